Background: an optimization exercise with open tools, aiming at a short achievable clock period and few clock cycles. Do not read the settings as production practice. At most, simulation tests tie the RTL to the original design; equivalence was not proved. Order is by start time. A run may have started before the one above it ended, and the first run may already hold edits. Not every run is shown, and edits may drop behaviour that the tests do not exercise. Function not checked in runs 1 and 4 to 7: the RTL went through the layout flow alone. The flow treats the clock pin as an ideal source, which a real chip does not have. Power figures rest on the tool's default switching activity, not on a simulated workload.

### design/flow/run.sh
#!/bin/bash
# synth_recipe.tcl (not shown) runs the flow's synth.tcl, then flattens the netlist and writes it again
# the make line also repeats each setting of config.mk as NAME=value (left out here)
make -C /OpenROAD-flow-scripts/flow DESIGN_CONFIG=/design/flow/config.mk WORK_HOME=/design/flow/orfs CLKGATE_MAP_FILE= SYNTH_SCRIPT=/design/flow/synth_recipe.tcl finish
### design/flow/config.mk
export PLATFORM = sky130hd
export DESIGN_NAME = riscv_core
export DESIGN_NICKNAME = riscv_core
export VERILOG_FILES = /design/flow/design.v
export SDC_FILE = /design/flow/constraint.sdc
export NUM_CORES = 4
export LEC_CHECK = 0
export ABC_CLOCK_PERIOD_IN_PS = 2500
export CAP_MARGIN = 20
export CORE_MARGIN = 2
export CORE_UTILIZATION = 40
export SETUP_SLACK_MARGIN = 4.5
export SLEW_MARGIN = 20
### design/flow/constraint.sdc
create_clock -name core_clock -period 7.6 [get_ports {sys_clk}]
set_input_delay 1.5200 -clock core_clock [delete_from_list [all_inputs] [get_ports {sys_clk}]]
set_output_delay 1.5200 -clock core_clock [all_outputs]
set_load 0.01 [all_outputs]
### design/flow/design.v
package rv_pkg;
  localparam int XLEN       = 32;
  localparam int REG_ADDR_W = 5;
  typedef logic [XLEN-1:0]       word_t;
  typedef logic [REG_ADDR_W-1:0] reg_addr_t;
  localparam logic [6:0] OP_LUI    = 7'b0110111;
  localparam logic [6:0] OP_LOAD   = 7'b0000011;
  localparam logic [6:0] OP_STORE  = 7'b0100011;
  localparam logic [6:0] OP_R_IMM  = 7'b0010011;
  localparam logic [6:0] OP_R_TYPE = 7'b0110011;
  localparam logic [2:0] F3_WORD = 3'b010;
  localparam int A_ADD  = 0;
  localparam int A_SUB  = 1;
  localparam int A_SLL  = 2;
  localparam int A_SLT  = 3;
  localparam int A_SLTU = 4;
  localparam int A_XOR  = 5;
  localparam int A_SRL  = 6;
  localparam int A_SRA  = 7;
  localparam int A_OR   = 8;
  localparam int A_AND  = 9;
  localparam int A_N    = 10;
endpackage
`timescale 1ns/1ps
module reg_file (
  input  logic              sys_clk,
  input  rv_pkg::reg_addr_t rs1_addr,
  input  rv_pkg::reg_addr_t rs2_addr,
  output rv_pkg::word_t     rs1_rdata,
  output rv_pkg::word_t     rs2_rdata,
  input  logic              wb_en,
  input  rv_pkg::reg_addr_t wb_rd,
  input  rv_pkg::word_t     wb_data
);
  rv_pkg::word_t regs [1:31];
  always_ff @(posedge sys_clk) begin
    if (wb_en && (wb_rd != '0)) begin
      regs[wb_rd] <= wb_data;
    end
  end
  assign rs1_rdata = (rs1_addr == '0) ? '0 : regs[rs1_addr];
  assign rs2_rdata = (rs2_addr == '0) ? '0 : regs[rs2_addr];
endmodule
`timescale 1ns/1ps
module fetch_decode (
  input  rv_pkg::word_t       instr,
  output logic                is_instr,    
  output logic                is_load,
  output logic                is_store,
  output logic                reg_write,   
  output logic                use_imm,
  output rv_pkg::reg_addr_t   rs1,         
  output rv_pkg::reg_addr_t   rs2,         
  output rv_pkg::reg_addr_t   rd,
  output logic [rv_pkg::A_N-1:0] alu_sel,
  output rv_pkg::word_t       imm
);
  logic [6:0] opcode;
  logic [2:0] f3;
  logic       alt;
  logic       lui, ld, st, opi, opr;
  assign opcode = instr[6:0];
  assign f3     = instr[14:12];
  assign alt    = instr[30];
  assign lui = (opcode == rv_pkg::OP_LUI);
  assign ld  = (opcode == rv_pkg::OP_LOAD)  && (f3 == rv_pkg::F3_WORD);
  assign st  = (opcode == rv_pkg::OP_STORE) && (f3 == rv_pkg::F3_WORD);
  assign opi = (opcode == rv_pkg::OP_R_IMM);
  assign opr = (opcode == rv_pkg::OP_R_TYPE);
  assign is_instr  = lui || ld || st || opi || opr;
  assign is_load   = ld;
  assign is_store  = st;
  assign rd        = instr[11:7];
  assign reg_write = (lui || ld || opi || opr) && (instr[11:7] != '0);
  assign use_imm   = !opr;
  assign rs1       = (ld || st || opi || opr) ? instr[19:15] : '0;
  assign rs2       = (st || opr) ? instr[24:20] : '0;
  always_comb begin
    if (lui)     imm = {instr[31:12], 12'b0};
    else if (st) imm = {{20{instr[31]}}, instr[31:25], instr[11:7]};
    else         imm = {{20{instr[31]}}, instr[31:20]};
  end
  always_comb begin
    alu_sel = '0;
    if (opi || opr) begin
      case (f3)
        3'd0: if (opr && alt) alu_sel[rv_pkg::A_SUB] = 1'b1; else alu_sel[rv_pkg::A_ADD] = 1'b1;
        3'd1: alu_sel[rv_pkg::A_SLL]  = 1'b1;
        3'd2: alu_sel[rv_pkg::A_SLT]  = 1'b1;
        3'd3: alu_sel[rv_pkg::A_SLTU] = 1'b1;
        3'd4: alu_sel[rv_pkg::A_XOR]  = 1'b1;
        3'd5: if (alt) alu_sel[rv_pkg::A_SRA] = 1'b1; else alu_sel[rv_pkg::A_SRL] = 1'b1;
        3'd6: alu_sel[rv_pkg::A_OR]   = 1'b1;
        default: alu_sel[rv_pkg::A_AND] = 1'b1;
      endcase
    end else begin
      alu_sel[rv_pkg::A_ADD] = 1'b1;   
    end
  end
endmodule
`timescale 1ns/1ps
module execute_stage (
  input  rv_pkg::word_t          op_a,
  input  rv_pkg::word_t          op_b,
  input  logic [rv_pkg::A_N-1:0] sel,
  output rv_pkg::word_t          result
);
  rv_pkg::word_t sum;
  logic [32:0]   diff;
  logic          lt, ltu;
  rv_pkg::word_t sll, srl, sra;
  assign sum  = op_a + op_b;
  assign diff = {1'b0, op_a} - {1'b0, op_b};
  assign ltu  = diff[32];
  assign lt   = (op_a[31] != op_b[31]) ? op_a[31] : diff[31];
  assign sll  = op_a << op_b[4:0];
  assign srl  = op_a >> op_b[4:0];
  assign sra  = rv_pkg::word_t'($signed(op_a) >>> op_b[4:0]);
  assign result = ({32{sel[rv_pkg::A_ADD]}}  & sum)
                | ({32{sel[rv_pkg::A_SUB]}}  & diff[31:0])
                | ({32{sel[rv_pkg::A_SLL]}}  & sll)
                | ({32{sel[rv_pkg::A_SLT]}}  & {31'b0, lt})
                | ({32{sel[rv_pkg::A_SLTU]}} & {31'b0, ltu})
                | ({32{sel[rv_pkg::A_XOR]}}  & (op_a ^ op_b))
                | ({32{sel[rv_pkg::A_SRL]}}  & srl)
                | ({32{sel[rv_pkg::A_SRA]}}  & sra)
                | ({32{sel[rv_pkg::A_OR]}}   & (op_a | op_b))
                | ({32{sel[rv_pkg::A_AND]}}  & (op_a & op_b));
endmodule
`timescale 1ns/1ps
module memory_writeback (
  input  logic          wb_is_load,
  input  rv_pkg::word_t wb_alu,
  input  rv_pkg::word_t dmem_read_data,
  output rv_pkg::word_t wb_data
);
  assign wb_data = wb_is_load ? dmem_read_data : wb_alu;
endmodule
`timescale 1ns/1ps
module riscv_core #(
  parameter rv_pkg::word_t RESET_PC = 32'h0
) (
  input  logic  sys_clk,
  input  logic  reset_n,
  output rv_pkg::word_t imem_addr,
  input  rv_pkg::word_t imem_read_data,
  output logic  dmem_read_cmd_valid,
  output logic  dmem_write_cmd_valid,
  output rv_pkg::word_t dmem_addr,
  output rv_pkg::word_t dmem_write_data,
  input  rv_pkg::word_t dmem_read_data
);
  localparam int N = rv_pkg::A_N;
  logic          fetch_valid;    
  logic          skid_valid;     
  rv_pkg::word_t skid;
  rv_pkg::word_t f_instr;
  logic          stall;
  assign f_instr = skid_valid ? skid : imem_read_data;
  logic              f_is_instr, f_is_load, f_is_store, f_reg_write, f_use_imm;
  rv_pkg::reg_addr_t f_rs1, f_rs2, f_rd;
  logic [N-1:0]      f_alu_sel;
  rv_pkg::word_t     f_imm;
  fetch_decode i_fetch_decode (
    .instr     (f_instr),
    .is_instr  (f_is_instr),
    .is_load   (f_is_load),
    .is_store  (f_is_store),
    .reg_write (f_reg_write),
    .use_imm   (f_use_imm),
    .rs1       (f_rs1),
    .rs2       (f_rs2),
    .rd        (f_rd),
    .alu_sel   (f_alu_sel),
    .imm       (f_imm)
  );
  logic              d_valid, d_is_load, d_is_store, d_reg_write, d_use_imm;
  rv_pkg::reg_addr_t d_rs1, d_rs2, d_rd;
  logic [N-1:0]      d_alu_sel;
  rv_pkg::word_t     d_imm;
  always_ff @(posedge sys_clk) begin
    if (!reset_n) begin
      imem_addr   <= RESET_PC;
      fetch_valid <= 1'b0;
      skid_valid  <= 1'b0;
      d_valid     <= 1'b0;
    end else begin
      fetch_valid <= 1'b1;
      if (stall) begin
        if (!skid_valid) begin
          skid_valid <= fetch_valid;
        end
      end else begin
        imem_addr  <= imem_addr + 32'd4;
        skid_valid <= 1'b0;
        d_valid    <= (skid_valid || fetch_valid) && f_is_instr;
      end
    end
  end
  always_ff @(posedge sys_clk) begin
    if (stall && !skid_valid) begin
      skid <= imem_read_data;
    end
    if (!stall) begin
      d_is_load   <= f_is_load;
      d_is_store  <= f_is_store;
      d_reg_write <= f_reg_write;
      d_use_imm   <= f_use_imm;
      d_rs1       <= f_rs1;
      d_rs2       <= f_rs2;
      d_rd        <= f_rd;
      d_alu_sel   <= f_alu_sel;
      d_imm       <= f_imm;
    end
  end
  logic              e_valid, e_is_load, e_is_store, e_reg_write;
  rv_pkg::reg_addr_t e_rd;
  logic [N-1:0]      e_alu_sel;
  logic              e_fwd_a, e_fwd_b, e_fwd_s;
  rv_pkg::word_t     e_a, e_b, e_s;
  logic              m_alu_write;    
  logic              m_load_write;   
  rv_pkg::reg_addr_t m_rd;
  rv_pkg::word_t     m_res;
  logic              w_write, w_is_load;
  rv_pkg::reg_addr_t w_rd;
  rv_pkg::word_t     w_alu;
  rv_pkg::word_t     w_data;
  memory_writeback i_memory_writeback (
    .wb_is_load     (w_is_load),
    .wb_alu         (w_alu),
    .dmem_read_data (dmem_read_data),
    .wb_data        (w_data)
  );
  rv_pkg::word_t rf_rs1, rf_rs2;
  reg_file i_reg_file (
    .sys_clk   (sys_clk),
    .rs1_addr  (d_rs1),
    .rs2_addr  (d_rs2),
    .rs1_rdata (rf_rs1),
    .rs2_rdata (rf_rs2),
    .wb_en     (w_write),
    .wb_rd     (w_rd),
    .wb_data   (w_data)
  );
  logic          m_hit1, m_hit2, w_hit1, w_hit2;
  rv_pkg::word_t d_v1, d_v2;
  assign m_hit1 = m_alu_write && (m_rd == d_rs1);
  assign m_hit2 = m_alu_write && (m_rd == d_rs2);
  assign w_hit1 = w_write && (w_rd == d_rs1);
  assign w_hit2 = w_write && (w_rd == d_rs2);
  assign d_v1 = m_hit1 ? m_res : w_hit1 ? w_data : rf_rs1;
  assign d_v2 = m_hit2 ? m_res : w_hit2 ? w_data : rf_rs2;
  logic e_load_write;
  assign e_load_write = e_valid && e_is_load && e_reg_write;
  assign stall = d_valid &&
                 ((e_load_write && ((e_rd == d_rs1) || (e_rd == d_rs2))) ||
                  (m_load_write && ((m_rd == d_rs1) || (m_rd == d_rs2))));
  logic e_alu_write;
  assign e_alu_write = e_valid && e_reg_write && !e_is_load;
  always_ff @(posedge sys_clk) begin
    if (!reset_n) begin
      e_valid <= 1'b0;
    end else begin
      e_valid <= d_valid && !stall;
    end
  end
  always_ff @(posedge sys_clk) begin
    e_is_load   <= d_is_load;
    e_is_store  <= d_is_store;
    e_reg_write <= d_reg_write;
    e_rd        <= d_rd;
    e_alu_sel   <= d_alu_sel;
    e_fwd_a     <= e_alu_write && (e_rd == d_rs1) && (d_rs1 != '0);
    e_fwd_b     <= e_alu_write && (e_rd == d_rs2) && (d_rs2 != '0) && !d_use_imm;
    e_fwd_s     <= e_alu_write && (e_rd == d_rs2) && (d_rs2 != '0);
    e_a         <= d_v1;
    e_b         <= d_use_imm ? d_imm : d_v2;
    e_s         <= d_v2;
  end
  rv_pkg::word_t op_a, op_b, alu_result, st_data, addr;
  assign op_a    = e_fwd_a ? m_res : e_a;
  assign op_b    = e_fwd_b ? m_res : e_b;
  assign st_data = e_fwd_s ? m_res : e_s;
  assign addr    = op_a + e_b;
  execute_stage i_execute_stage (
    .op_a   (op_a),
    .op_b   (op_b),
    .sel    (e_alu_sel),
    .result (alu_result)
  );
  always_ff @(posedge sys_clk) begin
    if (!reset_n) begin
      dmem_read_cmd_valid  <= 1'b0;
      dmem_write_cmd_valid <= 1'b0;
      m_alu_write          <= 1'b0;
      m_load_write         <= 1'b0;
    end else begin
      dmem_read_cmd_valid  <= e_valid && e_is_load;
      dmem_write_cmd_valid <= e_valid && e_is_store;
      m_alu_write          <= e_alu_write;
      m_load_write         <= e_load_write;
    end
  end
  always_ff @(posedge sys_clk) begin
    m_rd            <= e_rd;
    m_res           <= alu_result;
    dmem_addr       <= addr;
    dmem_write_data <= st_data;
  end
  always_ff @(posedge sys_clk) begin
    if (!reset_n) begin
      w_write   <= 1'b0;
      w_is_load <= 1'b0;
    end else begin
      w_write   <= m_alu_write || m_load_write;
      w_is_load <= m_load_write;
    end
  end
  always_ff @(posedge sys_clk) begin
    w_rd  <= m_rd;
    w_alu <= m_res;
  end
endmodule
==> results of run 1 <==
registers in the layout, indices dropped and copies added (netlist names), 10 cells and up, named ones only:
| register | cells |
|---|---|
| i_reg_file.regs | 992 |
| d_imm | 32 |
| dmem_addr | 32 |
| dmem_write_data | 32 |
| e_a | 32 |
| e_b | 32 |
| e_s | 32 |
| m_res | 32 |
| skid | 32 |
| w_alu | 32 |
| imem_addr | 30 |
| d_alu_sel | 10 |
| e_alu_sel | 10 |
worst max-delay path by stage:
stage / from / to / slack, ns / cells after the start
floorplan: e_fwd_b$_DFF_P_ / m_res[31]$_DFF_P_ / 3.33 / 22
global placement: e_fwd_a$_DFF_P_ / m_res[31]$_DFF_P_ / 2.25 / 18
detailed placement: e_fwd_a$_DFF_P_ / m_res[31]$_DFF_P_ / 2.22 / 18
CTS: e_fwd_a$_DFF_P_ / m_res[31]$_DFF_P_ / 3.06 / 20
global route: e_fwd_a$_DFF_P_ / m_res[31]$_DFF_P_ / 3.03 / 20
finish: e_fwd_a$_DFF_P_ / m_res[31]$_DFF_P_ / 3.14 / 20
metrics by stage:
stage	setup slack, ns	cell area [um^2]	instances
after floorplan	3.327	69630	4683
after global placement	2.247	73760	6918
after detailed placement	2.217	73760	6918
after CTS	3.060	81120	7297
after global routing	3.028	82230	7346
final	3.141	82230	7347
power by group through the flow:
stage | Combinational [mW] | Clock, mW | Sequential (mW)
floorplan | 0.505 | 0 | 8.55
finish | 0.922 | 7.38 | 8.46
detailed placement | 0.825 | 0 | 8.61
global placement | 0.820 | 0 | 8.62
CTS | 0.879 | 7.49 | 8.46
global route | 0.985 | 7.77 | 8.46
cell type report:
cell class / instances / area [um^2] / area share, %
well taps: 2310 / 2890 / 3.515
repair inverters: 2 / 13.76 / 0.01674
inverters: 159 / 615.6 / 0.7486
flip-flops and latches: 1390 / 38750 / 47.13
clock buffers: 183 / 3940 / 4.792
multi-input cells: 2807 / 30610 / 37.22
diodes: 1 / 2.502 / 0.003043
repair buffers: 408 / 4438 / 5.397
clock inverters: 87 / 965.9 / 1.175
Yosys cell counts (all sizes together) (7+ instances only):
library cell	count	area, um^2
mux2i	312	3178
nand4	10	62.56
nand3	50	250.2
a22oi	7	52.55
xor2	35	306.5
or2	12	75.07
a211o	8	70.07
nor2	301	1132
o22ai	19	118.9
nor2b	17	106.4
nor4	10	62.56
o221ai	74	648.1
o31ai	9	67.56
a31oi	21	131.4
inv	157	589.3
a221oi	18	157.7
nand2	186	698.2
or3	8	50.05
mux2	94	1059
xnor2	61	534.3
a21boi	11	82.58
a211oi	90	675.7
o221a	8	90.09
ha	129	1614
o311ai	8	70.07
and2	36	225.2
and3	17	106.4
o21a	77	578.1
clkbuf	212	795.8
nor3	35	175.2
buf	117	523.0
dfxtp	305	6106
a21o	26	195.2
o2111ai	12	105.1
nand3b	7	52.55
o211ai	23	172.7
o21bai	14	105.1
o21ai	151	755.7
edfxtp	1085	32580
nand2b	22	137.6
a21oi	248	1241
mux4	558	12570
logic make-up after synthesis:
| logic type | count (synthesis) | share of synthesized area [%] |
|---|---|---|
| other cells | 1 | 0.005428 |
| compound gates | 882 | 8.482 |
| fa+ha+maj | 133 | 2.452 |
| mux | 964 | 24.32 |
| simple gates | 728 | 4.742 |
| xor+xnor | 96 | 1.217 |
| flops | 1390 | 56.00 |
| buf+inv | 488 | 2.773 |
per-layer routing:
metal | up-vias | global-route usage [%] | wire, um
met1 | 23910 | 35.36 | 92500
met3 | 525 | 4.556 | 19440
met2 | 2360 | 43.21 | 115000
met5 | - | 0 | 27
met4 | 4 | 12.72 | 13130
li1 | 19153 | - | -
repair_timing:
| item | 4_1_cts | 5_1_grt |
|---|---|---|
| endpoints found under the setup margin | 430 | 184 |
| hold buffers | 0 | 0 |
| setup buffers | 95 | 38 |
| pin swaps | 43 | 32 |
| gates cloned | 14 | 11 |
| gates resized for setup | 397 | 126 |
==> impl_metrics.json, run 1 <==
{
  "run_status": "finished clean",
  "core_area_um2": 171500,
  "p_sw_share_pct": 23.08,
  "clock_power_share_pct": 44.0,
  "period_needed_ns": 4.459,
  "ioPinCount": 164,
  "synth_area_um2": 69080,
  "grt.total_usage_pct": 26.81,
  "die-area_um2": 176000,
  "finalWirelength_um": 240100,
  "drt_iter0_drc": 5185,
  "timing.slew.headroom_pct": 28.13,
  "cp-end-kind": "flop",
  "cts_made_buffers": 150,
  "clock_latency_ns": 0.83,
  "drv_cap": 0,
  "hold_path.class": "flop to flop",
  "fmaxAchievable_mhz": 224.3,
  "hold_violations": 0,
  "fin_skew_ns": 0.04696,
  "cell_internal_pwr_mw": 12.89,
  "grt_antenna_before_repair": 3,
  "crit_required_ns": 8.30,
  "core.rowCount": 152,
  "area_growth_pct": 19.03,
  "place_hpwl_um": 142400,
  "critPathSlowestCell": "dfxtp_4",
  "clk_pin_slew_ns": 0.07,
  "hold-path-cell-count": 0,
  "drive_above_1_share_pct": 29.33,
  "fillers": 14726,
  "p_sw_mw": 3.870,
  "fin_nets": 5117,
  "syn-instance-count": 4682,
  "initial_core_util_pct": 40.27,
  "peakVddDrop_mv": 0.2107,
  "pwr-share-comb_pct": 5.5,
  "start_kind": "flop",
  "tightestPinTransition_ns": 1.078,
  "async_flop_share_pct": 0,
  "critical_path_class": "flop to flop",
  "rsz0062_at_grt": "yes",
  "die_w_um": 419.6,
  "hold_ws_ns": 0.3359,
  "drc": 0,
  "ys_seq_area_share_pct": 56.00,
  "dr_total_vias": 45952,
  "cts_tree": "done",
  "die_h_um": 419.6,
  "finalCoreUtilization_pct": 47.93,
  "total_power_mw": 16.76,
  "fin_crit_sh_pct": 58.67,
  "fin_tns_setup_ns": 0,
  "maxSlewViolCount": 0,
  "synth-main-ff-cell": "edfxtp_1",
  "io_buffers": 161,
  "firstDrtPassIters": 6,
  "ys_ff_latch": 1390,
  "crit_family": "compound AO/OA/AOI/OAI gates",
  "crit_arrival_ns": 5.16,
  "synth-edff-count": 1085,
  "gp_congestion": 0.9472,
  "cp_cell_sequence": "buf_12 > buf_12 > mux2i_4 > ha_4 > nor2_4 > o311a_4 > o21ba_4 > o21ai_2 > o211ai_1 > buf_4 > a31o_4 > a2111o_1 > a21oi_2 > o21bai_1 > fa_2 > nand2_1 > o211ai_1 > nor4_1 > o21ai_1 > a221o_1",
  "ant_nets": 0,
  "grt_pass1_vias": 45143,
  "grt.overflow.total": 0,
  "clockRootBuffer": "clkbuf_16",
  "grt_pass1_wl_um": 336200,
  "htree_levels": 4,
  "ctsLongestPathBuffers": 3,
  "cp_max_fo": 6,
  "r2r_cells": 20,
  "cp_slowest_stage_delay_ns": 0.45,
  "syn_area_per_cell_um2": 14.75,
  "rrSetupSlack_ns": 3.14,
  "final_common_cell": "edfxtp_1",
  "layout_common_cells": "edfxtp_1 (1085), mux4_2 (558), dfxtp_1 (273), nor2_1 (272), mux2i_1 (229)",
  "clkSinkCount": 1390,
  "min-delay-start": "d_is_load$_DFFE_PN_",
  "yosys_warnings": 3,
  "min_to": "e_is_load$_DFF_P_",
  "synth_cell_types": 92,
  "setup_violations": 0,
  "critPathBufInv": 3,
  "grt_max_degree": 71,
  "rr_startpoint": "e_fwd_a$_DFF_P_",
  "power.density_nw_per_um2": 203.9,
  "reg2reg_to": "m_res[31]$_DFF_P_",
  "power_frac_seq_pct": 50.5,
  "power.leakage_nw": 27.03,
  "wl_per_cell_um": 32.67,
  "via_per_inst": 6.255
}
==> inputs of run 2 (changes only) <==
--- a/design/flow/design.v
+++ b/design/flow/design.v
@@ -175,6 +175,7 @@
     .imm       (f_imm)
   );
   logic              d_valid, d_is_load, d_is_store, d_reg_write, d_use_imm;
+  logic              d_early;    
   rv_pkg::reg_addr_t d_rs1, d_rs2, d_rd;
   logic [N-1:0]      d_alu_sel;
   rv_pkg::word_t     d_imm;
@@ -203,6 +204,7 @@
     end
     if (!stall) begin
       d_is_load   <= f_is_load;
+      d_early     <= f_is_load && (f_rs1 == '0);
       d_is_store  <= f_is_store;
       d_reg_write <= f_reg_write;
       d_use_imm   <= f_use_imm;
@@ -214,12 +216,14 @@
     end
   end
   logic              e_valid, e_is_load, e_is_store, e_reg_write;
+  logic              e_late_mem;     
   rv_pkg::reg_addr_t e_rd;
   logic [N-1:0]      e_alu_sel;
   logic              e_fwd_a, e_fwd_b, e_fwd_s;
   rv_pkg::word_t     e_a, e_b, e_s;
   logic              m_alu_write;    
   logic              m_load_write;   
+  logic              m_early_write;  
   rv_pkg::reg_addr_t m_rd;
   rv_pkg::word_t     m_res;
   logic              w_write, w_is_load;
@@ -243,16 +247,20 @@
     .wb_rd     (w_rd),
     .wb_data   (w_data)
   );
-  logic          m_hit1, m_hit2, w_hit1, w_hit2;
+  logic          m_hit1, m_hit2, l_hit1, l_hit2, w_hit1, w_hit2;
   rv_pkg::word_t d_v1, d_v2;
   assign m_hit1 = m_alu_write && (m_rd == d_rs1);
   assign m_hit2 = m_alu_write && (m_rd == d_rs2);
+  assign l_hit1 = m_early_write && (m_rd == d_rs1);
+  assign l_hit2 = m_early_write && (m_rd == d_rs2);
   assign w_hit1 = w_write && (w_rd == d_rs1);
   assign w_hit2 = w_write && (w_rd == d_rs2);
-  assign d_v1 = m_hit1 ? m_res : w_hit1 ? w_data : rf_rs1;
-  assign d_v2 = m_hit2 ? m_res : w_hit2 ? w_data : rf_rs2;
+  assign d_v1 = m_hit1 ? m_res : l_hit1 ? dmem_read_data : w_hit1 ? w_data : rf_rs1;
+  assign d_v2 = m_hit2 ? m_res : l_hit2 ? dmem_read_data : w_hit2 ? w_data : rf_rs2;
   logic e_load_write;
   assign e_load_write = e_valid && e_is_load && e_reg_write;
+  logic load_early_now;
+  assign load_early_now = d_valid && d_early && !stall && !(e_valid && e_late_mem);
   assign stall = d_valid &&
                  ((e_load_write && ((e_rd == d_rs1) || (e_rd == d_rs2))) ||
                   (m_load_write && ((m_rd == d_rs1) || (m_rd == d_rs2))));
@@ -264,6 +272,7 @@
     end else begin
       e_valid <= d_valid && !stall;
     end
+    e_late_mem <= (d_is_load && !load_early_now) || d_is_store;
   end
   always_ff @(posedge sys_clk) begin
     e_is_load   <= d_is_load;
@@ -295,17 +304,19 @@
       dmem_write_cmd_valid <= 1'b0;
       m_alu_write          <= 1'b0;
       m_load_write         <= 1'b0;
+      m_early_write        <= 1'b0;
     end else begin
-      dmem_read_cmd_valid  <= e_valid && e_is_load;
+      dmem_read_cmd_valid  <= (e_valid && e_is_load && e_late_mem) || load_early_now;
       dmem_write_cmd_valid <= e_valid && e_is_store;
       m_alu_write          <= e_alu_write;
-      m_load_write         <= e_load_write;
+      m_load_write         <= e_load_write && e_late_mem;
+      m_early_write        <= e_load_write && !e_late_mem;
     end
   end
   always_ff @(posedge sys_clk) begin
     m_rd            <= e_rd;
     m_res           <= alu_result;
-    dmem_addr       <= addr;
+    dmem_addr       <= (d_early && !(e_valid && e_late_mem)) ? d_imm : addr;
     dmem_write_data <= st_data;
   end
   always_ff @(posedge sys_clk) begin
@@ -313,12 +324,12 @@
       w_write   <= 1'b0;
       w_is_load <= 1'b0;
     end else begin
-      w_write   <= m_alu_write || m_load_write;
+      w_write   <= m_alu_write || m_load_write || m_early_write;
       w_is_load <= m_load_write;
     end
   end
   always_ff @(posedge sys_clk) begin
     w_rd  <= m_rd;
-    w_alu <= m_res;
+    w_alu <= m_early_write ? dmem_read_data : m_res;
   end
 endmodule
==> run 2 against run 1 <==
Net effect:
- non-clock buffer count rose by 83
- die area rose by 2.8%
- final cell count rose by 4.8%
- synthesized cell count rose by 5.7%
- sequential share of layout area fell by 2.2 points
- critical endpoint is now m_res[0]$_DFF_P_
- largest power group unchanged
==> impl_metrics.json, run 2 <==
{
  "cp-end-kind": "flop",
  "cts_tree": "done",
  "power.leakage_nw": 28.57,
  "die_w_um": 425.3,
  "fin_skew_ns": 0.03695,
  "yosys_warnings": 3,
  "timing.slew.headroom_pct": 13.75,
  "core.rowCount": 154,
  "grt.overflow.total": 0,
  "synth_most_common_cell": "edfxtp_1",
  "ys_ff_latch": 1393,
  "synth_area_um2": 71010,
  "drc": 0,
  "initial_core_util_pct": 40.28,
  "via_per_inst": 6.366,
  "grt_max_degree": 84,
  "placed_cell_area_um2": 75620,
  "maxSlewViolCount": 0,
  "grt_pass1_wl_um": 354700,
  "clock_latency_ns": 0.80,
  "htree_levels": 4,
  "area_growth_pct": 21.55,
  "core_area_um2": 176300,
  "io_buffers": 161,
  "layout_common_cells": "edfxtp_1 (1086), mux4_2 (556), dfxtp_1 (279), nand2_1 (259), nor2_1 (239)",
  "cts_made_buffers": 149,
  "regArea_um2": 38820,
  "hold_path.class": "flop to flop",
  "run_status": "finished clean",
  "startpoint": "e_fwd_b$_DFF_P_",
  "grt_antenna_before_repair": 14,
  "clk_pin_slew_ns": 0.07,
  "start_kind": "flop",
  "crit_required_ns": 8.25,
  "dr_total_vias": 49023,
  "drt_iter0_drc": 5618,
  "yosysTopAreaCellShare_pct": 45.93,
  "yosys.area.top_type": "edfxtp_1",
  "finalWirelength_um": 253700,
  "die_h_um": 425.3,
  "min-delay-start": "d_rd[1]$_DFFE_PN_",
  "largest_register_ffs": 992,
  "hold_violations": 0,
  "fin_tns_setup_ns": 0,
  "gp_congestion": 0.9661,
  "drv_cap": 0,
  "syn-instance-count": 4949,
  "grt.total_usage_pct": 27.32,
  "firstDrtPassIters": 6,
  "cp_cell_sequence": "buf_12 > mux2i_4 > ha_4 > or3_4 > o21bai_4 > a31oi_4 > a211o_1 > nor3b_4 > o2111ai_2 > a21oi_2 > nor2_1 > o21bai_1 > fa_2 > o22ai_2 > a221oi_2 > o211ai_1 > a21oi_1 > o211ai_1",
  "grt_pass1_vias": 47885,
  "period_needed_ns": 4.063,
  "rr_startpoint": "e_fwd_b$_DFF_P_",
  "clockRootBuffer": "clkbuf_16",
  "clkSinkCount": 1393,
  "fillers": 14898,
  "rrSetupSlack_ns": 3.54,
  "top_register": "i_reg_file.regs",
  "fin_nets": 5437,
  "critPathSlowestCell": "dfxtp_4",
  "cp_slowest_stage_delay_ns": 0.41,
  "rsz0062_at_grt": "yes",
  "stdcell_area_um2": 86310,
  "syn_area_per_cell_um2": 14.35,
  "async_flop_share_pct": 0,
  "synth-main-ff-cell": "edfxtp_1",
  "tightestPinTransition_ns": 1.294,
  "ys_seq_area_share_pct": 54.58,
  "cp_max_fo": 7,
  "hold_buffers": 0,
  "fin_crit_sh_pct": 53.46,
  "peakVddDrop_mv": 0.2562,
  "ioPinCount": 164,
  "synth_area_leaders": "edfxtp_1 (46%), mux4_2 (18%), dfxtp_1 (8.7%)",
  "ant_nets": 0,
  "synth_commonest_cells": "edfxtp_1 (1086), mux4_2 (556), mux2i_1 (330), dfxtp_1 (307), nor2_1 (278)",
  "die-area_um2": 180900,
  "synth-edff-count": 1086,
  "wl_per_cell_um": 32.94,
  "place_hpwl_um": 150700,
  "setup_violations": 0,
  "crit_arrival_ns": 4.71,
  "drive_above_1_share_pct": 32.39,
  "critical_path.most_common_cell": "o211ai_1",
  "ctsLongestPathBuffers": 3,
  "critical_path_class": "flop to flop",
  "synth_cell_types": 93,
  "power.density_nw_per_um2": 196.0,
  "final_common_cell": "edfxtp_1",
  "multi_input_area_um2": 33240,
  "fmaxAchievable_mhz": 246.1
}
## run 2: cell families after synthesis
logic type	synth area share [%]
flip-flops	54.58
multiplexers	24.60
AO/OA/AOI/OAI	9.104
AND/OR/NAND/NOR	5.126
buffers and inverters	3.027
adder cells (fa/ha/maj)	2.386
XOR/XNOR	1.172
other	0.005281
## run 2: per-stage QoR
stage	hold WS, ns	setup slack (ns)	cells	utilization (%)	total power, mW
6_report	0.3368	3.537	7701	48.96	16.91
5_1_grt	0.3477	3.376	7700	48.96	17.35
4_1_cts	0.3350	3.529	7605	47.84	16.93
3_5_place_dp	0.3279	2.120	7185	42.89	9.494
3_3_place_gp	0.3262	2.228	7185	42.89	9.487
2_1_floorplan	0.3233	3.670	4950	-	9.102
## run 2: repair_timing
item                       in CTS  in global routing
gates cloned                   33                 14
setup endpoints to repair     306                154
setup buffers                 123                 72
gates resized for setup       547                206
pin swaps                      73                110
## run 2: worst paths after layout
| path | to | cells after the start |
|---|---|---|
| max reg2reg | m_res[0]$_DFF_P_ | 18 |
| max | m_res[0]$_DFF_P_ | 18 |
| min | e_rd[1]$_DFF_P_ | 0 |
| min reg2reg | e_rd[1]$_DFF_P_ | 0 |
## run 2: layout make-up
type                    count  area share, %
multi-input cells        3041          38.51
well taps                2340          3.392
repair buffers            491          6.641
flip-flops and latches   1393          44.98
repair inverters            2        0.02029
inverters                 160         0.7755
clock buffers             186          4.710
clock inverters            78         0.9480
diodes                     10        0.02899
## run 2: power breakdown
| group | leakage [nW] | internal, mW | switching [mW] |
|---|---|---|---|
| logic | 13.7 | 0.397 | 0.669 |
| clock network | 2.39 | 4.27 | 3.10 |
| registers | 12.4 | 8.36 | 0.122 |
| total | 28.6 | 13.0 | 3.89 |
## run 2: worst max-delay path: cells and delay by family (launching register included)
kind	cells	cell delay, ns
buffers and inverters	1	0.16
adder cells (fa/ha/maj)	2	0.57
multiplexers	1	0.28
AO/OA/AOI/OAI	11	1.73
AND/OR/NAND/NOR	3	0.76
flip-flops	1	0.41
## run 2: metal layers
layer  wire length, um  GRT usage [%]  vias to the layer above  share of wire (%)
met3             21240          5.073                      585                8.4
li1                  -              -                    20369                  -
met4             15010          13.98                        2                5.9
met1             96050          34.88                    25532                 38
met5                13              0                        -             0.0051
met2            121400          44.51                     2535                 48
Testbench counts for the RTL of run 2, summed over its fixed seeds: cycles 12,400.
==> inputs of run 3 (changes only) <==
--- a/design/flow/design.v
+++ b/design/flow/design.v
@@ -100,32 +100,65 @@
 endmodule
 `timescale 1ns/1ps
 module execute_stage (
-  input  rv_pkg::word_t          op_a,
-  input  rv_pkg::word_t          op_b,
-  input  logic [rv_pkg::A_N-1:0] sel,
-  output rv_pkg::word_t          result
+  input  rv_pkg::word_t e_a,        
+  input  rv_pkg::word_t e_b,        
+  input  rv_pkg::word_t m_res,      
+  input  logic          fwd_a,      
+  input  logic          fwd_b,      
+  input  logic          sub,        
+  input  logic          k_add00,    
+  input  logic          k_add10,    
+  input  logic          k_add01,    
+  input  logic          k_sub01,    
+  input  logic          k_add11,    
+  input  logic          k_slt,      
+  input  logic          k_sltu,     
+  input  logic          k_sll,
+  input  logic          k_srl,
+  input  logic          k_sra,
+  input  logic          k_xor,
+  input  logic          k_or,
+  input  logic          k_and,
+  output rv_pkg::word_t result,
+  output rv_pkg::word_t addr        
 );
-  rv_pkg::word_t sum;
-  logic [32:0]   diff;
+  logic [32:0]   s00, s10, s01, d01;
+  rv_pkg::word_t s11;
+  logic          lt00, lt10, lt01, ltu00, ltu10, ltu01;
   logic          lt, ltu;
+  rv_pkg::word_t op_a, op_b;
   rv_pkg::word_t sll, srl, sra;
-  assign sum  = op_a + op_b;
-  assign diff = {1'b0, op_a} - {1'b0, op_b};
-  assign ltu  = diff[32];
-  assign lt   = (op_a[31] != op_b[31]) ? op_a[31] : diff[31];
+  assign s00 = {1'b0, e_a}   + {1'b0, e_b} + {32'b0, sub};
+  assign s10 = {1'b0, m_res} + {1'b0, e_b} + {32'b0, sub};
+  assign s01 = {1'b0, e_a}   + {1'b0, m_res};
+  assign d01 = {1'b0, e_a}   + {1'b0, ~m_res} + 33'd1;
+  assign s11 = sub ? 32'b0 : {m_res[30:0], 1'b0};
+  assign ltu00 = !s00[32];
+  assign ltu10 = !s10[32];
+  assign ltu01 = !d01[32];
+  assign lt00  = (e_a[31]   == e_b[31]) ? e_a[31]   : ltu00;
+  assign lt10  = (m_res[31] == e_b[31]) ? m_res[31] : ltu10;
+  assign lt01  = (e_a[31]   != m_res[31]) ? e_a[31] : ltu01;
+  assign ltu = fwd_a ? (fwd_b ? 1'b0 : ltu10) : (fwd_b ? ltu01 : ltu00);
+  assign lt  = fwd_a ? (fwd_b ? 1'b0 : lt10)  : (fwd_b ? lt01  : lt00);
+  assign op_a = fwd_a ? m_res : e_a;
+  assign op_b = fwd_b ? m_res : e_b;
   assign sll  = op_a << op_b[4:0];
   assign srl  = op_a >> op_b[4:0];
   assign sra  = rv_pkg::word_t'($signed(op_a) >>> op_b[4:0]);
-  assign result = ({32{sel[rv_pkg::A_ADD]}}  & sum)
-                | ({32{sel[rv_pkg::A_SUB]}}  & diff[31:0])
-                | ({32{sel[rv_pkg::A_SLL]}}  & sll)
-                | ({32{sel[rv_pkg::A_SLT]}}  & {31'b0, lt})
-                | ({32{sel[rv_pkg::A_SLTU]}} & {31'b0, ltu})
-                | ({32{sel[rv_pkg::A_XOR]}}  & (op_a ^ op_b))
-                | ({32{sel[rv_pkg::A_SRL]}}  & srl)
-                | ({32{sel[rv_pkg::A_SRA]}}  & sra)
-                | ({32{sel[rv_pkg::A_OR]}}   & (op_a | op_b))
-                | ({32{sel[rv_pkg::A_AND]}}  & (op_a & op_b));
+  assign result = ({32{k_add00}} & s00[31:0])
+                | ({32{k_add10}} & s10[31:0])
+                | ({32{k_add01}} & s01[31:0])
+                | ({32{k_sub01}} & d01[31:0])
+                | ({32{k_add11}} & s11)
+                | {31'b0, (k_slt && lt) || (k_sltu && ltu)}
+                | ({32{k_sll}}   & sll)
+                | ({32{k_srl}}   & srl)
+                | ({32{k_sra}}   & sra)
+                | ({32{k_xor}}   & (op_a ^ op_b))
+                | ({32{k_or}}    & (op_a | op_b))
+                | ({32{k_and}}   & (op_a & op_b));
+  assign addr = fwd_a ? s10[31:0] : s00[31:0];
 endmodule
 `timescale 1ns/1ps
 module memory_writeback (
@@ -218,8 +251,9 @@
   logic              e_valid, e_is_load, e_is_store, e_reg_write;
   logic              e_late_mem;     
   rv_pkg::reg_addr_t e_rd;
-  logic [N-1:0]      e_alu_sel;
-  logic              e_fwd_a, e_fwd_b, e_fwd_s;
+  logic              e_fwd_a, e_fwd_b, e_fwd_s, e_sub;
+  logic              e_k_add00, e_k_add10, e_k_add01, e_k_sub01, e_k_add11;
+  logic              e_k_slt, e_k_sltu, e_k_sll, e_k_srl, e_k_sra, e_k_xor, e_k_or, e_k_and;
   rv_pkg::word_t     e_a, e_b, e_s;
   logic              m_alu_write;    
   logic              m_load_write;   
@@ -274,29 +308,63 @@
     end
     e_late_mem <= (d_is_load && !load_early_now) || d_is_store;
   end
+  logic          d_fwd_a, d_fwd_b, d_sub, d_add;
+  rv_pkg::word_t d_b;
+  assign d_fwd_a = e_alu_write && (e_rd == d_rs1) && (d_rs1 != '0);
+  assign d_fwd_b = e_alu_write && (e_rd == d_rs2) && (d_rs2 != '0) && !d_use_imm;
+  assign d_sub   = d_alu_sel[rv_pkg::A_SUB] || d_alu_sel[rv_pkg::A_SLT] || d_alu_sel[rv_pkg::A_SLTU];
+  assign d_add   = d_alu_sel[rv_pkg::A_ADD] || d_alu_sel[rv_pkg::A_SUB];
+  assign d_b     = d_use_imm ? d_imm : d_v2;
   always_ff @(posedge sys_clk) begin
     e_is_load   <= d_is_load;
     e_is_store  <= d_is_store;
     e_reg_write <= d_reg_write;
     e_rd        <= d_rd;
-    e_alu_sel   <= d_alu_sel;
-    e_fwd_a     <= e_alu_write && (e_rd == d_rs1) && (d_rs1 != '0);
-    e_fwd_b     <= e_alu_write && (e_rd == d_rs2) && (d_rs2 != '0) && !d_use_imm;
+    e_fwd_a     <= d_fwd_a;
+    e_fwd_b     <= d_fwd_b;
     e_fwd_s     <= e_alu_write && (e_rd == d_rs2) && (d_rs2 != '0);
+    e_sub       <= d_sub;
+    e_k_add00   <= d_add && !d_fwd_a && !d_fwd_b;
+    e_k_add10   <= d_add &&  d_fwd_a && !d_fwd_b;
+    e_k_add01   <= d_alu_sel[rv_pkg::A_ADD] && !d_fwd_a && d_fwd_b;
+    e_k_sub01   <= d_alu_sel[rv_pkg::A_SUB] && !d_fwd_a && d_fwd_b;
+    e_k_add11   <= d_add &&  d_fwd_a &&  d_fwd_b;
+    e_k_slt     <= d_alu_sel[rv_pkg::A_SLT];
+    e_k_sltu    <= d_alu_sel[rv_pkg::A_SLTU];
+    e_k_sll     <= d_alu_sel[rv_pkg::A_SLL];
+    e_k_srl     <= d_alu_sel[rv_pkg::A_SRL];
+    e_k_sra     <= d_alu_sel[rv_pkg::A_SRA];
+    e_k_xor     <= d_alu_sel[rv_pkg::A_XOR];
+    e_k_or      <= d_alu_sel[rv_pkg::A_OR];
+    e_k_and     <= d_alu_sel[rv_pkg::A_AND];
     e_a         <= d_v1;
-    e_b         <= d_use_imm ? d_imm : d_v2;
+    e_b         <= d_sub ? ~d_b : d_b;
     e_s         <= d_v2;
   end
-  rv_pkg::word_t op_a, op_b, alu_result, st_data, addr;
-  assign op_a    = e_fwd_a ? m_res : e_a;
-  assign op_b    = e_fwd_b ? m_res : e_b;
+  rv_pkg::word_t alu_result, st_data, addr;
   assign st_data = e_fwd_s ? m_res : e_s;
-  assign addr    = op_a + e_b;
   execute_stage i_execute_stage (
-    .op_a   (op_a),
-    .op_b   (op_b),
-    .sel    (e_alu_sel),
-    .result (alu_result)
+    .e_a     (e_a),
+    .e_b     (e_b),
+    .m_res   (m_res),
+    .fwd_a   (e_fwd_a),
+    .fwd_b   (e_fwd_b),
+    .sub     (e_sub),
+    .k_add00 (e_k_add00),
+    .k_add10 (e_k_add10),
+    .k_add01 (e_k_add01),
+    .k_sub01 (e_k_sub01),
+    .k_add11 (e_k_add11),
+    .k_slt   (e_k_slt),
+    .k_sltu  (e_k_sltu),
+    .k_sll   (e_k_sll),
+    .k_srl   (e_k_srl),
+    .k_sra   (e_k_sra),
+    .k_xor   (e_k_xor),
+    .k_or    (e_k_or),
+    .k_and   (e_k_and),
+    .result  (alu_result),
+    .addr    (addr)
   );
   always_ff @(posedge sys_clk) begin
     if (!reset_n) begin
==> run 3 against run 2 <==
Net effect:
- still clean
- largest power group unchanged
- die area rose by 4.6%
- highest routed layer unchanged
- sequential share of layout area fell by 1.8 points
- sequential cell count rose by 4
- critical endpoint is now m_res[31]$_DFF_P_
- sequential power rose by 2%
- register-to-register slack improved by 0.71 ns
- worst hold slack improved by 0.0016 ns
- cell area rose by 4.6%
- synthesized cell count rose by 9.1%
- clock skew rose by 0.010 ns
- setup slack improved by 0.71 ns
- core utilization fell by 0.15 points
==> impl_metrics.json, run 3 <==
{
  "run_status": "finished clean",
  "timing.slew.headroom_pct": 16.60,
  "ant_nets": 0,
  "period_needed_ns": 3.348,
  "clockRootBuffer": "clkbuf_16",
  "syn_area_per_cell_um2": 13.76,
  "hold_ws_ns": 0.3384,
  "met1_usage_pct": 36.80,
  "fin_nets": 5968,
  "place_hpwl_um": 172300,
  "die_w_um": 434.9,
  "yosysTopAreaCellShare_pct": 43.91,
  "gp_congestion": 0.9662,
  "cts_tree": "done",
  "async_flop_share_pct": 0,
  "gr-max-usage-layer": "met2",
  "fin_tns_setup_ns": 0,
  "wl_per_cell_um": 33.58,
  "cp-end-kind": "flop",
  "clkSinkCount": 1397,
  "ys_seq_area_share_pct": 52.29,
  "drt_iter0_drc": 6677,
  "hold-path-cell-count": 0,
  "power.density_nw_per_um2": 200.2,
  "reg2reg_to": "m_res[31]$_DFF_P_",
  "setup_violations": 0,
  "met3_usage_pct": 4.619,
  "ctsLongestPathBuffers": 3,
  "grt.total_usage_pct": 28.39,
  "grt_max_degree": 101,
  "synth_cell_types": 91,
  "top_register": "i_reg_file.regs",
  "stdcell_area_um2": 90310,
  "min-delay-start": "d_rd[3]$_DFFE_PN_",
  "critical_path_class": "flop to flop",
  "start_kind": "flop",
  "crit_required_ns": 8.29,
  "fin_skew_ns": 0.04717,
  "clock_latency_ns": 0.84,
  "power.leakage_nw": 30.21,
  "placed_cell_area_um2": 78880,
  "setup_ws_ns": 4.252,
  "area_growth_pct": 21.59,
  "rr_startpoint": "m_res[18]$_DFF_P_",
  "rsz0062_at_grt": "yes",
  "grt_util_met2_pct": 46.35,
  "final_common_cell": "edfxtp_1",
  "multi_input_area_um2": 36390,
  "peakVddDrop_mv": 0.2390,
  "hold_violations": 0,
  "synth_area_leaders": "edfxtp_1 (44%), mux4_2 (17%), dfxtp_1 (8.4%)",
  "ioPinCount": 164,
  "cp_max_fo": 10,
  "layout_common_cells": "edfxtp_1 (1086), mux4_2 (559), mux2i_1 (307), nand2_1 (287), nor2_1 (263)",
  "grt_pass1_vias": 51532,
  "r2r_cells": 11,
  "drive_above_1_share_pct": 31.17,
  "synth_commonest_cells": "edfxtp_1 (1086), mux4_2 (559), mux2i_1 (410), dfxtp_1 (311), nor2_1 (298)",
  "syn-instance-count": 5398,
  "finalWirelength_um": 279300,
  "drc": 0,
  "synth_most_common_cell": "edfxtp_1",
  "hold_path.class": "flop to flop",
  "synth-edff-count": 1086,
  "synth_area_um2": 74270,
  "fmaxAchievable_mhz": 298.6,
  "grt_pass1_wl_um": 387100,
  "fin_crit_sh_pct": 44.06,
  "rrSetupSlack_ns": 4.25,
  "regArea_um2": 39020,
  "min_to": "e_rd[3]$_DFF_P_",
  "core_area_um2": 185000,
  "via_per_inst": 6.393,
  "tightestPinTransition_ns": 1.246,
  "die_h_um": 434.9,
  "yosys_warnings": 3,
  "initial_core_util_pct": 40.14,
  "largest_register_ffs": 992,
  "pre_cts_slack_ns": 2.979,
  "synth-main-ff-cell": "edfxtp_1",
  "drv_cap": 0,
  "yosys.area.top_type": "edfxtp_1",
  "die-area_um2": 189100,
  "crit_arrival_ns": 4.04,
  "maxSlewViolCount": 0,
  "cts_made_buffers": 153,
  "ys_ff_latch": 1397,
  "dr_total_vias": 53174,
  "clk_pin_slew_ns": 0.06,
  "core.rowCount": 158,
  "grt.overflow.total": 0,
  "grt_antenna_before_repair": 16,
  "firstDrtPassIters": 8,
  "io_buffers": 161,
  "htree_levels": 4,
  "fillers": 15914
}
==> run 3: cell types whose count changed in the layout (fill, tap and decap cells not counted), moves of 26 or more <==
cell      before  now
ha_1          83  158
mux2i_1      236  307
inv_1        129  181
mux2_2       129   77
buf_4        199  246
dfxtp_1      279  233
xnor2_1       36   78
o211ai_1      28   66
a21oi_1      212  241
nand2_1      259  287
dfxtp_2       16   42
==> run 3: through the flow <==
step	utilization (%)	std cells	power, mW
2_1_floorplan	-	5399	9.705
4_1_cts	47.29	8193	18.01
3_5_place_dp	42.63	7782	10.36
6_report	48.81	8317	18.08
3_3_place_gp	42.63	7782	10.36
5_1_grt	48.80	8315	18.60
==> run 3: where the power goes <==
part / total [mW] / internal [mW] / switching (mW)
clock network: 7.56 / 4.32 / 3.24
logic: 1.85 / 0.637 / 1.21
registers: 8.67 / 8.50 / 0.177
==> run 3: worst max path at each step <==
| stage | depth (start not counted) | endpoint | slack, ns | startpoint |
|---|---|---|---|---|
| 3_5_place_dp | 10 | m_res[31]$_DFF_P_ | 2.98 | m_res[0]$_DFF_P_ |
| 3_3_place_gp | 11 | m_res[29]$_DFF_P_ | 2.96 | e_fwd_b$_DFF_P_ |
| 6_report | 11 | m_res[31]$_DFF_P_ | 4.25 | m_res[18]$_DFF_P_ |
| 4_1_cts | 11 | m_res[31]$_DFF_P_ | 4.20 | m_res[4]$_DFF_P_ |
| 2_1_floorplan | 3 | i_reg_file.regs[10][0]$_DFFE_PP_ | 4.11 | w_rd[3]$_DFF_P_ |
| 5_1_grt | 11 | m_res[31]$_DFF_P_ | 4.20 | m_res[18]$_DFF_P_ |
==> run 3: critical path, stage by stage, from the launching register on <==
cell	delay (ns)
dfxtp_4	0.43
inv_1	0.10
ha_2	0.35
or4_4	0.54
nor4_4	0.21
nand3_2	0.16
a211oi_4	0.39
o31ai_4	0.10
nand2_2	0.15
a211oi_4	0.11
mux2i_1	0.16
or4_1	0.52
==> run 3: cells by family after synthesis <==
| logic type | synth area share (%) |
|---|---|
| muxes | 23.88 |
| AOI/OAI and AO/OA | 9.975 |
| adders and majority gates | 3.379 |
| DFF | 52.29 |
| and+or+nand+nor | 5.584 |
| buffers and inverters | 3.155 |
| xor gates and xnor gates | 1.733 |
| other | 0.005049 |
==> run 3: layout make-up <==
type | count | share of cell area [%]
Tap cell | 2480 | 3.436
Antenna cell | 10 | 0.02771
Timing Repair inverter | 2 | 0.01801
Timing Repair Buffer | 528 | 6.606
Clock buffer | 179 | 4.393
Clock inverter | 98 | 1.155
Multi-Input combinational cell | 3425 | 40.29
Sequential cell | 1397 | 43.21
Inverter | 198 | 0.8617
==> run 3: layer usage <==
metal,wire (um),up-vias
li1,-,22145
met1,107900,27554
met4,16360,8
met3,22360,607
met5,55,-
met2,132600,2860
==> run 3: timing repair <==
item / CTS / global route
hold buffers: 0 / 0
pin swaps: 57 / 94
setup endpoints to repair: 343 / 276
gates resized for setup: 574 / 307
gates cloned: 22 / 21
setup buffers: 112 / 93
hold endpoints to repair: 0 / 0
Testbench counts for the RTL of run 3, summed over its fixed seeds: cycles 12,400.
==> inputs of run 4 (changes only) <==
--- a/design/flow/design.v
+++ b/design/flow/design.v
@@ -24,22 +24,29 @@
 `timescale 1ns/1ps
 module reg_file (
   input  logic              sys_clk,
-  input  rv_pkg::reg_addr_t rs1_addr,
-  input  rv_pkg::reg_addr_t rs2_addr,
+  input  logic [31:1]       rd1_sel,
+  input  logic [31:1]       rd2_sel,
   output rv_pkg::word_t     rs1_rdata,
   output rv_pkg::word_t     rs2_rdata,
-  input  logic              wb_en,
-  input  rv_pkg::reg_addr_t wb_rd,
-  input  rv_pkg::word_t     wb_data
+  input  logic [31:1]       wr_en,
+  input  rv_pkg::word_t     wr_data
 );
   rv_pkg::word_t regs [1:31];
   always_ff @(posedge sys_clk) begin
-    if (wb_en && (wb_rd != '0)) begin
-      regs[wb_rd] <= wb_data;
+    for (int i = 1; i < 32; i++) begin
+      if (wr_en[i]) begin
+        regs[i] <= wr_data;
+      end
+    end
+  end
+  always_comb begin
+    rs1_rdata = '0;
+    rs2_rdata = '0;
+    for (int i = 1; i < 32; i++) begin
+      rs1_rdata = rs1_rdata | ({32{rd1_sel[i]}} & regs[i]);
+      rs2_rdata = rs2_rdata | ({32{rd2_sel[i]}} & regs[i]);
     end
   end
-  assign rs1_rdata = (rs1_addr == '0) ? '0 : regs[rs1_addr];
-  assign rs2_rdata = (rs2_addr == '0) ? '0 : regs[rs2_addr];
 endmodule
 `timescale 1ns/1ps
 module fetch_decode (
@@ -51,6 +58,8 @@
   output logic                use_imm,
   output rv_pkg::reg_addr_t   rs1,         
   output rv_pkg::reg_addr_t   rs2,         
+  output logic                use_rs1,
+  output logic                use_rs2,
   output rv_pkg::reg_addr_t   rd,
   output logic [rv_pkg::A_N-1:0] alu_sel,
   output rv_pkg::word_t       imm
@@ -73,8 +82,10 @@
   assign rd        = instr[11:7];
   assign reg_write = (lui || ld || opi || opr) && (instr[11:7] != '0);
   assign use_imm   = !opr;
-  assign rs1       = (ld || st || opi || opr) ? instr[19:15] : '0;
-  assign rs2       = (st || opr) ? instr[24:20] : '0;
+  assign use_rs1   = ld || st || opi || opr;
+  assign use_rs2   = st || opr;
+  assign rs1       = use_rs1 ? instr[19:15] : '0;
+  assign rs2       = use_rs2 ? instr[24:20] : '0;
   always_comb begin
     if (lui)     imm = {instr[31:12], 12'b0};
     else if (st) imm = {{20{instr[31]}}, instr[31:25], instr[11:7]};
@@ -191,6 +202,7 @@
   logic          stall;
   assign f_instr = skid_valid ? skid : imem_read_data;
   logic              f_is_instr, f_is_load, f_is_store, f_reg_write, f_use_imm;
+  logic              f_use1, f_use2;
   rv_pkg::reg_addr_t f_rs1, f_rs2, f_rd;
   logic [N-1:0]      f_alu_sel;
   rv_pkg::word_t     f_imm;
@@ -203,12 +215,15 @@
     .use_imm   (f_use_imm),
     .rs1       (f_rs1),
     .rs2       (f_rs2),
+    .use_rs1   (f_use1),
+    .use_rs2   (f_use2),
     .rd        (f_rd),
     .alu_sel   (f_alu_sel),
     .imm       (f_imm)
   );
-  logic              d_valid, d_is_load, d_is_store, d_reg_write, d_use_imm;
-  logic              d_early;    
+  logic              d_valid, d_is_load, d_is_store, d_reg_write, d_use_imm, d_early;
+  logic              d_use1, d_use2, d_sub;
+  rv_pkg::reg_addr_t d_rs1_raw, d_rs2_raw;
   rv_pkg::reg_addr_t d_rs1, d_rs2, d_rd;
   logic [N-1:0]      d_alu_sel;
   rv_pkg::word_t     d_imm;
@@ -237,22 +252,27 @@
     end
     if (!stall) begin
       d_is_load   <= f_is_load;
-      d_early     <= f_is_load && (f_rs1 == '0);
       d_is_store  <= f_is_store;
       d_reg_write <= f_reg_write;
       d_use_imm   <= f_use_imm;
+      d_early     <= f_is_load && (f_rs1 == '0);
       d_rs1       <= f_rs1;
+      d_rs1_raw   <= f_instr[19:15];
+      d_rs2_raw   <= f_instr[24:20];
+      d_use1      <= f_use1;
+      d_use2      <= f_use2;
+      d_sub       <= f_alu_sel[rv_pkg::A_SUB] || f_alu_sel[rv_pkg::A_SLT] || f_alu_sel[rv_pkg::A_SLTU];
       d_rs2       <= f_rs2;
       d_rd        <= f_rd;
       d_alu_sel   <= f_alu_sel;
-      d_imm       <= f_imm;
+      d_imm       <= f_use_imm ? (f_imm ^ {32{f_alu_sel[rv_pkg::A_SLT] || f_alu_sel[rv_pkg::A_SLTU]}}) : '0;
     end
   end
   logic              e_valid, e_is_load, e_is_store, e_reg_write;
   logic              e_late_mem;     
   rv_pkg::reg_addr_t e_rd;
-  logic              e_fwd_a, e_fwd_b, e_fwd_s, e_sub;
-  logic              e_k_add00, e_k_add10, e_k_add01, e_k_sub01, e_k_add11;
+  logic              e_fwd_a, e_fwd_b, e_fwd_s;
+  logic              e_sub, e_k_add00, e_k_add10, e_k_add01, e_k_sub01, e_k_add11;
   logic              e_k_slt, e_k_sltu, e_k_sll, e_k_srl, e_k_sra, e_k_xor, e_k_or, e_k_and;
   rv_pkg::word_t     e_a, e_b, e_s;
   logic              m_alu_write;    
@@ -260,8 +280,8 @@
   logic              m_early_write;  
   rv_pkg::reg_addr_t m_rd;
   rv_pkg::word_t     m_res;
-  logic              w_write, w_is_load;
-  rv_pkg::reg_addr_t w_rd;
+  logic              w_is_load;
+  logic [31:1]       w_we;
   rv_pkg::word_t     w_alu;
   rv_pkg::word_t     w_data;
   memory_writeback i_memory_writeback (
@@ -270,36 +290,73 @@
     .dmem_read_data (dmem_read_data),
     .wb_data        (w_data)
   );
+  logic [31:1]   r1_sel, r2_sel;      
+  logic          r1_m, r2_m;          
+  logic          r1_in, r2_in;        
+  logic          r1_w, r2_w;          
+  logic          r1_byp, r2_byp;      
+  logic          st_e, st_m;          
   rv_pkg::word_t rf_rs1, rf_rs2;
   reg_file i_reg_file (
     .sys_clk   (sys_clk),
-    .rs1_addr  (d_rs1),
-    .rs2_addr  (d_rs2),
+    .rd1_sel   (r1_sel),
+    .rd2_sel   (r2_sel),
     .rs1_rdata (rf_rs1),
     .rs2_rdata (rf_rs2),
-    .wb_en     (w_write),
-    .wb_rd     (w_rd),
-    .wb_data   (w_data)
+    .wr_en     (w_we),
+    .wr_data   (w_data)
   );
-  logic          m_hit1, m_hit2, l_hit1, l_hit2, w_hit1, w_hit2;
   rv_pkg::word_t d_v1, d_v2;
-  assign m_hit1 = m_alu_write && (m_rd == d_rs1);
-  assign m_hit2 = m_alu_write && (m_rd == d_rs2);
-  assign l_hit1 = m_early_write && (m_rd == d_rs1);
-  assign l_hit2 = m_early_write && (m_rd == d_rs2);
-  assign w_hit1 = w_write && (w_rd == d_rs1);
-  assign w_hit2 = w_write && (w_rd == d_rs2);
-  assign d_v1 = m_hit1 ? m_res : l_hit1 ? dmem_read_data : w_hit1 ? w_data : rf_rs1;
-  assign d_v2 = m_hit2 ? m_res : l_hit2 ? dmem_read_data : w_hit2 ? w_data : rf_rs2;
-  logic e_load_write;
-  assign e_load_write = e_valid && e_is_load && e_reg_write;
+  assign d_v1 = r1_byp ? (({32{r1_m}} & m_res) | ({32{r1_in}} & dmem_read_data) | ({32{r1_w}} & w_alu))
+                      : rf_rs1;
+  assign d_v2 = r2_byp ? (({32{r2_m}} & m_res) | ({32{r2_in}} & dmem_read_data) | ({32{r2_w}} & w_alu))
+                      : rf_rs2;
+  assign stall = d_valid && (st_e || st_m);
+  rv_pkg::reg_addr_t n_rs1, n_rs2;    
+  logic              n_use1, n_use2;
+  logic              e_alu_write, e_early_write, e_late_write, m_write;
+  assign n_rs1  = stall ? d_rs1_raw : f_instr[19:15];
+  assign n_rs2  = stall ? d_rs2_raw : f_instr[24:20];
+  assign n_use1 = stall ? d_use1 : f_use1;
+  assign n_use2 = stall ? d_use2 : f_use2;
+  assign e_alu_write   = e_valid && e_reg_write && !e_is_load;
+  assign e_early_write = e_valid && e_reg_write && e_is_load && !e_late_mem;
+  assign e_late_write  = e_valid && e_reg_write && e_is_load && e_late_mem;
+  assign m_write       = m_alu_write || m_load_write || m_early_write;
+  function automatic logic [31:1] onehot(input rv_pkg::reg_addr_t r);
+    onehot = '0;
+    for (int i = 1; i < 32; i++) begin
+      if (r == 5'(i)) onehot[i] = 1'b1;
+    end
+  endfunction
+  logic e1, e2, m1, m2, n1_m, n1_l, n1_w, n2_m, n2_l, n2_w;
+  assign e1   = (e_rd == n_rs1);
+  assign e2   = (e_rd == n_rs2);
+  assign m1   = (m_rd == n_rs1);
+  assign m2   = (m_rd == n_rs2);
+  assign n1_m = e_alu_write && e1;
+  assign n1_l = e_early_write && e1;
+  assign n1_w = m_write && m1 && !((e_alu_write || e_early_write) && e1);
+  assign n2_m = e_alu_write && e2;
+  assign n2_l = e_early_write && e2;
+  assign n2_w = m_write && m2 && !((e_alu_write || e_early_write) && e2);
+  always_ff @(posedge sys_clk) begin
+    r1_sel <= onehot(n_rs1) & {31{n_use1}};
+    r2_sel <= onehot(n_rs2) & {31{n_use2}};
+    r1_byp <= (n1_m || n1_l || n1_w) && n_use1;
+    r2_byp <= (n2_m || n2_l || n2_w) && n_use2;
+    r1_m   <= n1_m;
+    r2_m   <= n2_m;
+    r1_in  <= n1_l || (n1_w && m_load_write);
+    r2_in  <= n2_l || (n2_w && m_load_write);
+    r1_w   <= n1_w && !m_load_write;
+    r2_w   <= n2_w && !m_load_write;
+    st_e   <= !stall && d_valid && d_is_load && d_reg_write &&
+              (((d_rd == f_instr[19:15]) && f_use1) || ((d_rd == f_instr[24:20]) && f_use2));
+    st_m   <= e_late_write && ((e1 && n_use1) || (e2 && n_use2));
+  end
   logic load_early_now;
   assign load_early_now = d_valid && d_early && !stall && !(e_valid && e_late_mem);
-  assign stall = d_valid &&
-                 ((e_load_write && ((e_rd == d_rs1) || (e_rd == d_rs2))) ||
-                  (m_load_write && ((m_rd == d_rs1) || (m_rd == d_rs2))));
-  logic e_alu_write;
-  assign e_alu_write = e_valid && e_reg_write && !e_is_load;
   always_ff @(posedge sys_clk) begin
     if (!reset_n) begin
       e_valid <= 1'b0;
@@ -308,13 +365,10 @@
     end
     e_late_mem <= (d_is_load && !load_early_now) || d_is_store;
   end
-  logic          d_fwd_a, d_fwd_b, d_sub, d_add;
-  rv_pkg::word_t d_b;
-  assign d_fwd_a = e_alu_write && (e_rd == d_rs1) && (d_rs1 != '0);
-  assign d_fwd_b = e_alu_write && (e_rd == d_rs2) && (d_rs2 != '0) && !d_use_imm;
-  assign d_sub   = d_alu_sel[rv_pkg::A_SUB] || d_alu_sel[rv_pkg::A_SLT] || d_alu_sel[rv_pkg::A_SLTU];
+  logic d_fwd_a, d_fwd_b, d_add;
+  assign d_fwd_a = e_alu_write && (e_rd == d_rs1);
+  assign d_fwd_b = e_alu_write && (e_rd == d_rs2) && !d_use_imm;
   assign d_add   = d_alu_sel[rv_pkg::A_ADD] || d_alu_sel[rv_pkg::A_SUB];
-  assign d_b     = d_use_imm ? d_imm : d_v2;
   always_ff @(posedge sys_clk) begin
     e_is_load   <= d_is_load;
     e_is_store  <= d_is_store;
@@ -322,7 +376,7 @@
     e_rd        <= d_rd;
     e_fwd_a     <= d_fwd_a;
     e_fwd_b     <= d_fwd_b;
-    e_fwd_s     <= e_alu_write && (e_rd == d_rs2) && (d_rs2 != '0);
+    e_fwd_s     <= e_alu_write && (e_rd == d_rs2);
     e_sub       <= d_sub;
     e_k_add00   <= d_add && !d_fwd_a && !d_fwd_b;
     e_k_add10   <= d_add &&  d_fwd_a && !d_fwd_b;
@@ -338,7 +392,7 @@
     e_k_or      <= d_alu_sel[rv_pkg::A_OR];
     e_k_and     <= d_alu_sel[rv_pkg::A_AND];
     e_a         <= d_v1;
-    e_b         <= d_sub ? ~d_b : d_b;
+    e_b         <= d_imm | ({32{!d_use_imm}} & (d_v2 ^ {32{d_sub}}));
     e_s         <= d_v2;
   end
   rv_pkg::word_t alu_result, st_data, addr;
@@ -377,8 +431,8 @@
       dmem_read_cmd_valid  <= (e_valid && e_is_load && e_late_mem) || load_early_now;
       dmem_write_cmd_valid <= e_valid && e_is_store;
       m_alu_write          <= e_alu_write;
-      m_load_write         <= e_load_write && e_late_mem;
-      m_early_write        <= e_load_write && !e_late_mem;
+      m_load_write         <= e_late_write;
+      m_early_write        <= e_early_write;
     end
   end
   always_ff @(posedge sys_clk) begin
@@ -389,15 +443,14 @@
   end
   always_ff @(posedge sys_clk) begin
     if (!reset_n) begin
-      w_write   <= 1'b0;
+      w_we      <= '0;
       w_is_load <= 1'b0;
     end else begin
-      w_write   <= m_alu_write || m_load_write || m_early_write;
+      w_we      <= m_write ? onehot(m_rd) : '0;
       w_is_load <= m_load_write;
     end
   end
   always_ff @(posedge sys_clk) begin
-    w_rd  <= m_rd;
     w_alu <= m_early_write ? dmem_read_data : m_res;
   end
 endmodule
==> run 4 against run 3 <==
Net effect:
- still clean on timing, DRC and antenna
- clock skew increased by 0.0058 ns
- final cell count rose by 6.4%
- synthesized cell count is 14% higher
- core utilization is 0.96 points lower
- wire length increased by 23%
- total power increased by 5.0%
- register-to-register slack lost 0.39 ns
- global-route usage rose by 8.0 points
- critical endpoint is now m_res[0]$_DFF_P_
- highest routed layer unchanged
==> impl_metrics.json, run 4 <==
{
  "io_buffers": 161,
  "setup_violations": 0,
  "core.rowCount": 155,
  "fin_tns_setup_ns": 0,
  "drc": 0,
  "tightestPinTransition_ns": 1.278,
  "core_area_um2": 178000,
  "period_needed_ns": 3.742,
  "met1_usage_pct": 48.39,
  "synth_commonest_cells": "edfxtp_1 (1087), dfxtp_1 (410), a22oi_1 (404), nand2_1 (396), nor2_1 (388)",
  "synth-main-ff-cell": "edfxtp_1",
  "largest_register_ffs": 992,
  "wl_per_cell_um": 38.94,
  "gp_congestion": 1.021,
  "yosys.area.top_type": "edfxtp_1",
  "cts_made_buffers": 162,
  "initial_core_util_pct": 40.14,
  "drive_above_1_share_pct": 18.19,
  "yosys_warnings": 4,
  "top_register": "i_reg_file.regs",
  "synth_most_common_cell": "edfxtp_1",
  "ant_nets": 0,
  "cell_internal_pwr_mw": 14.18,
  "clk_pin_slew_ns": 0.06,
  "hold_violations": 0,
  "clock_power_share_pct": 43.3,
  "synth_cell_types": 91,
  "fin_skew_ns": 0.05300,
  "hold_path.class": "flop to flop",
  "rsz0062_at_grt": "yes",
  "grt_antenna_before_repair": 13,
  "placed_cell_area_um2": 75950,
  "pre_cts_slack_ns": 3.027,
  "p_sw_mw": 4.802,
  "fmaxAchievable_mhz": 267.3,
  "die-area_um2": 182100,
  "die_w_um": 426.7,
  "synth_area_leaders": "edfxtp_1 (46%), dfxtp_1 (11%), a221oi_1 (4.3%)",
  "maxSlewViolCount": 0,
  "clock_latency_ns": 0.85,
  "cts_tree": "done",
  "htree_levels": 4,
  "syn_area_per_cell_um2": 11.64,
  "grt.total_usage_pct": 36.38,
  "ys_ff_latch": 1497,
  "grt_pass1_wl_um": 464100,
  "synth-edff-count": 1087,
  "timing.slew.headroom_pct": 14.16,
  "dr_total_vias": 62972,
  "fin_crit_sh_pct": 49.23,
  "grt.overflow.total": 0,
  "die_h_um": 426.7,
  "cp_slowest_stage_delay_ns": 0.63,
  "drt_iter0_drc": 11544,
  "power_frac_seq_pct": 48.0,
  "crit_required_ns": 8.26,
  "finalWirelength_um": 344600,
  "hold_buffers": 0,
  "place_hpwl_um": 202900,
  "clockRootBuffer": "clkbuf_16",
  "ctsLongestPathBuffers": 3,
  "grt_util_met2_pct": 49.15,
  "run_status": "finished clean",
  "critPathSlowestCell": "o41ai_4",
  "stdcell_area_um2": 85170,
  "drv_cap": 0,
  "async_flop_share_pct": 0,
  "pwr-share-comb_pct": 8.6,
  "cp_cell_sequence": "fa_2 > inv_2 > fa_2 > nand2b_4 > a21oi_4 > o211ai_1 > buf_4 > a21oi_2 > buf_6 > o211ai_1 > a21oi_2 > nor2b_2 > o21ai_2 > and4b_1 > o41ai_4",
  "ys_seq_area_share_pct": 57.15,
  "cp-end-kind": "flop",
  "final_common_cell": "edfxtp_1",
  "crit_arrival_ns": 4.40,
  "met3_usage_pct": 14.60,
  "gr-max-usage-layer": "met2",
  "yosysTopAreaCellShare_pct": 45.67,
  "power.density_nw_per_um2": 222.8,
  "start_kind": "flop",
  "critical_path_class": "flop to flop",
  "syn-instance-count": 6140,
  "fin_nets": 6614,
  "clkSinkCount": 1497,
  "synth_area_um2": 71470,
  "grt_max_degree": 65,
  "layout_common_cells": "edfxtp_1 (1087), a22oi_1 (400), nand2_1 (390), nor2_1 (367), a221oi_1 (334)",
  "grt_pass1_vias": 58506,
  "setup_ws_ns": 3.858,
  "ioPinCount": 164,
  "regArea_um2": 41100,
  "fillers": 15958,
  "area_growth_pct": 19.17,
  "multi_input_area_um2": 30900,
  "cp_max_fo": 4,
  "firstDrtPassIters": 9,
  "power.leakage_nw": 29.38,
  "via_per_inst": 7.117,
  "peakVddDrop_mv": 0.2509,
  "p_sw_share_pct": 25.30
}
## run 4: final timing paths
check | start | to | slack, ns | cells past startpoint
setup / recovery | e_a[0]$_DFF_P_ | m_res[0]$_DFF_P_ | 3.86 | 15
hold / removal | d_alu_sel[5]$_SDFFCE_PN0N_ | e_k_xor$_DFF_P_ | 0.34 | 0
setup reg to reg | e_a[0]$_DFF_P_ | m_res[0]$_DFF_P_ | 3.86 | 15
hold reg to reg | d_alu_sel[5]$_SDFFCE_PN0N_ | e_k_xor$_DFF_P_ | 0.34 | 0
## run 4: what timing repair did
action                     CTS  global route
cloned                       3             7
gates resized for setup    378           314
pin swaps                   55           100
setup endpoints to repair  216           124
setup buffers               57            78
## run 4: cell families (layout without fill, tap and decap cells)
logic type | count (synthesis) | after routing | synth area share, %
adder cells (fa/ha/maj) | 197 | 197 | 3.512
multiplexers | 293 | 293 | 4.331
other | 1 | 9 | 0.005247
XOR/XNOR | 165 | 165 | 2.022
buffers and inverters | 581 | 922 | 3.193
AO/OA/AOI/OAI | 2051 | 2052 | 21.03
AND/OR/NAND/NOR | 1355 | 1358 | 8.751
flip-flops | 1497 | 1497 | 57.15
## run 4: final cells by class
class / instances / area share (%)
tap: 2355 / 3.459
clock inverter: 81 / 1.202
timing repair buffer: 452 / 4.748
timing repair inverter: 1 / 0.01028
clock buffer: 218 / 5.237
antenna: 7 / 0.02057
inverter: 170 / 0.7918
sequential: 1497 / 48.25
multi-input combinational: 4067 / 36.28
## run 4: worst max-delay path, delay by kind of cell (launching register included)
| family | cells | cell delay, ns |
|---|---|---|
| adders and majority gates | 2 | 0.64 |
| and+or+nand+nor | 3 | 0.56 |
| DFF | 1 | 0.37 |
| buffers and inverters | 3 | 0.38 |
| AOI/OAI and AO/OA | 7 | 1.60 |
## run 4: layer usage
layer | vias to the layer above | routed length [um]
met3 | 1478 | 57120
met1 | 30845 | 125200
met2 | 5969 | 135100
li1 | 24664 | -
met5 | - | 92
met4 | 16 | 27060
## run 4: per-stage QoR
stage | instances | hold slack [ns] | power [mW] | util, %
global route | 8842 | 0.3491 | 19.39 | 47.83
detailed placement | 8397 | 0.3269 | 10.59 | 42.66
floorplan | 6141 | 0.3233 | 10.01 | -
finish | 8848 | 0.3391 | 18.98 | 47.84
CTS | 8756 | 0.3404 | 18.74 | 46.59
global placement | 8396 | 0.3280 | 10.59 | 42.66
## run 4: power groups by stage
stage	logic, mW	clock network [mW]	registers, mW
floorplan	0.803	0	9.21
global placement	1.31	0	9.28
detailed placement	1.31	0	9.28
CTS	1.39	8.24	9.11
global route	1.72	8.55	9.12
finish	1.64	8.22	9.12
==> inputs of run 5 (changes only) <==
--- a/design/flow/design.v
+++ b/design/flow/design.v
@@ -130,6 +130,8 @@
   input  logic          k_xor,
   input  logic          k_or,
   input  logic          k_and,
+  input  logic          k_ld,       
+  input  rv_pkg::word_t ld_data,
   output rv_pkg::word_t result,
   output rv_pkg::word_t addr        
 );
@@ -168,7 +170,8 @@
                 | ({32{k_sra}}   & sra)
                 | ({32{k_xor}}   & (op_a ^ op_b))
                 | ({32{k_or}}    & (op_a | op_b))
-                | ({32{k_and}}   & (op_a & op_b));
+                | ({32{k_and}}   & (op_a & op_b))
+                | ({32{k_ld}}    & ld_data);
   assign addr = fwd_a ? s10[31:0] : s00[31:0];
 endmodule
 `timescale 1ns/1ps
@@ -223,6 +226,8 @@
   );
   logic              d_valid, d_is_load, d_is_store, d_reg_write, d_use_imm, d_early;
   logic              d_use1, d_use2, d_sub;
+  logic              d_issued;   
+  logic              f_super;    
   rv_pkg::reg_addr_t d_rs1_raw, d_rs2_raw;
   rv_pkg::reg_addr_t d_rs1, d_rs2, d_rd;
   logic [N-1:0]      d_alu_sel;
@@ -255,7 +260,8 @@
       d_is_store  <= f_is_store;
       d_reg_write <= f_reg_write;
       d_use_imm   <= f_use_imm;
-      d_early     <= f_is_load && (f_rs1 == '0);
+      d_early     <= (f_is_load || f_is_store) && (f_rs1 == '0);
+      d_issued    <= f_super;
       d_rs1       <= f_rs1;
       d_rs1_raw   <= f_instr[19:15];
       d_rs2_raw   <= f_instr[24:20];
@@ -269,6 +275,7 @@
     end
   end
   logic              e_valid, e_is_load, e_is_store, e_reg_write;
+  logic              e_super;        
   logic              e_late_mem;     
   rv_pkg::reg_addr_t e_rd;
   logic              e_fwd_a, e_fwd_b, e_fwd_s;
@@ -319,8 +326,8 @@
   assign n_rs2  = stall ? d_rs2_raw : f_instr[24:20];
   assign n_use1 = stall ? d_use1 : f_use1;
   assign n_use2 = stall ? d_use2 : f_use2;
-  assign e_alu_write   = e_valid && e_reg_write && !e_is_load;
-  assign e_early_write = e_valid && e_reg_write && e_is_load && !e_late_mem;
+  assign e_alu_write   = e_valid && e_reg_write && (!e_is_load || e_super);
+  assign e_early_write = e_valid && e_reg_write && e_is_load && !e_late_mem && !e_super;
   assign e_late_write  = e_valid && e_reg_write && e_is_load && e_late_mem;
   assign m_write       = m_alu_write || m_load_write || m_early_write;
   function automatic logic [31:1] onehot(input rv_pkg::reg_addr_t r);
@@ -351,24 +358,30 @@
     r2_in  <= n2_l || (n2_w && m_load_write);
     r1_w   <= n1_w && !m_load_write;
     r2_w   <= n2_w && !m_load_write;
-    st_e   <= !stall && d_valid && d_is_load && d_reg_write &&
+    st_e   <= !stall && d_valid && d_is_load && d_reg_write && !d_issued &&
               (((d_rd == f_instr[19:15]) && f_use1) || ((d_rd == f_instr[24:20]) && f_use2));
     st_m   <= e_late_write && ((e1 && n_use1) || (e2 && n_use2));
   end
-  logic load_early_now;
-  assign load_early_now = d_valid && d_early && !stall && !(e_valid && e_late_mem);
+  logic early_now, load_early_now, store_early_now;
+  assign early_now       = d_valid && d_early && !d_issued && !stall && !(e_valid && e_late_mem) &&
+                           !(d_is_store && e_alu_write && (e_rd == d_rs2));
+  assign load_early_now  = early_now && d_is_load;
+  assign store_early_now = early_now && d_is_store;
+  assign f_super = (skid_valid || fetch_valid) && f_is_load && (f_rs1 == '0) && !stall &&
+                   !(d_valid && (d_is_load || d_is_store) && !d_issued) &&
+                   !(e_valid && e_late_mem);
   always_ff @(posedge sys_clk) begin
     if (!reset_n) begin
       e_valid <= 1'b0;
     end else begin
       e_valid <= d_valid && !stall;
     end
-    e_late_mem <= (d_is_load && !load_early_now) || d_is_store;
+    e_late_mem <= (d_is_load || d_is_store) && !early_now && !d_issued;
   end
   logic d_fwd_a, d_fwd_b, d_add;
   assign d_fwd_a = e_alu_write && (e_rd == d_rs1);
   assign d_fwd_b = e_alu_write && (e_rd == d_rs2) && !d_use_imm;
-  assign d_add   = d_alu_sel[rv_pkg::A_ADD] || d_alu_sel[rv_pkg::A_SUB];
+  assign d_add   = (d_alu_sel[rv_pkg::A_ADD] && !d_issued) || d_alu_sel[rv_pkg::A_SUB];
   always_ff @(posedge sys_clk) begin
     e_is_load   <= d_is_load;
     e_is_store  <= d_is_store;
@@ -378,6 +391,7 @@
     e_fwd_b     <= d_fwd_b;
     e_fwd_s     <= e_alu_write && (e_rd == d_rs2);
     e_sub       <= d_sub;
+    e_super     <= d_issued;
     e_k_add00   <= d_add && !d_fwd_a && !d_fwd_b;
     e_k_add10   <= d_add &&  d_fwd_a && !d_fwd_b;
     e_k_add01   <= d_alu_sel[rv_pkg::A_ADD] && !d_fwd_a && d_fwd_b;
@@ -417,6 +431,8 @@
     .k_xor   (e_k_xor),
     .k_or    (e_k_or),
     .k_and   (e_k_and),
+    .k_ld    (e_super),
+    .ld_data (dmem_read_data),
     .result  (alu_result),
     .addr    (addr)
   );
@@ -428,8 +444,8 @@
       m_load_write         <= 1'b0;
       m_early_write        <= 1'b0;
     end else begin
-      dmem_read_cmd_valid  <= (e_valid && e_is_load && e_late_mem) || load_early_now;
-      dmem_write_cmd_valid <= e_valid && e_is_store;
+      dmem_read_cmd_valid  <= (e_valid && e_is_load && e_late_mem) || load_early_now || f_super;
+      dmem_write_cmd_valid <= (e_valid && e_is_store && e_late_mem) || store_early_now;
       m_alu_write          <= e_alu_write;
       m_load_write         <= e_late_write;
       m_early_write        <= e_early_write;
@@ -438,8 +454,9 @@
   always_ff @(posedge sys_clk) begin
     m_rd            <= e_rd;
     m_res           <= alu_result;
-    dmem_addr       <= (d_early && !(e_valid && e_late_mem)) ? d_imm : addr;
-    dmem_write_data <= st_data;
+    dmem_addr       <= f_super ? f_imm :
+                       (d_early && !(e_valid && e_late_mem)) ? d_imm : addr;
+    dmem_write_data <= (e_valid && e_late_mem) ? st_data : d_v2;
   end
   always_ff @(posedge sys_clk) begin
     if (!reset_n) begin
==> run 5 against run 4 <==
Net effect:
- first-iteration DRC count decreased by 2.4%
- cell area is 3.3% higher
- global-route usage rose by 1.9 points
- core utilization is 1.4 points higher
- clock power fell by 2.4%
- synthesized cell count up 1.7%
- clock-buffer cell count down 7
- combinational power increased by 8%
- sequential cell count rose by 2
==> impl_metrics.json, run 5 <==
{
  "yosysTopAreaCellShare_pct": 45.36,
  "clkSinkCount": 1499,
  "power.leakage_nw": 30.56,
  "synth_comb_area_leader": "compound AO/OA/AOI/OAI gates",
  "critical_path_class": "flop to flop",
  "io_buffers": 161,
  "synthMuxAreaShare_pct": 4.075,
  "yosys.area.top_type": "edfxtp_1",
  "largest_register_ffs": 992,
  "period_needed_ns": 3.408,
  "peakVddDrop_mv": 0.2103,
  "critPathSlowestCell": "a221oi_2",
  "pre_cts_slack_ns": 2.652,
  "top_register": "i_reg_file.regs",
  "maxSlewViolCount": 0,
  "synth_area_leaders": "edfxtp_1 (45%), dfxtp_1 (11%), a22oi_1 (4.4%)",
  "async_flop_share_pct": 0,
  "dr_total_vias": 65262,
  "grt_pass1_vias": 60867,
  "multi_input_area_um2": 32360,
  "synth-main-ff-cell": "edfxtp_1",
  "synth_most_common_cell": "edfxtp_1",
  "start_kind": "flop",
  "setup_violations": 0,
  "initial_core_util_pct": 40.33,
  "clock_latency_ns": 0.84,
  "firstDrtPassIters": 9,
  "grt.total_usage_pct": 38.23,
  "critPathBufInv": 5,
  "fin_nets": 6866,
  "drt_iter0_drc": 11266,
  "drv_cap": 0,
  "yosys.area_share.simple_pct": 8.767,
  "yosys_warnings": 4,
  "finalCoreUtilization_pct": 49.27,
  "synth_area_um2": 72030,
  "grt_pass1_wl_um": 493400,
  "synthXorXnorAreaFrac_pct": 2.116,
  "grt.overflow.total": 0,
  "ys_seq_area_share_pct": 56.78,
  "total_power_mw": 18.89,
  "regArea_um2": 41160,
  "grt_max_degree": 65,
  "die_w_um": 428.4,
  "place_hpwl_um": 223200,
  "drc": 0,
  "fmaxAchievable_mhz": 293.4,
  "syn_area_per_cell_um2": 11.53,
  "crit_arrival_ns": 4.10,
  "htree_levels": 4,
  "hold_buffers": 0,
  "core.rowCount": 155,
  "fin_skew_ns": 0.05045,
  "clockRootBuffer": "clkbuf_16",
  "gp_congestion": 1.035,
  "synth_commonest_cells": "edfxtp_1 (1088), nand2_1 (443), a22oi_1 (419), dfxtp_1 (411), a221oi_1 (358)",
  "synth_fa_ha_area_share_pct": 3.485,
  "layout_common_cells": "edfxtp_1 (1088), nand2_1 (425), a22oi_1 (416), buf_4 (387), a221oi_1 (339)",
  "die-area_um2": 183500,
  "fin_crit_sh_pct": 44.84,
  "syn-instance-count": 6246,
  "run_status": "finished clean",
  "grt_antenna_before_repair": 25,
  "die_h_um": 428.4,
  "cp_cell_sequence": "buf_12 > buf_4 > mux2i_4 > buf_12 > inv_12 > bufbuf_16 > ha_1 > nand2_1 > o21ai_0 > a221oi_2 > nand4_1 > nand3b_1 > or3_1",
  "cts_made_buffers": 160,
  "area_growth_pct": 22.17,
  "via_per_inst": 7.172,
  "power.density_nw_per_um2": 214.7,
  "cp_slowest_stage_delay_ns": 0.48,
  "drive_above_1_share_pct": 21.23,
  "hold_path.class": "flop to flop",
  "fillers": 15687,
  "placed_cell_area_um2": 76800,
  "timing.slew.headroom_pct": 10.21,
  "setup_ws_ns": 4.192,
  "clk_pin_slew_ns": 0.07,
  "ctsLongestPathBuffers": 3,
  "cts_tree": "done",
  "wl_per_cell_um": 40.30,
  "tightestPinTransition_ns": 1.337,
  "cp_max_fo": 18,
  "synth_compound_area_share_pct": 21.58,
  "rsz0062_at_grt": "yes",
  "stdcell_area_um2": 88000,
  "finalWirelength_um": 366700,
  "crit_family": "simple AND/OR/NAND/NOR gates",
  "synth_cell_types": 84,
  "cp-end-kind": "flop",
  "crit_required_ns": 8.29,
  "synth-edff-count": 1088,
  "final_common_cell": "edfxtp_1",
  "ioPinCount": 164,
  "core_area_um2": 178600,
  "ys_ff_latch": 1499,
  "fin_tns_setup_ns": 0,
  "ant_nets": 0,
  "critical_path.most_common_cell": "buf_12",
  "hold_violations": 0
}
[run 5: cell types whose count changed after synthesis, sizes merged, moves of 22 or more]
cell    previous run  this run
a21oi            313       287
clkbuf           309       332
mux2              94        65
mux2i            197       219
nand2            396       443
nor2             388       337
o211ai            39        65
o21ai            225       274
[run 5: layer usage]
layer / vias up / share of wire (%) / track usage, %
li1: 25439 / - / -
met1: 32139 / 37 / 51.36
met2: 6122 / 40 / 52.96
met3: 1552 / 16 / 13.83
met4: 10 / 7.5 / 21.58
met5: - / 0.017 / 0.1821
[run 5: final cells by class]
type,instances,share of cell area (%)
Multi-Input combinational cell,4155,36.77
Timing Repair Buffer,610,6.244
Clock buffer,211,5.085
Sequential cell,1499,46.78
Antenna cell,8,0.02275
Tap cell,2355,3.349
Inverter,177,0.8105
Clock inverter,85,0.9399
[run 5: repair_timing]
| action | 4_1_cts | 5_1_grt |
|---|---|---|
| endpoints found under the setup margin | 284 | 157 |
| pin swaps | 146 | 127 |
| gates resized for setup | 667 | 252 |
| hold endpoints to repair | 0 | 0 |
| setup buffers | 143 | 108 |
| cloned | 8 | 3 |
[run 5: report_power, final]
part | internal (mW) | switching [mW] | total (mW)
combinational | 0.623 | 1.15 | 1.77
clock | 4.54 | 3.48 | 8.02
sequential | 8.95 | 0.145 | 9.10
[run 5: final timing paths]
check,startpoint,to,slack [ns],cells past startpoint
setup / recovery,m_res[0]$_DFF_P_,m_res[0]$_DFF_P_,4.19,13
hold / removal,d_alu_sel[6]$_SDFFCE_PN0N_,e_k_srl$_DFF_P_,0.34,0
setup reg to reg,m_res[0]$_DFF_P_,m_res[0]$_DFF_P_,4.19,13
hold reg to reg,d_alu_sel[6]$_SDFFCE_PN0N_,e_k_srl$_DFF_P_,0.34,0
[run 5: through the flow]
stage | hold WS (ns) | std cells
final | 0.3424 | 9100
after global routing | 0.3488 | 9094
after CTS | 0.3438 | 8979
after detailed placement | 0.3303 | 8532
after global placement | 0.3275 | 8530
after floorplan | 0.3233 | 6247
[run 5: cell families after synthesis]
group | count (synthesis)
AO/OA/AOI/OAI | 2131
XOR/XNOR | 174
adder cells (fa/ha/maj) | 197
buffers and inverters | 596
flip-flops | 1499
multiplexers | 284
other | 1
AND/OR/NAND/NOR | 1364
==> inputs of run 6 (changes only) <==
--- a/design/flow/design.v
+++ b/design/flow/design.v
@@ -114,6 +114,7 @@
   input  rv_pkg::word_t e_a,        
   input  rv_pkg::word_t e_b,        
   input  rv_pkg::word_t m_res,      
+  input  rv_pkg::word_t m_res_n,    
   input  logic          fwd_a,      
   input  logic          fwd_b,      
   input  logic          sub,        
@@ -122,8 +123,12 @@
   input  logic          k_add01,    
   input  logic          k_sub01,    
   input  logic          k_add11,    
-  input  logic          k_slt,      
-  input  logic          k_sltu,     
+  input  logic          k_lt00,     
+  input  logic          k_lt10,     
+  input  logic          k_lt01,     
+  input  logic          k_ltu00,    
+  input  logic          k_ltu10,
+  input  logic          k_ltu01,
   input  logic          k_sll,
   input  logic          k_srl,
   input  logic          k_sra,
@@ -138,13 +143,12 @@
   logic [32:0]   s00, s10, s01, d01;
   rv_pkg::word_t s11;
   logic          lt00, lt10, lt01, ltu00, ltu10, ltu01;
-  logic          lt, ltu;
   rv_pkg::word_t op_a, op_b;
   rv_pkg::word_t sll, srl, sra;
   assign s00 = {1'b0, e_a}   + {1'b0, e_b} + {32'b0, sub};
   assign s10 = {1'b0, m_res} + {1'b0, e_b} + {32'b0, sub};
   assign s01 = {1'b0, e_a}   + {1'b0, m_res};
-  assign d01 = {1'b0, e_a}   + {1'b0, ~m_res} + 33'd1;
+  assign d01 = {1'b0, e_a}   + {1'b0, m_res_n} + 33'd1;
   assign s11 = sub ? 32'b0 : {m_res[30:0], 1'b0};
   assign ltu00 = !s00[32];
   assign ltu10 = !s10[32];
@@ -152,8 +156,6 @@
   assign lt00  = (e_a[31]   == e_b[31]) ? e_a[31]   : ltu00;
   assign lt10  = (m_res[31] == e_b[31]) ? m_res[31] : ltu10;
   assign lt01  = (e_a[31]   != m_res[31]) ? e_a[31] : ltu01;
-  assign ltu = fwd_a ? (fwd_b ? 1'b0 : ltu10) : (fwd_b ? ltu01 : ltu00);
-  assign lt  = fwd_a ? (fwd_b ? 1'b0 : lt10)  : (fwd_b ? lt01  : lt00);
   assign op_a = fwd_a ? m_res : e_a;
   assign op_b = fwd_b ? m_res : e_b;
   assign sll  = op_a << op_b[4:0];
@@ -164,7 +166,8 @@
                 | ({32{k_add01}} & s01[31:0])
                 | ({32{k_sub01}} & d01[31:0])
                 | ({32{k_add11}} & s11)
-                | {31'b0, (k_slt && lt) || (k_sltu && ltu)}
+                | {31'b0, (k_lt00 && lt00) || (k_lt10 && lt10) || (k_lt01 && lt01) ||
+                          (k_ltu00 && ltu00) || (k_ltu10 && ltu10) || (k_ltu01 && ltu01)}
                 | ({32{k_sll}}   & sll)
                 | ({32{k_srl}}   & srl)
                 | ({32{k_sra}}   & sra)
@@ -280,13 +283,15 @@
   rv_pkg::reg_addr_t e_rd;
   logic              e_fwd_a, e_fwd_b, e_fwd_s;
   logic              e_sub, e_k_add00, e_k_add10, e_k_add01, e_k_sub01, e_k_add11;
-  logic              e_k_slt, e_k_sltu, e_k_sll, e_k_srl, e_k_sra, e_k_xor, e_k_or, e_k_and;
+  logic              e_k_lt00, e_k_lt10, e_k_lt01, e_k_ltu00, e_k_ltu10, e_k_ltu01;
+  logic              e_k_sll, e_k_srl, e_k_sra, e_k_xor, e_k_or, e_k_and;
   rv_pkg::word_t     e_a, e_b, e_s;
   logic              m_alu_write;    
   logic              m_load_write;   
   logic              m_early_write;  
   rv_pkg::reg_addr_t m_rd;
   rv_pkg::word_t     m_res;
+  rv_pkg::word_t     m_res_n;        
   logic              w_is_load;
   logic [31:1]       w_we;
   rv_pkg::word_t     w_alu;
@@ -314,9 +319,9 @@
     .wr_data   (w_data)
   );
   rv_pkg::word_t d_v1, d_v2;
-  assign d_v1 = r1_byp ? (({32{r1_m}} & m_res) | ({32{r1_in}} & dmem_read_data) | ({32{r1_w}} & w_alu))
+  assign d_v1 = r1_byp ? (({32{r1_m}} & ~m_res_n) | ({32{r1_in}} & dmem_read_data) | ({32{r1_w}} & w_alu))
                       : rf_rs1;
-  assign d_v2 = r2_byp ? (({32{r2_m}} & m_res) | ({32{r2_in}} & dmem_read_data) | ({32{r2_w}} & w_alu))
+  assign d_v2 = r2_byp ? (({32{r2_m}} & ~m_res_n) | ({32{r2_in}} & dmem_read_data) | ({32{r2_w}} & w_alu))
                       : rf_rs2;
   assign stall = d_valid && (st_e || st_m);
   rv_pkg::reg_addr_t n_rs1, n_rs2;    
@@ -397,8 +402,12 @@
     e_k_add01   <= d_alu_sel[rv_pkg::A_ADD] && !d_fwd_a && d_fwd_b;
     e_k_sub01   <= d_alu_sel[rv_pkg::A_SUB] && !d_fwd_a && d_fwd_b;
     e_k_add11   <= d_add &&  d_fwd_a &&  d_fwd_b;
-    e_k_slt     <= d_alu_sel[rv_pkg::A_SLT];
-    e_k_sltu    <= d_alu_sel[rv_pkg::A_SLTU];
+    e_k_lt00    <= d_alu_sel[rv_pkg::A_SLT]  && !d_fwd_a && !d_fwd_b;
+    e_k_lt10    <= d_alu_sel[rv_pkg::A_SLT]  &&  d_fwd_a && !d_fwd_b;
+    e_k_lt01    <= d_alu_sel[rv_pkg::A_SLT]  && !d_fwd_a &&  d_fwd_b;
+    e_k_ltu00   <= d_alu_sel[rv_pkg::A_SLTU] && !d_fwd_a && !d_fwd_b;
+    e_k_ltu10   <= d_alu_sel[rv_pkg::A_SLTU] &&  d_fwd_a && !d_fwd_b;
+    e_k_ltu01   <= d_alu_sel[rv_pkg::A_SLTU] && !d_fwd_a &&  d_fwd_b;
     e_k_sll     <= d_alu_sel[rv_pkg::A_SLL];
     e_k_srl     <= d_alu_sel[rv_pkg::A_SRL];
     e_k_sra     <= d_alu_sel[rv_pkg::A_SRA];
@@ -410,11 +419,12 @@
     e_s         <= d_v2;
   end
   rv_pkg::word_t alu_result, st_data, addr;
-  assign st_data = e_fwd_s ? m_res : e_s;
+  assign st_data = e_fwd_s ? ~m_res_n : e_s;
   execute_stage i_execute_stage (
     .e_a     (e_a),
     .e_b     (e_b),
     .m_res   (m_res),
+    .m_res_n (m_res_n),
     .fwd_a   (e_fwd_a),
     .fwd_b   (e_fwd_b),
     .sub     (e_sub),
@@ -423,8 +433,12 @@
     .k_add01 (e_k_add01),
     .k_sub01 (e_k_sub01),
     .k_add11 (e_k_add11),
-    .k_slt   (e_k_slt),
-    .k_sltu  (e_k_sltu),
+    .k_lt00  (e_k_lt00),
+    .k_lt10  (e_k_lt10),
+    .k_lt01  (e_k_lt01),
+    .k_ltu00 (e_k_ltu00),
+    .k_ltu10 (e_k_ltu10),
+    .k_ltu01 (e_k_ltu01),
     .k_sll   (e_k_sll),
     .k_srl   (e_k_srl),
     .k_sra   (e_k_sra),
@@ -454,6 +468,7 @@
   always_ff @(posedge sys_clk) begin
     m_rd            <= e_rd;
     m_res           <= alu_result;
+    m_res_n         <= ~alu_result;
     dmem_addr       <= f_super ? f_imm :
                        (d_early && !(e_valid && e_late_mem)) ? d_imm : addr;
     dmem_write_data <= (e_valid && e_late_mem) ? st_data : d_v2;
@@ -468,6 +483,6 @@
     end
   end
   always_ff @(posedge sys_clk) begin
-    w_alu <= m_early_write ? dmem_read_data : m_res;
+    w_alu <= m_early_write ? dmem_read_data : ~m_res_n;
   end
 endmodule
==> run 6 against run 5 <==
Net effect:
- combinational power fell by 13%
- critical path depth increased by 4
- synthesized cell count increased by 1.7%
- sequential cell count grew 36
- wire length increased by 0.30%
- clock power fell by 1%
- core utilization is 0.60 points lower
- sequential share of layout area increased by 0.17 points
- fmax shrank 11%
- highest routed layer unchanged
==> impl_metrics.json, run 6 <==
{
  "run_status": "finished clean",
  "synth_most_common_cell": "edfxtp_1",
  "initial_core_util_pct": 40.25,
  "drive_above_1_share_pct": 19.58,
  "die-area_um2": 187700,
  "cp-end-kind": "flop",
  "firstDrtPassIters": 8,
  "die_h_um": 433.2,
  "grt.total_usage_pct": 38.10,
  "dr_total_vias": 66040,
  "startpoint": "m_res[0]$_DFF_P_",
  "multi_input_area_um2": 33060,
  "setup_violations": 0,
  "cp_max_fo": 4,
  "synth_area_leaders": "edfxtp_1 (44%), dfxtp_1 (12%), a22oi_1 (4.2%)",
  "grt_pass1_wl_um": 497200,
  "fin_crit_sh_pct": 50.36,
  "drv_cap": 0,
  "final_common_cell": "edfxtp_1",
  "peakVddDrop_mv": 0.2046,
  "fmaxAchievable_mhz": 261.3,
  "total_power_mw": 18.72,
  "async_flop_share_pct": 0,
  "fin_skew_ns": 0.03251,
  "clockRootBuffer": "clkbuf_16",
  "ant_nets": 0,
  "regArea_um2": 41840,
  "synth_area_um2": 73680,
  "yosys.area.top_type": "edfxtp_1",
  "htree_levels": 4,
  "yosysTopAreaCellShare_pct": 44.34,
  "io_buffers": 161,
  "synth-edff-count": 1088,
  "syn_area_per_cell_um2": 11.59,
  "rr_startpoint": "m_res[0]$_DFF_P_",
  "yosys_warnings": 4,
  "ctsLongestPathBuffers": 3,
  "period_needed_ns": 3.828,
  "grt.overflow.total": 0,
  "core.rowCount": 157,
  "clock_latency_ns": 0.84,
  "min-delay-start": "d_alu_sel[8]$_SDFFCE_PN0N_",
  "critical_path_class": "flop to flop",
  "power.density_nw_per_um2": 210.1,
  "start_kind": "flop",
  "rsz0062_at_grt": "yes",
  "crit_required_ns": 8.32,
  "power.leakage_nw": 31.23,
  "maxSlewViolCount": 0,
  "synth-main-ff-cell": "edfxtp_1",
  "fin_tns_setup_ns": 0,
  "clkSinkCount": 1535,
  "hold_path.class": "flop to flop",
  "timing.slew.headroom_pct": 12.60,
  "top_register": "i_reg_file.regs",
  "ys_seq_area_share_pct": 56.48,
  "tightestPinTransition_ns": 1.301,
  "synth_cell_types": 87,
  "cts_made_buffers": 165,
  "layout_common_cells": "edfxtp_1 (1088), a22oi_1 (409), nand2_1 (406), a221oi_1 (341), a22o_1 (325)",
  "fillers": 16378,
  "clk_pin_slew_ns": 0.06,
  "crit_arrival_ns": 4.54,
  "cts_tree": "done",
  "hold_violations": 0,
  "ioPinCount": 164,
  "grt_pass1_vias": 61994,
  "gp_congestion": 1.024,
  "wl_per_cell_um": 39.64,
  "place_hpwl_um": 223400,
  "area_growth_pct": 20.93,
  "synth_commonest_cells": "edfxtp_1 (1088), dfxtp_1 (447), nand2_1 (419), a22oi_1 (410), a221oi_1 (349)",
  "fin_nets": 6926,
  "syn-instance-count": 6355,
  "drc": 0,
  "largest_register_ffs": 992,
  "drt_iter0_drc": 12293,
  "via_per_inst": 7.118,
  "grt_antenna_before_repair": 16,
  "grt_max_degree": 68,
  "die_w_um": 433.2,
  "ys_ff_latch": 1535,
  "core_area_um2": 183100,
  "finalWirelength_um": 367800
}
-- run 6: stage by stage --
step / std cells / utilization, % / area (um^2) / setup slack [ns] / hold slack, ns
2_1_floorplan: 6356 / - / 74020 / 4.426 / 0.3233
6_report: 9278 / 48.67 / 89100 / 3.772 / 0.3331
5_1_grt: 9264 / 48.65 / 89070 / 3.717 / 0.3466
4_1_cts: 9189 / 47.68 / 87300 / 3.891 / 0.3328
3_5_place_dp: 8745 / 42.88 / 78510 / 2.390 / 0.3278
3_3_place_gp: 8745 / 42.88 / 78500 / 2.441 / 0.3262
-- run 6: cell families (layout without fill, tap and decap cells) --
group	count (synthesis)	in the layout	share of synthesized area, %
muxes	311	311	4.486
adders and majority gates	197	197	3.406
other	1	19	0.005089
AOI/OAI and AO/OA	2124	2124	21.08
buffers and inverters	575	1015	3.080
xor gates and xnor gates	213	213	2.532
DFF	1535	1535	56.48
and+or+nand+nor	1399	1400	8.929
-- run 6: critical path: stages, from the launching register on --
cell and delay, ns:
dfxtp_4 0.41, fa_2 0.24, inv_2 0.04, fa_2 0.35
nor2b_2 0.16, o2111ai_2 0.16, a31oi_1 0.25, buf_4 0.19
o211ai_1 0.08, buf_4 0.18, o31ai_4 0.37, o31a_1 0.20
buf_6 0.14, buf_6 0.11, a21oi_2 0.04, a41o_1 0.22
a211o_1 0.26, or3_1 0.31
-- run 6: path summary, 6_finish.rpt --
check	endpoint	slack, ns	cells past startpoint
max	m_res[30]$_DFF_P_	3.77	17
min	e_k_or$_DFF_P_	0.33	0
max reg2reg	m_res[30]$_DFF_P_	3.77	17
min reg2reg	e_k_or$_DFF_P_	0.33	0
-- run 6: area by class of cell --
type | count | share of cell area [%]
Timing Repair Buffer | 541 | 5.823
Antenna cell | 17 | 0.04774
Sequential cell | 1535 | 46.95
Clock inverter | 92 | 0.9029
Tap cell | 2464 | 3.460
Clock buffer | 209 | 4.934
Multi-Input combinational cell | 4247 | 37.11
Inverter | 172 | 0.7639
Timing Repair inverter | 1 | 0.009830
-- run 6: repair_timing --
action                     in CTS  in global routing
pin swaps                      92                103
hold buffers                    0                  0
cloned                         12                  0
setup endpoints to repair     310                213
gates resized for setup       618                255
setup buffers                 131                 71
-- run 6: power by group --
| part | switching (mW) | internal [mW] | total, mW |
|---|---|---|---|
| Sequential | 0.145 | 9.10 | 9.24 |
| Clock | 3.50 | 4.44 | 7.94 |
| Combinational | 0.986 | 0.553 | 1.54 |
-- run 6: routing by layer --
metal	share of wire (%)	global-route usage (%)	vias to the layer above
li1	-	-	25805
met1	37	50.43	32171
met2	39	51.25	6387
met3	17	16.42	1653
met4	7.7	22.28	24
met5	0.14	0.3643	-
==> inputs of run 7 (changes only) <==
--- a/design/flow/design.v
+++ b/design/flow/design.v
@@ -112,14 +112,19 @@
 `timescale 1ns/1ps
 module execute_stage (
   input  rv_pkg::word_t e_a,        
+  input  rv_pkg::word_t e_an,       
   input  rv_pkg::word_t e_b,        
   input  rv_pkg::word_t m_res,      
   input  rv_pkg::word_t m_res_n,    
-  input  logic          fwd_a,      
-  input  logic          fwd_b,      
-  input  logic          sub,        
+  input  logic          lg_fwd_a,   
+  input  logic          lg_fwd_b,   
+  input  logic          sh_fwd_a,   
+  input  logic          sh_fwd_b,   
+  input  logic          ad_fwd_a,   
   input  logic          k_add00,    
+  input  logic          k_sub00,    
   input  logic          k_add10,    
+  input  logic          k_sub10,    
   input  logic          k_add01,    
   input  logic          k_sub01,    
   input  logic          k_add11,    
@@ -129,6 +134,9 @@
   input  logic          k_ltu00,    
   input  logic          k_ltu10,
   input  logic          k_ltu01,
+  input  logic [3:0]    sh_lo,      
+  input  logic [3:0]    sh_mid,     
+  input  logic          sh_hi,      
   input  logic          k_sll,
   input  logic          k_srl,
   input  logic          k_sra,
@@ -140,42 +148,74 @@
   output rv_pkg::word_t result,
   output rv_pkg::word_t addr        
 );
-  logic [32:0]   s00, s10, s01, d01;
-  rv_pkg::word_t s11;
-  logic          lt00, lt10, lt01, ltu00, ltu10, ltu01;
-  rv_pkg::word_t op_a, op_b;
+  logic [32:0]   d00, d10, d01;
+  rv_pkg::word_t a00, a10, a01;
+  logic          ltu00, ltu10, ltu01;
+  rv_pkg::word_t op_a, op_b, sh_a;
   rv_pkg::word_t sll, srl, sra;
-  assign s00 = {1'b0, e_a}   + {1'b0, e_b} + {32'b0, sub};
-  assign s10 = {1'b0, m_res} + {1'b0, e_b} + {32'b0, sub};
-  assign s01 = {1'b0, e_a}   + {1'b0, m_res};
-  assign d01 = {1'b0, e_a}   + {1'b0, m_res_n} + 33'd1;
-  assign s11 = sub ? 32'b0 : {m_res[30:0], 1'b0};
-  assign ltu00 = !s00[32];
-  assign ltu10 = !s10[32];
-  assign ltu01 = !d01[32];
-  assign lt00  = (e_a[31]   == e_b[31]) ? e_a[31]   : ltu00;
-  assign lt10  = (m_res[31] == e_b[31]) ? m_res[31] : ltu10;
-  assign lt01  = (e_a[31]   != m_res[31]) ? e_a[31] : ltu01;
-  assign op_a = fwd_a ? m_res : e_a;
-  assign op_b = fwd_b ? m_res : e_b;
-  assign sll  = op_a << op_b[4:0];
-  assign srl  = op_a >> op_b[4:0];
-  assign sra  = rv_pkg::word_t'($signed(op_a) >>> op_b[4:0]);
-  assign result = ({32{k_add00}} & s00[31:0])
-                | ({32{k_add10}} & s10[31:0])
-                | ({32{k_add01}} & s01[31:0])
-                | ({32{k_sub01}} & d01[31:0])
-                | ({32{k_add11}} & s11)
-                | {31'b0, (k_lt00 && lt00) || (k_lt10 && lt10) || (k_lt01 && lt01) ||
-                          (k_ltu00 && ltu00) || (k_ltu10 && ltu10) || (k_ltu01 && ltu01)}
+  logic [3:0]    s_lo, s_mid;
+  logic          s_hi, fill;
+  rv_pkg::word_t l1, l2, r1, r2;
+  assign a00 = e_a + e_b;
+  assign a10 = m_res + e_b;
+  assign a01 = e_a + m_res;
+  assign d00 = {1'b0, e_an}    + {1'b0, e_b};
+  assign d10 = {1'b0, m_res_n} + {1'b0, e_b};
+  assign d01 = {1'b0, e_an}    + {1'b0, m_res};
+  assign ltu00 = d00[32];
+  assign ltu10 = d10[32];
+  assign ltu01 = d01[32];
+  logic          c00, c10, c01, slt_now, slt_bit;
+  assign c00     = k_ltu00 || (k_lt00 && (e_a[31]   == e_b[31]));
+  assign c10     = k_ltu10 || (k_lt10 && (m_res[31] == e_b[31]));
+  assign c01     = k_ltu01 || (k_lt01 && (e_a[31]   == m_res[31]));
+  assign slt_now = (k_lt00 && (e_a[31]   != e_b[31])   && e_a[31]) ||
+                   (k_lt10 && (m_res[31] != e_b[31])   && m_res[31]) ||
+                   (k_lt01 && (e_a[31]   != m_res[31]) && e_a[31]);
+  assign slt_bit = slt_now || (c00 && ltu00) || (c10 && ltu10) || (c01 && ltu01);
+  assign op_a = lg_fwd_a ? m_res : e_a;
+  assign op_b = lg_fwd_b ? m_res : e_b;
+  assign sh_a = sh_fwd_a ? m_res : e_a;
+  assign s_lo  = sh_fwd_b ? (4'b0001 << m_res[1:0]) : sh_lo;
+  assign s_mid = sh_fwd_b ? (4'b0001 << m_res[3:2]) : sh_mid;
+  assign s_hi  = sh_fwd_b ? m_res[4] : sh_hi;
+  assign fill  = k_sra && sh_a[31];
+  always_comb begin
+    for (int i = 0; i < 32; i++) begin
+      l1[i] = (s_lo[0] && sh_a[i]) || (s_lo[1] && (i >= 1) && sh_a[(i + 31) % 32]) ||
+              (s_lo[2] && (i >= 2) && sh_a[(i + 30) % 32]) || (s_lo[3] && (i >= 3) && sh_a[(i + 29) % 32]);
+      r1[i] = (s_lo[0] && sh_a[i]) || (s_lo[1] && ((i + 1 < 32) ? sh_a[(i + 1) % 32] : fill)) ||
+              (s_lo[2] && ((i + 2 < 32) ? sh_a[(i + 2) % 32] : fill)) ||
+              (s_lo[3] && ((i + 3 < 32) ? sh_a[(i + 3) % 32] : fill));
+    end
+    for (int i = 0; i < 32; i++) begin
+      l2[i] = (s_mid[0] && l1[i]) || (s_mid[1] && (i >= 4) && l1[(i + 28) % 32]) ||
+              (s_mid[2] && (i >= 8) && l1[(i + 24) % 32]) || (s_mid[3] && (i >= 12) && l1[(i + 20) % 32]);
+      r2[i] = (s_mid[0] && r1[i]) || (s_mid[1] && ((i + 4 < 32) ? r1[(i + 4) % 32] : fill)) ||
+              (s_mid[2] && ((i + 8 < 32) ? r1[(i + 8) % 32] : fill)) ||
+              (s_mid[3] && ((i + 12 < 32) ? r1[(i + 12) % 32] : fill));
+    end
+    for (int i = 0; i < 32; i++) begin
+      sll[i] = s_hi ? ((i >= 16) && l2[(i + 16) % 32]) : l2[i];
+      srl[i] = s_hi ? ((i + 16 < 32) ? r2[(i + 16) % 32] : fill) : r2[i];
+    end
+  end
+  assign sra = srl;
+  assign result = ({32{k_add00}} & a00)
+                | ({32{k_sub00}} & ~d00[31:0])
+                | ({32{k_add10}} & a10)
+                | ({32{k_sub10}} & ~d10[31:0])
+                | ({32{k_add01}} & a01)
+                | ({32{k_sub01}} & ~d01[31:0])
+                | ({32{k_add11}} & {m_res[30:0], 1'b0})
+                | {31'b0, slt_bit}
                 | ({32{k_sll}}   & sll)
-                | ({32{k_srl}}   & srl)
-                | ({32{k_sra}}   & sra)
+                | ({32{k_srl || k_sra}} & srl)
                 | ({32{k_xor}}   & (op_a ^ op_b))
                 | ({32{k_or}}    & (op_a | op_b))
                 | ({32{k_and}}   & (op_a & op_b))
                 | ({32{k_ld}}    & ld_data);
-  assign addr = fwd_a ? s10[31:0] : s00[31:0];
+  assign addr = ad_fwd_a ? a10 : a00;
 endmodule
 `timescale 1ns/1ps
 module memory_writeback (
@@ -228,7 +268,7 @@
     .imm       (f_imm)
   );
   logic              d_valid, d_is_load, d_is_store, d_reg_write, d_use_imm, d_early;
-  logic              d_use1, d_use2, d_sub;
+  logic              d_use1, d_use2;
   logic              d_issued;   
   logic              f_super;    
   rv_pkg::reg_addr_t d_rs1_raw, d_rs2_raw;
@@ -270,22 +310,24 @@
       d_rs2_raw   <= f_instr[24:20];
       d_use1      <= f_use1;
       d_use2      <= f_use2;
-      d_sub       <= f_alu_sel[rv_pkg::A_SUB] || f_alu_sel[rv_pkg::A_SLT] || f_alu_sel[rv_pkg::A_SLTU];
       d_rs2       <= f_rs2;
       d_rd        <= f_rd;
       d_alu_sel   <= f_alu_sel;
-      d_imm       <= f_use_imm ? (f_imm ^ {32{f_alu_sel[rv_pkg::A_SLT] || f_alu_sel[rv_pkg::A_SLTU]}}) : '0;
+      d_imm       <= f_use_imm ? f_imm : '0;
     end
   end
   logic              e_valid, e_is_load, e_is_store, e_reg_write;
   logic              e_super;        
   logic              e_late_mem;     
   rv_pkg::reg_addr_t e_rd;
-  logic              e_fwd_a, e_fwd_b, e_fwd_s;
-  logic              e_sub, e_k_add00, e_k_add10, e_k_add01, e_k_sub01, e_k_add11;
+  logic              e_fwd_s;
+  logic              e_lg_fwd_a, e_lg_fwd_b, e_sh_fwd_a, e_sh_fwd_b, e_ad_fwd_a;
+  logic              e_k_add00, e_k_sub00, e_k_add10, e_k_sub10, e_k_add01, e_k_sub01, e_k_add11;
   logic              e_k_lt00, e_k_lt10, e_k_lt01, e_k_ltu00, e_k_ltu10, e_k_ltu01;
   logic              e_k_sll, e_k_srl, e_k_sra, e_k_xor, e_k_or, e_k_and;
-  rv_pkg::word_t     e_a, e_b, e_s;
+  rv_pkg::word_t     e_a, e_an, e_b, e_s;
+  logic [3:0]        e_sh_lo, e_sh_mid;
+  logic              e_sh_hi;
   logic              m_alu_write;    
   logic              m_load_write;   
   logic              m_early_write;  
@@ -386,22 +428,26 @@
   logic d_fwd_a, d_fwd_b, d_add;
   assign d_fwd_a = e_alu_write && (e_rd == d_rs1);
   assign d_fwd_b = e_alu_write && (e_rd == d_rs2) && !d_use_imm;
-  assign d_add   = (d_alu_sel[rv_pkg::A_ADD] && !d_issued) || d_alu_sel[rv_pkg::A_SUB];
+  assign d_add   = d_alu_sel[rv_pkg::A_ADD] && !d_issued;
   always_ff @(posedge sys_clk) begin
     e_is_load   <= d_is_load;
     e_is_store  <= d_is_store;
     e_reg_write <= d_reg_write;
     e_rd        <= d_rd;
-    e_fwd_a     <= d_fwd_a;
-    e_fwd_b     <= d_fwd_b;
+    e_lg_fwd_a  <= d_fwd_a && (d_alu_sel[rv_pkg::A_XOR] || d_alu_sel[rv_pkg::A_OR] || d_alu_sel[rv_pkg::A_AND]);
+    e_lg_fwd_b  <= d_fwd_b && (d_alu_sel[rv_pkg::A_XOR] || d_alu_sel[rv_pkg::A_OR] || d_alu_sel[rv_pkg::A_AND]);
+    e_sh_fwd_a  <= d_fwd_a && (d_alu_sel[rv_pkg::A_SLL] || d_alu_sel[rv_pkg::A_SRL] || d_alu_sel[rv_pkg::A_SRA]);
+    e_sh_fwd_b  <= d_fwd_b && (d_alu_sel[rv_pkg::A_SLL] || d_alu_sel[rv_pkg::A_SRL] || d_alu_sel[rv_pkg::A_SRA]);
+    e_ad_fwd_a  <= d_fwd_a && (d_is_load || d_is_store);
     e_fwd_s     <= e_alu_write && (e_rd == d_rs2);
-    e_sub       <= d_sub;
     e_super     <= d_issued;
     e_k_add00   <= d_add && !d_fwd_a && !d_fwd_b;
+    e_k_sub00   <= d_alu_sel[rv_pkg::A_SUB] && !d_fwd_a && !d_fwd_b;
     e_k_add10   <= d_add &&  d_fwd_a && !d_fwd_b;
-    e_k_add01   <= d_alu_sel[rv_pkg::A_ADD] && !d_fwd_a && d_fwd_b;
-    e_k_sub01   <= d_alu_sel[rv_pkg::A_SUB] && !d_fwd_a && d_fwd_b;
-    e_k_add11   <= d_add &&  d_fwd_a &&  d_fwd_b;
+    e_k_sub10   <= d_alu_sel[rv_pkg::A_SUB] &&  d_fwd_a && !d_fwd_b;
+    e_k_add01   <= d_add && !d_fwd_a &&  d_fwd_b;
+    e_k_sub01   <= d_alu_sel[rv_pkg::A_SUB] && !d_fwd_a &&  d_fwd_b;
+    e_k_add11   <= d_add &&  d_fwd_a &&  d_fwd_b;   
     e_k_lt00    <= d_alu_sel[rv_pkg::A_SLT]  && !d_fwd_a && !d_fwd_b;
     e_k_lt10    <= d_alu_sel[rv_pkg::A_SLT]  &&  d_fwd_a && !d_fwd_b;
     e_k_lt01    <= d_alu_sel[rv_pkg::A_SLT]  && !d_fwd_a &&  d_fwd_b;
@@ -415,21 +461,30 @@
     e_k_or      <= d_alu_sel[rv_pkg::A_OR];
     e_k_and     <= d_alu_sel[rv_pkg::A_AND];
     e_a         <= d_v1;
-    e_b         <= d_imm | ({32{!d_use_imm}} & (d_v2 ^ {32{d_sub}}));
+    e_an        <= ~d_v1;
+    e_b         <= d_imm | ({32{!d_use_imm}} & d_v2);
+    e_sh_lo     <= 4'b0001 << (d_use_imm ? d_imm[1:0] : d_v2[1:0]);
+    e_sh_mid    <= 4'b0001 << (d_use_imm ? d_imm[3:2] : d_v2[3:2]);
+    e_sh_hi     <= d_use_imm ? d_imm[4] : d_v2[4];
     e_s         <= d_v2;
   end
   rv_pkg::word_t alu_result, st_data, addr;
   assign st_data = e_fwd_s ? ~m_res_n : e_s;
   execute_stage i_execute_stage (
     .e_a     (e_a),
+    .e_an    (e_an),
     .e_b     (e_b),
     .m_res   (m_res),
     .m_res_n (m_res_n),
-    .fwd_a   (e_fwd_a),
-    .fwd_b   (e_fwd_b),
-    .sub     (e_sub),
+    .lg_fwd_a (e_lg_fwd_a),
+    .lg_fwd_b (e_lg_fwd_b),
+    .sh_fwd_a (e_sh_fwd_a),
+    .sh_fwd_b (e_sh_fwd_b),
+    .ad_fwd_a (e_ad_fwd_a),
     .k_add00 (e_k_add00),
+    .k_sub00 (e_k_sub00),
     .k_add10 (e_k_add10),
+    .k_sub10 (e_k_sub10),
     .k_add01 (e_k_add01),
     .k_sub01 (e_k_sub01),
     .k_add11 (e_k_add11),
@@ -439,6 +494,9 @@
     .k_ltu00 (e_k_ltu00),
     .k_ltu10 (e_k_ltu10),
     .k_ltu01 (e_k_ltu01),
+    .sh_lo   (e_sh_lo),
+    .sh_mid  (e_sh_mid),
+    .sh_hi   (e_sh_hi),
     .k_sll   (e_k_sll),
     .k_srl   (e_k_srl),
     .k_sra   (e_k_sra),
==> run 7 against run 6 <==
Net effect:
- global-route usage hardly changed
- setup slack better by 0.093 ns
- sequential power is 2.8% higher
- register-to-register slack better by 0.09 ns
- total power is 6.1% higher
- highest routed layer unchanged
- sequential cell count is 44 higher
- clock-buffer cell count is 1 lower
- core utilization is 0.22 points higher
- clock power is 6.4% higher
- sequential share of layout area is 0.94 points lower
- cell area is 4.6% higher
- synthesized cell count is 7.3% higher
==> impl_metrics.json, run 7 <==
{
  "hold_violations": 0,
  "critical_path_class": "flop to flop",
  "setup_violations": 0,
  "cts_tree": "done",
  "finalWirelength_um": 390300,
  "hold_path.class": "flop to flop",
  "dr_total_vias": 70116,
  "syn_area_per_cell_um2": 11.28,
  "firstDrtPassIters": 10,
  "crit_arrival_ns": 4.46,
  "power_frac_seq_pct": 47.8,
  "wl_per_cell_um": 39.90,
  "die_w_um": 442.5,
  "cell_internal_pwr_mw": 14.79,
  "die_h_um": 442.5,
  "power.leakage_nw": 32.62,
  "grt.overflow.total": 0,
  "io_buffers": 161,
  "drc": 0,
  "rrSetupSlack_ns": 3.87,
  "synth-edff-count": 1087,
  "period_needed_ns": 3.735,
  "drt_iter0_drc": 11463,
  "ctsLongestPathBuffers": 3,
  "crit_required_ns": 8.32,
  "async_flop_share_pct": 0,
  "tightestPinTransition_ns": 1.157,
  "grt_max_degree": 71,
  "area_growth_pct": 21.15,
  "rsz0062_at_grt": "yes",
  "via_per_inst": 7.168,
  "die-area_um2": 195800,
  "timing.slew.headroom_pct": 22.04,
  "power.density_nw_per_um2": 213.2,
  "p_sw_mw": 5.079,
  "yosys.area.top_type": "edfxtp_1",
  "core.rowCount": 160,
  "place_inst": 9208,
  "ioPinCount": 164,
  "maxSlewViolCount": 0,
  "drv_cap": 0,
  "top_register": "i_reg_file.regs",
  "start_kind": "flop",
  "clock_latency_ns": 0.86,
  "rr_startpoint": "e_b[0]$_DFF_P_",
  "synth_most_common_cell": "edfxtp_1",
  "synth_area_leaders": "edfxtp_1 (42%), dfxtp_1 (13%), a22oi_1 (5.6%)",
  "min_to": "e_k_or$_DFF_P_",
  "cp-end-kind": "flop",
  "layout_common_cells": "edfxtp_1 (1087), a22oi_1 (561), nor2_1 (456), nand2_1 (404), dfxtp_1 (318)",
  "run_status": "finished clean",
  "synth-main-ff-cell": "edfxtp_1",
  "hold-path-cell-count": 0,
  "largest_register_ffs": 992,
  "cts_made_buffers": 165,
  "cp_max_fo": 5,
  "gp_congestion": 1.048,
  "initial_core_util_pct": 40.35,
  "fin_tns_setup_ns": 0,
  "ys_ff_latch": 1579,
  "grt_pass1_vias": 65631,
  "clockRootBuffer": "clkbuf_16",
  "peakVddDrop_mv": 0.2578,
  "clk_pin_slew_ns": 0.06,
  "fin_nets": 7433,
  "htree_levels": 4,
  "hold_buffers": 0,
  "yosysTopAreaCellShare_pct": 42.44,
  "fmaxAchievable_mhz": 267.7,
  "synth_cell_types": 88,
  "r2r_cells": 15,
  "final_common_cell": "edfxtp_1",
  "ant_nets": 0,
  "place_hpwl_um": 235500,
  "syn-instance-count": 6819,
  "grt_pass1_wl_um": 526000,
  "core_area_um2": 190600,
  "p_sw_share_pct": 25.56,
  "synth_area_um2": 76910,
  "clkSinkCount": 1579,
  "fin_skew_ns": 0.04649,
  "pwr-share-comb_pct": 9.7,
  "grt_antenna_before_repair": 22,
  "min-delay-start": "d_alu_sel[8]$_SDFFCE_PN0N_",
  "clock_power_share_pct": 42.6,
  "ys_seq_area_share_pct": 55.25,
  "reg2reg_to": "m_res[28]$_DFF_P_",
  "synth_commonest_cells": "edfxtp_1 (1087), a22oi_1 (572), dfxtp_1 (492), nor2_1 (490), nand2_1 (423)",
  "yosys_warnings": 5,
  "fin_crit_sh_pct": 49.14,
  "drive_above_1_share_pct": 19.51,
  "grt.total_usage_pct": 38.11,
  "stdcell_count": 9782
}
-- run 7: power by group through the flow --
stage	sequential, mW	clock [mW]	combinational (mW)
2_1_floorplan	9.58	0	0.945
3_3_place_gp	9.66	0	1.46
3_5_place_dp	9.66	0	1.47
4_1_cts	9.48	8.46	1.68
5_1_grt	9.49	8.80	2.01
6_report	9.50	8.45	1.92
-- run 7: worst max-delay path: stages (launching register included) --
cell,delay [ns]
dfxtp_4,0.38
buf_6,0.13
ha_4,0.16
fa_2,0.36
a211oi_2,0.23
o21ai_2,0.13
o21ai_4,0.26
o221ai_4,0.21
o31ai_4,0.31
buf_12,0.17
o21ai_4,0.08
o41a_1,0.37
xor2_2,0.17
a22oi_1,0.17
nand2_1,0.10
or4_1,0.39
-- run 7: repair_timing --
item | 4_1_cts | 5_1_grt
cloned | 7 | 1
gates resized for setup | 681 | 295
setup endpoints to repair | 257 | 149
setup buffers | 128 | 107
pin swaps | 154 | 213
-- run 7: area by class of cell --
type / instances / area, um^2
clock inverter: 103 / 1155
multi-input combinational: 4619 / 35770
timing repair buffer: 529 / 4923
fill: 16849 / 97410
sequential: 1579 / 42870
clock buffer: 208 / 4443
antenna: 20 / 50.05
tap: 2511 / 3142
inverter: 213 / 819.5
-- run 7: kinds of logic (layout without fill, tap and decap cells) --
family | after synthesis | count (layout) | synth area share, %
muxes | 250 | 250 | 3.384
other | 1 | 22 | 0.004876
xor gates and xnor gates | 223 | 223 | 2.540
DFF | 1579 | 1579 | 55.25
adders and majority gates | 260 | 260 | 4.288
AOI/OAI and AO/OA | 2241 | 2241 | 21.34
and+or+nand+nor | 1643 | 1643 | 10.08
buffers and inverters | 622 | 1053 | 3.107
-- run 7: through the flow --
stage          setup slack (ns)  power, mW  area [um^2]  hold WS (ns)  util [%]
2_1_floorplan             4.347      10.52        77160        0.3290         -
3_3_place_gp              2.746      11.12        81550        0.3570     42.79
3_5_place_dp              2.948      11.13        81570        0.3546     42.80
4_1_cts                   3.906      19.62        90860        0.3683     47.68
5_1_grt                   3.816      20.30        93140        0.3803     48.87
6_report                  3.865      19.87        93170        0.3649     48.89
-- run 7: worst max path at each step --
| stage | end | from | cells past startpoint |
|---|---|---|---|
| final | m_res[28]$_DFF_P_ | e_b[0]$_DFF_P_ | 15 |
| after detailed placement | m_res[29]$_DFF_P_ | dmem_read_data[29] | 9 |
| after global placement | m_res[29]$_DFF_P_ | e_b[1]$_DFF_P_ | 12 |
| after floorplan | m_res[28]$_DFF_P_ | e_b[0]$_DFF_P_ | 13 |
| after CTS | m_res[28]$_DFF_P_ | e_an[0]$_DFF_P_ | 15 |
| after global routing | m_res[28]$_DFF_P_ | e_b[0]$_DFF_P_ | 15 |
-- run 7: metal layers --
layer / global-route usage [%] / vias up / part of all wire (%)
met5: 0.4151 / - / 0.037
met4: 27.91 / 12 / 9.7
met3: 13.40 / 2002 / 14
met2: 56.99 / 6507 / 42
met1: 45.30 / 34087 / 34
li1: - / 27508 / -
==> inputs of run 8 (changes only) <==
--- a/design/flow/design.v
+++ b/design/flow/design.v
@@ -112,7 +112,6 @@
 `timescale 1ns/1ps
 module execute_stage (
   input  rv_pkg::word_t e_a,        
-  input  rv_pkg::word_t e_an,       
   input  rv_pkg::word_t e_b,        
   input  rv_pkg::word_t m_res,      
   input  rv_pkg::word_t m_res_n,    
@@ -121,10 +120,9 @@
   input  logic          sh_fwd_a,   
   input  logic          sh_fwd_b,   
   input  logic          ad_fwd_a,   
+  input  logic          sub,        
   input  logic          k_add00,    
-  input  logic          k_sub00,    
   input  logic          k_add10,    
-  input  logic          k_sub10,    
   input  logic          k_add01,    
   input  logic          k_sub01,    
   input  logic          k_add11,    
@@ -148,29 +146,28 @@
   output rv_pkg::word_t result,
   output rv_pkg::word_t addr        
 );
-  logic [32:0]   d00, d10, d01;
-  rv_pkg::word_t a00, a10, a01;
+  logic [32:0]   s00, s10, s01, d01;
+  rv_pkg::word_t s11;
   logic          ltu00, ltu10, ltu01;
   rv_pkg::word_t op_a, op_b, sh_a;
   rv_pkg::word_t sll, srl, sra;
   logic [3:0]    s_lo, s_mid;
   logic          s_hi, fill;
   rv_pkg::word_t l1, l2, r1, r2;
-  assign a00 = e_a + e_b;
-  assign a10 = m_res + e_b;
-  assign a01 = e_a + m_res;
-  assign d00 = {1'b0, e_an}    + {1'b0, e_b};
-  assign d10 = {1'b0, m_res_n} + {1'b0, e_b};
-  assign d01 = {1'b0, e_an}    + {1'b0, m_res};
-  assign ltu00 = d00[32];
-  assign ltu10 = d10[32];
-  assign ltu01 = d01[32];
+  assign s00 = {1'b0, e_a}   + {1'b0, e_b} + {32'b0, sub};
+  assign s10 = {1'b0, m_res} + {1'b0, e_b} + {32'b0, sub};
+  assign s01 = {1'b0, e_a}   + {1'b0, m_res};
+  assign d01 = {1'b0, e_a}   + {1'b0, m_res_n} + 33'd1;
+  assign s11 = sub ? 32'b0 : {m_res[30:0], 1'b0};
+  assign ltu00 = !s00[32];
+  assign ltu10 = !s10[32];
+  assign ltu01 = !d01[32];
   logic          c00, c10, c01, slt_now, slt_bit;
-  assign c00     = k_ltu00 || (k_lt00 && (e_a[31]   == e_b[31]));
-  assign c10     = k_ltu10 || (k_lt10 && (m_res[31] == e_b[31]));
+  assign c00     = k_ltu00 || (k_lt00 && (e_a[31]   != e_b[31]));
+  assign c10     = k_ltu10 || (k_lt10 && (m_res[31] != e_b[31]));
   assign c01     = k_ltu01 || (k_lt01 && (e_a[31]   == m_res[31]));
-  assign slt_now = (k_lt00 && (e_a[31]   != e_b[31])   && e_a[31]) ||
-                   (k_lt10 && (m_res[31] != e_b[31])   && m_res[31]) ||
+  assign slt_now = (k_lt00 && (e_a[31]   == e_b[31])   && e_a[31]) ||
+                   (k_lt10 && (m_res[31] == e_b[31])   && m_res[31]) ||
                    (k_lt01 && (e_a[31]   != m_res[31]) && e_a[31]);
   assign slt_bit = slt_now || (c00 && ltu00) || (c10 && ltu10) || (c01 && ltu01);
   assign op_a = lg_fwd_a ? m_res : e_a;
@@ -201,13 +198,11 @@
     end
   end
   assign sra = srl;
-  assign result = ({32{k_add00}} & a00)
-                | ({32{k_sub00}} & ~d00[31:0])
-                | ({32{k_add10}} & a10)
-                | ({32{k_sub10}} & ~d10[31:0])
-                | ({32{k_add01}} & a01)
-                | ({32{k_sub01}} & ~d01[31:0])
-                | ({32{k_add11}} & {m_res[30:0], 1'b0})
+  assign result = ({32{k_add00}} & s00[31:0])
+                | ({32{k_add10}} & s10[31:0])
+                | ({32{k_add01}} & s01[31:0])
+                | ({32{k_sub01}} & d01[31:0])
+                | ({32{k_add11}} & s11)
                 | {31'b0, slt_bit}
                 | ({32{k_sll}}   & sll)
                 | ({32{k_srl || k_sra}} & srl)
@@ -215,7 +210,7 @@
                 | ({32{k_or}}    & (op_a | op_b))
                 | ({32{k_and}}   & (op_a & op_b))
                 | ({32{k_ld}}    & ld_data);
-  assign addr = ad_fwd_a ? a10 : a00;
+  assign addr = ad_fwd_a ? s10[31:0] : s00[31:0];
 endmodule
 `timescale 1ns/1ps
 module memory_writeback (
@@ -268,7 +263,7 @@
     .imm       (f_imm)
   );
   logic              d_valid, d_is_load, d_is_store, d_reg_write, d_use_imm, d_early;
-  logic              d_use1, d_use2;
+  logic              d_use1, d_use2, d_sub;
   logic              d_issued;   
   logic              f_super;    
   rv_pkg::reg_addr_t d_rs1_raw, d_rs2_raw;
@@ -310,10 +305,11 @@
       d_rs2_raw   <= f_instr[24:20];
       d_use1      <= f_use1;
       d_use2      <= f_use2;
+      d_sub       <= f_alu_sel[rv_pkg::A_SUB] || f_alu_sel[rv_pkg::A_SLT] || f_alu_sel[rv_pkg::A_SLTU];
       d_rs2       <= f_rs2;
       d_rd        <= f_rd;
       d_alu_sel   <= f_alu_sel;
-      d_imm       <= f_use_imm ? f_imm : '0;
+      d_imm       <= f_use_imm ? (f_imm ^ {32{f_alu_sel[rv_pkg::A_SLT] || f_alu_sel[rv_pkg::A_SLTU]}}) : '0;
     end
   end
   logic              e_valid, e_is_load, e_is_store, e_reg_write;
@@ -322,10 +318,10 @@
   rv_pkg::reg_addr_t e_rd;
   logic              e_fwd_s;
   logic              e_lg_fwd_a, e_lg_fwd_b, e_sh_fwd_a, e_sh_fwd_b, e_ad_fwd_a;
-  logic              e_k_add00, e_k_sub00, e_k_add10, e_k_sub10, e_k_add01, e_k_sub01, e_k_add11;
+  logic              e_sub, e_k_add00, e_k_add10, e_k_add01, e_k_sub01, e_k_add11;
   logic              e_k_lt00, e_k_lt10, e_k_lt01, e_k_ltu00, e_k_ltu10, e_k_ltu01;
   logic              e_k_sll, e_k_srl, e_k_sra, e_k_xor, e_k_or, e_k_and;
-  rv_pkg::word_t     e_a, e_an, e_b, e_s;
+  rv_pkg::word_t     e_a, e_b, e_s;
   logic [3:0]        e_sh_lo, e_sh_mid;
   logic              e_sh_hi;
   logic              m_alu_write;    
@@ -428,7 +424,7 @@
   logic d_fwd_a, d_fwd_b, d_add;
   assign d_fwd_a = e_alu_write && (e_rd == d_rs1);
   assign d_fwd_b = e_alu_write && (e_rd == d_rs2) && !d_use_imm;
-  assign d_add   = d_alu_sel[rv_pkg::A_ADD] && !d_issued;
+  assign d_add   = (d_alu_sel[rv_pkg::A_ADD] && !d_issued) || d_alu_sel[rv_pkg::A_SUB];
   always_ff @(posedge sys_clk) begin
     e_is_load   <= d_is_load;
     e_is_store  <= d_is_store;
@@ -440,14 +436,13 @@
     e_sh_fwd_b  <= d_fwd_b && (d_alu_sel[rv_pkg::A_SLL] || d_alu_sel[rv_pkg::A_SRL] || d_alu_sel[rv_pkg::A_SRA]);
     e_ad_fwd_a  <= d_fwd_a && (d_is_load || d_is_store);
     e_fwd_s     <= e_alu_write && (e_rd == d_rs2);
+    e_sub       <= d_sub;
     e_super     <= d_issued;
     e_k_add00   <= d_add && !d_fwd_a && !d_fwd_b;
-    e_k_sub00   <= d_alu_sel[rv_pkg::A_SUB] && !d_fwd_a && !d_fwd_b;
     e_k_add10   <= d_add &&  d_fwd_a && !d_fwd_b;
-    e_k_sub10   <= d_alu_sel[rv_pkg::A_SUB] &&  d_fwd_a && !d_fwd_b;
-    e_k_add01   <= d_add && !d_fwd_a &&  d_fwd_b;
-    e_k_sub01   <= d_alu_sel[rv_pkg::A_SUB] && !d_fwd_a &&  d_fwd_b;
-    e_k_add11   <= d_add &&  d_fwd_a &&  d_fwd_b;   
+    e_k_add01   <= d_alu_sel[rv_pkg::A_ADD] && !d_fwd_a && d_fwd_b;
+    e_k_sub01   <= d_alu_sel[rv_pkg::A_SUB] && !d_fwd_a && d_fwd_b;
+    e_k_add11   <= d_add &&  d_fwd_a &&  d_fwd_b;
     e_k_lt00    <= d_alu_sel[rv_pkg::A_SLT]  && !d_fwd_a && !d_fwd_b;
     e_k_lt10    <= d_alu_sel[rv_pkg::A_SLT]  &&  d_fwd_a && !d_fwd_b;
     e_k_lt01    <= d_alu_sel[rv_pkg::A_SLT]  && !d_fwd_a &&  d_fwd_b;
@@ -461,8 +456,7 @@
     e_k_or      <= d_alu_sel[rv_pkg::A_OR];
     e_k_and     <= d_alu_sel[rv_pkg::A_AND];
     e_a         <= d_v1;
-    e_an        <= ~d_v1;
-    e_b         <= d_imm | ({32{!d_use_imm}} & d_v2);
+    e_b         <= d_imm | ({32{!d_use_imm}} & (d_v2 ^ {32{d_sub}}));
     e_sh_lo     <= 4'b0001 << (d_use_imm ? d_imm[1:0] : d_v2[1:0]);
     e_sh_mid    <= 4'b0001 << (d_use_imm ? d_imm[3:2] : d_v2[3:2]);
     e_sh_hi     <= d_use_imm ? d_imm[4] : d_v2[4];
@@ -472,7 +466,6 @@
   assign st_data = e_fwd_s ? ~m_res_n : e_s;
   execute_stage i_execute_stage (
     .e_a     (e_a),
-    .e_an    (e_an),
     .e_b     (e_b),
     .m_res   (m_res),
     .m_res_n (m_res_n),
@@ -481,10 +474,9 @@
     .sh_fwd_a (e_sh_fwd_a),
     .sh_fwd_b (e_sh_fwd_b),
     .ad_fwd_a (e_ad_fwd_a),
+    .sub     (e_sub),
     .k_add00 (e_k_add00),
-    .k_sub00 (e_k_sub00),
     .k_add10 (e_k_add10),
-    .k_sub10 (e_k_sub10),
     .k_add01 (e_k_add01),
     .k_sub01 (e_k_sub01),
     .k_add11 (e_k_add11),
==> run 8 against run 7 <==
Net effect:
- total power fell by 5.7%
- clock skew up 0.00084 ns
- worst hold slack gained 0.0060 ns
- synthesized cell count shrank 7.0%
- sequential cell count down 32
- critical path type unchanged
- largest power group unchanged
==> impl_metrics.json, run 8 <==
{
  "maxSlewViolCount": 0,
  "yosys_warnings": 5,
  "peakVddDrop_mv": 0.2625,
  "largest_register_ffs": 992,
  "hold_path.class": "flop to flop",
  "synth_area_um2": 73530,
  "core_area_um2": 182900,
  "grt_max_degree": 71,
  "reg2reg_to": "m_res[30]$_DFF_P_",
  "period_needed_ns": 3.440,
  "top_register": "i_reg_file.regs",
  "cp_max_fo": 4,
  "synth_comb_area_leader": "compound AO/OA/AOI/OAI gates",
  "start_kind": "flop",
  "power.density_nw_per_um2": 209.5,
  "cts_made_buffers": 161,
  "min-delay-start": "d_alu_sel[6]$_SDFFCE_PN0N_",
  "synth_fa_ha_area_share_pct": 3.396,
  "rr_startpoint": "e_a[0]$_DFF_P_",
  "hold_violations": 0,
  "fillers": 16078,
  "htree_levels": 4,
  "synth-main-ff-cell": "edfxtp_1",
  "power.leakage_nw": 31.10,
  "grt.total_usage_pct": 37.94,
  "cell_internal_pwr_mw": 14.15,
  "grt_antenna_before_repair": 26,
  "clkSinkCount": 1547,
  "fin_tns_setup_ns": 0,
  "core.rowCount": 157,
  "drc": 0,
  "clk_pin_slew_ns": 0.06,
  "grt.overflow.total": 0,
  "yosys.area.top_type": "edfxtp_1",
  "tightestPinTransition_ns": 1.383,
  "setup_violations": 0,
  "fin_crit_sh_pct": 45.26,
  "synth-edff-count": 1088,
  "clockRootBuffer": "clkbuf_16",
  "r2r_cells": 13,
  "io_buffers": 161,
  "multi_input_area_um2": 33270,
  "synth_commonest_cells": "edfxtp_1 (1088), dfxtp_1 (459), a22oi_1 (426), nand2_1 (398), nor2_1 (397)",
  "initial_core_util_pct": 40.21,
  "ys_ff_latch": 1547,
  "crit_arrival_ns": 4.18,
  "fin_nets": 6918,
  "rrSetupSlack_ns": 4.16,
  "synth_area_leaders": "edfxtp_1 (44%), dfxtp_1 (12%), a22oi_1 (4.3%)",
  "run_status": "finished clean",
  "async_flop_share_pct": 0,
  "gp_congestion": 1.066,
  "drive_above_1_share_pct": 21.03,
  "pwr-share-comb_pct": 7.3,
  "yosys.area_share.simple_pct": 9.495,
  "hold_buffers": 0,
  "cp-end-kind": "flop",
  "syn-instance-count": 6339,
  "fmaxAchievable_mhz": 290.7,
  "startpoint": "e_a[0]$_DFF_P_",
  "final_common_cell": "edfxtp_1",
  "total_power_mw": 18.74,
  "place_inst": 8738,
  "die_h_um": 432.8,
  "grt_pass1_vias": 61974,
  "die-area_um2": 187300,
  "yosysTopAreaCellShare_pct": 44.43,
  "firstDrtPassIters": 8,
  "clock_latency_ns": 0.86,
  "ant_nets": 0,
  "crit_end": "m_res[30]$_DFF_P_",
  "timing.slew.headroom_pct": 7.093,
  "syn_area_per_cell_um2": 11.60,
  "place_hpwl_um": 225800,
  "stdcell_count": 9289,
  "p_sw_share_pct": 24.50,
  "ys_seq_area_share_pct": 56.93,
  "synth_most_common_cell": "edfxtp_1",
  "rsz0062_at_grt": "yes",
  "clock_power_share_pct": 42.9,
  "grt_pass1_wl_um": 497000,
  "synth_compound_area_share_pct": 21.20,
  "ctsLongestPathBuffers": 3,
  "drv_cap": 0,
  "synthMuxAreaShare_pct": 3.441,
  "synth_cell_types": 89,
  "synthXorXnorAreaFrac_pct": 2.525,
  "drt_iter0_drc": 11993,
  "dr_total_vias": 67091,
  "fin_skew_ns": 0.04732,
  "regArea_um2": 42200,
  "p_sw_mw": 4.592,
  "ioPinCount": 164,
  "layout_common_cells": "edfxtp_1 (1088), a22oi_1 (414), nand2_1 (378), nor2_1 (357), a221oi_1 (335)",
  "cts_tree": "done",
  "wl_per_cell_um": 39.69,
  "area_growth_pct": 21.67,
  "die_w_um": 432.8,
  "via_per_inst": 7.223,
  "critical_path_class": "flop to flop",
  "finalWirelength_um": 368600,
  "crit_required_ns": 8.34,
  "power_frac_seq_pct": 49.8
}
-- run 8: metal layers --
| layer | part of all wire (%) | track usage [%] | routed length [um] |
|---|---|---|---|
| met1 | 33 | 44.51 | 121600 |
| met2 | 41 | 54.49 | 150700 |
| met3 | 16 | 15.54 | 57270 |
| met4 | 11 | 30.53 | 38930 |
| met5 | 0.043 | 0.1301 | 158 |
-- run 8: power groups by stage --
stage                     registers, mW  clock network, mW  logic (mW)
after global placement             9.50                  0        1.07
after CTS                          9.32               8.03        1.20
after floorplan                    9.40                  0       0.683
final                              9.33               8.04        1.37
after detailed placement           9.50                  0        1.08
after global routing               9.32               8.36        1.44
-- run 8: kinds of logic after synthesis --
kind of cell / Yosys count
xor+xnor: 212
flops: 1547
other cells: 1
mux: 243
buf+inv: 564
compound gates: 2112
fa+ha+maj: 196
simple gates: 1464
-- run 8: area by class of cell --
cell class	instances	share of cell area (%)
flip-flops and latches	1547	47.17
multi-input cells	4239	37.19
repair buffers	533	5.463
clock buffers	213	5.039
well taps	2464	3.446
clock inverters	85	0.8489
inverters	174	0.7524
diodes	34	0.09510
-- run 8: worst max-delay path: stages, from the launching register on --
cell       delay, ns
dfxtp_4         0.39
inv_6           0.05
ha_4            0.16
fa_2            0.37
nor2b_4         0.16
o2111ai_4       0.13
a21boi_2        0.23
o22ai_4         0.17
a211oi_4        0.38
a221oi_4        0.14
a31oi_4         0.29
mux2i_1         0.13
a221o_1         0.40
a2111o_1        0.29
-- run 8: timing repair --
action                                  CTS  global route
setup buffers                            93           107
resized for setup                       648           375
endpoints found under the setup margin  320           239
gates cloned                             13             6
pin swaps                               125           209
-- run 8: metrics by stage --
step           hold slack, ns  worst slack [ns]  instance area (um^2)  utilization [%]
2_1_floorplan          0.3290             4.256                 73690                -
3_3_place_gp           0.3571             2.793                 78270            42.80
3_5_place_dp           0.3579             2.860                 78280            42.80
4_1_cts                0.3697             4.177                 86650            47.38
5_1_grt                0.3754             4.106                 89390            48.88
6_report               0.3709             4.160                 89460            48.92
-- run 8: how the worst min path moves through the flow --
stage | slack (ns) | endpoint | cells past startpoint
final | 0.37 | e_k_srl$_DFF_P_ | 0
after global routing | 0.38 | e_k_sra$_DFF_P_ | 0
after CTS | 0.37 | e_k_srl$_DFF_P_ | 0
after detailed placement | 0.36 | e_k_xor$_DFF_P_ | 0
after global placement | 0.36 | e_k_or$_DFF_P_ | 0
after floorplan | 0.33 | m_rd[0]$_DFF_P_ | 0
Testbench counts for the RTL of run 8, summed over its fixed seeds: cycles 12,194.
==> inputs of run 9 (changes only) <==
--- a/design/flow/design.v
+++ b/design/flow/design.v
@@ -115,11 +115,8 @@
   input  rv_pkg::word_t e_b,        
   input  rv_pkg::word_t m_res,      
   input  rv_pkg::word_t m_res_n,    
-  input  logic          lg_fwd_a,   
-  input  logic          lg_fwd_b,   
-  input  logic          sh_fwd_a,   
-  input  logic          sh_fwd_b,   
-  input  logic          ad_fwd_a,   
+  input  logic          fwd_a,      
+  input  logic          fwd_b,      
   input  logic          sub,        
   input  logic          k_add00,    
   input  logic          k_add10,    
@@ -148,8 +145,8 @@
 );
   logic [32:0]   s00, s10, s01, d01;
   rv_pkg::word_t s11;
-  logic          ltu00, ltu10, ltu01;
-  rv_pkg::word_t op_a, op_b, sh_a;
+  logic          lt00, lt10, lt01, ltu00, ltu10, ltu01;
+  rv_pkg::word_t op_a, op_b;
   rv_pkg::word_t sll, srl, sra;
   logic [3:0]    s_lo, s_mid;
   logic          s_hi, fill;
@@ -162,28 +159,22 @@
   assign ltu00 = !s00[32];
   assign ltu10 = !s10[32];
   assign ltu01 = !d01[32];
-  logic          c00, c10, c01, slt_now, slt_bit;
-  assign c00     = k_ltu00 || (k_lt00 && (e_a[31]   != e_b[31]));
-  assign c10     = k_ltu10 || (k_lt10 && (m_res[31] != e_b[31]));
-  assign c01     = k_ltu01 || (k_lt01 && (e_a[31]   == m_res[31]));
-  assign slt_now = (k_lt00 && (e_a[31]   == e_b[31])   && e_a[31]) ||
-                   (k_lt10 && (m_res[31] == e_b[31])   && m_res[31]) ||
-                   (k_lt01 && (e_a[31]   != m_res[31]) && e_a[31]);
-  assign slt_bit = slt_now || (c00 && ltu00) || (c10 && ltu10) || (c01 && ltu01);
-  assign op_a = lg_fwd_a ? m_res : e_a;
-  assign op_b = lg_fwd_b ? m_res : e_b;
-  assign sh_a = sh_fwd_a ? m_res : e_a;
-  assign s_lo  = sh_fwd_b ? (4'b0001 << m_res[1:0]) : sh_lo;
-  assign s_mid = sh_fwd_b ? (4'b0001 << m_res[3:2]) : sh_mid;
-  assign s_hi  = sh_fwd_b ? m_res[4] : sh_hi;
-  assign fill  = k_sra && sh_a[31];
+  assign lt00  = (e_a[31]   == e_b[31]) ? e_a[31]   : ltu00;
+  assign lt10  = (m_res[31] == e_b[31]) ? m_res[31] : ltu10;
+  assign lt01  = (e_a[31]   != m_res[31]) ? e_a[31] : ltu01;
+  assign op_a = fwd_a ? m_res : e_a;
+  assign op_b = fwd_b ? m_res : e_b;
+  assign s_lo  = fwd_b ? (4'b0001 << m_res[1:0]) : sh_lo;
+  assign s_mid = fwd_b ? (4'b0001 << m_res[3:2]) : sh_mid;
+  assign s_hi  = fwd_b ? m_res[4] : sh_hi;
+  assign fill  = k_sra && op_a[31];
   always_comb begin
     for (int i = 0; i < 32; i++) begin
-      l1[i] = (s_lo[0] && sh_a[i]) || (s_lo[1] && (i >= 1) && sh_a[(i + 31) % 32]) ||
-              (s_lo[2] && (i >= 2) && sh_a[(i + 30) % 32]) || (s_lo[3] && (i >= 3) && sh_a[(i + 29) % 32]);
-      r1[i] = (s_lo[0] && sh_a[i]) || (s_lo[1] && ((i + 1 < 32) ? sh_a[(i + 1) % 32] : fill)) ||
-              (s_lo[2] && ((i + 2 < 32) ? sh_a[(i + 2) % 32] : fill)) ||
-              (s_lo[3] && ((i + 3 < 32) ? sh_a[(i + 3) % 32] : fill));
+      l1[i] = (s_lo[0] && op_a[i]) || (s_lo[1] && (i >= 1) && op_a[(i + 31) % 32]) ||
+              (s_lo[2] && (i >= 2) && op_a[(i + 30) % 32]) || (s_lo[3] && (i >= 3) && op_a[(i + 29) % 32]);
+      r1[i] = (s_lo[0] && op_a[i]) || (s_lo[1] && ((i + 1 < 32) ? op_a[(i + 1) % 32] : fill)) ||
+              (s_lo[2] && ((i + 2 < 32) ? op_a[(i + 2) % 32] : fill)) ||
+              (s_lo[3] && ((i + 3 < 32) ? op_a[(i + 3) % 32] : fill));
     end
     for (int i = 0; i < 32; i++) begin
       l2[i] = (s_mid[0] && l1[i]) || (s_mid[1] && (i >= 4) && l1[(i + 28) % 32]) ||
@@ -203,14 +194,15 @@
                 | ({32{k_add01}} & s01[31:0])
                 | ({32{k_sub01}} & d01[31:0])
                 | ({32{k_add11}} & s11)
-                | {31'b0, slt_bit}
+                | {31'b0, (k_lt00 && lt00) || (k_lt10 && lt10) || (k_lt01 && lt01) ||
+                          (k_ltu00 && ltu00) || (k_ltu10 && ltu10) || (k_ltu01 && ltu01)}
                 | ({32{k_sll}}   & sll)
                 | ({32{k_srl || k_sra}} & srl)
                 | ({32{k_xor}}   & (op_a ^ op_b))
                 | ({32{k_or}}    & (op_a | op_b))
                 | ({32{k_and}}   & (op_a & op_b))
                 | ({32{k_ld}}    & ld_data);
-  assign addr = ad_fwd_a ? s10[31:0] : s00[31:0];
+  assign addr = fwd_a ? s10[31:0] : s00[31:0];
 endmodule
 `timescale 1ns/1ps
 module memory_writeback (
@@ -316,8 +308,7 @@
   logic              e_super;        
   logic              e_late_mem;     
   rv_pkg::reg_addr_t e_rd;
-  logic              e_fwd_s;
-  logic              e_lg_fwd_a, e_lg_fwd_b, e_sh_fwd_a, e_sh_fwd_b, e_ad_fwd_a;
+  logic              e_fwd_a, e_fwd_b, e_fwd_s;
   logic              e_sub, e_k_add00, e_k_add10, e_k_add01, e_k_sub01, e_k_add11;
   logic              e_k_lt00, e_k_lt10, e_k_lt01, e_k_ltu00, e_k_ltu10, e_k_ltu01;
   logic              e_k_sll, e_k_srl, e_k_sra, e_k_xor, e_k_or, e_k_and;
@@ -430,11 +421,8 @@
     e_is_store  <= d_is_store;
     e_reg_write <= d_reg_write;
     e_rd        <= d_rd;
-    e_lg_fwd_a  <= d_fwd_a && (d_alu_sel[rv_pkg::A_XOR] || d_alu_sel[rv_pkg::A_OR] || d_alu_sel[rv_pkg::A_AND]);
-    e_lg_fwd_b  <= d_fwd_b && (d_alu_sel[rv_pkg::A_XOR] || d_alu_sel[rv_pkg::A_OR] || d_alu_sel[rv_pkg::A_AND]);
-    e_sh_fwd_a  <= d_fwd_a && (d_alu_sel[rv_pkg::A_SLL] || d_alu_sel[rv_pkg::A_SRL] || d_alu_sel[rv_pkg::A_SRA]);
-    e_sh_fwd_b  <= d_fwd_b && (d_alu_sel[rv_pkg::A_SLL] || d_alu_sel[rv_pkg::A_SRL] || d_alu_sel[rv_pkg::A_SRA]);
-    e_ad_fwd_a  <= d_fwd_a && (d_is_load || d_is_store);
+    e_fwd_a     <= d_fwd_a;
+    e_fwd_b     <= d_fwd_b;
     e_fwd_s     <= e_alu_write && (e_rd == d_rs2);
     e_sub       <= d_sub;
     e_super     <= d_issued;
@@ -469,11 +457,8 @@
     .e_b     (e_b),
     .m_res   (m_res),
     .m_res_n (m_res_n),
-    .lg_fwd_a (e_lg_fwd_a),
-    .lg_fwd_b (e_lg_fwd_b),
-    .sh_fwd_a (e_sh_fwd_a),
-    .sh_fwd_b (e_sh_fwd_b),
-    .ad_fwd_a (e_ad_fwd_a),
+    .fwd_a   (e_fwd_a),
+    .fwd_b   (e_fwd_b),
     .sub     (e_sub),
     .k_add00 (e_k_add00),
     .k_add10 (e_k_add10),
==> run 9 against run 8 <==
Net effect:
- still clean on timing, DRC and antenna
- setup slack gained 0.0092 ns
- register-to-register slack is essentially flat
- non-clock buffer count grew 82
- sequential share of layout area shrank 0.59 points
- largest cell class unchanged
- fmax grew 0.27%
- first-iteration DRC count grew 4.6%
- total power grew 2.2%
==> impl_metrics.json, run 9 <==
{
  "p_sw_share_pct": 24.53,
  "fin_nets": 6927,
  "synth-main-ff-cell": "edfxtp_1",
  "clk_pin_slew_ns": 0.06,
  "cts_made_buffers": 164,
  "syn-instance-count": 6281,
  "timing.slew.headroom_pct": 6.122,
  "rsz0062_at_grt": "yes",
  "synth_commonest_cells": "edfxtp_1 (1088), dfxtp_1 (456), a22oi_1 (426), nand2_1 (372), a221oi_1 (346)",
  "regArea_um2": 42040,
  "power_frac_seq_pct": 48.6,
  "tightestPinTransition_ns": 1.397,
  "power.leakage_nw": 31.61,
  "ys_seq_area_share_pct": 56.90,
  "synth_cell_types": 97,
  "yosys_warnings": 5,
  "core_area_um2": 182900,
  "stdcell_count": 9278,
  "hold_buffers": 0,
  "firstDrtPassIters": 10,
  "htree_levels": 4,
  "cell_internal_pwr_mw": 14.45,
  "die-area_um2": 187100,
  "finalCoreUtilization_pct": 49.34,
  "fmaxAchievable_mhz": 291.5,
  "cp_max_fo": 3,
  "grt.total_usage_pct": 37.77,
  "drc": 0,
  "synth-edff-count": 1088,
  "period_needed_ns": 3.431,
  "run_status": "finished clean",
  "r2r_cells": 12,
  "drv_cap": 0,
  "min_to": "e_k_and$_DFF_P_",
  "crit_arrival_ns": 3.96,
  "min-delay-start": "d_alu_sel[9]$_SDFFCE_PN0N_",
  "place_hpwl_um": 220800,
  "drive_above_1_share_pct": 21.83,
  "async_flop_share_pct": 0,
  "clockRootBuffer": "clkbuf_16",
  "yosys.area.top_type": "edfxtp_1",
  "fillers": 16070,
  "die_h_um": 432.6,
  "grt_pass1_vias": 61940,
  "clkSinkCount": 1544,
  "grt_antenna_before_repair": 14,
  "syn_area_per_cell_um2": 11.70,
  "grt_pass1_wl_um": 492800,
  "setup_violations": 0,
  "pwr-share-comb_pct": 7.1,
  "layout_common_cells": "edfxtp_1 (1088), a22oi_1 (418), nand2_1 (358), buf_4 (355), a22o_1 (331)",
  "via_per_inst": 7.141,
  "crit_required_ns": 8.13,
  "hold-path-cell-count": 0,
  "peakVddDrop_mv": 0.1861,
  "rr_startpoint": "m_res_n[0]$_DFF_P_",
  "initial_core_util_pct": 40.17,
  "top_register": "i_reg_file.regs",
  "place_inst": 8689,
  "cts_tree": "done",
  "fin_crit_sh_pct": 45.14,
  "synth_most_common_cell": "edfxtp_1",
  "io_buffers": 161,
  "rrSetupSlack_ns": 4.17,
  "critical_path_class": "flop to flop",
  "clock_power_share_pct": 44.3,
  "ys_ff_latch": 1544,
  "clock_latency_ns": 0.86,
  "ioPinCount": 164,
  "largest_register_ffs": 992,
  "power.density_nw_per_um2": 212.2,
  "final_common_cell": "edfxtp_1",
  "core.rowCount": 157,
  "dr_total_vias": 66257,
  "synth_area_um2": 73470,
  "reg2reg_to": "m_res[0]$_DFF_P_",
  "drt_iter0_drc": 12550,
  "p_sw_mw": 4.697,
  "area_growth_pct": 22.83,
  "grt_max_degree": 71,
  "ctsLongestPathBuffers": 3,
  "cp-end-kind": "flop",
  "grt.overflow.total": 0,
  "multi_input_area_um2": 33120,
  "ant_nets": 0,
  "finalWirelength_um": 365800,
  "yosysTopAreaCellShare_pct": 44.47,
  "fin_skew_ns": 0.05988,
  "die_w_um": 432.6,
  "hold_violations": 0,
  "gp_congestion": 1.045,
  "fin_tns_setup_ns": 0,
  "synth_area_leaders": "edfxtp_1 (44%), dfxtp_1 (12%), a22oi_1 (4.4%)",
  "hold_path.class": "flop to flop",
  "maxSlewViolCount": 0,
  "wl_per_cell_um": 39.43,
  "start_kind": "flop"
}
==> run 9: cell count changes in the layout (fill, tap and decap cells not counted), sizes merged, moves of 22 or more <==
cell,before,now
nor2,398,320
nand2,400,372
diode,34,12
mux2i,165,132
buf,367,451
a21oi,267,332
o21ai,234,208
==> run 9: how the worst max path moves through the flow <==
stage	from	end	slack (ns)	depth (start not counted)
floorplan	imem_read_data[1]	r2_sel[16]$_DFF_P_	4.25	9
global placement	imem_read_data[4]	r2_sel[24]$_DFF_P_	2.70	10
detailed placement	imem_read_data[4]	r2_sel[28]$_DFF_P_	2.67	10
CTS	e_b[0]$_DFF_P_	m_res[0]$_DFF_P_	4.29	13
global route	e_b[9]$_DFF_P_	m_res[0]$_DFF_P_	4.15	11
finish	m_res_n[0]$_DFF_P_	m_res[0]$_DFF_P_	4.17	12
==> run 9: kinds of logic after synthesis <==
logic type	synth area share [%]
flip-flops	56.90
adder cells (fa/ha/maj)	3.399
multiplexers	3.307
AND/OR/NAND/NOR	9.169
AO/OA/AOI/OAI	21.70
other	0.005104
XOR/XNOR	2.468
buffers and inverters	3.060
==> run 9: power by group through the flow <==
stage	registers [mW]	clock network, mW	logic [mW]
floorplan	9.39	0	0.689
global placement	9.47	0	1.10
detailed placement	9.47	0	1.11
CTS	9.29	8.47	1.22
global route	9.30	8.81	1.44
finish	9.31	8.47	1.37
==> run 9: cell type report <==
cell class / count / share of cell area, %
repair buffers: 615 / 6.242
clock inverters: 93 / 1.360
clock buffers: 210 / 4.918
flip-flops and latches: 1544 / 46.58
multi-input cells: 4166 / 36.70
diodes: 12 / 0.03328
inverters: 174 / 0.7501
well taps: 2464 / 3.416
==> run 9: critical path: stages (launching register included) <==
cell        delay [ns]
dfxtp_4           0.45
clkinvlp_4        0.20
ha_4              0.23
fa_1              0.39
nand2b_4          0.20
a21oi_4           0.27
o2111ai_4         0.19
nand3_4           0.16
and3_4            0.22
o21ai_2           0.12
nand2b_1          0.10
a211o_1           0.16
nand4b_1          0.41
==> run 9: metal layers <==
metal  GRT usage (%)  vias up  wire (um)
li1                -    25869          -
met1           48.29    32209     130000
met2           51.47     6367     142900
met3           16.07     1788      59960
met4           25.38       24      32740
met5               0        -        200
==> run 9: timing repair <==
item / in CTS / in global routing
setup buffers: 154 / 115
hold endpoints to repair: 0 / 0
endpoints found under the setup margin: 327 / 211
pin swaps: 123 / 162
cloned: 4 / 1
resized for setup: 614 / 297
==> run 9: metrics by stage <==
stage	setup slack (ns)	hold WS [ns]	cell area [um^2]	power, mW
final	4.169	0.3167	90240	19.15
after global placement	2.703	0.3237	78360	10.57
after floorplan	4.253	0.3233	73760	10.08
after global routing	4.147	0.3454	90210	19.55
after CTS	4.287	0.3215	87760	18.98
after detailed placement	2.671	0.3269	78370	10.58
Testbench counts for the RTL of run 9, summed over its fixed seeds: cycles 12,194.
==> inputs of run 10 (changes only) <==
--- a/design/flow/design.v
+++ b/design/flow/design.v
@@ -112,14 +112,19 @@
 `timescale 1ns/1ps
 module execute_stage (
   input  rv_pkg::word_t e_a,        
+  input  rv_pkg::word_t e_an,       
   input  rv_pkg::word_t e_b,        
   input  rv_pkg::word_t m_res,      
   input  rv_pkg::word_t m_res_n,    
-  input  logic          fwd_a,      
-  input  logic          fwd_b,      
-  input  logic          sub,        
+  input  logic          lg_fwd_a,   
+  input  logic          lg_fwd_b,   
+  input  logic          sh_fwd_a,   
+  input  logic          sh_fwd_b,   
+  input  logic          ad_fwd_a,   
   input  logic          k_add00,    
+  input  logic          k_sub00,    
   input  logic          k_add10,    
+  input  logic          k_sub10,    
   input  logic          k_add01,    
   input  logic          k_sub01,    
   input  logic          k_add11,    
@@ -143,38 +148,46 @@
   output rv_pkg::word_t result,
   output rv_pkg::word_t addr        
 );
-  logic [32:0]   s00, s10, s01, d01;
-  rv_pkg::word_t s11;
-  logic          lt00, lt10, lt01, ltu00, ltu10, ltu01;
-  rv_pkg::word_t op_a, op_b;
+  rv_pkg::word_t pa00, pd00, pa10, pd10, pa01, pd01, s11;
+  logic [32:0]   ca00, cd00, ca10, cd10, ca01, cd01;
+  logic          ltu00, ltu10, ltu01;
+  rv_pkg::word_t op_a, op_b, sh_a;
   rv_pkg::word_t sll, srl, sra;
   logic [3:0]    s_lo, s_mid;
   logic          s_hi, fill;
   rv_pkg::word_t l1, l2, r1, r2;
-  assign s00 = {1'b0, e_a}   + {1'b0, e_b} + {32'b0, sub};
-  assign s10 = {1'b0, m_res} + {1'b0, e_b} + {32'b0, sub};
-  assign s01 = {1'b0, e_a}   + {1'b0, m_res};
-  assign d01 = {1'b0, e_a}   + {1'b0, m_res_n} + 33'd1;
-  assign s11 = sub ? 32'b0 : {m_res[30:0], 1'b0};
-  assign ltu00 = !s00[32];
-  assign ltu10 = !s10[32];
-  assign ltu01 = !d01[32];
-  assign lt00  = (e_a[31]   == e_b[31]) ? e_a[31]   : ltu00;
-  assign lt10  = (m_res[31] == e_b[31]) ? m_res[31] : ltu10;
-  assign lt01  = (e_a[31]   != m_res[31]) ? e_a[31] : ltu01;
-  assign op_a = fwd_a ? m_res : e_a;
-  assign op_b = fwd_b ? m_res : e_b;
-  assign s_lo  = fwd_b ? (4'b0001 << m_res[1:0]) : sh_lo;
-  assign s_mid = fwd_b ? (4'b0001 << m_res[3:2]) : sh_mid;
-  assign s_hi  = fwd_b ? m_res[4] : sh_hi;
-  assign fill  = k_sra && op_a[31];
+  ks_carry i_add00 (.a(e_a),     .b(e_b),   .p(pa00), .c(ca00));
+  ks_carry i_sub00 (.a(e_an),    .b(e_b),   .p(pd00), .c(cd00));
+  ks_carry i_add10 (.a(m_res),   .b(e_b),   .p(pa10), .c(ca10));
+  ks_carry i_sub10 (.a(m_res_n), .b(e_b),   .p(pd10), .c(cd10));
+  ks_carry i_add01 (.a(e_a),     .b(m_res), .p(pa01), .c(ca01));
+  ks_carry i_sub01 (.a(e_an),    .b(m_res), .p(pd01), .c(cd01));
+  assign s11 = {m_res[30:0], 1'b0};
+  assign ltu00 = cd00[32];
+  assign ltu10 = cd10[32];
+  assign ltu01 = cd01[32];
+  logic          u00, u10, u01, slt_now, slt_bit;
+  assign u00     = k_ltu00 || (k_lt00 && (e_a[31]   == e_b[31]));
+  assign u10     = k_ltu10 || (k_lt10 && (m_res[31] == e_b[31]));
+  assign u01     = k_ltu01 || (k_lt01 && (e_a[31]   == m_res[31]));
+  assign slt_now = (k_lt00 && (e_a[31]   != e_b[31])   && e_a[31]) ||
+                   (k_lt10 && (m_res[31] != e_b[31])   && m_res[31]) ||
+                   (k_lt01 && (e_a[31]   != m_res[31]) && e_a[31]);
+  assign slt_bit = slt_now || (u00 && ltu00) || (u10 && ltu10) || (u01 && ltu01);
+  assign op_a = lg_fwd_a ? m_res : e_a;
+  assign op_b = lg_fwd_b ? m_res : e_b;
+  assign sh_a = sh_fwd_a ? m_res : e_a;
+  assign s_lo  = sh_fwd_b ? (4'b0001 << m_res[1:0]) : sh_lo;
+  assign s_mid = sh_fwd_b ? (4'b0001 << m_res[3:2]) : sh_mid;
+  assign s_hi  = sh_fwd_b ? m_res[4] : sh_hi;
+  assign fill  = k_sra && sh_a[31];
   always_comb begin
     for (int i = 0; i < 32; i++) begin
-      l1[i] = (s_lo[0] && op_a[i]) || (s_lo[1] && (i >= 1) && op_a[(i + 31) % 32]) ||
-              (s_lo[2] && (i >= 2) && op_a[(i + 30) % 32]) || (s_lo[3] && (i >= 3) && op_a[(i + 29) % 32]);
-      r1[i] = (s_lo[0] && op_a[i]) || (s_lo[1] && ((i + 1 < 32) ? op_a[(i + 1) % 32] : fill)) ||
-              (s_lo[2] && ((i + 2 < 32) ? op_a[(i + 2) % 32] : fill)) ||
-              (s_lo[3] && ((i + 3 < 32) ? op_a[(i + 3) % 32] : fill));
+      l1[i] = (s_lo[0] && sh_a[i]) || (s_lo[1] && (i >= 1) && sh_a[(i + 31) % 32]) ||
+              (s_lo[2] && (i >= 2) && sh_a[(i + 30) % 32]) || (s_lo[3] && (i >= 3) && sh_a[(i + 29) % 32]);
+      r1[i] = (s_lo[0] && sh_a[i]) || (s_lo[1] && ((i + 1 < 32) ? sh_a[(i + 1) % 32] : fill)) ||
+              (s_lo[2] && ((i + 2 < 32) ? sh_a[(i + 2) % 32] : fill)) ||
+              (s_lo[3] && ((i + 3 < 32) ? sh_a[(i + 3) % 32] : fill));
     end
     for (int i = 0; i < 32; i++) begin
       l2[i] = (s_mid[0] && l1[i]) || (s_mid[1] && (i >= 4) && l1[(i + 28) % 32]) ||
@@ -189,20 +202,62 @@
     end
   end
   assign sra = srl;
-  assign result = ({32{k_add00}} & s00[31:0])
-                | ({32{k_add10}} & s10[31:0])
-                | ({32{k_add01}} & s01[31:0])
-                | ({32{k_sub01}} & d01[31:0])
+  rv_pkg::word_t p_sel, c_sel;
+  assign c_sel  = ({32{k_add00}} & ca00[31:0])
+                | ({32{k_sub00}} & cd00[31:0])
+                | ({32{k_add10}} & ca10[31:0])
+                | ({32{k_sub10}} & cd10[31:0])
+                | ({32{k_add01}} & ca01[31:0])
+                | ({32{k_sub01}} & cd01[31:0])
+                | {31'b0, slt_bit};
+  assign result = p_sel ^ c_sel;
+  assign p_sel  = ({32{k_add00}} & pa00)
+                | ({32{k_sub00}} & ~pd00)
+                | ({32{k_add10}} & pa10)
+                | ({32{k_sub10}} & ~pd10)
+                | ({32{k_add01}} & pa01)
+                | ({32{k_sub01}} & ~pd01)
                 | ({32{k_add11}} & s11)
-                | {31'b0, (k_lt00 && lt00) || (k_lt10 && lt10) || (k_lt01 && lt01) ||
-                          (k_ltu00 && ltu00) || (k_ltu10 && ltu10) || (k_ltu01 && ltu01)}
                 | ({32{k_sll}}   & sll)
                 | ({32{k_srl || k_sra}} & srl)
                 | ({32{k_xor}}   & (op_a ^ op_b))
                 | ({32{k_or}}    & (op_a | op_b))
                 | ({32{k_and}}   & (op_a & op_b))
                 | ({32{k_ld}}    & ld_data);
-  assign addr = fwd_a ? s10[31:0] : s00[31:0];
+  assign addr = ad_fwd_a ? (pa10 ^ ca10[31:0]) : (pa00 ^ ca00[31:0]);
+endmodule
+module ks_carry (
+  input  rv_pkg::word_t a,
+  input  rv_pkg::word_t b,
+  output rv_pkg::word_t p,
+  output logic [32:0]   c
+);
+  rv_pkg::word_t g0, p0, g1, p1, g2, p2, g3, p3, g4, p4, g5;
+  assign p = a ^ b;
+  always_comb begin
+    g0 = a & b;
+    p0 = p;
+    for (int i = 0; i < 32; i++) begin
+      g1[i] = (i >= 1) ? (g0[i] | (p0[i] & g0[(i + 31) % 32])) : g0[i];
+      p1[i] = (i >= 1) ? (p0[i] & p0[(i + 31) % 32]) : p0[i];
+    end
+    for (int i = 0; i < 32; i++) begin
+      g2[i] = (i >= 2) ? (g1[i] | (p1[i] & g1[(i + 30) % 32])) : g1[i];
+      p2[i] = (i >= 2) ? (p1[i] & p1[(i + 30) % 32]) : p1[i];
+    end
+    for (int i = 0; i < 32; i++) begin
+      g3[i] = (i >= 4) ? (g2[i] | (p2[i] & g2[(i + 28) % 32])) : g2[i];
+      p3[i] = (i >= 4) ? (p2[i] & p2[(i + 28) % 32]) : p2[i];
+    end
+    for (int i = 0; i < 32; i++) begin
+      g4[i] = (i >= 8) ? (g3[i] | (p3[i] & g3[(i + 24) % 32])) : g3[i];
+      p4[i] = (i >= 8) ? (p3[i] & p3[(i + 24) % 32]) : p3[i];
+    end
+    for (int i = 0; i < 32; i++) begin
+      g5[i] = (i >= 16) ? (g4[i] | (p4[i] & g4[(i + 16) % 32])) : g4[i];
+    end
+  end
+  assign c = {g5, 1'b0};
 endmodule
 `timescale 1ns/1ps
 module memory_writeback (
@@ -255,7 +310,7 @@
     .imm       (f_imm)
   );
   logic              d_valid, d_is_load, d_is_store, d_reg_write, d_use_imm, d_early;
-  logic              d_use1, d_use2, d_sub;
+  logic              d_use1, d_use2;
   logic              d_issued;   
   logic              f_super;    
   rv_pkg::reg_addr_t d_rs1_raw, d_rs2_raw;
@@ -297,22 +352,22 @@
       d_rs2_raw   <= f_instr[24:20];
       d_use1      <= f_use1;
       d_use2      <= f_use2;
-      d_sub       <= f_alu_sel[rv_pkg::A_SUB] || f_alu_sel[rv_pkg::A_SLT] || f_alu_sel[rv_pkg::A_SLTU];
       d_rs2       <= f_rs2;
       d_rd        <= f_rd;
       d_alu_sel   <= f_alu_sel;
-      d_imm       <= f_use_imm ? (f_imm ^ {32{f_alu_sel[rv_pkg::A_SLT] || f_alu_sel[rv_pkg::A_SLTU]}}) : '0;
+      d_imm       <= f_use_imm ? f_imm : '0;
     end
   end
   logic              e_valid, e_is_load, e_is_store, e_reg_write;
   logic              e_super;        
   logic              e_late_mem;     
   rv_pkg::reg_addr_t e_rd;
-  logic              e_fwd_a, e_fwd_b, e_fwd_s;
-  logic              e_sub, e_k_add00, e_k_add10, e_k_add01, e_k_sub01, e_k_add11;
+  logic              e_fwd_s;
+  logic              e_lg_fwd_a, e_lg_fwd_b, e_sh_fwd_a, e_sh_fwd_b, e_ad_fwd_a;
+  logic              e_k_add00, e_k_sub00, e_k_add10, e_k_sub10, e_k_add01, e_k_sub01, e_k_add11;
   logic              e_k_lt00, e_k_lt10, e_k_lt01, e_k_ltu00, e_k_ltu10, e_k_ltu01;
   logic              e_k_sll, e_k_srl, e_k_sra, e_k_xor, e_k_or, e_k_and;
-  rv_pkg::word_t     e_a, e_b, e_s;
+  rv_pkg::word_t     e_a, e_an, e_b, e_s;
   logic [3:0]        e_sh_lo, e_sh_mid;
   logic              e_sh_hi;
   logic              m_alu_write;    
@@ -412,25 +467,30 @@
     end
     e_late_mem <= (d_is_load || d_is_store) && !early_now && !d_issued;
   end
-  logic d_fwd_a, d_fwd_b, d_add;
+  logic d_fwd_a, d_fwd_b, d_add, d_sub;
   assign d_fwd_a = e_alu_write && (e_rd == d_rs1);
   assign d_fwd_b = e_alu_write && (e_rd == d_rs2) && !d_use_imm;
-  assign d_add   = (d_alu_sel[rv_pkg::A_ADD] && !d_issued) || d_alu_sel[rv_pkg::A_SUB];
+  assign d_add   = d_alu_sel[rv_pkg::A_ADD] && !d_issued;
+  assign d_sub   = d_alu_sel[rv_pkg::A_SUB];
   always_ff @(posedge sys_clk) begin
     e_is_load   <= d_is_load;
     e_is_store  <= d_is_store;
     e_reg_write <= d_reg_write;
     e_rd        <= d_rd;
-    e_fwd_a     <= d_fwd_a;
-    e_fwd_b     <= d_fwd_b;
+    e_lg_fwd_a  <= d_fwd_a && (d_alu_sel[rv_pkg::A_XOR] || d_alu_sel[rv_pkg::A_OR] || d_alu_sel[rv_pkg::A_AND]);
+    e_lg_fwd_b  <= d_fwd_b && (d_alu_sel[rv_pkg::A_XOR] || d_alu_sel[rv_pkg::A_OR] || d_alu_sel[rv_pkg::A_AND]);
+    e_sh_fwd_a  <= d_fwd_a && (d_alu_sel[rv_pkg::A_SLL] || d_alu_sel[rv_pkg::A_SRL] || d_alu_sel[rv_pkg::A_SRA]);
+    e_sh_fwd_b  <= d_fwd_b && (d_alu_sel[rv_pkg::A_SLL] || d_alu_sel[rv_pkg::A_SRL] || d_alu_sel[rv_pkg::A_SRA]);
+    e_ad_fwd_a  <= d_fwd_a && (d_is_load || d_is_store);
     e_fwd_s     <= e_alu_write && (e_rd == d_rs2);
-    e_sub       <= d_sub;
     e_super     <= d_issued;
     e_k_add00   <= d_add && !d_fwd_a && !d_fwd_b;
+    e_k_sub00   <= d_sub && !d_fwd_a && !d_fwd_b;
     e_k_add10   <= d_add &&  d_fwd_a && !d_fwd_b;
-    e_k_add01   <= d_alu_sel[rv_pkg::A_ADD] && !d_fwd_a && d_fwd_b;
-    e_k_sub01   <= d_alu_sel[rv_pkg::A_SUB] && !d_fwd_a && d_fwd_b;
-    e_k_add11   <= d_add &&  d_fwd_a &&  d_fwd_b;
+    e_k_sub10   <= d_sub &&  d_fwd_a && !d_fwd_b;
+    e_k_add01   <= d_add && !d_fwd_a &&  d_fwd_b;
+    e_k_sub01   <= d_sub && !d_fwd_a &&  d_fwd_b;
+    e_k_add11   <= d_add &&  d_fwd_a &&  d_fwd_b;   
     e_k_lt00    <= d_alu_sel[rv_pkg::A_SLT]  && !d_fwd_a && !d_fwd_b;
     e_k_lt10    <= d_alu_sel[rv_pkg::A_SLT]  &&  d_fwd_a && !d_fwd_b;
     e_k_lt01    <= d_alu_sel[rv_pkg::A_SLT]  && !d_fwd_a &&  d_fwd_b;
@@ -444,7 +504,8 @@
     e_k_or      <= d_alu_sel[rv_pkg::A_OR];
     e_k_and     <= d_alu_sel[rv_pkg::A_AND];
     e_a         <= d_v1;
-    e_b         <= d_imm | ({32{!d_use_imm}} & (d_v2 ^ {32{d_sub}}));
+    e_an        <= ~d_v1;
+    e_b         <= d_imm | ({32{!d_use_imm}} & d_v2);
     e_sh_lo     <= 4'b0001 << (d_use_imm ? d_imm[1:0] : d_v2[1:0]);
     e_sh_mid    <= 4'b0001 << (d_use_imm ? d_imm[3:2] : d_v2[3:2]);
     e_sh_hi     <= d_use_imm ? d_imm[4] : d_v2[4];
@@ -454,14 +515,19 @@
   assign st_data = e_fwd_s ? ~m_res_n : e_s;
   execute_stage i_execute_stage (
     .e_a     (e_a),
+    .e_an    (e_an),
     .e_b     (e_b),
     .m_res   (m_res),
     .m_res_n (m_res_n),
-    .fwd_a   (e_fwd_a),
-    .fwd_b   (e_fwd_b),
-    .sub     (e_sub),
+    .lg_fwd_a (e_lg_fwd_a),
+    .lg_fwd_b (e_lg_fwd_b),
+    .sh_fwd_a (e_sh_fwd_a),
+    .sh_fwd_b (e_sh_fwd_b),
+    .ad_fwd_a (e_ad_fwd_a),
     .k_add00 (e_k_add00),
+    .k_sub00 (e_k_sub00),
     .k_add10 (e_k_add10),
+    .k_sub10 (e_k_sub10),
     .k_add01 (e_k_add01),
     .k_sub01 (e_k_sub01),
     .k_add11 (e_k_add11),
==> run 10 against run 9 <==
Net effect:
- worst hold slack better by 0.034 ns
- critical path depth down 2
- clock power grew 2.6%
- via count rose by 8.1%
- cell area up 3.4%
- non-clock buffer count shrank 74
- die area increased by 4.6%
- clock-buffer cell count unchanged
- global-route usage increased by 0.99 points
- sequential share of layout area down 0.59 points
==> impl_metrics.json, run 10 <==
{
  "run_status": "finished clean",
  "crit_required_ns": 8.32,
  "timing.slew.headroom_pct": 14.76,
  "async_flop_share_pct": 0,
  "yosys.area.top_type": "edfxtp_1",
  "gp_congestion": 1.061,
  "cts_made_buffers": 170,
  "critPathSlowestCell": "or4_1",
  "die_w_um": 442.3,
  "cts_tree": "done",
  "io_buffers": 161,
  "place_hpwl_um": 237800,
  "synth_area_leaders": "edfxtp_1 (42%), dfxtp_1 (13%), a22oi_1 (5.6%)",
  "fin_tns_setup_ns": 0,
  "area_growth_pct": 21.45,
  "wl_per_cell_um": 40.72,
  "synth_cell_types": 108,
  "final_common_cell": "edfxtp_1",
  "synth_most_common_cell": "edfxtp_1",
  "setup_violations": 0,
  "critical_path_class": "flop to flop",
  "synth-main-ff-cell": "edfxtp_1",
  "initial_core_util_pct": 40.32,
  "p_sw_mw": 5.041,
  "yosys_warnings": 6,
  "p_sw_share_pct": 25.38,
  "period_needed_ns": 3.441,
  "cp-end-kind": "flop",
  "dr_total_vias": 71650,
  "power.leakage_nw": 32.60,
  "core.rowCount": 160,
  "top_register": "i_reg_file.regs",
  "drc": 0,
  "pre_cts_slack_ns": 2.477,
  "cp_max_fo": 6,
  "setup_ws_ns": 4.159,
  "fin_nets": 7398,
  "drv_cap": 0,
  "pwr-share-comb_pct": 8.4,
  "grt.overflow.total": 0,
  "clockRootBuffer": "clkbuf_16",
  "tightestPinTransition_ns": 1.279,
  "ctsLongestPathBuffers": 3,
  "largest_register_ffs": 992,
  "die-area_um2": 195700,
  "cell_internal_pwr_mw": 14.82,
  "fmaxAchievable_mhz": 290.6,
  "fillers": 16928,
  "start_kind": "flop",
  "grt_pass1_vias": 66688,
  "via_per_inst": 7.356,
  "maxSlewViolCount": 0,
  "finalWirelength_um": 396700,
  "ys_seq_area_share_pct": 55.29,
  "htree_levels": 4,
  "grt.total_usage_pct": 38.76,
  "die_h_um": 442.3,
  "fin_skew_ns": 0.07225,
  "rsz0062_at_grt": "yes",
  "ioPinCount": 164,
  "drt_iter0_drc": 13431,
  "hold_violations": 0,
  "critical_path.most_common_cell": "o211ai_1",
  "clock_power_share_pct": 43.8,
  "syn-instance-count": 6782,
  "synth_area_um2": 76850,
  "synth_commonest_cells": "edfxtp_1 (1087), a22oi_1 (573), dfxtp_1 (492), nor2_1 (480), nand2_1 (393)",
  "ant_nets": 0,
  "power.density_nw_per_um2": 212.8,
  "clk_pin_slew_ns": 0.06,
  "clock_latency_ns": 0.87,
  "power_frac_seq_pct": 47.8,
  "cp_cell_sequence": "buf_6 > buf_12 > mux2i_4 > nor2_1 > or4_1 > a21oi_1 > o211ai_1 > o211ai_1 > nand4_1 > xor2_1",
  "cp_slowest_stage_delay_ns": 0.65,
  "synth-edff-count": 1087,
  "firstDrtPassIters": 9,
  "syn_area_per_cell_um2": 11.33,
  "hold_path.class": "flop to flop",
  "peakVddDrop_mv": 0.2364,
  "fin_crit_sh_pct": 45.28,
  "clkSinkCount": 1579,
  "yosysTopAreaCellShare_pct": 42.47,
  "layout_common_cells": "edfxtp_1 (1087), a22oi_1 (565), nor2_1 (448), nand2_1 (382), buf_4 (312)",
  "crit_arrival_ns": 4.17,
  "hold_buffers": 0,
  "ys_ff_latch": 1579,
  "grt_pass1_wl_um": 535500,
  "grt_max_degree": 68,
  "grt_antenna_before_repair": 31,
  "drive_above_1_share_pct": 20.17,
  "core_area_um2": 190600
}
## run 10: worst max-delay path, delay by kind of cell (launching register included)
| kind | cells | cell delay (ns) |
|---|---|---|
| compound gates | 3 | 0.93 |
| xor+xnor | 1 | 0.22 |
| buf+inv | 2 | 0.31 |
| flops | 1 | 0.40 |
| mux | 1 | 0.37 |
| simple gates | 3 | 1.12 |
## run 10: final timing paths
| kind | to | depth (start not counted) | start | slack (ns) |
|---|---|---|---|---|
| hold / removal | e_k_sll$_DFF_P_ | 0 | d_alu_sel[2]$_SDFFCE_PN0N_ | 0.35 |
| setup / recovery | m_res_n[30]$_DFF_P_ | 10 | e_sh_fwd_a$_DFF_P_ | 4.16 |
| setup reg to reg | m_res_n[30]$_DFF_P_ | 10 | e_sh_fwd_a$_DFF_P_ | 4.16 |
| hold reg to reg | e_k_sll$_DFF_P_ | 0 | d_alu_sel[2]$_SDFFCE_PN0N_ | 0.35 |
## run 10: stage by stage
step | hold slack (ns) | util (%) | power (mW) | cells | area [um^2]
2_1_floorplan | 0.3290 | - | 10.37 | 6783 | 76920
4_1_cts | 0.3468 | 47.63 | 19.66 | 9616 | 90780
3_3_place_gp | 0.3595 | 42.66 | 10.96 | 9170 | 81310
5_1_grt | 0.3591 | 48.96 | 20.29 | 9733 | 93310
3_5_place_dp | 0.3633 | 42.67 | 10.97 | 9171 | 81330
6_report | 0.3510 | 48.97 | 19.86 | 9741 | 93330
## run 10: power groups by stage
| stage | Sequential, mW | Clock (mW) | Combinational, mW |
|---|---|---|---|
| after global routing | 9.49 | 9.05 | 1.75 |
| after global placement | 9.66 | 0 | 1.30 |
| final | 9.49 | 8.69 | 1.68 |
| after floorplan | 9.57 | 0 | 0.795 |
| after detailed placement | 9.66 | 0 | 1.31 |
| after CTS | 9.48 | 8.68 | 1.50 |
## run 10: layout make-up
type / instances / area [um^2] / area share, %
tap: 2511 / 3142 / 3.366
antenna: 15 / 37.54 / 0.04022
sequential: 1579 / 42930 / 45.99
inverter: 214 / 834.6 / 0.8941
multi-input combinational: 4570 / 35660 / 38.21
clock inverter: 101 / 1200 / 1.286
clock buffer: 210 / 4598 / 4.927
timing repair buffer: 541 / 4933 / 5.286
## run 10: what timing repair did
item,4_1_cts,5_1_grt
setup buffers,122,108
pin swaps,95,166
resized for setup,669,332
cloned,12,2
endpoints found under the setup margin,307,196
## run 10: per-layer routing
metal,share of wire [%],track usage (%),wire (um)
met3,15,13.91,59880
met1,33,46.34,132400
met5,0.10,0.3907,406
met2,41,57.23,164000
met4,10,28.85,40000
## run 10: cells by family (layout without fill, tap and decap cells)
logic type                 count (synthesis)  in the layout  synth area share [%]
muxes                                    228            228                 3.180
buffers and inverters                    640           1066                 3.258
AOI/OAI and AO/OA                       2341           2345                 22.48
and+or+nand+nor                         1562           1564                 9.612
other                                      1             17              0.004879
xor gates and xnor gates                 175            175                 1.994
adders and majority gates                256            256                 4.187
DFF                                     1579           1579                 55.29
Testbench counts for the RTL of run 10, summed over its fixed seeds: cycles 12,194.
==> inputs of run 11 (changes only) <==
==> design/flow/design.v: back to that of run 9 <==
==> design/flow/flow/run.sh (new file) <==
#!/bin/bash
# The standard layout, with more timing repair: after the usual repair_timing call in CTS and in
# global routing, repair_timing runs again for setup (the same margin), then once more for hold.
# Everything else is the standard flow (standard.sh), including its synthesis.
set -euo pipefail
W=$(pwd)
bash standard.sh finish PRE_CTS_TCL="$W/flow/more_repair.tcl" \
  PRE_GLOBAL_ROUTE_TCL="$W/flow/more_repair.tcl" > "$W/orfs_make.log" 2>&1
==> design/flow/flow/more_repair.tcl (new file) <==
# Sourced by ORFS's cts.tcl and global_route.tcl before their timing repair. Replaces
# repair_timing_helper (scripts/util.tcl) with one that makes the same call and then repeats
# the setup repair, which often gets further from where the first call stopped.
proc repair_timing_helper { args } {
  set additional_args {}
  append_env_var additional_args SETUP_SLACK_MARGIN -setup_margin 1
  append_env_var additional_args HOLD_SLACK_MARGIN -hold_margin 1
  append_env_var additional_args SETUP_MOVE_SEQUENCE -sequence 1
  append_env_var additional_args TNS_END_PERCENT -repair_tns 1
  append_env_var additional_args SKIP_PIN_SWAP -skip_pin_swap 0
  append_env_var additional_args SKIP_GATE_CLONING -skip_gate_cloning 0
  append_env_var additional_args SKIP_BUFFER_REMOVAL -skip_buffer_removal 0
  append_env_var additional_args SKIP_LAST_GASP -skip_last_gasp 0
  append_env_var additional_args SKIP_VT_SWAP -skip_vt_swap 0
  append_env_var additional_args SKIP_CRIT_VT_SWAP -skip_crit_vt_swap 0
  append_env_var additional_args MATCH_CELL_FOOTPRINT -match_cell_footprint 0
  lappend additional_args {*}$args -verbose
  log_cmd repair_timing {*}$additional_args

  set setup_args {}
  append_env_var setup_args SETUP_SLACK_MARGIN -setup_margin 1
  append_env_var setup_args MATCH_CELL_FOOTPRINT -match_cell_footprint 0
  for {set i 0} {$i < 3} {incr i} {
    log_cmd repair_timing -setup {*}$setup_args -repair_tns 100 -verbose
  }
  set hold_args {}
  append_env_var hold_args HOLD_SLACK_MARGIN -hold_margin 1
  append_env_var hold_args MATCH_CELL_FOOTPRINT -match_cell_footprint 0
  log_cmd repair_timing -hold {*}$hold_args -verbose
}
==> design/flow/standard.sh (new file) <==
#!/bin/bash
# synth_recipe.tcl (not shown) runs the flow's synth.tcl, then flattens the netlist and writes it again
# the make line also repeats each setting of config.mk as NAME=value (left out here)
make -C /OpenROAD-flow-scripts/flow DESIGN_CONFIG=/design/flow/config.mk WORK_HOME=/design/flow/orfs CLKGATE_MAP_FILE= SYNTH_SCRIPT=/design/flow/synth_recipe.tcl "${@:-finish}"
removed: design/flow/run.sh
==> run 11 against run 10 <==
Net effect:
- final cell count shrank 4.4%
- worst hold slack lost 0.034 ns
- clock power shrank 2.5%
- sequential share of layout area grew 0.20 points
- global-route usage shrank 0.89 points
- sequential power shrank 2%
- largest cell class unchanged
- largest power group unchanged
==> impl_metrics.json, run 11 <==
{
  "wl_met2_um": 144000,
  "ioPinCount": 164,
  "firstDrtPassIters": 7,
  "fin_skew_ns": 0.05398,
  "critPathSlowestCell": "nand4b_1",
  "layout_common_cells": "edfxtp_1 (1088), a22oi_1 (416), buf_4 (366), nand2_1 (356), a22o_1 (331)",
  "async_flop_share_pct": 0,
  "grt_max_degree": 71,
  "rr_startpoint": "e_fwd_b$_DFF_P_",
  "synth_area_leaders": "edfxtp_1 (44%), dfxtp_1 (12%), a22oi_1 (4.4%)",
  "crit_arrival_ns": 3.99,
  "critical_path_class": "flop to flop",
  "period_needed_ns": 3.468,
  "die_w_um": 432.6,
  "io_buffers": 161,
  "fin_crit_sh_pct": 45.63,
  "grt_pass1_vias": 62148,
  "met1_length_um": 130000,
  "fin_tns_setup_ns": 0,
  "wl_per_cell_um": 39.36,
  "fin_nets": 6962,
  "rsz0062_at_grt": "yes",
  "via_per_inst": 7.146,
  "tightestPinTransition_ns": 1.284,
  "synth_commonest_cells": "edfxtp_1 (1088), dfxtp_1 (456), a22oi_1 (426), nand2_1 (372), a221oi_1 (346)",
  "core_area_um2": 182900,
  "rrSetupSlack_ns": 4.13,
  "dr_total_vias": 66569,
  "top_register": "i_reg_file.regs",
  "gp_congestion": 1.045,
  "largest_register_ffs": 992,
  "die-area_um2": 187100,
  "synth_area_um2": 73470,
  "drive_above_1_share_pct": 23.09,
  "die_h_um": 432.6,
  "drc": 0,
  "yosys.area.top_type": "edfxtp_1",
  "clkSinkCount": 1544,
  "yosys_warnings": 5,
  "hold_violations": 0,
  "cp-end-kind": "flop",
  "grt.total_usage_pct": 37.87,
  "final_common_cell": "edfxtp_1",
  "initial_core_util_pct": 40.17,
  "clk_pin_slew_ns": 0.07,
  "run_status": "finished clean",
  "ys_ff_latch": 1544,
  "maxSlewViolCount": 0,
  "start_kind": "flop",
  "peakVddDrop_mv": 0.1858,
  "startpoint": "e_fwd_b$_DFF_P_",
  "power.density_nw_per_um2": 210.6,
  "timing.slew.headroom_pct": 13.72,
  "area_growth_pct": 23.88,
  "grt.overflow.total": 0,
  "cts_tree": "done",
  "core.rowCount": 157,
  "yosysTopAreaCellShare_pct": 44.47,
  "wl_met3_um": 60450,
  "syn_area_per_cell_um2": 11.70,
  "power.leakage_nw": 31.89,
  "ant_nets": 0,
  "cp_slowest_stage_delay_ns": 0.52,
  "hold_path.class": "flop to flop",
  "fmaxAchievable_mhz": 288.4,
  "cp_max_fo": 40,
  "min-delay-start": "d_alu_sel[9]$_SDFFCE_PN0N_",
  "grt_pass1_wl_um": 494300,
  "syn-instance-count": 6281,
  "setup_violations": 0,
  "synth-edff-count": 1088,
  "crit_family": "simple AND/OR/NAND/NOR gates",
  "cts_made_buffers": 164,
  "grt_antenna_before_repair": 13,
  "crit_required_ns": 8.12,
  "finalWirelength_um": 366600,
  "place_hpwl_um": 220800,
  "finalCoreUtilization_pct": 49.76,
  "cp_cell_sequence": "buf_12 > nand2_1 > o21ai_2 > buf_12 > nor2_1 > buf_4 > nand2_2 > o22ai_1 > nor4_1 > o21ai_2 > nand4b_1",
  "routed.top_layer": "met5",
  "synth_most_common_cell": "edfxtp_1",
  "drv_cap": 0,
  "drt_iter0_drc": 12365,
  "clock_latency_ns": 0.87,
  "ys_seq_area_share_pct": 56.90,
  "synth_cell_types": 97,
  "synth-main-ff-cell": "edfxtp_1",
  "critPathBufInv": 3
}
run 11: cell count changes in the layout (fill, tap and decap cells not counted), sizes merged, moves of 37 or more:
| cell | delta |
|---|---|
| buf | +109 |
| a31oi | +39 |
| a21o | -52 |
| nand3 | -81 |
| o21ai | -47 |
| a22oi | -149 |
| xnor2 | +37 |
| nor2 | -160 |
| a22o | +65 |
| ha | -64 |
run 11: report_power, final:
part | internal, mW | total (mW) | switching [mW]
combinational | 0.501 | 1.39 | 0.888
clock | 4.81 | 8.47 | 3.66
sequential | 9.15 | 9.30 | 0.159
total | 14.5 | 19.2 | 4.70
run 11: metrics by stage:
stage | setup slack [ns] | cells | power, mW | area, um^2 | hold WS, ns
after floorplan | 4.253 | 6282 | 10.08 | 73760 | 0.3233
after global placement | 2.703 | 8688 | 10.57 | 78360 | 0.3237
after global routing | 4.156 | 9301 | 19.57 | 90970 | 0.3454
after CTS | 4.383 | 9191 | 19.00 | 88460 | 0.3215
after detailed placement | 2.671 | 8689 | 10.58 | 78370 | 0.3269
final | 4.132 | 9315 | 19.16 | 91010 | 0.3174
run 11: timing repair:
action	4_1_cts	5_1_grt
gates cloned	5	1
resized for setup	695	320
endpoints found under the setup margin	327	209
setup buffers	194	109
hold buffers	0	0
pin swaps	240	217
run 11: path summary, 6_finish.rpt:
check | endpoint | cells after the start
min | e_k_and$_DFF_P_ | 0
min reg2reg | e_k_and$_DFF_P_ | 0
max | m_res[0]$_DFF_P_ | 11
max reg2reg | m_res[0]$_DFF_P_ | 11
run 11: cell families (layout without fill, tap and decap cells):
group	count (synthesis)	count (layout)	share of synthesized area [%]
AND/OR/NAND/NOR	1373	1374	9.169
other	1	16	0.005104
adder cells (fa/ha/maj)	196	196	3.399
XOR/XNOR	207	207	2.468
flip-flops	1544	1544	56.90
multiplexers	215	215	3.307
buffers and inverters	573	1127	3.060
AO/OA/AOI/OAI	2172	2172	21.70
run 11: layout make-up:
class	count	area, um^2
Tap cell	2464	3083
Multi-Input combinational cell	4166	33490
Timing Repair Buffer	650	6008
Fill cell	15992	91880
Antenna cell	14	35.03
Clock buffer	210	4438
Clock inverter	93	1227
Sequential cell	1544	42040
Inverter	174	681.9
run 11: layer usage:
layer	up-vias	GRT usage [%]
li1	25930	-
met1	32469	48.41
met2	6415	51.63
met3	1735	16.24
met4	20	25.19
met5	-	0
Testbench counts for the RTL of run 11, summed over its fixed seeds: cycles 12,194.
==> inputs of run 12 (changes only) <==
==> design/flow/design.v: back to that of run 10 <==
==> run 12 against run 11 <==
Net effect:
- first-iteration DRC count up 7.9%
- still clean
- critical path depth increased by 3
- sequential power increased by 2%
- synthesized cell count rose by 8.0%
- setup slack gained 0.069 ns
- critical path type unchanged
- combinational power increased by 31%
- clock skew rose by 0.014 ns
- non-clock buffer count down 32
- global-route usage is 1.0 points higher
- synthesized area grew 4.6%
==> impl_metrics.json, run 12 <==
{
  "run_status": "finished clean",
  "synth_fa_ha_area_share_pct": 4.187,
  "fin_skew_ns": 0.06819,
  "syn-instance-count": 6782,
  "r2r_cells": 14,
  "grt.total_usage_pct": 38.92,
  "cts_made_buffers": 170,
  "pre_cts_slack_ns": 2.477,
  "finalWirelength_um": 398700,
  "fin_crit_sh_pct": 44.73,
  "grt_pass1_wl_um": 537600,
  "ant_nets": 0,
  "clk_pin_slew_ns": 0.06,
  "synth_commonest_cells": "edfxtp_1 (1087), a22oi_1 (573), dfxtp_1 (492), nor2_1 (480), nand2_1 (393)",
  "startpoint": "m_res[1]$_DFF_P_",
  "tightestPinTransition_ns": 1.327,
  "yosys_warnings": 6,
  "cp_max_fo": 5,
  "core_area_um2": 190600,
  "initial_core_util_pct": 40.32,
  "yosysTopAreaCellShare_pct": 42.47,
  "cp-end-kind": "flop",
  "yosys.area.top_type": "edfxtp_1",
  "place_hpwl_um": 237800,
  "reg2reg_to": "m_res[30]$_DFF_P_",
  "clkSinkCount": 1579,
  "hold_violations": 0,
  "area_growth_pct": 24.07,
  "grt.overflow.total": 0,
  "power.density_nw_per_um2": 209.7,
  "synthXorXnorAreaFrac_pct": 1.994,
  "grt_max_degree": 68,
  "fmaxAchievable_mhz": 294.2,
  "final_common_cell": "edfxtp_1",
  "crit_end": "m_res[30]$_DFF_P_",
  "drv_cap": 0,
  "start_kind": "flop",
  "cts_tree": "done",
  "syn_area_per_cell_um2": 11.33,
  "die-area_um2": 195700,
  "power.leakage_nw": 33.30,
  "fin_tns_setup_ns": 0,
  "top_register": "i_reg_file.regs",
  "period_needed_ns": 3.399,
  "hold_path.class": "flop to flop",
  "async_flop_share_pct": 0,
  "clock_latency_ns": 0.86,
  "synth_compound_area_share_pct": 22.48,
  "maxSlewViolCount": 0,
  "rr_startpoint": "m_res[1]$_DFF_P_",
  "regArea_um2": 42940,
  "via_per_inst": 7.316,
  "drive_above_1_share_pct": 22.89,
  "synth_comb_area_leader": "compound AO/OA/AOI/OAI gates",
  "critPathSlowestCell": "o211ai_1",
  "cp_slowest_stage_delay_ns": 0.67,
  "setup_violations": 0,
  "synthMuxAreaShare_pct": 3.180,
  "io_buffers": 161,
  "synth_cell_types": 108,
  "multi_input_area_um2": 36760,
  "grt_antenna_before_repair": 27,
  "synth_area_leaders": "edfxtp_1 (42%), dfxtp_1 (13%), a22oi_1 (5.6%)",
  "largest_register_ffs": 992,
  "rrSetupSlack_ns": 4.20,
  "crit_family": "compound AO/OA/AOI/OAI gates",
  "critical_path_class": "flop to flop",
  "peakVddDrop_mv": 0.2338,
  "grt_pass1_vias": 67123,
  "wl_per_cell_um": 40.59,
  "ioPinCount": 164,
  "die_h_um": 442.3,
  "firstDrtPassIters": 10,
  "synth_area_um2": 76850,
  "ys_ff_latch": 1579,
  "timing.slew.headroom_pct": 11.53,
  "synth-edff-count": 1087,
  "setup_ws_ns": 4.201,
  "crit_required_ns": 8.29,
  "drt_iter0_drc": 13342,
  "critical_path.most_common_cell": "buf_12",
  "fin_nets": 7475,
  "cp_cell_sequence": "buf_12 > buf_8 > buf_12 > nand2_8 > buf_12 > a2bb2oi_4 > buf_6 > nor2_1 > or4_4 > a21oi_2 > o211ai_1 > o211ai_1 > nand4_1 > xnor2_1",
  "gp_congestion": 1.061,
  "layout_common_cells": "edfxtp_1 (1087), a22oi_1 (562), nor2_1 (419), nand2_1 (378), buf_4 (329)",
  "critPathBufInv": 5,
  "synth-main-ff-cell": "edfxtp_1",
  "core.rowCount": 160,
  "dr_total_vias": 71860,
  "die_w_um": 442.3,
  "synth_most_common_cell": "edfxtp_1",
  "rsz0062_at_grt": "yes",
  "drc": 0,
  "path_depth": 14,
  "yosys.area_share.simple_pct": 9.612,
  "fillers": 16656,
  "ys_seq_area_share_pct": 55.29,
  "crit_arrival_ns": 4.09
}
==> run 12: changes by cell type after synthesis, sizes merged, moves of 37 or more <==
| cell | delta |
|---|---|
| a22oi | +148 |
| nand3 | +79 |
| ha | +64 |
| o21ai | +47 |
| a31oi | -39 |
| a22o | -65 |
| xnor2 | -37 |
| a21o | +52 |
| nor2 | +161 |
==> run 12: layer usage <==
layer  up-vias  part of all wire (%)  track usage, %
met2      7105                    41           57.37
li1      27692                     -               -
met5         -                 0.054          0.3907
met1     34748                    33           46.36
met4        20                    10           29.37
met3      2295                    15           14.12
==> run 12: through the flow <==
step | instances | total power, mW | utilization [%] | hold slack, ns | area (um^2)
floorplan | 6783 | 10.37 | - | 0.3290 | 76920
global placement | 9170 | 10.96 | 42.66 | 0.3595 | 81310
detailed placement | 9171 | 10.97 | 42.67 | 0.3633 | 81330
CTS | 9676 | 19.72 | 48.34 | 0.3468 | 92130
global route | 9810 | 20.43 | 50.02 | 0.3591 | 95320
finish | 9822 | 19.99 | 50.03 | 0.3450 | 95350
==> run 12: worst min path at each step <==
stage | start | to | slack, ns | cells after the start
after floorplan | e_rd[0]$_DFF_P_ | m_rd[0]$_DFF_P_ | 0.33 | 0
after global placement | d_alu_sel[7]$_SDFFCE_PN0N_ | e_k_sra$_DFF_P_ | 0.36 | 0
after detailed placement | d_alu_sel[9]$_SDFFCE_PN0N_ | e_k_and$_DFF_P_ | 0.36 | 0
after CTS | d_alu_sel[2]$_SDFFCE_PN0N_ | e_k_sll$_DFF_P_ | 0.35 | 0
after global routing | d_alu_sel[2]$_SDFFCE_PN0N_ | e_k_sll$_DFF_P_ | 0.36 | 0
final | d_alu_sel[2]$_SDFFCE_PN0N_ | e_k_sll$_DFF_P_ | 0.34 | 0
==> run 12: layout make-up <==
class / count / share of cell area, %
flip-flops and latches: 1579 / 45.03
multi-input cells: 4570 / 38.55
repair buffers: 618 / 6.123
clock buffers: 210 / 4.822
well taps: 2511 / 3.295
clock inverters: 101 / 1.258
inverters: 214 / 0.8726
diodes: 19 / 0.04986
==> run 12: power breakdown <==
part           internal [mW]  leakage, nW  switching (mW)
Sequential              9.31         14.0           0.188
Clock                   4.92         2.79            3.76
Combinational          0.682         16.5            1.14
==> run 12: cell families (layout without fill, tap and decap cells) <==
group	after synthesis	in the layout
AOI/OAI and AO/OA	2341	2345
DFF	1579	1579
and+or+nand+nor	1562	1564
buffers and inverters	640	1143
adders and majority gates	256	256
muxes	228	228
xor gates and xnor gates	175	175
other	1	21
==> run 12: repair_timing <==
item,in CTS,in global routing
pin swaps,244,364
gates cloned,13,1
setup endpoints to repair,307,195
setup buffers,181,126
endpoints found under the hold margin,0,0
hold buffers,0,0
gates resized for setup,838,432
Testbench counts for the RTL of run 12, summed over its fixed seeds: cycles 12,194.
==> inputs of run 13 (changes only) <==
==> design/flow/design.v: back to that of run 8 <==
==> run 13 against run 12 <==
Net effect:
- still clean
- clock-buffer cell count rose by 3
- register-to-register slack got worse by 0.18 ns
- clock power is 7.4% lower
- clock skew shrank 0.023 ns
- critical path depth decreased by 8
- combinational power is 22% lower
- sequential cell count decreased by 32
- global-route usage shrank 0.83 points
==> impl_metrics.json, run 13 <==
{
  "fin_crit_sh_pct": 47.42,
  "cts_tree": "done",
  "clkSinkCount": 1547,
  "critPathBufInv": 1,
  "cts_made_buffers": 161,
  "run_status": "finished clean",
  "core.rowCount": 157,
  "grt_pass1_wl_um": 499100,
  "pwr-share-comb_pct": 7.6,
  "finalWirelength_um": 370500,
  "cell_internal_pwr_mw": 14.18,
  "gp_congestion": 1.066,
  "place_hpwl_um": 225800,
  "timing.slew.headroom_pct": 12.21,
  "stdcell_area_um2": 90040,
  "cp_cell_sequence": "clkdlybuf4s50_1 > a221oi_1 > o311ai_4 > a311oi_4 > o2111ai_2 > or3_1",
  "drt_iter0_drc": 11995,
  "die-area_um2": 187300,
  "grt.overflow.total": 0,
  "crit_arrival_ns": 4.34,
  "finalCoreUtilization_pct": 49.23,
  "area_growth_pct": 22.44,
  "setup_ws_ns": 3.996,
  "initial_core_util_pct": 40.21,
  "grt_max_degree": 71,
  "power_frac_seq_pct": 49.6,
  "crit_required_ns": 8.33,
  "synth_area_leaders": "edfxtp_1 (44%), dfxtp_1 (12%), a22oi_1 (4.3%)",
  "rsz0062_at_grt": "yes",
  "grt_pass1_vias": 62282,
  "stdcell_count": 9321,
  "grt.total_usage_pct": 38.09,
  "crit_family": "compound AO/OA/AOI/OAI gates",
  "p_sw_mw": 4.612,
  "ys_seq_area_share_pct": 56.93,
  "start_kind": "primary input",
  "fin_tns_setup_ns": 0,
  "fin_skew_ns": 0.04567,
  "place_inst": 8738,
  "setup_violations": 0,
  "synth_area_um2": 73530,
  "synth_cell_types": 89,
  "synth-edff-count": 1088,
  "synth-main-ff-cell": "edfxtp_1",
  "critPathSlowestCell": "a311oi_4",
  "ys_ff_latch": 1547,
  "clock_latency_ns": 0.85,
  "clk_pin_slew_ns": 0.06,
  "hold_violations": 0,
  "yosysTopAreaCellShare_pct": 44.43,
  "dr_total_vias": 67492,
  "synth_most_common_cell": "edfxtp_1",
  "die_w_um": 432.8,
  "top_register": "i_reg_file.regs",
  "critical_path_class": "primary input to flop",
  "yosys.area.top_type": "edfxtp_1",
  "maxSlewViolCount": 0,
  "hold_path.class": "flop to flop",
  "via_per_inst": 7.241,
  "power.density_nw_per_um2": 208.8,
  "core_area_um2": 182900,
  "die_h_um": 432.8,
  "io_buffers": 161,
  "fmaxAchievable_mhz": 277.5,
  "period_needed_ns": 3.604,
  "wl_per_cell_um": 39.75,
  "grt_antenna_before_repair": 22,
  "pre_cts_slack_ns": 2.860,
  "async_flop_share_pct": 0,
  "drv_cap": 0,
  "drc": 0,
  "syn_area_per_cell_um2": 11.60,
  "layout_common_cells": "edfxtp_1 (1088), a22oi_1 (413), nand2_1 (377), nor2_1 (361)",
  "cp_max_fo": 5,
  "peakVddDrop_mv": 0.2605,
  "ioPinCount": 164,
  "ant_nets": 0,
  "cp-end-kind": "flop",
  "placed_cell_area_um2": 78280,
  "drive_above_1_share_pct": 21.93,
  "power.leakage_nw": 31.36,
  "fillers": 15993,
  "firstDrtPassIters": 14,
  "clock_power_share_pct": 42.8,
  "tightestPinTransition_ns": 1.307,
  "cp_slowest_stage_delay_ns": 0.70,
  "p_sw_share_pct": 24.54,
  "hold_buffers": 0,
  "synth_commonest_cells": "edfxtp_1 (1088), dfxtp_1 (459), a22oi_1 (426), nand2_1 (398), nor2_1 (397)",
  "fin_nets": 6958,
  "yosys_warnings": 5,
  "largest_register_ffs": 992,
  "final_common_cell": "edfxtp_1",
  "syn-instance-count": 6339
}
## run 13: worst paths after layout
check	from	end	slack, ns	cells past startpoint
setup / recovery	dmem_read_data[20]	m_res[20]$_DFF_P_	4.00	6
hold / removal	d_alu_sel[6]$_SDFFCE_PN0N_	e_k_srl$_DFF_P_	0.37	0
setup reg to reg	e_sh_fwd_b$_DFF_P_	m_res[20]$_DFF_P_	4.02	13
hold reg to reg	d_alu_sel[6]$_SDFFCE_PN0N_	e_k_srl$_DFF_P_	0.37	0
## run 13: cell families after synthesis
family,after synthesis,share of synthesized area (%)
xor gates and xnor gates,212,2.525
other,1,0.005100
AOI/OAI and AO/OA,2112,21.20
muxes,243,3.441
buffers and inverters,564,3.013
DFF,1547,56.93
adders and majority gates,196,3.396
and+or+nand+nor,1464,9.495
## run 13: stage by stage
step	hold WS (ns)	total power [mW]
after floorplan	0.3290	10.08
after global placement	0.3571	10.56
after detailed placement	0.3579	10.58
after CTS	0.3697	18.59
after global routing	0.3754	19.18
final	0.3697	18.80
## run 13: layer usage
layer  GRT usage, %  wire, um  vias to the layer above
met5         0.1301        82                        -
met4          30.90     39130                       14
met3          15.30     58090                     2171
met2          54.58    151100                     6791
met1          44.88    122100                    32621
li1               -         -                    25895
## run 13: final cells by class
class	instances	area, um^2	area share, %
antenna	26	65.06	0.07226
clock buffer	213	4508	5.007
clock inverter	85	759.5	0.8435
inverter	174	673.1	0.7476
multi-input combinational	4238	33470	37.17
sequential	1547	42210	46.88
tap	2464	3083	3.424
timing repair buffer	574	5271	5.855
## run 13: power by group through the flow
stage | combinational, mW | clock [mW] | sequential (mW)
after detailed placement | 1.08 | 0 | 9.50
after floorplan | 0.683 | 0 | 9.40
after global routing | 1.49 | 8.37 | 9.32
final | 1.42 | 8.04 | 9.33
after CTS | 1.24 | 8.03 | 9.32
after global placement | 1.07 | 0 | 9.50
## run 13: timing repair
action | CTS | global route
setup endpoints to repair | 320 | 229
setup buffers | 123 | 122
resized for setup | 747 | 341
cloned | 14 | 0
pin swaps | 266 | 285
Testbench counts for the RTL of run 13, summed over its fixed seeds: cycles 12,194.
==> inputs of run 14 (changes only) <==
--- a/design/flow/design.v
+++ b/design/flow/design.v
@@ -112,17 +112,18 @@
 `timescale 1ns/1ps
 module execute_stage (
   input  rv_pkg::word_t e_a,        
+  input  rv_pkg::word_t e_an,       
   input  rv_pkg::word_t e_b,        
   input  rv_pkg::word_t m_res,      
-  input  rv_pkg::word_t m_res_n,    
   input  logic          lg_fwd_a,   
   input  logic          lg_fwd_b,   
   input  logic          sh_fwd_a,   
   input  logic          sh_fwd_b,   
   input  logic          ad_fwd_a,   
-  input  logic          sub,        
   input  logic          k_add00,    
+  input  logic          k_sub00,    
   input  logic          k_add10,    
+  input  logic          k_sub10,    
   input  logic          k_add01,    
   input  logic          k_sub01,    
   input  logic          k_add11,    
@@ -146,30 +147,32 @@
   output rv_pkg::word_t result,
   output rv_pkg::word_t addr        
 );
-  logic [32:0]   s00, s10, s01, d01;
-  rv_pkg::word_t s11;
+  rv_pkg::word_t pa00, pd00, pa10, pd10, pa01, pd01, s11;
+  logic [32:0]   ca00, cd00, ca10, cd10, ca01, cd01;
   logic          ltu00, ltu10, ltu01;
   rv_pkg::word_t op_a, op_b, sh_a;
   rv_pkg::word_t sll, srl, sra;
   logic [3:0]    s_lo, s_mid;
   logic          s_hi, fill;
   rv_pkg::word_t l1, l2, r1, r2;
-  assign s00 = {1'b0, e_a}   + {1'b0, e_b} + {32'b0, sub};
-  assign s10 = {1'b0, m_res} + {1'b0, e_b} + {32'b0, sub};
-  assign s01 = {1'b0, e_a}   + {1'b0, m_res};
-  assign d01 = {1'b0, e_a}   + {1'b0, m_res_n} + 33'd1;
-  assign s11 = sub ? 32'b0 : {m_res[30:0], 1'b0};
-  assign ltu00 = !s00[32];
-  assign ltu10 = !s10[32];
-  assign ltu01 = !d01[32];
-  logic          c00, c10, c01, slt_now, slt_bit;
-  assign c00     = k_ltu00 || (k_lt00 && (e_a[31]   != e_b[31]));
-  assign c10     = k_ltu10 || (k_lt10 && (m_res[31] != e_b[31]));
-  assign c01     = k_ltu01 || (k_lt01 && (e_a[31]   == m_res[31]));
-  assign slt_now = (k_lt00 && (e_a[31]   == e_b[31])   && e_a[31]) ||
-                   (k_lt10 && (m_res[31] == e_b[31])   && m_res[31]) ||
+  ks_carry i_add00 (.a(e_a),     .b(e_b),   .p(pa00), .c(ca00));
+  ks_carry i_sub00 (.a(e_an),    .b(e_b),   .p(pd00), .c(cd00));
+  ks_carry i_add10 (.a(m_res),   .b(e_b),   .p(pa10), .c(ca10));
+  ks_carry i_sub10 (.a(~m_res),  .b(e_b),   .p(pd10), .c(cd10));
+  ks_carry i_add01 (.a(e_a),     .b(m_res), .p(pa01), .c(ca01));
+  ks_carry i_sub01 (.a(e_an),    .b(m_res), .p(pd01), .c(cd01));
+  assign s11 = {m_res[30:0], 1'b0};
+  assign ltu00 = cd00[32];
+  assign ltu10 = cd10[32];
+  assign ltu01 = cd01[32];
+  logic          u00, u10, u01, slt_now, slt_bit;
+  assign u00     = k_ltu00 || (k_lt00 && (e_a[31]   == e_b[31]));
+  assign u10     = k_ltu10 || (k_lt10 && (m_res[31] == e_b[31]));
+  assign u01     = k_ltu01 || (k_lt01 && (e_a[31]   == m_res[31]));
+  assign slt_now = (k_lt00 && (e_a[31]   != e_b[31])   && e_a[31]) ||
+                   (k_lt10 && (m_res[31] != e_b[31])   && m_res[31]) ||
                    (k_lt01 && (e_a[31]   != m_res[31]) && e_a[31]);
-  assign slt_bit = slt_now || (c00 && ltu00) || (c10 && ltu10) || (c01 && ltu01);
+  assign slt_bit = slt_now || (u00 && ltu00) || (u10 && ltu10) || (u01 && ltu01);
   assign op_a = lg_fwd_a ? m_res : e_a;
   assign op_b = lg_fwd_b ? m_res : e_b;
   assign sh_a = sh_fwd_a ? m_res : e_a;
@@ -198,19 +201,62 @@
     end
   end
   assign sra = srl;
-  assign result = ({32{k_add00}} & s00[31:0])
-                | ({32{k_add10}} & s10[31:0])
-                | ({32{k_add01}} & s01[31:0])
-                | ({32{k_sub01}} & d01[31:0])
+  rv_pkg::word_t p_sel, c_sel;
+  assign c_sel  = ({32{k_add00}} & ca00[31:0])
+                | ({32{k_sub00}} & cd00[31:0])
+                | ({32{k_add10}} & ca10[31:0])
+                | ({32{k_sub10}} & cd10[31:0])
+                | ({32{k_add01}} & ca01[31:0])
+                | ({32{k_sub01}} & cd01[31:0])
+                | {31'b0, slt_bit};
+  assign result = p_sel ^ c_sel;
+  assign p_sel  = ({32{k_add00}} & pa00)
+                | ({32{k_sub00}} & ~pd00)
+                | ({32{k_add10}} & pa10)
+                | ({32{k_sub10}} & ~pd10)
+                | ({32{k_add01}} & pa01)
+                | ({32{k_sub01}} & ~pd01)
                 | ({32{k_add11}} & s11)
-                | {31'b0, slt_bit}
                 | ({32{k_sll}}   & sll)
                 | ({32{k_srl || k_sra}} & srl)
                 | ({32{k_xor}}   & (op_a ^ op_b))
                 | ({32{k_or}}    & (op_a | op_b))
                 | ({32{k_and}}   & (op_a & op_b))
                 | ({32{k_ld}}    & ld_data);
-  assign addr = ad_fwd_a ? s10[31:0] : s00[31:0];
+  assign addr = ad_fwd_a ? (pa10 ^ ca10[31:0]) : (pa00 ^ ca00[31:0]);
+endmodule
+module ks_carry (
+  input  rv_pkg::word_t a,
+  input  rv_pkg::word_t b,
+  output rv_pkg::word_t p,
+  output logic [32:0]   c
+);
+  rv_pkg::word_t g0, p0, g1, p1, g2, p2, g3, p3, g4, p4, g5;
+  assign p = a ^ b;
+  always_comb begin
+    g0 = a & b;
+    p0 = p;
+    for (int i = 0; i < 32; i++) begin
+      g1[i] = (i >= 1) ? (g0[i] | (p0[i] & g0[(i + 31) % 32])) : g0[i];
+      p1[i] = (i >= 1) ? (p0[i] & p0[(i + 31) % 32]) : p0[i];
+    end
+    for (int i = 0; i < 32; i++) begin
+      g2[i] = (i >= 2) ? (g1[i] | (p1[i] & g1[(i + 30) % 32])) : g1[i];
+      p2[i] = (i >= 2) ? (p1[i] & p1[(i + 30) % 32]) : p1[i];
+    end
+    for (int i = 0; i < 32; i++) begin
+      g3[i] = (i >= 4) ? (g2[i] | (p2[i] & g2[(i + 28) % 32])) : g2[i];
+      p3[i] = (i >= 4) ? (p2[i] & p2[(i + 28) % 32]) : p2[i];
+    end
+    for (int i = 0; i < 32; i++) begin
+      g4[i] = (i >= 8) ? (g3[i] | (p3[i] & g3[(i + 24) % 32])) : g3[i];
+      p4[i] = (i >= 8) ? (p3[i] & p3[(i + 24) % 32]) : p3[i];
+    end
+    for (int i = 0; i < 32; i++) begin
+      g5[i] = (i >= 16) ? (g4[i] | (p4[i] & g4[(i + 16) % 32])) : g4[i];
+    end
+  end
+  assign c = {g5, 1'b0};
 endmodule
 `timescale 1ns/1ps
 module memory_writeback (
@@ -263,7 +309,7 @@
     .imm       (f_imm)
   );
   logic              d_valid, d_is_load, d_is_store, d_reg_write, d_use_imm, d_early;
-  logic              d_use1, d_use2, d_sub;
+  logic              d_use1, d_use2;
   logic              d_issued;   
   logic              f_super;    
   rv_pkg::reg_addr_t d_rs1_raw, d_rs2_raw;
@@ -305,11 +351,10 @@
       d_rs2_raw   <= f_instr[24:20];
       d_use1      <= f_use1;
       d_use2      <= f_use2;
-      d_sub       <= f_alu_sel[rv_pkg::A_SUB] || f_alu_sel[rv_pkg::A_SLT] || f_alu_sel[rv_pkg::A_SLTU];
       d_rs2       <= f_rs2;
       d_rd        <= f_rd;
       d_alu_sel   <= f_alu_sel;
-      d_imm       <= f_use_imm ? (f_imm ^ {32{f_alu_sel[rv_pkg::A_SLT] || f_alu_sel[rv_pkg::A_SLTU]}}) : '0;
+      d_imm       <= f_use_imm ? f_imm : '0;
     end
   end
   logic              e_valid, e_is_load, e_is_store, e_reg_write;
@@ -318,10 +363,10 @@
   rv_pkg::reg_addr_t e_rd;
   logic              e_fwd_s;
   logic              e_lg_fwd_a, e_lg_fwd_b, e_sh_fwd_a, e_sh_fwd_b, e_ad_fwd_a;
-  logic              e_sub, e_k_add00, e_k_add10, e_k_add01, e_k_sub01, e_k_add11;
+  logic              e_k_add00, e_k_sub00, e_k_add10, e_k_sub10, e_k_add01, e_k_sub01, e_k_add11;
   logic              e_k_lt00, e_k_lt10, e_k_lt01, e_k_ltu00, e_k_ltu10, e_k_ltu01;
   logic              e_k_sll, e_k_srl, e_k_sra, e_k_xor, e_k_or, e_k_and;
-  rv_pkg::word_t     e_a, e_b, e_s;
+  rv_pkg::word_t     e_a, e_an, e_b, e_s;
   logic [3:0]        e_sh_lo, e_sh_mid;
   logic              e_sh_hi;
   logic              m_alu_write;    
@@ -329,7 +374,6 @@
   logic              m_early_write;  
   rv_pkg::reg_addr_t m_rd;
   rv_pkg::word_t     m_res;
-  rv_pkg::word_t     m_res_n;        
   logic              w_is_load;
   logic [31:1]       w_we;
   rv_pkg::word_t     w_alu;
@@ -357,9 +401,9 @@
     .wr_data   (w_data)
   );
   rv_pkg::word_t d_v1, d_v2;
-  assign d_v1 = r1_byp ? (({32{r1_m}} & ~m_res_n) | ({32{r1_in}} & dmem_read_data) | ({32{r1_w}} & w_alu))
+  assign d_v1 = r1_byp ? (({32{r1_m}} & m_res) | ({32{r1_in}} & dmem_read_data) | ({32{r1_w}} & w_alu))
                       : rf_rs1;
-  assign d_v2 = r2_byp ? (({32{r2_m}} & ~m_res_n) | ({32{r2_in}} & dmem_read_data) | ({32{r2_w}} & w_alu))
+  assign d_v2 = r2_byp ? (({32{r2_m}} & m_res) | ({32{r2_in}} & dmem_read_data) | ({32{r2_w}} & w_alu))
                       : rf_rs2;
   assign stall = d_valid && (st_e || st_m);
   rv_pkg::reg_addr_t n_rs1, n_rs2;    
@@ -421,10 +465,11 @@
     end
     e_late_mem <= (d_is_load || d_is_store) && !early_now && !d_issued;
   end
-  logic d_fwd_a, d_fwd_b, d_add;
+  logic d_fwd_a, d_fwd_b, d_add, d_sub;
   assign d_fwd_a = e_alu_write && (e_rd == d_rs1);
   assign d_fwd_b = e_alu_write && (e_rd == d_rs2) && !d_use_imm;
-  assign d_add   = (d_alu_sel[rv_pkg::A_ADD] && !d_issued) || d_alu_sel[rv_pkg::A_SUB];
+  assign d_add   = d_alu_sel[rv_pkg::A_ADD] && !d_issued;
+  assign d_sub   = d_alu_sel[rv_pkg::A_SUB];
   always_ff @(posedge sys_clk) begin
     e_is_load   <= d_is_load;
     e_is_store  <= d_is_store;
@@ -436,13 +481,14 @@
     e_sh_fwd_b  <= d_fwd_b && (d_alu_sel[rv_pkg::A_SLL] || d_alu_sel[rv_pkg::A_SRL] || d_alu_sel[rv_pkg::A_SRA]);
     e_ad_fwd_a  <= d_fwd_a && (d_is_load || d_is_store);
     e_fwd_s     <= e_alu_write && (e_rd == d_rs2);
-    e_sub       <= d_sub;
     e_super     <= d_issued;
     e_k_add00   <= d_add && !d_fwd_a && !d_fwd_b;
+    e_k_sub00   <= d_sub && !d_fwd_a && !d_fwd_b;
     e_k_add10   <= d_add &&  d_fwd_a && !d_fwd_b;
-    e_k_add01   <= d_alu_sel[rv_pkg::A_ADD] && !d_fwd_a && d_fwd_b;
-    e_k_sub01   <= d_alu_sel[rv_pkg::A_SUB] && !d_fwd_a && d_fwd_b;
-    e_k_add11   <= d_add &&  d_fwd_a &&  d_fwd_b;
+    e_k_sub10   <= d_sub &&  d_fwd_a && !d_fwd_b;
+    e_k_add01   <= d_add && !d_fwd_a &&  d_fwd_b;
+    e_k_sub01   <= d_sub && !d_fwd_a &&  d_fwd_b;
+    e_k_add11   <= d_add &&  d_fwd_a &&  d_fwd_b;   
     e_k_lt00    <= d_alu_sel[rv_pkg::A_SLT]  && !d_fwd_a && !d_fwd_b;
     e_k_lt10    <= d_alu_sel[rv_pkg::A_SLT]  &&  d_fwd_a && !d_fwd_b;
     e_k_lt01    <= d_alu_sel[rv_pkg::A_SLT]  && !d_fwd_a &&  d_fwd_b;
@@ -456,27 +502,29 @@
     e_k_or      <= d_alu_sel[rv_pkg::A_OR];
     e_k_and     <= d_alu_sel[rv_pkg::A_AND];
     e_a         <= d_v1;
-    e_b         <= d_imm | ({32{!d_use_imm}} & (d_v2 ^ {32{d_sub}}));
+    e_an        <= ~d_v1;
+    e_b         <= d_imm | ({32{!d_use_imm}} & d_v2);
     e_sh_lo     <= 4'b0001 << (d_use_imm ? d_imm[1:0] : d_v2[1:0]);
     e_sh_mid    <= 4'b0001 << (d_use_imm ? d_imm[3:2] : d_v2[3:2]);
     e_sh_hi     <= d_use_imm ? d_imm[4] : d_v2[4];
     e_s         <= d_v2;
   end
   rv_pkg::word_t alu_result, st_data, addr;
-  assign st_data = e_fwd_s ? ~m_res_n : e_s;
+  assign st_data = e_fwd_s ? m_res : e_s;
   execute_stage i_execute_stage (
     .e_a     (e_a),
+    .e_an    (e_an),
     .e_b     (e_b),
     .m_res   (m_res),
-    .m_res_n (m_res_n),
     .lg_fwd_a (e_lg_fwd_a),
     .lg_fwd_b (e_lg_fwd_b),
     .sh_fwd_a (e_sh_fwd_a),
     .sh_fwd_b (e_sh_fwd_b),
     .ad_fwd_a (e_ad_fwd_a),
-    .sub     (e_sub),
     .k_add00 (e_k_add00),
+    .k_sub00 (e_k_sub00),
     .k_add10 (e_k_add10),
+    .k_sub10 (e_k_sub10),
     .k_add01 (e_k_add01),
     .k_sub01 (e_k_sub01),
     .k_add11 (e_k_add11),
@@ -518,7 +566,6 @@
   always_ff @(posedge sys_clk) begin
     m_rd            <= e_rd;
     m_res           <= alu_result;
-    m_res_n         <= ~alu_result;
     dmem_addr       <= f_super ? f_imm :
                        (d_early && !(e_valid && e_late_mem)) ? d_imm : addr;
     dmem_write_data <= (e_valid && e_late_mem) ? st_data : d_v2;
@@ -533,6 +580,6 @@
     end
   end
   always_ff @(posedge sys_clk) begin
-    w_alu <= m_early_write ? dmem_read_data : ~m_res_n;
+    w_alu <= m_early_write ? dmem_read_data : m_res;
   end
 endmodule
==> run 14 against run 13 <==
Net effect:
- setup slack better by 0.20 ns
- register-to-register slack improved by 0.18 ns
- via count increased by 5.8%
- wire length up 9.0%
- synthesized area grew 3.4%
- clock skew down 0.0018 ns
- clock-buffer cell count up 3
- critical path depth grew 5
- non-clock buffer count down 1
- still clean on timing, DRC and antenna
- highest routed layer unchanged
- sequential power down 0.4%
- worst hold slack improved by 0.0063 ns
==> impl_metrics.json, run 14 <==
{
  "grt_pass1_vias": 66838,
  "stdcell_area_um2": 91710,
  "critical_path_class": "flop to flop",
  "maxSlewViolCount": 0,
  "period_needed_ns": 3.400,
  "synth-edff-count": 1087,
  "wl_per_cell_um": 41.50,
  "synth_fa_ha_area_share_pct": 4.234,
  "cell_internal_pwr_mw": 14.51,
  "power_frac_seq_pct": 47.9,
  "start_kind": "flop",
  "p_sw_share_pct": 25.13,
  "cp_slowest_stage_delay_ns": 0.89,
  "cp_cell_sequence": "ha_4 > inv_2 > fa_2 > and2b_2 > o2111ai_4 > a2111oi_4 > buf_6 > o32ai_4 > xnor2_2 > o211ai_1 > a21oi_1",
  "rrSetupSlack_ns": 4.20,
  "yosys_warnings": 6,
  "hold_buffers": 0,
  "clock_power_share_pct": 43.0,
  "reg2reg_to": "dmem_addr[18]$_DFF_P_",
  "peakVddDrop_mv": 0.1743,
  "core_area_um2": 188200,
  "clock_latency_ns": 0.87,
  "async_flop_share_pct": 0,
  "synth_area_um2": 76000,
  "finalCoreUtilization_pct": 48.73,
  "synthXorXnorAreaFrac_pct": 1.706,
  "critPathSlowestCell": "o211ai_1",
  "crit_required_ns": 8.29,
  "core.rowCount": 159,
  "pwr-share-comb_pct": 9.0,
  "die_w_um": 439.9,
  "grt.overflow.total": 0,
  "synth-main-ff-cell": "edfxtp_1",
  "area_growth_pct": 20.67,
  "regArea_um2": 42280,
  "cp_max_fo": 4,
  "finalWirelength_um": 404000,
  "place_hpwl_um": 247200,
  "drc": 0,
  "firstDrtPassIters": 10,
  "place_inst": 9156,
  "gp_congestion": 1.076,
  "hold_path.class": "flop to flop",
  "power.leakage_nw": 31.67,
  "timing.slew.headroom_pct": 18.39,
  "setup_violations": 0,
  "p_sw_mw": 4.871,
  "grt_max_degree": 76,
  "dr_total_vias": 71411,
  "drive_above_1_share_pct": 19.91,
  "initial_core_util_pct": 40.38,
  "syn_area_per_cell_um2": 11.19,
  "r2r_cells": 11,
  "ioPinCount": 164,
  "fin_tns_setup_ns": 0,
  "clk_pin_slew_ns": 0.06,
  "yosys.area.top_type": "edfxtp_1",
  "die-area_um2": 193500,
  "drv_cap": 0,
  "final_common_cell": "edfxtp_1",
  "rr_startpoint": "e_b[0]$_DFF_P_",
  "fmaxAchievable_mhz": 294.1,
  "synth_area_leaders": "edfxtp_1 (43%), dfxtp_1 (12%), a22oi_1 (5.5%)",
  "fin_skew_ns": 0.04387,
  "run_status": "finished clean",
  "crit_family": "compound AO/OA/AOI/OAI gates",
  "cp-end-kind": "flop",
  "power.density_nw_per_um2": 211.4,
  "ant_nets": 0,
  "synth_cell_types": 104,
  "clkSinkCount": 1547,
  "cts_tree": "done",
  "yosys.area_share.simple_pct": 10.03,
  "synth_compound_area_share_pct": 22.61,
  "syn-instance-count": 6789,
  "via_per_inst": 7.335,
  "fillers": 16882,
  "placed_cell_area_um2": 80520,
  "drt_iter0_drc": 13272,
  "min-delay-start": "d_alu_sel[6]$_SDFFCE_PN0N_",
  "layout_common_cells": "edfxtp_1 (1087), a22oi_1 (552), nor2_1 (465), nand2_1 (399), buf_4 (345)",
  "ys_ff_latch": 1547,
  "hold_violations": 0,
  "synth_comb_area_leader": "compound AO/OA/AOI/OAI gates",
  "rsz0062_at_grt": "yes",
  "synth_commonest_cells": "edfxtp_1 (1087), a22oi_1 (554), nor2_1 (490), dfxtp_1 (460), nand2_1 (408)",
  "top_register": "i_reg_file.regs",
  "crit_arrival_ns": 4.09,
  "hold-path-cell-count": 0,
  "synth_most_common_cell": "edfxtp_1",
  "yosysTopAreaCellShare_pct": 42.95,
  "fin_crit_sh_pct": 44.74,
  "fin_nets": 7404,
  "grt_antenna_before_repair": 21,
  "stdcell_count": 9735,
  "grt.total_usage_pct": 40.08,
  "die_h_um": 439.9,
  "cts_made_buffers": 166,
  "io_buffers": 161,
  "min_to": "e_k_srl$_DFF_P_",
  "largest_register_ffs": 992,
  "synthMuxAreaShare_pct": 2.768,
  "multi_input_area_um2": 34660,
  "critPathBufInv": 2,
  "ys_seq_area_share_pct": 55.07,
  "grt_pass1_wl_um": 540800,
  "tightestPinTransition_ns": 1.224
}
run 14: changes by cell type after synthesis, sizes merged, moves of 64 or more:
cell   previous run  this run
a21oi           267       341
a22o            332       268
a22oi           426       554
ha              190       254
nand3           143       215
nor2            397       495
run 14: logic make-up after synthesis:
| kind of cell | Yosys count |
|---|---|
| AO/OA/AOI/OAI | 2345 |
| AND/OR/NAND/NOR | 1602 |
| flip-flops | 1547 |
| buffers and inverters | 686 |
| adder cells (fa/ha/maj) | 256 |
| multiplexers | 204 |
| XOR/XNOR | 148 |
| other | 1 |
run 14: layer usage:
metal	vias up	share of wire (%)	GRT usage, %
li1	27438	-	-
met1	34466	34	47.52
met2	7132	41	57.68
met3	2349	15	15.71
met4	26	10	31.78
met5	-	0.083	0.7196
run 14: worst reg2reg max path, delay by kind of cell, from the launching register on:
kind | cells | cell delay, ns
buffers and inverters | 2 | 0.22
and+or+nand+nor | 1 | 0.28
DFF | 1 | 0.38
xor gates and xnor gates | 1 | 0.18
adders and majority gates | 2 | 0.49
AOI/OAI and AO/OA | 5 | 1.69
run 14: through the flow:
step / hold WS [ns] / total power, mW / setup WS, ns
2_1_floorplan: 0.3290 / 10.15 / 4.373
3_3_place_gp: 0.3613 / 10.74 / 2.235
3_5_place_dp: 0.3586 / 10.75 / 2.846
4_1_cts: 0.3723 / 19.15 / 4.443
5_1_grt: 0.3883 / 19.77 / 4.103
6_report: 0.3760 / 19.38 / 4.200
run 14: power groups by stage:
stage          combinational, mW  sequential, mW  clock (mW)
2_1_floorplan              0.774            9.37           0
3_3_place_gp                1.27            9.48           0
3_5_place_dp                1.27            9.48           0
4_1_cts                     1.52            9.28        8.35
5_1_grt                     1.81            9.28        8.67
6_report                    1.75            9.29        8.34
run 14: layout make-up:
| class | count | area share [%] |
|---|---|---|
| Multi-Input combinational cell | 4563 | 37.79 |
| Sequential cell | 1547 | 46.10 |
| Tap cell | 2495 | 3.404 |
| Clock buffer | 216 | 4.871 |
| Timing Repair Buffer | 573 | 5.636 |
| Inverter | 231 | 0.9973 |
| Antenna cell | 16 | 0.04366 |
| Clock inverter | 94 | 1.158 |
run 14: worst max path at each step:
stage	startpoint	endpoint	slack (ns)	cells past startpoint
finish	e_b[0]$_DFF_P_	dmem_addr[18]$_DFF_P_	4.20	11
global placement	dmem_read_data[9]	m_res[9]$_DFF_P_	2.23	4
detailed placement	imem_read_data[13]	dmem_addr[23]$_DFF_P_	2.85	12
CTS	m_res[0]$_DFF_P_	m_res[28]$_DFF_P_	4.44	15
global route	e_b[0]$_DFF_P_	dmem_addr[18]$_DFF_P_	4.10	11
floorplan	imem_read_data[3]	dmem_addr[23]$_DFF_P_	4.37	10
run 14: what timing repair did:
item | 4_1_cts | 5_1_grt
gates resized for setup | 674 | 296
cloned | 7 | 4
setup buffers | 134 | 108
endpoints found under the setup margin | 245 | 167
pin swaps | 120 | 197
Testbench counts for the RTL of run 14, summed over its fixed seeds: cycles 12,194.

-- static timing again, ports no longer ideal --
The results above use ideal ports. As a check the final layouts listed here were re-extracted and re-timed, cells and wires unchanged. Step 1, drivers: a clkbuf_16 drives sys_clk and a buf_2 each remaining input, both assumed. Step 2 moves the port delays by t, midway between the first and last clock arrival at a register: inputs arrive t later, outputs are due t later. That takes back most of the time a late clock gives input paths. Three values: no drivers, after step 1, after step 2; two values: the first two.
| run | t (ns) | setup WS [ns] | clock arrival spread, ns | slew at the worst register clock pin (ns) | worst data-port slew with drivers (ns) |
|---|---|---|---|---|---|
| run 1 | 0.892 | 3.141 / 3.141 / 3.141 | 0.051 / 0.050 | 0.08 / 0.08 | 0.06 |
| run 2 | 0.858 | 3.537 / 3.537 / 3.537 | 0.038 / 0.038 | 0.07 / 0.07 | 0.22 |
| run 3 | 0.913 | 4.252 / 4.252 / 3.450 | 0.050 / 0.050 | 0.07 / 0.07 | 0.30 |
| run 4 | 0.910 | 3.858 / 3.858 / 3.664 | 0.060 / 0.060 | 0.07 / 0.07 | 0.11 |
| run 5 | 0.911 | 4.192 / 4.192 / 3.499 | 0.052 / 0.051 | 0.07 / 0.07 | 0.12 |
| run 6 | 0.919 | 3.772 / 3.772 / 3.111 | 0.036 / 0.036 | 0.07 / 0.07 | 0.10 |
| run 7 | 0.928 | 3.865 / 3.865 / 3.345 | 0.052 / 0.053 | 0.07 / 0.07 | 0.14 |
| run 8 | 0.920 | 4.160 / 4.160 / 3.520 | 0.048 / 0.047 | 0.07 / 0.07 | 0.08 |
| run 9 | 0.926 | 4.169 / 4.169 / 3.351 | 0.064 / 0.064 | 0.07 / 0.07 | 0.12 |
| run 10 | 0.927 | 4.159 / 4.159 / 3.597 | 0.076 / 0.075 | 0.07 / 0.07 | 0.18 |
| run 11 | 0.929 | 4.132 / 4.132 / 3.323 | 0.061 / 0.061 | 0.07 / 0.07 | 0.12 |
| run 12 | 0.924 | 4.201 / 4.201 / 3.633 | 0.071 / 0.071 | 0.07 / 0.07 | 0.16 |
| run 13 | 0.917 | 3.996 / 4.023 / 3.136 | 0.046 / 0.045 | 0.07 / 0.07 | 0.08 |
| run 14 | 0.937 | 4.200 / 4.200 / 3.565 | 0.046 / 0.046 | 0.07 / 0.07 | 0.14 |
After both steps setup and hold are still met in every run listed. The setup slack of run 13, which loses most, moves by +0.027 ns with the drivers and by -0.860 ns with both steps.
